This design comes from an exercise in tuning for small area, a short achievable clock period and few clock cycles on the open sky130 flow, not from production work. RTL that was checked went through simulation tests only; none was proved equivalent to the original. Runs are listed by start time; runs that overlapped did not see each other's results, and the first one shown may already differ from the original design. The series may have gaps, and a smaller design here may also do less where the tests do not look. Function not checked in runs 2 and 5 to 8: the RTL went through the layout flow alone.

--- flow/config.mk ---
export PLATFORM = sky130hd
export DESIGN_NAME = duration_text_to_seconds_core
export DESIGN_NICKNAME = duration_text_to_seconds_core
export VERILOG_FILES = /design/flow/design.v
export SDC_FILE = /design/flow/constraint.sdc
export NUM_CORES = 4
export LEC_CHECK = 0
export CAP_MARGIN = 20
export CORE_MARGIN = 2
export CORE_UTILIZATION = 40
export SLEW_MARGIN = 20
--- flow/run.sh ---
#!/bin/bash
# synth_recipe.tcl (not shown) runs the flow's synth.tcl, then flattens the netlist and writes it again
# the make line also repeats each setting of config.mk as NAME=value (left out here)
make -C /OpenROAD-flow-scripts/flow DESIGN_CONFIG=/design/flow/config.mk WORK_HOME=/design/flow/orfs CLKGATE_MAP_FILE= SYNTH_SCRIPT=/design/flow/synth_recipe.tcl finish
--- flow/constraint.sdc ---
create_clock -name core_clock -period 5.5 [get_ports {clk}]
set_input_delay 1.1000 -clock core_clock [delete_from_list [all_inputs] [get_ports {clk}]]
set_output_delay 1.1000 -clock core_clock [all_outputs]
set_load 0.01 [all_outputs]
--- flow/design.v ---
package dtts_pkg;
  localparam int NUMBER_BITS_DEF = 31;
  localparam int CHAR_BITS       = 8;
  localparam int TOTAL_BITS      = 43;
  localparam int SECS_PER_HOUR = 3600;
  localparam int SECS_PER_MIN  = 60;
  localparam logic [CHAR_BITS-1:0] CH_TAB   = 8'h09;
  localparam logic [CHAR_BITS-1:0] CH_CR    = 8'h0D;
  localparam logic [CHAR_BITS-1:0] CH_SPACE = 8'h20;
  localparam logic [CHAR_BITS-1:0] CH_ZERO  = 8'h30;
  localparam logic [CHAR_BITS-1:0] CH_NINE  = 8'h39;
  localparam logic [CHAR_BITS-1:0] CH_COLON = 8'h3A;
  localparam logic [CHAR_BITS-1:0] CH_LC_H  = 8'h68;
  localparam logic [CHAR_BITS-1:0] CH_LC_M  = 8'h6D;
  localparam logic [CHAR_BITS-1:0] CH_LC_S  = 8'h73;
  localparam logic [3:0] G_START = 4'd0;
  localparam logic [3:0] G_N1    = 4'd1;
  localparam logic [3:0] G_C1    = 4'd2;
  localparam logic [3:0] G_C1N   = 4'd3;
  localparam logic [3:0] G_C2    = 4'd4;
  localparam logic [3:0] G_C2N   = 4'd5;
  localparam logic [3:0] G_H     = 4'd6;
  localparam logic [3:0] G_HN    = 4'd7;
  localparam logic [3:0] G_HNM   = 4'd8;
  localparam logic [3:0] G_HNMN  = 4'd9;
  localparam logic [3:0] G_M     = 4'd10;
  localparam logic [3:0] G_MN    = 4'd11;
  localparam logic [3:0] G_SEND  = 4'd12;
  localparam logic [3:0] G_ERR   = 4'd13;
endpackage
import dtts_pkg::*;
module dtts_parser #(
  parameter int NUMBER_BITS = NUMBER_BITS_DEF
) (
  input  logic                   clk,
  input  logic                   rst_n,
  input  logic                   step,
  input  logic [CHAR_BITS-1:0]   char_code,
  input  logic                   last_char,
  output logic [NUMBER_BITS-1:0] fin_hours,
  output logic [NUMBER_BITS-1:0] fin_minutes,
  output logic [NUMBER_BITS-1:0] fin_seconds,
  output logic                   fin_ok
);
  localparam int WIDE_BITS = NUMBER_BITS + 4;
  logic [3:0]               state_r, state_nxt;
  logic [NUMBER_BITS-1:0]   acc_r, acc_nxt;
  logic                     ovf_r, ovf_nxt;
  logic [NUMBER_BITS-1:0]   hours_r, hours_nxt;
  logic [NUMBER_BITS-1:0]   minutes_r, minutes_nxt;
  logic [NUMBER_BITS-1:0]   seconds_r, seconds_nxt;
  logic                     is_ws, is_digit, is_sep;
  logic                     num_start, num_cont;
  logic [NUMBER_BITS-1:0]   base_acc;
  logic                     base_ovf;
  logic [WIDE_BITS-1:0]     wide;
  logic                     wide_ovf;
  logic [NUMBER_BITS-1:0]   cur_val;
  logic [NUMBER_BITS-1:0]   end_val;
  assign is_ws    = (char_code == CH_SPACE) || (char_code >= CH_TAB && char_code <= CH_CR);
  assign is_digit = (char_code >= CH_ZERO) && (char_code <= CH_NINE);
  assign is_sep   = (char_code == CH_COLON) || (char_code == CH_LC_H)
                  || (char_code == CH_LC_M) || (char_code == CH_LC_S);
  assign base_acc = num_start ? '0 : acc_r;
  assign base_ovf = num_start ? 1'b0 : ovf_r;
  assign wide     = (WIDE_BITS'(base_acc) << 3) + (WIDE_BITS'(base_acc) << 1)
                  + WIDE_BITS'(char_code[3:0]);
  assign wide_ovf = wide[WIDE_BITS-1:NUMBER_BITS] != '0;
  assign cur_val  = ovf_r ? '0 : acc_r;
  always_comb begin
    num_start = 1'b0;
    num_cont  = 1'b0;
    case (state_r)
      G_START, G_C1, G_C2, G_H, G_HNM, G_M: num_start = 1'b1;
      G_N1, G_C1N, G_C2N, G_HN, G_HNMN, G_MN: num_cont = 1'b1;
      default: ;
    endcase
  end
  always_comb begin
    state_nxt   = state_r;
    acc_nxt     = acc_r;
    ovf_nxt     = ovf_r;
    hours_nxt   = hours_r;
    minutes_nxt = minutes_r;
    seconds_nxt = seconds_r;
    if (is_ws) begin
      state_nxt = state_r;
    end else if (is_digit) begin
      if (num_start || num_cont) begin
        case (state_r)
          G_START: state_nxt = G_N1;
          G_C1:    state_nxt = G_C1N;
          G_C2:    state_nxt = G_C2N;
          G_H:     state_nxt = G_HN;
          G_HNM:   state_nxt = G_HNMN;
          G_M:     state_nxt = G_MN;
          default: state_nxt = state_r;
        endcase
        if (base_ovf) begin
          acc_nxt = '0;
          ovf_nxt = 1'b1;
        end else if (wide_ovf) begin
          acc_nxt = '0;
          ovf_nxt = 1'b1;
        end else begin
          acc_nxt = wide[NUMBER_BITS-1:0];
          ovf_nxt = 1'b0;
        end
      end else begin
        state_nxt = G_ERR;
      end
    end else if (is_sep) begin
      state_nxt = G_ERR;
      case (state_r)
        G_N1: begin
          if (char_code == CH_COLON) begin
            minutes_nxt = cur_val;
            state_nxt   = G_C1;
          end else if (char_code == CH_LC_H) begin
            hours_nxt = cur_val;
            state_nxt = G_H;
          end else if (char_code == CH_LC_M) begin
            minutes_nxt = cur_val;
            state_nxt   = G_M;
          end else begin
            seconds_nxt = cur_val;
            state_nxt   = G_SEND;
          end
        end
        G_C1N: begin
          if (char_code == CH_COLON) begin
            hours_nxt   = minutes_r;
            minutes_nxt = cur_val;
            state_nxt   = G_C2;
          end
        end
        G_HN: begin
          if (char_code == CH_LC_M) begin
            minutes_nxt = cur_val;
            state_nxt   = G_HNM;
          end else if (char_code == CH_LC_S) begin
            seconds_nxt = cur_val;
            state_nxt   = G_SEND;
          end
        end
        G_HNMN, G_MN: begin
          if (char_code == CH_LC_S) begin
            seconds_nxt = cur_val;
            state_nxt   = G_SEND;
          end
        end
        default: state_nxt = G_ERR;
      endcase
    end else begin
      state_nxt = G_ERR;
    end
  end
  assign end_val = ovf_nxt ? '0 : acc_nxt;
  always_comb begin
    fin_hours   = hours_nxt;
    fin_minutes = minutes_nxt;
    fin_seconds = seconds_nxt;
    fin_ok      = 1'b1;
    case (state_nxt)
      G_N1, G_HN:                  fin_minutes = end_val;
      G_C1N, G_C2N, G_HNMN, G_MN:  fin_seconds = end_val;
      G_H, G_HNM, G_M, G_SEND:     fin_ok = 1'b1;
      default:                     fin_ok = 1'b0;
    endcase
    if (!fin_ok) begin
      fin_hours   = '0;
      fin_minutes = '0;
      fin_seconds = '0;
    end
  end
  always_ff @(posedge clk) begin
    if (!rst_n) begin
      state_r   <= G_START;
      acc_r     <= '0;
      ovf_r     <= 1'b0;
      hours_r   <= '0;
      minutes_r <= '0;
      seconds_r <= '0;
    end else if (step) begin
      if (last_char) begin
        state_r   <= G_START;
        acc_r     <= '0;
        ovf_r     <= 1'b0;
        hours_r   <= '0;
        minutes_r <= '0;
        seconds_r <= '0;
      end else begin
        state_r   <= state_nxt;
        acc_r     <= acc_nxt;
        ovf_r     <= ovf_nxt;
        hours_r   <= hours_nxt;
        minutes_r <= minutes_nxt;
        seconds_r <= seconds_nxt;
      end
    end
  end
endmodule
import dtts_pkg::*;
module dtts_total #(
  parameter int NUMBER_BITS = NUMBER_BITS_DEF
) (
  input  logic                   clk,
  input  logic                   prod_en,
  input  logic                   sum_en,
  input  logic [NUMBER_BITS-1:0] hours,
  input  logic [NUMBER_BITS-1:0] minutes,
  input  logic [NUMBER_BITS-1:0] seconds,
  input  logic                   ok,
  output logic [TOTAL_BITS-1:0]  total_seconds,
  output logic                   matched
);
  logic [TOTAL_BITS-1:0]  hprod_r;
  logic [TOTAL_BITS-1:0]  mprod_r;
  logic [NUMBER_BITS-1:0] secs_r;
  logic                   ok_r;
  logic [TOTAL_BITS-1:0]  total_r;
  logic                   matched_r;
  always_ff @(posedge clk) begin
    if (prod_en) begin
      hprod_r <= TOTAL_BITS'(hours) * TOTAL_BITS'(SECS_PER_HOUR);
      mprod_r <= TOTAL_BITS'(minutes) * TOTAL_BITS'(SECS_PER_MIN);
      secs_r  <= seconds;
      ok_r    <= ok;
    end
  end
  always_ff @(posedge clk) begin
    if (sum_en) begin
      total_r   <= hprod_r + mprod_r + TOTAL_BITS'(secs_r);
      matched_r <= ok_r;
    end
  end
  assign total_seconds = total_r;
  assign matched       = matched_r;
endmodule
import dtts_pkg::*;
module duration_text_to_seconds_core #(
  parameter int NUMBER_BITS = NUMBER_BITS_DEF
) (
  input  logic                  clk,
  input  logic                  rst_n,
  input  logic                  in_valid,
  output logic                  in_ready,
  input  logic [CHAR_BITS-1:0]  in_char_code,
  input  logic                  in_last_char,
  output logic                  out_valid,
  input  logic                  out_ready,
  output logic [TOTAL_BITS-1:0] out_total_seconds,
  output logic                  out_matched
);
  logic                   a_valid_r;
  logic [CHAR_BITS-1:0]   a_char_r;
  logic                   a_last_r;
  logic                   c_valid_r;
  logic [NUMBER_BITS-1:0] c_hours_r, c_minutes_r, c_seconds_r;
  logic                   c_ok_r;
  logic                   d_valid_r;
  logic                   o_valid_r;
  logic                   o_free, d_free, c_free, a_go, a_free;
  logic [NUMBER_BITS-1:0] fin_hours, fin_minutes, fin_seconds;
  logic                   fin_ok;
  assign o_free = !o_valid_r || out_ready;
  assign d_free = !d_valid_r || o_free;
  assign c_free = !c_valid_r || d_free;
  assign a_go   = a_valid_r && (!a_last_r || c_free);
  assign a_free = !a_valid_r || a_go;
  assign in_ready = a_free;
  always_ff @(posedge clk) begin
    if (!rst_n) begin
      a_valid_r <= 1'b0;
      c_valid_r <= 1'b0;
      d_valid_r <= 1'b0;
      o_valid_r <= 1'b0;
    end else begin
      if (a_free) a_valid_r <= in_valid;
      if (c_free) c_valid_r <= a_go && a_last_r;
      if (d_free) d_valid_r <= c_valid_r;
      if (o_free) o_valid_r <= d_valid_r;
    end
  end
  always_ff @(posedge clk) begin
    if (a_free) begin
      a_char_r <= in_char_code;
      a_last_r <= in_last_char;
    end
  end
  always_ff @(posedge clk) begin
    if (c_free) begin
      c_hours_r   <= fin_hours;
      c_minutes_r <= fin_minutes;
      c_seconds_r <= fin_seconds;
      c_ok_r      <= fin_ok;
    end
  end
  dtts_parser #(
    .NUMBER_BITS(NUMBER_BITS)
  ) u_parser (
    .clk        (clk),
    .rst_n      (rst_n),
    .step       (a_go),
    .char_code  (a_char_r),
    .last_char  (a_last_r),
    .fin_hours  (fin_hours),
    .fin_minutes(fin_minutes),
    .fin_seconds(fin_seconds),
    .fin_ok     (fin_ok)
  );
  dtts_total #(
    .NUMBER_BITS(NUMBER_BITS)
  ) u_total (
    .clk          (clk),
    .prod_en      (d_free),
    .sum_en       (o_free),
    .hours        (c_hours_r),
    .minutes      (c_minutes_r),
    .seconds      (c_seconds_r),
    .ok           (c_ok_r),
    .total_seconds(out_total_seconds),
    .matched      (out_matched)
  );
  assign out_valid = o_valid_r;
endmodule
==> results of run 1 <==
metrics by stage:
stage                     TNS [ps]  hold slack [ps]  std cells  utilization
after floorplan                  0              400       2480            -
after global placement           0              401       3317        0.428
after detailed placement         0              405       3317        0.428
after CTS                        0              422       3399        0.452
after global routing         -8.27              435       3400        0.452
final                            0              422       3400        0.452
area by class of cell:
type | count | area, um^2 | area share
Timing Repair Buffer | 86 | 848 | 0.0284
Sequential cell | 388 | 10300 | 0.345
Clock inverter | 27 | 385 | 0.0129
Inverter | 154 | 579 | 0.0194
Clock buffer | 55 | 1200 | 0.0404
Tap cell | 864 | 1080 | 0.0362
Multi-Input combinational cell | 1826 | 15400 | 0.517
sequential cells by signal (all words and copies together) (netlist names), 4 cells and up:
name,flops
u_parser.acc_r,31
a_char_r,8
u_total.hprod_r,39
u_total.secs_r,31
u_parser.seconds_r,31
u_parser.hours_r,31
u_total.total_r,43
u_total.mprod_r,35
c_hours_r,31
u_parser.state_r,4
c_seconds_r,31
u_parser.minutes_r,31
c_minutes_r,31
Yosys cell counts, drive strengths merged (18+ instances only):
master	number	area share
edfxtp	253	0.28
ha	248	0.12
nor2b	162	0.038
nor2	156	0.022
inv	154	0.022
fa	142	0.11
dfxtp	135	0.10
a211oi	110	0.036
a21oi	110	0.021
nand2	101	0.014
a22oi	96	0.027
o21ai	95	0.018
clkbuf	83	0.012
xnor2	82	0.027
a21o	67	0.019
nand2b	49	0.011
xor2	44	0.014
and2	40	0.0094
a222oi	31	0.012
buf	29	0.0070
o21a	25	0.0070
nand3	23	0.0043
a22o	19	0.0062
a32oi	18	0.0059
repair_timing:
item | in CTS | in global routing
setup endpoints to repair | 0 | 4
hold buffers | 0 | 0
resized for setup | 0 | 2
setup buffers | 0 | 1
cells by family (layout without fill, tap and decap cells):
| logic type | count (synthesis) | count (layout) | share of synthesized area |
|---|---|---|---|
| xor+xnor | 126 | 126 | 0.0413 |
| buf+inv | 266 | 322 | 0.0403 |
| mux | 11 | 11 | 0.00416 |
| flops | 388 | 388 | 0.385 |
| fa+ha+maj | 390 | 390 | 0.222 |
| compound gates | 688 | 688 | 0.187 |
| simple gates | 611 | 611 | 0.120 |
how the worst min path moves through the flow:
stage	endpoint	depth (start not counted)
2_1_floorplan	u_total.matched_r	0
3_3_place_gp	u_total.total_r[0]	0
3_5_place_dp	u_total.secs_r[1]	0
4_1_cts	u_total.secs_r[1]	0
5_1_grt	u_total.secs_r[0]	0
6_report	u_total.matched_r	0
layer usage:
metal,track usage,vias to the layer above
met5,0,-
met2,0.299,480
met1,0.258,9338
met3,0.0222,116
li1,-,9150
met4,0.0603,0
==> summary.txt, run 1 <==
Outcome
  • Status: timing/DRC/antenna clean

Finish
  • Share of cells above drive strength 1: 0.0611
  • Commonest cells after routing, fill and taps aside: 253 x edfxtp_1, 248 x ha_1, 162 x nor2b_1, 153 x nor2_1, 152 x inv_1
  • Final layout net count: 2,904
  • Filler cell count: 6,005
  • Commonest non-fill, non-tap cell in the layout: edfxtp_1
  • Diodes inserted: 0
  • P&R area growth vs syn: 11.5%
  • Fin area: 29,800 um^2

Logic synthesis
  • Mapped Cells: 2,480
  • Post-synth cell types: 81
  • Synthesized cell area: 26,700 um^2
  • Post-synthesis area per instance: 10.8 um^2
  • Sequential share of the synthesized area: 0.385
  • Post-synthesis async set-or-reset flop share: 0
  • Ys Warns: 3
  • Synthesized flop and latch total: 388
  • Syn nets: 2,883
  • Ys flop type: edfxtp_1
  • Number of flops mapped to enable cells by yosys: 253

CTS
  • Root Driver: clkbuf_16
  • Clk slew on worst S/H paths: 60 ps
  • Num CTS Buffers: 45
  • H-tree Lvls: 2
  • TritonCTS clock tree: done
  • CTS Sinks: 388
  • Worst-Skew Late Latency: 610 ps
  • Max Buffers Root-to-Sink: 3

Detailed routing
  • Wl on met1: 30,300 um
  • DR DRC count: 0
  • Drt pass-1 iters: 7
  • Post-route ant nets: 0
  • DR top layer: met4
  • Final WL: 63,900 um
  • Vias/cell: 5.61
  • Avg WL per Cell: 18.8 um
  • Via count: 19,100
  • DR WL met3: 2700 um
  • Met2 WL: 29,100 um
  • DRT iter0 DRCs: 1,341

Floorplan
  • DIE AREA: 68,900 um^2
  • Core ar.: 66,000 um^2
  • IO Pins: 59
  • Die W: 263 um
  • Initial Util: 0.405
  • Row cnt: 94
  • Die H: 263 um

Critical path
  • Crit. Startpoint: c_hours_r[6]
  • Maximum fanout along the worst path: 6
  • CP Depth: 15
  • Slowest-stage cell, CP: fa_1
  • Worst reg2reg endpoint: u_total.hprod_r[40]
  • CP Cell Sequence: fa_1 > ha_1 > inv_1 > fa_1 > inv_1 > ha_1 > ha_1 > a2111oi_1 > o21ai_0 > a31o_2 > and3b_1 > o41a_1 > a41o_1 > o31a_1 > o311ai_1
  • CP Capture Type: register
  • CP peak stage delay: 520 ps
  • FF-to-FF Start: c_hours_r[6]
  • Bufs and invs on worst path: 2
  • CP Capture Point: u_total.hprod_r[40]
  • Worst EP required: 5890 ps
  • Top cell by count, worst path: ha_1
  • Critical Path Source Type: register
  • CP Class: reg -> reg
  • Cell family contributing the most delay on the critical path: compound AO/OA/AOI/OAI gates
  • FF-to-FF path depth: 15
  • Register-to-register setup slack: 340 ps
  • CP Data Arrival Time: 5540 ps

Placed design
  • DP HPWL: 47,600 um
  • # port buffers: 58
  • RD Place Congestion: 0.863
  • Placed instance area: 28,200 um^2
  • Pre-CTS setup slack: 277 ps

Timing
  • Crit path time final: 5160 ps
  • F_max: 0.194 GHz
  • Rel. slew slack: 0.275
  • Least-Margin Pin Slew: 1090 ps
  • Post-layout worst setup margin: 345 ps
  • Final Max Slew Viols: 0
  • Worst Skew: 40.4 ps
  • Finish-stage setup viols: 0
  • Final Cycle Share: 0.937
  • Final hold violation count: 0

Global routing
  • Largest net degree at the start of global routing: 107
  • GRT overflow: 0
  • Initial antenna violation count: 4
  • First-pass GRT wire length: 104,000 um
  • GRT Util Overall: 0.185
  • Vias in the first global route: 19,400

Min path
  • Hold Path Class: reg -> reg
  • Hold Crit Start: u_total.ok_r

Run
  • # Max-Cap Violations: 0
Testbench counts, summed over its fixed seeds: cycles 24,826.
Power of run 1 is not shown: the default activity estimate is doubtful for this run.
==> inputs of run 2 (changes only) <==
==> flow/design.v (replaced) <==
package dtts_pkg;
  localparam int NUMBER_BITS_DEF = 31;
  localparam int CHAR_BITS       = 8;
  localparam int TOTAL_BITS      = 43;
  localparam int SECS_PER_HOUR = 3600;
  localparam int SECS_PER_MIN  = 60;
  localparam logic [CHAR_BITS-1:0] CH_TAB   = 8'h09;
  localparam logic [CHAR_BITS-1:0] CH_CR    = 8'h0D;
  localparam logic [CHAR_BITS-1:0] CH_SPACE = 8'h20;
  localparam logic [CHAR_BITS-1:0] CH_ZERO  = 8'h30;
  localparam logic [CHAR_BITS-1:0] CH_NINE  = 8'h39;
  localparam logic [CHAR_BITS-1:0] CH_COLON = 8'h3A;
  localparam logic [CHAR_BITS-1:0] CH_LC_H  = 8'h68;
  localparam logic [CHAR_BITS-1:0] CH_LC_M  = 8'h6D;
  localparam logic [CHAR_BITS-1:0] CH_LC_S  = 8'h73;
  localparam logic [3:0] G_START = 4'd0;
  localparam logic [3:0] G_N1    = 4'd1;
  localparam logic [3:0] G_C1    = 4'd2;
  localparam logic [3:0] G_C1N   = 4'd3;
  localparam logic [3:0] G_C2    = 4'd4;
  localparam logic [3:0] G_C2N   = 4'd5;
  localparam logic [3:0] G_H     = 4'd6;
  localparam logic [3:0] G_HN    = 4'd7;
  localparam logic [3:0] G_HNM   = 4'd8;
  localparam logic [3:0] G_HNMN  = 4'd9;
  localparam logic [3:0] G_M     = 4'd10;
  localparam logic [3:0] G_MN    = 4'd11;
  localparam logic [3:0] G_SEND  = 4'd12;
  localparam logic [3:0] G_ERR   = 4'd13;
  localparam int OP_BITS = 5;
  localparam logic [OP_BITS-1:0] OP_ZERO    = 5'b00000;
  localparam logic [OP_BITS-1:0] OP_T       = 5'b00001;
  localparam logic [OP_BITS-1:0] OP_ACC     = 5'b10000;
  localparam logic [OP_BITS-1:0] OP_ACC60   = 5'b10100;
  localparam logic [OP_BITS-1:0] OP_ACC3600 = 5'b10010;
  localparam logic [OP_BITS-1:0] OP_T_ACC   = 5'b10001;
  localparam logic [OP_BITS-1:0] OP_T_ACC60 = 5'b10101;
  localparam logic [OP_BITS-1:0] OP_T60_ACC = 5'b01100;
endpackage
import dtts_pkg::*;
module dtts_parser #(
  parameter int NUMBER_BITS = NUMBER_BITS_DEF
) (
  input  logic                   clk,
  input  logic                   rst_n,
  input  logic                   step,
  input  logic [CHAR_BITS-1:0]   char_code,
  input  logic                   last_char,
  output logic [NUMBER_BITS-1:0] acc,
  output logic                   op_valid,   
  output logic [OP_BITS-1:0]     op,
  output logic                   op_final,
  output logic                   op_ok
);
  localparam int WIDE_BITS = NUMBER_BITS + 4;
  logic [3:0]               state_r, state_nxt;
  logic [NUMBER_BITS-1:0]   acc_r, acc_nxt;
  logic                     ovf_r, ovf_nxt;
  logic                     is_ws, is_digit, is_sep;
  logic                     num_start, num_cont;
  logic [NUMBER_BITS-1:0]   base_acc;
  logic                     base_ovf;
  logic [WIDE_BITS-1:0]     wide;
  logic                     wide_ovf;
  logic [OP_BITS-1:0]       sep_op, end_op;
  logic                     sep_hit, end_ok;
  assign is_ws    = (char_code == CH_SPACE) || (char_code >= CH_TAB && char_code <= CH_CR);
  assign is_digit = (char_code >= CH_ZERO) && (char_code <= CH_NINE);
  assign is_sep   = (char_code == CH_COLON) || (char_code == CH_LC_H)
                  || (char_code == CH_LC_M) || (char_code == CH_LC_S);
  assign base_acc = num_start ? '0 : acc_r;
  assign base_ovf = num_start ? 1'b0 : ovf_r;
  assign wide     = (WIDE_BITS'(base_acc) << 3) + (WIDE_BITS'(base_acc) << 1)
                  + WIDE_BITS'(char_code[3:0]);
  assign wide_ovf = wide[WIDE_BITS-1:NUMBER_BITS] != '0;
  always_comb begin
    num_start = 1'b0;
    num_cont  = 1'b0;
    case (state_r)
      G_START, G_C1, G_C2, G_H, G_HNM, G_M: num_start = 1'b1;
      G_N1, G_C1N, G_C2N, G_HN, G_HNMN, G_MN: num_cont = 1'b1;
      default: ;
    endcase
  end
  always_comb begin
    state_nxt = state_r;
    acc_nxt   = acc_r;
    ovf_nxt   = ovf_r;
    sep_hit   = 1'b0;
    sep_op    = OP_ZERO;
    if (is_ws) begin
      state_nxt = state_r;
    end else if (is_digit) begin
      if (num_start || num_cont) begin
        case (state_r)
          G_START: state_nxt = G_N1;
          G_C1:    state_nxt = G_C1N;
          G_C2:    state_nxt = G_C2N;
          G_H:     state_nxt = G_HN;
          G_HNM:   state_nxt = G_HNMN;
          G_M:     state_nxt = G_MN;
          default: state_nxt = state_r;
        endcase
        if (base_ovf || wide_ovf) begin
          acc_nxt = '0;
          ovf_nxt = 1'b1;
        end else begin
          acc_nxt = wide[NUMBER_BITS-1:0];
          ovf_nxt = 1'b0;
        end
      end else begin
        state_nxt = G_ERR;
      end
    end else if (is_sep) begin
      state_nxt = G_ERR;
      case (state_r)
        G_N1: begin
          sep_hit = 1'b1;
          if (char_code == CH_COLON) begin
            sep_op    = OP_ACC;        
            state_nxt = G_C1;
          end else if (char_code == CH_LC_H) begin
            sep_op    = OP_ACC3600;
            state_nxt = G_H;
          end else if (char_code == CH_LC_M) begin
            sep_op    = OP_ACC60;
            state_nxt = G_M;
          end else begin
            sep_op    = OP_ACC;
            state_nxt = G_SEND;
          end
        end
        G_C1N: begin
          if (char_code == CH_COLON) begin
            sep_hit   = 1'b1;
            sep_op    = OP_T60_ACC;    
            state_nxt = G_C2;
          end
        end
        G_HN: begin
          if (char_code == CH_LC_M) begin
            sep_hit   = 1'b1;
            sep_op    = OP_T_ACC60;
            state_nxt = G_HNM;
          end else if (char_code == CH_LC_S) begin
            sep_hit   = 1'b1;
            sep_op    = OP_T_ACC;
            state_nxt = G_SEND;
          end
        end
        G_HNMN, G_MN: begin
          if (char_code == CH_LC_S) begin
            sep_hit   = 1'b1;
            sep_op    = OP_T_ACC;
            state_nxt = G_SEND;
          end
        end
        default: state_nxt = G_ERR;
      endcase
    end else begin
      state_nxt = G_ERR;
    end
  end
  always_comb begin
    end_ok = 1'b1;
    end_op = OP_T;
    case (state_nxt)
      G_N1:                    end_op = OP_ACC60;
      G_HN:                    end_op = OP_T_ACC60;
      G_C1N, G_C2N:            end_op = OP_T60_ACC;
      G_HNMN, G_MN:            end_op = OP_T_ACC;
      G_H, G_HNM, G_M, G_SEND: end_op = OP_T;
      default: begin
        end_ok = 1'b0;
        end_op = OP_ZERO;
      end
    endcase
  end
  assign op_valid = last_char || sep_hit;
  assign op_final = last_char;
  assign op_ok    = end_ok;
  assign op       = !last_char ? sep_op : (sep_hit && end_ok) ? sep_op : end_op;
  assign acc      = acc_r;
  always_ff @(posedge clk) begin
    if (!rst_n) begin
      state_r <= G_START;
    end else if (step) begin
      state_r <= last_char ? G_START : state_nxt;
    end
  end
  always_ff @(posedge clk) begin
    if (step) begin
      acc_r <= acc_nxt;
      ovf_r <= ovf_nxt;
    end
  end
endmodule
import dtts_pkg::*;
module dtts_total #(
  parameter int NUMBER_BITS = NUMBER_BITS_DEF
) (
  input  logic                   clk,
  input  logic                   en,
  input  logic [OP_BITS-1:0]     op,
  input  logic [NUMBER_BITS-1:0] acc,
  output logic [TOTAL_BITS-1:0]  total
);
  logic                  a_acc, a_t, k60, k3600, b_t;
  logic [TOTAL_BITS-1:0] t_r, a, b, prod;
  assign {a_acc, a_t, k60, k3600, b_t} = op;
  assign a = a_t ? t_r : a_acc ? TOTAL_BITS'(acc) : '0;
  assign b = b_t ? t_r : a_t ? TOTAL_BITS'(acc) : '0;
  always_comb begin
    if (k60)        prod = (a << 6) - (a << 2);
    else if (k3600) prod = (a << 12) - (a << 9) + (a << 4);
    else            prod = a;
  end
  always_ff @(posedge clk) begin
    if (en) t_r <= prod + b;
  end
  assign total = t_r;
endmodule
import dtts_pkg::*;
module duration_text_to_seconds_core #(
  parameter int NUMBER_BITS = NUMBER_BITS_DEF
) (
  input  logic                  clk,
  input  logic                  rst_n,
  input  logic                  in_valid,
  output logic                  in_ready,
  input  logic [CHAR_BITS-1:0]  in_char_code,
  input  logic                  in_last_char,
  output logic                  out_valid,
  input  logic                  out_ready,
  output logic [TOTAL_BITS-1:0] out_total_seconds,
  output logic                  out_matched
);
  logic                   a_valid_r;
  logic [CHAR_BITS-1:0]   a_char_r;
  logic                   a_last_r;
  logic                   m_valid_r;
  logic [OP_BITS-1:0]     m_op_r;
  logic                   m_final_r;
  logic                   m_ok_r;
  logic                   o_valid_r;
  logic                   o_matched_r;
  logic                   o_free, m_go, stall, a_go, a_free;
  logic [NUMBER_BITS-1:0] acc;
  logic                   p_op_valid, p_final, p_ok;
  logic [OP_BITS-1:0]     p_op;
  assign o_free = !o_valid_r || out_ready;
  assign stall  = m_valid_r && !o_free;
  assign m_go   = m_valid_r && o_free;
  assign a_go   = a_valid_r && !stall;
  assign a_free = !a_valid_r || a_go;
  assign in_ready = a_free;
  always_ff @(posedge clk) begin
    if (!rst_n) begin
      a_valid_r <= 1'b0;
      m_valid_r <= 1'b0;
      o_valid_r <= 1'b0;
    end else begin
      if (a_free) a_valid_r <= in_valid;
      if (!stall) m_valid_r <= a_go && p_op_valid;
      if (o_free) o_valid_r <= m_go && m_final_r;
    end
  end
  always_ff @(posedge clk) begin
    if (a_free) begin
      a_char_r <= in_char_code;
      a_last_r <= in_last_char;
    end
  end
  always_ff @(posedge clk) begin
    if (!stall) begin
      m_op_r    <= p_op;
      m_final_r <= p_final;
      m_ok_r    <= p_ok;
    end
  end
  always_ff @(posedge clk) begin
    if (m_go && m_final_r) o_matched_r <= m_ok_r;
  end
  dtts_parser #(
    .NUMBER_BITS(NUMBER_BITS)
  ) u_parser (
    .clk      (clk),
    .rst_n    (rst_n),
    .step     (a_go),
    .char_code(a_char_r),
    .last_char(a_last_r),
    .acc      (acc),
    .op_valid (p_op_valid),
    .op       (p_op),
    .op_final (p_final),
    .op_ok    (p_ok)
  );
  dtts_total #(
    .NUMBER_BITS(NUMBER_BITS)
  ) u_total (
    .clk  (clk),
    .en   (m_go),
    .op   (m_op_r),
    .acc  (acc),
    .total(out_total_seconds)
  );
  assign out_valid   = o_valid_r;
  assign out_matched = o_matched_r;
endmodule
==> summary.txt, run 2 <==
Logic synthesis
  • Top cell type's share of synthesized area: 0.183
  • Synthesized cell area: 15,100 um^2
  • Largest area contributor in the netlist: edfxtp_1
  • Post-synthesis async set-or-reset flop share: 0
  • Ys flop type: edfxtp_1
  • Syn nets: 2,091
  • Post-synthesis area per instance: 8.05 um^2
  • Post-synth top cells: 190 x ha_1, 173 x nand2_1, 159 x a21oi_1
  • Dominant cells by area after synthesis: edfxtp_1 18%, ha_1 16%, xnor2_1 6.3%
  • Number of flops mapped to enable cells by yosys: 92
  • Ys Warns: 3
  • Sequential share of the synthesized area: 0.195
  • Synthesized flop and latch total: 101
  • Mapped Cells: 1,872
  • Post-synth cell types: 96
  • Top-count cell post-synth: ha_1

Detailed routing
  • Via count: 15,300
  • Avg WL per Cell: 18.5 um
  • Vias/cell: 5.60
  • DRT iter0 DRCs: 1,102
  • Final WL: 50,600 um
  • Drt pass-1 iters: 6
  • DR DRC count: 0
  • Post-route ant nets: 0

Floorplan
  • Row cnt: 71
  • Die H: 198 um
  • IO Pins: 59
  • Core ar.: 37,400 um^2
  • DIE AREA: 39,300 um^2
  • Initial Util: 0.403
  • Die W: 198 um

Finish
  • Max reg flops: 43
  • Diodes inserted: 0
  • Largest regs: u_total.t_r x43, u_parser.acc_r x31, a_char_r x8
  • Most flops, register: u_total.t_r
  • Commonest cells after routing, fill and taps aside: 348 x buf_4, 181 x ha_1, 169 x nand2_1, 139 x nor2_1, 130 x a21oi_1
  • Commonest non-fill, non-tap cell in the layout: buf_4
  • P&R area growth vs syn: 30.2%
  • Share of cells above drive strength 1: 0.240
  • Filler cell count: 3,500
  • Footprint of the multi-input gates: 12,100 um^2
  • Sequential cell area: 2940 um^2
  • Util after Layout: 0.525
  • Final layout net count: 2,438
  • Fin area: 19,600 um^2

Timing
  • RSZ-0062 raised after global routing: yes
  • F_max: 0.172 GHz
  • Rel. slew slack: 0.486
  • Crit path time final: 5810 ps
  • Final hold violation count: 0
  • Least-Margin Pin Slew: 769 ps
  • Finish-stage setup viols: 10
  • Post-layout worst setup margin: -307 ps
  • Final hold slack: 425 ps
  • Final Cycle Share: 1.06
  • Final Max Slew Viols: 0
  • Total negative slack: -1410 ps
  • Worst Skew: 16.3 ps

CTS
  • Root Driver: clkbuf_16
  • Post-CTS Hold Buffers: 0
  • CTS Sinks: 101
  • TritonCTS clock tree: done
  • Clk slew on worst S/H paths: 70 ps
  • Num CTS Buffers: 9
  • H-tree Lvls: 3
  • Max Buffers Root-to-Sink: 2
  • Worst-Skew Late Latency: 370 ps

Critical path
  • CP Data Arrival Time: 5930 ps
  • FF-to-FF Start: m_op_r[3]
  • Slowest-stage cell, CP: edfxtp_1
  • CP Capture Type: register
  • CP Class: reg -> reg
  • Maximum fanout along the worst path: 10
  • Crit. Startpoint: m_op_r[3]
  • CP peak stage delay: 440 ps
  • Worst EP required: 5620 ps
  • Critical Path Source Type: register

Outcome
  • Status: finished with violations
  • Violated checks: negative setup slack

Global routing
  • Largest net degree at the start of global routing: 50
  • Vias in the first global route: 14,900
  • GRT overflow: 0
  • GRT Util Overall: 0.259
  • Initial antenna violation count: 0
  • First-pass GRT wire length: 79,900 um

Min path
  • Hold Crit Start: m_ok_r
  • Hold Path Class: reg -> reg

Run
  • # Max-Cap Violations: 0

Placed design
  • Placed instance area: 18,800 um^2
  • DP HPWL: 41,600 um
  • # port buffers: 58
  • RD Place Congestion: 0.944
run 2: cell count changes after synthesis, moves of 32 or more:
cell	before	now
nand2b_1	49	17
ha_1	248	190
nor2b_1	162	52
nand2_1	101	173
a21oi_1	108	159
dfxtp_1	135	9
edfxtp_1	253	92
a211oi_1	85	32
inv_1	154	103
fa_1	142	16
a22oi_1	96	16
run 2: area by class of cell:
cell class              count  area share
clock buffers              13      0.0127
clock inverters             3     0.00115
inverters                 106      0.0203
multi-input cells        1588       0.614
flip-flops and latches    101       0.150
well taps                 511      0.0326
repair buffers            413       0.170
run 2: kinds of logic after synthesis:
logic type,count (synthesis),share of synthesized area
compound gates,653,0.296
simple gates,555,0.177
fa+ha+maj,209,0.181
buf+inv,183,0.0505
xor+xnor,165,0.0959
flops,101,0.195
mux,6,0.00440
run 2: metal layers:
metal / track usage / wire length, um
met1: 0.360 / 24000
met3: 0.0319 / 2780
met4: 0.0835 / 1440
met2: 0.415 / 22400
met5: 0 / 0
run 2: timing repair:
item                       in CTS  in global routing
pin swaps                       9                 27
gates cloned                    0                  1
resized for setup              53                 42
setup buffers                   5                 10
setup endpoints to repair      12                 20
run 2: worst paths after layout:
kind | to | slack (ps) | cells after the start
worst max-delay path | u_total.t_r[39] | -310 | 29
worst min-delay path | o_matched_r | 420 | 0
worst max register to register | u_total.t_r[39] | -310 | 29
worst min register to register | o_matched_r | 420 | 0
run 2: critical path: cells and delay by family (launching register included):
kind	cells	cell delay [ps]
AO/OA/AOI/OAI	17	3140
XOR/XNOR	3	430
adder cells (fa/ha/maj)	3	700
buffers and inverters	5	770
flip-flops	1	440
AND/OR/NAND/NOR	1	70
run 2: per-stage QoR:
step | instances | setup WS, ps
detailed placement | 2703 | -480
floorplan | 1872 | -62.7
global route | 2735 | -526
finish | 2735 | -307
global placement | 2703 | -461
CTS | 2724 | -79.0
Power of run 2 is not shown: the default activity estimate is doubtful for this run.
==> inputs of run 3 (changes only) <==
--- a/flow/design.v
+++ b/flow/design.v
@@ -210,13 +210,15 @@
   assign {a_acc, a_t, k60, k3600, b_t} = op;
   assign a = a_t ? t_r : a_acc ? TOTAL_BITS'(acc) : '0;
   assign b = b_t ? t_r : a_t ? TOTAL_BITS'(acc) : '0;
-  always_comb begin
-    if (k60)        prod = (a << 6) - (a << 2);
-    else if (k3600) prod = (a << 12) - (a << 9) + (a << 4);
-    else            prod = a;
-  end
+  logic [TOTAL_BITS-1:0] t1, t2, t3;
+  logic                  cin;
+  assign t1  = k60 ? (a << 6) : k3600 ? (a << 12) : a;
+  assign t2  = k60 ? ~(a << 2) : k3600 ? ~(a << 9) : '0;
+  assign t3  = k3600 ? (a << 4) : b;
+  assign cin = k60 || k3600;
+  assign prod = t1 + t2 + t3 + TOTAL_BITS'(cin);
   always_ff @(posedge clk) begin
-    if (en) t_r <= prod + b;
+    if (en) t_r <= prod;
   end
   assign total = t_r;
 endmodule
--- a/flow/config.mk
+++ b/flow/config.mk
@@ -5,7 +5,9 @@
 export SDC_FILE = /design/flow/constraint.sdc
 export NUM_CORES = 4
 export LEC_CHECK = 0
+export ABC_CLOCK_PERIOD_IN_PS = 3500
 export CAP_MARGIN = 20
 export CORE_MARGIN = 2
 export CORE_UTILIZATION = 40
+export SETUP_SLACK_MARGIN = 1.5
 export SLEW_MARGIN = 20
==> summary.txt, run 3 <==
CTS
  • Num CTS Buffers: 9
  • TritonCTS clock tree: done
  • Clk slew on worst S/H paths: 90 ps
  • CTS Sinks: 101
  • Worst-Skew Late Latency: 370 ps
  • H-tree Lvls: 3
  • Post-CTS Hold Buffers: 0
  • Max Buffers Root-to-Sink: 2
  • Root Driver: clkbuf_16

Logic synthesis
  • Synthesized cell area: 11,500 um^2
  • Ys flop type: edfxtp_1
  • Largest family of logic cells by synthesized area: compound AO/OA/AOI/OAI gates
  • Number of flops mapped to enable cells by yosys: 92
  • Post-synth top cells: 140 x nand2_1, 122 x inv_1, 103 x ha_1
  • Syn nets: 1,492
  • Mux cell area share after synthesis: 0.00568
  • Dominant cells by area after synthesis: edfxtp_1 24%, ha_1 11%, fa_1 7.9%
  • Top-count cell post-synth: nand2_1
  • Largest area contributor in the netlist: edfxtp_1
  • Adder-cell share of the synthesized area: 0.191
  • Sequential share of the synthesized area: 0.257
  • Mapped Cells: 1,331
  • Synthesized flop and latch total: 101
  • Top cell type's share of synthesized area: 0.241
  • Post-synthesis async set-or-reset flop share: 0
  • Post-synth cell types: 81
  • Simple-gate portion of the synthesized area: 0.165
  • Post-synthesis xor/xnor area fraction: 0.0451
  • Compound-Gate Fraction of Synth Area: 0.275
  • Post-synthesis area per instance: 8.61 um^2
  • Ys Warns: 3

Finish
  • Commonest cells after routing, fill and taps aside: 123 x nand2_1, 108 x inv_1, 92 x edfxtp_1, 78 x a21oi_1, 78 x ha_1
  • Filler cell count: 2,562
  • P&R area growth vs syn: 26.9%
  • Commonest non-fill, non-tap cell in the layout: nand2_1
  • Non-filler cells, final: 1,805
  • Share of cells above drive strength 1: 0.212
  • Max reg flops: 43
  • Largest regs: u_total.t_r x43, u_parser.acc_r x31, a_char_r x8
  • Most flops, register: u_total.t_r
  • Diodes inserted: 0
  • Final layout net count: 1,583

Placed design
  • Dpl cells: 1,720
  • RD Place Congestion: 0.904
  • # port buffers: 58
  • DP HPWL: 25,200 um

Critical path
  • CP Class: reg -> reg
  • CP Capture Type: register
  • FF-to-FF Start: m_op_r[3]
  • Bufs and invs on worst path: 3
  • CP Data Arrival Time: 4570 ps
  • CP Cell Sequence: buf_6 > buf_12 > a22o_1 > or2_4 > o21a_1 > fa_1 > inv_2 > ha_4 > a21oi_2 > nor2b_1 > or4_4 > o21ai_4 > o211ai_4 > a31o_4 > o31ai_4 > or3_1 > nand3_1
  • Critical Path Source Type: register
  • CP peak stage delay: 500 ps
  • Worst EP required: 5630 ps
  • Cell family contributing the most delay on the critical path: compound AO/OA/AOI/OAI gates
  • Slowest-stage cell, CP: fa_1
  • Maximum fanout along the worst path: 5
  • Crit. Startpoint: m_op_r[3]

Detailed routing
  • DR DRC count: 0
  • Post-route ant nets: 0
  • Via count: 10,600
  • Avg WL per Cell: 19.3 um
  • Drt pass-1 iters: 6
  • Final WL: 34,900 um
  • Vias/cell: 5.86
  • DRT iter0 DRCs: 899

Timing
  • Final Cycle Share: 0.808
  • Final hold slack: 435 ps
  • Final Max Slew Viols: 0
  • RSZ-0062 raised after global routing: yes
  • F_max: 0.225 GHz
  • Worst Skew: 15.5 ps
  • Total negative slack: 0 ps
  • Least-Margin Pin Slew: 688 ps
  • Rel. slew slack: 0.540
  • Finish-stage setup viols: 0
  • Crit path time final: 4440 ps
  • Final hold violation count: 0

Global routing
  • Met2 usage: 0.379
  • GRT overflow: 0
  • Initial antenna violation count: 0
  • Gr busiest metal: met2
  • Met3 Use GR: 0.0235
  • Met1 Track Usage GR: 0.297
  • GRT Util Overall: 0.222
  • Vias in the first global route: 10,200
  • First-pass GRT wire length: 54,000 um
  • Largest net degree at the start of global routing: 73

Floorplan
  • Core ar.: 28,000 um^2
  • Row cnt: 61
  • Die H: 173 um
  • Initial Util: 0.409
  • IO Pins: 59
  • DIE AREA: 30,000 um^2
  • Die W: 173 um

Run
  • # Max-Cap Violations: 0

Min path
  • Hold Path Class: reg -> reg
  • Hold Crit Start: m_ok_r

Outcome
  • Status: timing/DRC/antenna clean
## run 3: changes by cell type after synthesis, moves of 33 or more
cell     delta
ha_1       -87
a21oi_1    -64
a21o_1     -57
xnor2_1    -72
nor2_1     -55
nand2_1    -33
xor2_1     -34
## run 3: final cells by class
| cell class | instances | area (um^2) | area share |
|---|---|---|---|
| sequential | 101 | 2940 | 0.202 |
| timing repair buffer | 142 | 1440 | 0.0988 |
| tap | 378 | 473 | 0.0325 |
| clock inverter | 7 | 86.3 | 0.00594 |
| multi-input combinational | 1046 | 8920 | 0.613 |
| inverter | 122 | 460 | 0.0317 |
| clock buffer | 9 | 225 | 0.0155 |
## run 3: cell families after synthesis
kind of cell,Yosys count
AO/OA/AOI/OAI,446
AND/OR/NAND/NOR,387
buffers and inverters,184
adder cells (fa/ha/maj),148
flip-flops,101
XOR/XNOR,59
multiplexers,6
## run 3: worst paths after layout
kind	slack [ps]	endpoint	cells past startpoint
setup / recovery	1060	u_total.t_r[39]	17
hold / removal	430	o_matched_r	0
setup reg to reg	1060	u_total.t_r[39]	17
hold reg to reg	430	o_matched_r	0
## run 3: repair_timing
action,4_1_cts,5_1_grt
resized for setup,119,140
setup buffers,30,33
endpoints found under the setup margin,63,61
gates cloned,3,3
pin swaps,39,81
hold endpoints to repair,0,0
## run 3: worst reg2reg max path, stage by stage (launching register included)
cell,delay (ps)
edfxtp_1,470
buf_6,180
buf_12,130
a22o_1,260
or2_4,290
o21a_1,190
fa_1,500
inv_2,50
ha_4,210
a21oi_2,120
nor2b_1,60
or4_4,490
o21ai_4,260
o211ai_4,150
a31o_4,300
o31ai_4,340
or3_1,160
nand3_1,80
## run 3: routing by layer
metal,part of all wire,routed length [um]
met4,0.025,877
met2,0.49,17000
met1,0.44,15300
met3,0.048,1680
met5,0,0
## run 3: stage by stage
step	setup WS, ps	cell area, um^2	util
6_report	1060	14500	0.519
3_3_place_gp	834	12500	0.446
4_1_cts	1190	13700	0.488
3_5_place_dp	727	12500	0.446
2_1_floorplan	1350	11600	-
5_1_grt	965	14500	0.519
Testbench counts for the RTL of run 3, summed over its fixed seeds: cycles 24,818.
Power of run 3 is not shown: the default activity estimate is doubtful for this run.
==> inputs of run 4 (changes only) <==
--- a/flow/config.mk
+++ b/flow/config.mk
@@ -5,9 +5,7 @@
 export SDC_FILE = /design/flow/constraint.sdc
 export NUM_CORES = 4
 export LEC_CHECK = 0
-export ABC_CLOCK_PERIOD_IN_PS = 3500
 export CAP_MARGIN = 20
 export CORE_MARGIN = 2
 export CORE_UTILIZATION = 40
-export SETUP_SLACK_MARGIN = 1.5
 export SLEW_MARGIN = 20
==> summary.txt, run 4 <==
Floorplan
  • IO Pins: 59
  • Initial Util: 0.409
  • DIE AREA: 30,000 um^2
  • Die H: 173 um
  • Row cnt: 61
  • Die W: 173 um
  • Core ar.: 28,000 um^2

Logic synthesis
  • Sequential share of the synthesized area: 0.257
  • Top cell type's share of synthesized area: 0.241
  • Post-synth cell types: 81
  • Post-synthesis area per instance: 8.61 um^2
  • Number of flops mapped to enable cells by yosys: 92
  • Dominant cells by area after synthesis: edfxtp_1 24%, ha_1 11%, fa_1 7.9%
  • Synthesized flop and latch total: 101
  • Top-count cell post-synth: nand2_1
  • Mapped Cells: 1,331
  • Largest area contributor in the netlist: edfxtp_1
  • Ys flop type: edfxtp_1
  • Post-synthesis async set-or-reset flop share: 0
  • Synthesized cell area: 11,500 um^2
  • Post-synth top cells: 140 x nand2_1, 122 x inv_1, 103 x ha_1
  • Syn nets: 1,492
  • Ys Warns: 3

Global routing
  • First-pass GRT wire length: 51,300 um
  • Vias in the first global route: 9,583
  • GRT Util Overall: 0.211
  • Largest net degree at the start of global routing: 73
  • GRT overflow: 0
  • Initial antenna violation count: 0

CTS
  • CTS Sinks: 101
  • Num CTS Buffers: 9
  • Root Driver: clkbuf_16
  • TritonCTS clock tree: done
  • Clk slew on worst S/H paths: 90 ps
  • Post-CTS Setup Bufs: 0
  • Max Buffers Root-to-Sink: 2
  • Worst-Skew Late Latency: 380 ps
  • Cts repair resizes: 0
  • H-tree Lvls: 3
  • Post-CTS Hold Buffers: 0

Detailed routing
  • Vias/cell: 5.75
  • Post-route ant nets: 0
  • Via count: 9,982
  • DRT iter0 DRCs: 882
  • Drt pass-1 iters: 6
  • Avg WL per Cell: 18.4 um
  • Final WL: 32,000 um
  • DR DRC count: 0

Finish
  • Max reg flops: 43
  • Commonest cells after routing, fill and taps aside: 140 x nand2_1, 122 x inv_1, 103 x ha_1, 95 x a21oi_1, 92 x edfxtp_1
  • P&R area growth vs syn: 10.9%
  • Final layout net count: 1,513
  • Most flops, register: u_total.t_r
  • Share of cells above drive strength 1: 0.0553
  • Commonest non-fill, non-tap cell in the layout: nand2_1
  • Largest regs: u_total.t_r x43, u_parser.acc_r x31, a_char_r x8
  • Diodes inserted: 0

Critical path
  • Critical Path Source Type: register
  • CP Capture Type: register
  • Worst EP required: 5620 ps
  • Maximum fanout along the worst path: 16
  • CP Data Arrival Time: 5000 ps
  • CP Class: reg -> reg

Run
  • # Max-Cap Violations: 0

Timing
  • Final Max Slew Viols: 0
  • Least-Margin Pin Slew: 778 ps
  • Worst Skew: 16.3 ps
  • F_max: 0.205 GHz
  • Crit path time final: 4880 ps
  • RSZ-0062 raised after global routing: no
  • Final hold slack: 421 ps
  • Final hold violation count: 0
  • Rel. slew slack: 0.481
  • Total negative slack: 0 ps
  • Finish-stage setup viols: 0
  • Final Cycle Share: 0.887

Placed design
  • DP HPWL: 24,500 um
  • # port buffers: 58
  • RD Place Congestion: 0.917

Outcome
  • Status: timing/DRC/antenna clean

Min path
  • Hold Path Class: reg -> reg
-- run 4: per-layer routing --
metal  global-route usage  up-vias  wire length, um
li1                     -     4863                -
met1                0.291     4772            14700
met2                0.354      308            15000
met3               0.0211       39             1610
met4               0.0604        0              622
met5                    0        -                0
-- run 4: kinds of logic (layout without fill, tap and decap cells) --
logic type,after synthesis,count (layout),share of synthesized area
adder cells (fa/ha/maj),148,148,0.191
XOR/XNOR,59,59,0.0451
AND/OR/NAND/NOR,387,387,0.165
buffers and inverters,184,210,0.0616
multiplexers,6,6,0.00568
AO/OA/AOI/OAI,446,446,0.275
flip-flops,101,101,0.257
-- run 4: through the flow --
stage,instances,instance area (um^2),util,worst slack (ps)
5_1_grt,1735,12700,0.454,281
2_1_floorplan,1331,11500,-,897
4_1_cts,1735,12700,0.454,670
3_5_place_dp,1719,12400,0.443,670
3_3_place_gp,1719,12400,0.443,811
6_report,1735,12700,0.454,620
-- run 4: final cells by class --
cell class              instances  area, um^2
well taps                     378         473
clock buffers                   9         225
repair buffers                 72         686
flip-flops and latches        101        2940
inverters                     122         458
multi-input cells            1046        7840
clock inverters                 7        88.8
fillers                      2777       15300
-- run 4: worst max-delay path, cell delays in order (launching register included) --
cell	delay, ps
edfxtp_1	410
or2_2	440
inv_1	450
nand2_1	130
fa_1	500
inv_1	40
ha_1	200
fa_1	410
a21o_1	200
a221oi_2	330
o21ai_1	180
a31o_2	310
o21ai_0	160
nand2b_1	120
a221oi_2	420
o21ai_0	160
xor2_1	160
-- run 4: worst paths after layout --
check                           startpoint         endpoint  slack, ps  cells past startpoint
worst min register to register      m_ok_r      o_matched_r        420                      0
worst max register to register   m_op_r[1]  u_total.t_r[18]        620                     16
worst max-delay path             m_op_r[1]  u_total.t_r[18]        620                     16
worst min-delay path                m_ok_r      o_matched_r        420                      0
Power of run 4 is not shown: the default activity estimate is doubtful for this run.
==> inputs of run 5 (changes only) <==
==> flow/design.v (replaced) <==
package dtts_pkg;
  localparam int NUMBER_BITS_DEF = 31;
  localparam int CHAR_BITS       = 8;
  localparam int TOTAL_BITS      = 43;
  localparam int SECS_PER_HOUR = 3600;
  localparam int SECS_PER_MIN  = 60;
  localparam logic [CHAR_BITS-1:0] CH_TAB   = 8'h09;
  localparam logic [CHAR_BITS-1:0] CH_CR    = 8'h0D;
  localparam logic [CHAR_BITS-1:0] CH_SPACE = 8'h20;
  localparam logic [CHAR_BITS-1:0] CH_ZERO  = 8'h30;
  localparam logic [CHAR_BITS-1:0] CH_NINE  = 8'h39;
  localparam logic [CHAR_BITS-1:0] CH_COLON = 8'h3A;
  localparam logic [CHAR_BITS-1:0] CH_LC_H  = 8'h68;
  localparam logic [CHAR_BITS-1:0] CH_LC_M  = 8'h6D;
  localparam logic [CHAR_BITS-1:0] CH_LC_S  = 8'h73;
  localparam logic [3:0] G_START = 4'd0;
  localparam logic [3:0] G_N1    = 4'd1;
  localparam logic [3:0] G_C1    = 4'd2;
  localparam logic [3:0] G_C1N   = 4'd3;
  localparam logic [3:0] G_C2    = 4'd4;
  localparam logic [3:0] G_C2N   = 4'd5;
  localparam logic [3:0] G_H     = 4'd6;
  localparam logic [3:0] G_HN    = 4'd7;
  localparam logic [3:0] G_HNM   = 4'd8;
  localparam logic [3:0] G_HNMN  = 4'd9;
  localparam logic [3:0] G_M     = 4'd10;
  localparam logic [3:0] G_MN    = 4'd11;
  localparam logic [3:0] G_SEND  = 4'd12;
  localparam logic [3:0] G_ERR   = 4'd13;
  localparam int OP_BITS = 5;
  localparam logic [OP_BITS-1:0] OP_ZERO    = 5'b00000;
  localparam logic [OP_BITS-1:0] OP_T       = 5'b00001;
  localparam logic [OP_BITS-1:0] OP_ACC     = 5'b10000;
  localparam logic [OP_BITS-1:0] OP_ACC60   = 5'b01000;
  localparam logic [OP_BITS-1:0] OP_ACC3600 = 5'b00100;
  localparam logic [OP_BITS-1:0] OP_T_ACC   = 5'b10001;
  localparam logic [OP_BITS-1:0] OP_T_ACC60 = 5'b01001;
  localparam logic [OP_BITS-1:0] OP_T60_ACC = 5'b00010;
  localparam logic [1:0] CL_OTHER = 2'b00;
  localparam logic [1:0] CL_WS    = 2'b01;
  localparam logic [1:0] CL_DIGIT = 2'b10;
  localparam logic [1:0] CL_SEP   = 2'b11;
  localparam logic [1:0] SP_COLON = 2'b10;
  localparam logic [1:0] SP_H     = 2'b00;
  localparam logic [1:0] SP_M     = 2'b01;
  localparam logic [1:0] SP_S     = 2'b11;
endpackage
import dtts_pkg::*;
module dtts_parser #(
  parameter int NUMBER_BITS = NUMBER_BITS_DEF
) (
  input  logic                   clk,
  input  logic                   rst_n,
  input  logic                   step,
  input  logic [1:0]             cls,
  input  logic [3:0]             nib,
  input  logic                   last_char,
  output logic [NUMBER_BITS-1:0] acc,
  output logic                   op_valid,    
  output logic [OP_BITS-1:0]     op,
  output logic                   op_ok
);
  logic [3:0]               state_r, state_nxt;
  logic [NUMBER_BITS-1:0]   acc_r;
  logic                     ovf_r;
  logic                     is_ws, is_digit, is_sep;
  logic                     num_start, num_cont;
  logic [NUMBER_BITS-1:0]   sum;
  logic                     sum_ovf;
  logic [OP_BITS-1:0]       sep_op, end_op;
  logic                     sep_hit, end_ok;
  assign is_ws    = cls == CL_WS;
  assign is_digit = cls == CL_DIGIT;
  assign is_sep   = cls == CL_SEP;
  assign sum      = (acc_r << 3) + (acc_r << 1) + NUMBER_BITS'(nib);
  assign sum_ovf  = (acc_r > NUMBER_BITS'(214748364))
                  || (acc_r == NUMBER_BITS'(214748364) && nib[3]);
  always_comb begin
    num_start = 1'b0;
    num_cont  = 1'b0;
    case (state_r)
      G_START, G_C1, G_C2, G_H, G_HNM, G_M: num_start = 1'b1;
      G_N1, G_C1N, G_C2N, G_HN, G_HNMN, G_MN: num_cont = 1'b1;
      default: ;
    endcase
  end
  always_comb begin
    state_nxt = state_r;
    sep_hit   = 1'b0;
    sep_op    = OP_ZERO;
    if (is_ws) begin
      state_nxt = state_r;
    end else if (is_digit) begin
      case (state_r)
        G_START: state_nxt = G_N1;
        G_C1:    state_nxt = G_C1N;
        G_C2:    state_nxt = G_C2N;
        G_H:     state_nxt = G_HN;
        G_HNM:   state_nxt = G_HNMN;
        G_M:     state_nxt = G_MN;
        G_N1, G_C1N, G_C2N, G_HN, G_HNMN, G_MN: state_nxt = state_r;
        default: state_nxt = G_ERR;
      endcase
    end else if (is_sep) begin
      state_nxt = G_ERR;
      case (state_r)
        G_N1: begin
          sep_hit = 1'b1;
          case (nib[1:0])
            SP_COLON: begin sep_op = OP_ACC;     state_nxt = G_C1;   end
            SP_H:     begin sep_op = OP_ACC3600; state_nxt = G_H;    end
            SP_M:     begin sep_op = OP_ACC60;   state_nxt = G_M;    end
            default:  begin sep_op = OP_ACC;     state_nxt = G_SEND; end
          endcase
        end
        G_C1N: begin
          if (nib[1:0] == SP_COLON) begin
            sep_hit   = 1'b1;
            sep_op    = OP_T60_ACC;
            state_nxt = G_C2;
          end
        end
        G_HN: begin
          if (nib[1:0] == SP_M) begin
            sep_hit   = 1'b1;
            sep_op    = OP_T_ACC60;
            state_nxt = G_HNM;
          end else if (nib[1:0] == SP_S) begin
            sep_hit   = 1'b1;
            sep_op    = OP_T_ACC;
            state_nxt = G_SEND;
          end
        end
        G_HNMN, G_MN: begin
          if (nib[1:0] == SP_S) begin
            sep_hit   = 1'b1;
            sep_op    = OP_T_ACC;
            state_nxt = G_SEND;
          end
        end
        default: state_nxt = G_ERR;
      endcase
    end else begin
      state_nxt = G_ERR;
    end
  end
  always_comb begin
    end_ok = 1'b1;
    end_op = OP_T;
    case (state_nxt)
      G_N1:                    end_op = OP_ACC60;
      G_HN:                    end_op = OP_T_ACC60;
      G_C1N, G_C2N:            end_op = OP_T60_ACC;
      G_HNMN, G_MN:            end_op = OP_T_ACC;
      G_H, G_HNM, G_M, G_SEND: end_op = OP_T;
      default: begin
        end_ok = 1'b0;
        end_op = OP_ZERO;
      end
    endcase
  end
  assign op_valid = last_char || sep_hit;
  assign op_ok    = end_ok;
  assign op       = !last_char ? sep_op : (sep_hit && end_ok) ? sep_op : end_op;
  assign acc      = acc_r;
  always_ff @(posedge clk) begin
    if (!rst_n) begin
      state_r <= G_START;
    end else if (step) begin
      state_r <= last_char ? G_START : state_nxt;
    end
  end
  always_ff @(posedge clk) begin
    if (step && is_digit) begin
      if (num_start) begin
        acc_r <= NUMBER_BITS'(nib);
        ovf_r <= 1'b0;
      end else if (ovf_r || sum_ovf) begin
        acc_r <= '0;
        ovf_r <= 1'b1;
      end else begin
        acc_r <= sum[NUMBER_BITS-1:0];
      end
    end
  end
endmodule
import dtts_pkg::*;
module dtts_total #(
  parameter int NUMBER_BITS = NUMBER_BITS_DEF
) (
  input  logic                   clk,
  input  logic                   en,
  input  logic [OP_BITS-1:0]     op,
  input  logic [NUMBER_BITS-1:0] acc,
  output logic [TOTAL_BITS-1:0]  total
);
  logic                  s_acc1, s_acc60, s_acc3600, s_t60, s_t;
  logic [TOTAL_BITS-1:0] t_r, x, t1, t2, t3, csa_s, csa_c;
  logic                  cin;
  assign {s_acc1, s_acc60, s_acc3600, s_t60, s_t} = op;
  assign x   = TOTAL_BITS'(acc);
  assign t1  = ({TOTAL_BITS{s_acc1}}    & x)
             | ({TOTAL_BITS{s_acc60}}   & (x << 6))
             | ({TOTAL_BITS{s_acc3600}} & (x << 12))
             | ({TOTAL_BITS{s_t60}}     & (t_r << 6));
  assign t2  = ({TOTAL_BITS{s_acc60}}   & ~(x << 2))
             | ({TOTAL_BITS{s_acc3600}} & ~(x << 9))
             | ({TOTAL_BITS{s_t60}}     & ~(t_r << 2));
  assign t3  = ({TOTAL_BITS{s_acc3600}} & (x << 4))
             | ({TOTAL_BITS{s_t}}       & t_r)
             | ({TOTAL_BITS{s_t60}}     & x);
  assign cin = s_acc60 || s_acc3600 || s_t60;
  assign csa_s = t1 ^ t2 ^ t3;
  assign csa_c = (t1 & t2) | (t1 & t3) | (t2 & t3);
  always_ff @(posedge clk) begin
    if (en) t_r <= csa_s + {csa_c[TOTAL_BITS-2:0], cin};
  end
  assign total = t_r;
endmodule
import dtts_pkg::*;
module duration_text_to_seconds_core #(
  parameter int NUMBER_BITS = NUMBER_BITS_DEF
) (
  input  logic                  clk,
  input  logic                  rst_n,
  input  logic                  in_valid,
  output logic                  in_ready,
  input  logic [CHAR_BITS-1:0]  in_char_code,
  input  logic                  in_last_char,
  output logic                  out_valid,
  input  logic                  out_ready,
  output logic [TOTAL_BITS-1:0] out_total_seconds,
  output logic                  out_matched
);
  logic                   a_valid_r;
  logic [1:0]             a_cls_r;
  logic [3:0]             a_nib_r;
  logic                   a_last_r;
  logic                   m_valid_r;
  logic [OP_BITS-1:0]     m_op_r;
  logic                   m_final_r;
  logic                   m_ok_r;
  logic                   o_valid_r;
  logic                   o_matched_r;
  logic                   o_free, m_go, stall, a_go, a_free;
  logic [1:0]             in_cls;
  logic [NUMBER_BITS-1:0] acc;
  logic                   p_op_valid, p_ok;
  logic [OP_BITS-1:0]     p_op;
  assign o_free = !o_valid_r || out_ready;
  assign stall  = m_valid_r && !o_free;
  assign m_go   = m_valid_r && o_free;
  assign a_go   = a_valid_r && !stall;
  assign a_free = !a_valid_r || a_go;
  assign in_ready = a_free;
  always_comb begin
    if (in_char_code == CH_SPACE || (in_char_code >= CH_TAB && in_char_code <= CH_CR))
      in_cls = CL_WS;
    else if (in_char_code >= CH_ZERO && in_char_code <= CH_NINE)
      in_cls = CL_DIGIT;
    else if (in_char_code == CH_COLON || in_char_code == CH_LC_H
             || in_char_code == CH_LC_M || in_char_code == CH_LC_S)
      in_cls = CL_SEP;
    else
      in_cls = CL_OTHER;
  end
  always_ff @(posedge clk) begin
    if (!rst_n) begin
      a_valid_r <= 1'b0;
      m_valid_r <= 1'b0;
      o_valid_r <= 1'b0;
    end else begin
      if (a_free) a_valid_r <= in_valid;
      if (!stall) m_valid_r <= a_go && p_op_valid;
      if (o_free) o_valid_r <= m_go && m_final_r;
    end
  end
  always_ff @(posedge clk) begin
    if (a_free) begin
      a_cls_r  <= in_cls;
      a_nib_r  <= in_char_code[3:0];
      a_last_r <= in_last_char;
    end
  end
  always_ff @(posedge clk) begin
    if (!stall) begin
      m_op_r    <= p_op;
      m_final_r <= a_last_r;
      m_ok_r    <= p_ok;
    end
  end
  always_ff @(posedge clk) begin
    if (m_go && m_final_r) o_matched_r <= m_ok_r;
  end
  dtts_parser #(
    .NUMBER_BITS(NUMBER_BITS)
  ) u_parser (
    .clk      (clk),
    .rst_n    (rst_n),
    .step     (a_go),
    .cls      (a_cls_r),
    .nib      (a_nib_r),
    .last_char(a_last_r),
    .acc      (acc),
    .op_valid (p_op_valid),
    .op       (p_op),
    .op_ok    (p_ok)
  );
  dtts_total #(
    .NUMBER_BITS(NUMBER_BITS)
  ) u_total (
    .clk  (clk),
    .en   (m_go),
    .op   (m_op_r),
    .acc  (acc),
    .total(out_total_seconds)
  );
  assign out_valid   = o_valid_r;
  assign out_matched = o_matched_r;
endmodule
==> summary.txt, run 5 <==
Outcome
  • Status: timing/DRC/antenna clean

Detailed routing
  • Post-route ant nets: 0
  • DRT iter0 DRCs: 1,231
  • Via count: 9,866
  • DR DRC count: 0
  • Vias/cell: 6.19
  • Avg WL per Cell: 19.9 um
  • Final WL: 31,700 um
  • Drt pass-1 iters: 9

Finish
  • Max reg flops: 43
  • Commonest non-fill, non-tap cell in the layout: nand2_1
  • P&R area growth vs syn: 9.97%
  • Most flops, register: u_total.t_r
  • Filler cell count: 2,620
  • Diodes inserted: 0
  • Share of cells above drive strength 1: 0.0383
  • Commonest cells after routing, fill and taps aside: 122 x nand2_1, 104 x ha_1, 90 x edfxtp_1, 86 x inv_1, 74 x nor2_1
  • Final layout net count: 1,409
  • Largest regs: u_total.t_r x43, u_parser.acc_r x31, m_op_r x5

Logic synthesis
  • Post-synthesis async set-or-reset flop share: 0
  • Top cell type's share of synthesized area: 0.246
  • Number of flops mapped to enable cells by yosys: 90
  • Mapped Cells: 1,250
  • Synthesized flop and latch total: 98
  • Post-synth top cells: 122 x nand2_1, 104 x ha_1, 90 x edfxtp_1
  • Top-count cell post-synth: nand2_1
  • Largest area contributor in the netlist: edfxtp_1
  • Syn nets: 1,412
  • Post-synthesis area per instance: 8.77 um^2
  • Sequential share of the synthesized area: 0.261
  • Ys Warns: 3
  • Post-synth cell types: 70
  • Synthesized cell area: 11,000 um^2
  • Dominant cells by area after synthesis: edfxtp_1 25%, ha_1 12%, fa_1 8.2%
  • Ys flop type: edfxtp_1

Critical path
  • Critical Path Source Type: register
  • CP peak stage delay: 570 ps
  • Maximum fanout along the worst path: 57
  • Cell family contributing the most delay on the critical path: compound AO/OA/AOI/OAI gates
  • CP Class: reg -> reg
  • CP Cell Sequence: buf_4 > nor3_1 > fa_1 > inv_1 > ha_1 > fa_1 > a21oi_1 > o221ai_2 > a311oi_2 > o41ai_2 > a211oi_1 > o41ai_2 > a221oi_1 > xnor2_1
  • CP Data Arrival Time: 4870 ps
  • Worst EP required: 5640 ps
  • Bufs and invs on worst path: 2
  • Slowest-stage cell, CP: fa_1
  • FF-to-FF Start: m_op_r[2]
  • Crit. Startpoint: m_op_r[2]
  • CP Capture Type: register

Global routing
  • GRT overflow: 0
  • Largest net degree at the start of global routing: 58
  • Initial antenna violation count: 0
  • GRT Util Overall: 0.223
  • Vias in the first global route: 9,548
  • First-pass GRT wire length: 51,400 um

Floorplan
  • Die W: 170 um
  • DIE AREA: 28,800 um^2
  • Row cnt: 60
  • Core ar.: 27,000 um^2
  • Initial Util: 0.407
  • Die H: 170 um
  • IO Pins: 59

CTS
  • Root Driver: clkbuf_16
  • Cts repair resizes: 0
  • Num CTS Buffers: 9
  • Max Buffers Root-to-Sink: 2
  • Clk slew on worst S/H paths: 90 ps
  • CTS Sinks: 98
  • Post-CTS Hold Buffers: 0
  • Worst-Skew Late Latency: 380 ps
  • TritonCTS clock tree: done
  • H-tree Lvls: 3
  • Post-CTS Setup Bufs: 0

Placed design
  • RD Place Congestion: 0.890
  • # port buffers: 58
  • DP HPWL: 23,500 um

Min path
  • Hold Path Class: reg -> reg
  • Hold Crit Start: m_ok_r

Timing
  • Finish-stage setup viols: 0
  • Final Max Slew Viols: 0
  • Least-Margin Pin Slew: 799 ps
  • Rel. slew slack: 0.468
  • Crit path time final: 4730 ps
  • Final Cycle Share: 0.861
  • Final hold violation count: 0
  • Total negative slack: 0 ps
  • Worst Skew: 26.0 ps
  • RSZ-0062 raised after global routing: no
  • F_max: 0.211 GHz

Run
  • # Max-Cap Violations: 0
-- run 5: cell count changes in the layout (fill, tap and decap cells not counted), sizes merged, moves of 13 or more --
| cell | previous run | this run |
|---|---|---|
| a221o | 26 | 1 |
| o21a | 40 | 7 |
| a22o | 20 | 3 |
| inv | 125 | 91 |
| nor2 | 92 | 75 |
| o22ai | 1 | 26 |
| a222oi | 0 | 34 |
| o21ai | 78 | 57 |
| a21oi | 97 | 73 |
| o21bai | 8 | 25 |
| nand2 | 140 | 122 |
| o221ai | 2 | 20 |
| a21boi | 22 | 9 |
| nor2b | 48 | 17 |
-- run 5: routing by layer --
layer,vias to the layer above,track usage,part of all wire
li1,4676,-,-
met1,4685,0.316,0.46
met2,444,0.350,0.45
met3,61,0.0378,0.078
met4,0,0.0658,0.020
met5,-,0,0
-- run 5: cell families after synthesis --
kind of cell,count (synthesis),share of synthesized area
buffers and inverters,174,0.0625
muxes,4,0.00365
and+or+nand+nor,339,0.148
DFF,98,0.261
adders and majority gates,149,0.201
xor gates and xnor gates,60,0.0479
AOI/OAI and AO/OA,426,0.276
-- run 5: worst paths after layout --
check	to	slack (ps)	depth (start not counted)
max	u_total.t_r[42]	770	14
min	o_matched_r	430	0
max reg2reg	u_total.t_r[42]	770	14
min reg2reg	o_matched_r	430	0
-- run 5: cell type report --
class | instances | area [um^2] | share of cell area
clock buffer | 12 | 279 | 0.0231
clock inverter | 4 | 35.0 | 0.00290
inverter | 88 | 330 | 0.0274
multi-input combinational | 978 | 7430 | 0.616
sequential | 98 | 2860 | 0.237
tap | 341 | 427 | 0.0354
timing repair buffer | 72 | 698 | 0.0579
-- run 5: metrics by stage --
step | utilization | std cells | hold slack (ps) | area (um^2) | setup slack, ps
detailed placement | 0.436 | 1577 | 416 | 11700 | 834
floorplan | - | 1250 | 400 | 11000 | 1300
finish | 0.448 | 1593 | 434 | 12100 | 766
global route | 0.448 | 1593 | 441 | 12100 | 551
global placement | 0.436 | 1577 | 419 | 11700 | 940
CTS | 0.448 | 1593 | 434 | 12100 | 864
Power of run 5 is not shown: the default activity estimate is doubtful for this run.
==> inputs of run 6 (changes only) <==
--- a/flow/design.v
+++ b/flow/design.v
@@ -52,14 +52,27 @@
   input  logic                   clk,
   input  logic                   rst_n,
   input  logic                   step,
-  input  logic [1:0]             cls,
-  input  logic [3:0]             nib,
+  input  logic [CHAR_BITS-1:0]   char_code,
   input  logic                   last_char,
   output logic [NUMBER_BITS-1:0] acc,
   output logic                   op_valid,    
   output logic [OP_BITS-1:0]     op,
   output logic                   op_ok
 );
+  logic [1:0]               cls;
+  logic [3:0]               nib;
+  always_comb begin
+    if (char_code == CH_SPACE || (char_code >= CH_TAB && char_code <= CH_CR))
+      cls = CL_WS;
+    else if (char_code >= CH_ZERO && char_code <= CH_NINE)
+      cls = CL_DIGIT;
+    else if (char_code == CH_COLON || char_code == CH_LC_H
+             || char_code == CH_LC_M || char_code == CH_LC_S)
+      cls = CL_SEP;
+    else
+      cls = CL_OTHER;
+  end
+  assign nib = char_code[3:0];
   logic [3:0]               state_r, state_nxt;
   logic [NUMBER_BITS-1:0]   acc_r;
   logic                     ovf_r;
@@ -189,7 +202,6 @@
   parameter int NUMBER_BITS = NUMBER_BITS_DEF
 ) (
   input  logic                   clk,
-  input  logic                   en,
   input  logic [OP_BITS-1:0]     op,
   input  logic [NUMBER_BITS-1:0] acc,
   output logic [TOTAL_BITS-1:0]  total
@@ -213,7 +225,7 @@
   assign csa_s = t1 ^ t2 ^ t3;
   assign csa_c = (t1 & t2) | (t1 & t3) | (t2 & t3);
   always_ff @(posedge clk) begin
-    if (en) t_r <= csa_s + {csa_c[TOTAL_BITS-2:0], cin};
+    t_r <= csa_s + {csa_c[TOTAL_BITS-2:0], cin};
   end
   assign total = t_r;
 endmodule
@@ -232,75 +244,48 @@
   output logic [TOTAL_BITS-1:0] out_total_seconds,
   output logic                  out_matched
 );
-  logic                   a_valid_r;
-  logic [1:0]             a_cls_r;
-  logic [3:0]             a_nib_r;
-  logic                   a_last_r;
-  logic                   m_valid_r;
-  logic [OP_BITS-1:0]     m_op_r;
+  logic                   m_valid_r;    
+  logic [OP_BITS-1:0]     m_op_r;       
   logic                   m_final_r;
-  logic                   m_ok_r;
   logic                   o_valid_r;
   logic                   o_matched_r;
-  logic                   o_free, m_go, stall, a_go, a_free;
-  logic [1:0]             in_cls;
+  logic                   stall, step, m_go;
+  logic [OP_BITS-1:0]     op_now;
   logic [NUMBER_BITS-1:0] acc;
   logic                   p_op_valid, p_ok;
   logic [OP_BITS-1:0]     p_op;
-  assign o_free = !o_valid_r || out_ready;
-  assign stall  = m_valid_r && !o_free;
-  assign m_go   = m_valid_r && o_free;
-  assign a_go   = a_valid_r && !stall;
-  assign a_free = !a_valid_r || a_go;
-  assign in_ready = a_free;
-  always_comb begin
-    if (in_char_code == CH_SPACE || (in_char_code >= CH_TAB && in_char_code <= CH_CR))
-      in_cls = CL_WS;
-    else if (in_char_code >= CH_ZERO && in_char_code <= CH_NINE)
-      in_cls = CL_DIGIT;
-    else if (in_char_code == CH_COLON || in_char_code == CH_LC_H
-             || in_char_code == CH_LC_M || in_char_code == CH_LC_S)
-      in_cls = CL_SEP;
-    else
-      in_cls = CL_OTHER;
-  end
+  assign stall    = m_valid_r && o_valid_r;
+  assign in_ready = !stall;
+  assign step     = in_valid && !stall;
+  assign m_go     = m_valid_r && !o_valid_r;
+  assign op_now   = o_valid_r ? OP_T : m_op_r;
   always_ff @(posedge clk) begin
     if (!rst_n) begin
-      a_valid_r <= 1'b0;
       m_valid_r <= 1'b0;
       o_valid_r <= 1'b0;
     end else begin
-      if (a_free) a_valid_r <= in_valid;
-      if (!stall) m_valid_r <= a_go && p_op_valid;
-      if (o_free) o_valid_r <= m_go && m_final_r;
-    end
-  end
-  always_ff @(posedge clk) begin
-    if (a_free) begin
-      a_cls_r  <= in_cls;
-      a_nib_r  <= in_char_code[3:0];
-      a_last_r <= in_last_char;
+      if (!stall) m_valid_r <= step && p_op_valid;
+      if (o_valid_r) o_valid_r <= !out_ready;
+      else           o_valid_r <= m_go && m_final_r;
     end
   end
   always_ff @(posedge clk) begin
     if (!stall) begin
-      m_op_r    <= p_op;
-      m_final_r <= a_last_r;
-      m_ok_r    <= p_ok;
+      m_op_r    <= (step && p_op_valid) ? p_op : OP_T;
+      m_final_r <= in_last_char;
     end
   end
   always_ff @(posedge clk) begin
-    if (m_go && m_final_r) o_matched_r <= m_ok_r;
+    if (m_go && m_final_r) o_matched_r <= m_op_r != OP_ZERO;
   end
   dtts_parser #(
     .NUMBER_BITS(NUMBER_BITS)
   ) u_parser (
     .clk      (clk),
     .rst_n    (rst_n),
-    .step     (a_go),
-    .cls      (a_cls_r),
-    .nib      (a_nib_r),
-    .last_char(a_last_r),
+    .step     (step),
+    .char_code(in_char_code),
+    .last_char(in_last_char),
     .acc      (acc),
     .op_valid (p_op_valid),
     .op       (p_op),
@@ -310,8 +295,7 @@
     .NUMBER_BITS(NUMBER_BITS)
   ) u_total (
     .clk  (clk),
-    .en   (m_go),
-    .op   (m_op_r),
+    .op   (op_now),
     .acc  (acc),
     .total(out_total_seconds)
   );
==> summary.txt, run 6 <==
Timing
  • Final Max Slew Viols: 0
  • Total negative slack: 0 ps
  • Final hold violation count: 0
  • Worst Skew: 11.3 ps
  • F_max: 0.203 GHz
  • Least-Margin Pin Slew: 832 ps
  • Finish-stage setup viols: 0
  • Post-layout worst setup margin: 585 ps
  • Rel. slew slack: 0.431
  • RSZ-0062 raised after global routing: no
  • Crit path time final: 4920 ps
  • Final Cycle Share: 0.894

Logic synthesis
  • Synthesized flop and latch total: 89
  • Post-synth top cells: 121 x nand2_1, 103 x ha_1, 80 x a21oi_1, 80 x nor2_1, 78 x o21ai_0
  • Number of flops mapped to enable cells by yosys: 39
  • Syn nets: 1,397
  • Post-synth cell types: 74
  • Sequential share of the synthesized area: 0.214
  • Post-synthesis async set-or-reset flop share: 0
  • Post-synthesis area per instance: 8.23 um^2
  • Synthesized cell area: 10,200 um^2
  • Ys Warns: 3
  • Top-count cell post-synth: nand2_1
  • Ys flop type: dfxtp_1
  • Largest area contributor in the netlist: ha_1
  • Mapped Cells: 1,236
  • Dominant cells by area after synthesis: ha_1 13%, edfxtp_1 12%, dfxtp_1 9.8%
  • Top cell type's share of synthesized area: 0.127

Detailed routing
  • Via count: 9,728
  • DR DRC count: 0
  • Avg WL per Cell: 20.2 um
  • DRT iter0 DRCs: 1,185
  • Final WL: 31,800 um
  • Vias/cell: 6.19
  • Drt pass-1 iters: 7
  • Post-route ant nets: 0

CTS
  • Post-CTS Setup Bufs: 0
  • Worst-Skew Late Latency: 360 ps
  • Post-CTS Hold Buffers: 0
  • Max Buffers Root-to-Sink: 2
  • CTS Sinks: 89
  • Num CTS Buffers: 9
  • H-tree Lvls: 3
  • Root Driver: clkbuf_16
  • TritonCTS clock tree: done
  • Cts repair resizes: 0
  • Clk slew on worst S/H paths: 70 ps

Critical path
  • CP Capture Type: register
  • Critical Path Source Type: register
  • CP Data Arrival Time: 5180 ps
  • Worst EP required: 5760 ps
  • Maximum fanout along the worst path: 37
  • CP Class: reg -> reg

Floorplan
  • IO Pins: 59
  • Die W: 163 um
  • Row cnt: 58
  • DIE AREA: 26,700 um^2
  • Core ar.: 25,100 um^2
  • Initial Util: 0.405
  • Die H: 163 um

Global routing
  • Vias in the first global route: 9,409
  • GRT overflow: 0
  • First-pass GRT wire length: 50,800 um
  • Largest net degree at the start of global routing: 43
  • GRT Util Overall: 0.239
  • Initial antenna violation count: 1

Finish
  • Non-filler cells, final: 1,571
  • Most flops, register: u_total.t_r
  • Final layout net count: 1,396
  • P&R area growth vs syn: 11.6%
  • Commonest non-fill, non-tap cell in the layout: nand2_1
  • Max reg flops: 43
  • Largest regs: u_total.t_r x43, u_parser.acc_r x31, m_op_r x5
  • Share of cells above drive strength 1: 0.0379
  • Commonest cells after routing, fill and taps aside: 121 x nand2_1, 103 x ha_1, 80 x nor2_1, 80 x a21oi_1, 78 x o21ai_0

Placed design
  • # port buffers: 58
  • Pre-CTS setup slack: 595 ps
  • DP HPWL: 23,400 um
  • Dpl cells: 1,554
  • RD Place Congestion: 0.909

Min path
  • Hold Path Class: reg -> reg

Outcome
  • Status: timing/DRC/antenna clean

Run
  • # Max-Cap Violations: 0
## run 6: logic make-up after synthesis
group                    after synthesis  share of synthesized area
XOR/XNOR                              58                     0.0499
adder cells (fa/ha/maj)              149                      0.216
buffers and inverters                143                     0.0530
AND/OR/NAND/NOR                      370                      0.177
multiplexers                           2                    0.00197
flip-flops                            89                      0.214
AO/OA/AOI/OAI                        425                      0.288
## run 6: layer usage
layer | part of all wire | up-vias | global-route usage
met3 | 0.081 | 80 | 0.0554
met4 | 0.030 | 0 | 0.0893
met5 | 0 | - | 0
li1 | - | 4590 | -
met2 | 0.46 | 450 | 0.379
met1 | 0.43 | 4608 | 0.315
## run 6: area by class of cell
cell class / count / area [um^2]
Tap cell: 330 / 413
Multi-Input combinational cell: 1004 / 7480
Sequential cell: 89 / 2170
Clock inverter: 5 / 105
Inverter: 56 / 210
Timing Repair Buffer: 75 / 733
Fill cell: 2516 / 13800
Antenna cell: 1 / 2.50
Clock buffer: 11 / 233
## run 6: stage by stage
stage	instance area, um^2	hold slack (ps)	utilization
2_1_floorplan	10200	491	-
3_3_place_gp	11000	529	0.439
3_5_place_dp	11000	534	0.439
4_1_cts	11300	554	0.452
5_1_grt	11400	583	0.452
6_report	11400	546	0.452
## run 6: worst max-delay path, stage by stage (launching register included)
cell	delay, ps
dfxtp_1	610
or2_2	760
a22oi_1	180
fa_1	470
inv_1	60
ha_1	200
fa_1	250
a211oi_1	110
o211ai_1	340
nand4_1	210
a311oi_1	690
o211ai_1	270
a21o_1	280
a211o_1	290
o311ai_0	80
## run 6: worst paths after layout
path / startpoint / to / slack [ps] / depth (start not counted)
worst max-delay path: o_valid_r / u_total.t_r[40] / 580 / 14
worst min-delay path: m_op_r[4] / o_matched_r / 550 / 2
worst max register to register: o_valid_r / u_total.t_r[40] / 580 / 14
worst min register to register: m_op_r[4] / o_matched_r / 550 / 2
Power of run 6 is not shown: the default activity estimate is doubtful for this run.
==> inputs of run 7 (changes only) <==
--- a/flow/design.v
+++ b/flow/design.v
@@ -52,27 +52,14 @@
   input  logic                   clk,
   input  logic                   rst_n,
   input  logic                   step,
-  input  logic [CHAR_BITS-1:0]   char_code,
+  input  logic [1:0]             cls,
+  input  logic [3:0]             nib,
   input  logic                   last_char,
   output logic [NUMBER_BITS-1:0] acc,
   output logic                   op_valid,    
   output logic [OP_BITS-1:0]     op,
   output logic                   op_ok
 );
-  logic [1:0]               cls;
-  logic [3:0]               nib;
-  always_comb begin
-    if (char_code == CH_SPACE || (char_code >= CH_TAB && char_code <= CH_CR))
-      cls = CL_WS;
-    else if (char_code >= CH_ZERO && char_code <= CH_NINE)
-      cls = CL_DIGIT;
-    else if (char_code == CH_COLON || char_code == CH_LC_H
-             || char_code == CH_LC_M || char_code == CH_LC_S)
-      cls = CL_SEP;
-    else
-      cls = CL_OTHER;
-  end
-  assign nib = char_code[3:0];
   logic [3:0]               state_r, state_nxt;
   logic [NUMBER_BITS-1:0]   acc_r;
   logic                     ovf_r;
@@ -244,35 +231,66 @@
   output logic [TOTAL_BITS-1:0] out_total_seconds,
   output logic                  out_matched
 );
+  logic                   a_valid_r;
+  logic [1:0]             a_cls_r;
+  logic [3:0]             a_nib_r;
+  logic                   a_last_r;
   logic                   m_valid_r;    
   logic [OP_BITS-1:0]     m_op_r;       
   logic                   m_final_r;
+  logic [OP_BITS-1:0]     sel_r;        
   logic                   o_valid_r;
   logic                   o_matched_r;
-  logic                   stall, step, m_go;
-  logic [OP_BITS-1:0]     op_now;
+  logic                   stall, step, a_free, m_go;
+  logic                   m_valid_nxt, o_valid_nxt;
+  logic [OP_BITS-1:0]     m_op_nxt;
+  logic [1:0]             in_cls;
   logic [NUMBER_BITS-1:0] acc;
   logic                   p_op_valid, p_ok;
   logic [OP_BITS-1:0]     p_op;
   assign stall    = m_valid_r && o_valid_r;
-  assign in_ready = !stall;
-  assign step     = in_valid && !stall;
+  assign step     = a_valid_r && !stall;
+  assign a_free   = !a_valid_r || !stall;
+  assign in_ready = a_free;
   assign m_go     = m_valid_r && !o_valid_r;
-  assign op_now   = o_valid_r ? OP_T : m_op_r;
+  always_comb begin
+    if (in_char_code == CH_SPACE || (in_char_code >= CH_TAB && in_char_code <= CH_CR))
+      in_cls = CL_WS;
+    else if (in_char_code >= CH_ZERO && in_char_code <= CH_NINE)
+      in_cls = CL_DIGIT;
+    else if (in_char_code == CH_COLON || in_char_code == CH_LC_H
+             || in_char_code == CH_LC_M || in_char_code == CH_LC_S)
+      in_cls = CL_SEP;
+    else
+      in_cls = CL_OTHER;
+  end
+  assign m_valid_nxt = stall || (step && p_op_valid);
+  assign m_op_nxt    = stall ? m_op_r : (step && p_op_valid) ? p_op : OP_T;
+  assign o_valid_nxt = o_valid_r ? !out_ready : (m_go && m_final_r);
   always_ff @(posedge clk) begin
     if (!rst_n) begin
+      a_valid_r <= 1'b0;
       m_valid_r <= 1'b0;
       o_valid_r <= 1'b0;
+      sel_r     <= OP_T;
     end else begin
-      if (!stall) m_valid_r <= step && p_op_valid;
-      if (o_valid_r) o_valid_r <= !out_ready;
-      else           o_valid_r <= m_go && m_final_r;
+      if (a_free) a_valid_r <= in_valid;
+      m_valid_r <= m_valid_nxt;
+      o_valid_r <= o_valid_nxt;
+      sel_r     <= (m_valid_nxt && !o_valid_nxt) ? m_op_nxt : OP_T;
+    end
+  end
+  always_ff @(posedge clk) begin
+    if (a_free) begin
+      a_cls_r  <= in_cls;
+      a_nib_r  <= in_char_code[3:0];
+      a_last_r <= in_last_char;
     end
   end
   always_ff @(posedge clk) begin
     if (!stall) begin
-      m_op_r    <= (step && p_op_valid) ? p_op : OP_T;
-      m_final_r <= in_last_char;
+      m_op_r    <= m_op_nxt;
+      m_final_r <= a_last_r;
     end
   end
   always_ff @(posedge clk) begin
@@ -284,8 +302,9 @@
     .clk      (clk),
     .rst_n    (rst_n),
     .step     (step),
-    .char_code(in_char_code),
-    .last_char(in_last_char),
+    .cls      (a_cls_r),
+    .nib      (a_nib_r),
+    .last_char(a_last_r),
     .acc      (acc),
     .op_valid (p_op_valid),
     .op       (p_op),
@@ -295,7 +314,7 @@
     .NUMBER_BITS(NUMBER_BITS)
   ) u_total (
     .clk  (clk),
-    .op   (op_now),
+    .op   (sel_r),
     .acc  (acc),
     .total(out_total_seconds)
   );
==> summary.txt, run 7 <==
Logic synthesis
  • Mapped Cells: 1,230
  • Ys flop type: dfxtp_1
  • Post-synthesis async set-or-reset flop share: 0
  • Post-synthesis area per instance: 8.45 um^2
  • Dominant cells by area after synthesis: edfxtp_1 13%, ha_1 12%, dfxtp_1 11%
  • Post-synth cell types: 71
  • Synthesized cell area: 10,400 um^2
  • Synthesized flop and latch total: 102
  • Top cell type's share of synthesized area: 0.133
  • Sequential share of the synthesized area: 0.241
  • Ys Warns: 3
  • Number of flops mapped to enable cells by yosys: 46
  • Largest area contributor in the netlist: edfxtp_1
  • Syn nets: 1,391
  • Post-synth top cells: 122 x nand2_1, 103 x ha_1, 81 x inv_1
  • Top-count cell post-synth: nand2_1

Detailed routing
  • Drt pass-1 iters: 9
  • Post-route ant nets: 0
  • DRT iter0 DRCs: 1,261
  • Final WL: 29,500 um
  • Avg WL per Cell: 18.9 um
  • Vias/cell: 6.08
  • DR DRC count: 0
  • Via count: 9,484

Critical path
  • Maximum fanout along the worst path: 31
  • Slowest-stage cell, CP: dfxtp_1
  • CP Capture Type: register
  • CP Data Arrival Time: 5030 ps
  • CP Cell Sequence: and2_1 > fa_1 > ha_1 > fa_1 > a211oi_1 > o2111ai_1 > a211oi_1 > a21oi_2 > o22ai_1 > o21ai_0 > a21boi_0 > xnor2_1
  • FF-to-FF path depth: 12
  • CP Class: reg -> reg
  • Critical Path Source Type: register
  • CP peak stage delay: 1080 ps
  • Worst EP required: 5790 ps

Global routing
  • Vias in the first global route: 9,029
  • Initial antenna violation count: 1
  • First-pass GRT wire length: 47,900 um
  • GRT overflow: 0
  • Met3 Use GR: 0.0375
  • Met2 usage: 0.341
  • Gr busiest metal: met2
  • Met1 Track Usage GR: 0.321
  • Largest net degree at the start of global routing: 67
  • GRT Util Overall: 0.222

Finish
  • Most flops, register: u_total.t_r
  • Largest regs: u_total.t_r x43, u_parser.acc_r x31
  • Commonest cells after routing, fill and taps aside: 122 x nand2_1, 103 x ha_1, 81 x inv_1, 77 x a21oi_1, 73 x nor2_1
  • Max reg flops: 43
  • Commonest non-fill, non-tap cell in the layout: nand2_1
  • Share of cells above drive strength 1: 0.0342
  • Filler cell count: 2,478
  • Final layout net count: 1,384
  • P&R area growth vs syn: 9.97%

Floorplan
  • DIE AREA: 27,300 um^2
  • Die H: 165 um
  • Core ar.: 25,300 um^2
  • IO Pins: 59
  • Initial Util: 0.410
  • Die W: 165 um
  • Row cnt: 58

Timing
  • Rel. slew slack: 0.235
  • F_max: 0.211 GHz
  • RSZ-0062 raised after global routing: no
  • Least-Margin Pin Slew: 1150 ps
  • Final hold violation count: 0
  • Worst Skew: 12.1 ps
  • Total negative slack: 0 ps
  • Final Max Slew Viols: 0
  • Finish-stage setup viols: 0
  • Final Cycle Share: 0.861
  • Crit path time final: 4730 ps

CTS
  • Post-CTS Setup Bufs: 0
  • Cts repair resizes: 0
  • Num CTS Buffers: 9
  • CTS Sinks: 102
  • Clk slew on worst S/H paths: 90 ps
  • TritonCTS clock tree: done
  • H-tree Lvls: 3
  • Root Driver: clkbuf_16
  • Max Buffers Root-to-Sink: 2
  • Worst-Skew Late Latency: 370 ps
  • Post-CTS Hold Buffers: 0

Min path
  • Depth of the worst hold-timing path: 2
  • Hold Path Class: reg -> reg

Run
  • # Max-Cap Violations: 0

Placed design
  • DP HPWL: 21,600 um
  • RD Place Congestion: 0.944
  • # port buffers: 58

Outcome
  • Status: timing/DRC/antenna clean
[run 7: cell types whose count changed after synthesis, sizes merged, moves of 8 or more]
cell | previous run | this run
o22ai | 8 | 26
o21bai | 13 | 25
clkbuf | 77 | 69
nand2b | 21 | 7
inv | 56 | 82
o22a | 20 | 0
o221ai | 9 | 18
o21ai | 80 | 64
a222oi | 14 | 32
[run 7: critical path: cells and delay by family (launching register included)]
kind / cells / cell delay [ps]
fa+ha+maj: 3 / 1100
simple gates: 1 / 270
compound gates: 7 / 2050
flops: 1 / 1080
xor+xnor: 1 / 140
[run 7: worst paths after layout]
path	start	endpoint	slack (ps)
max	sel_r[4]	u_total.t_r[36]	770
max reg2reg	sel_r[4]	u_total.t_r[36]	770
min reg2reg	m_op_r[4]	o_matched_r	570
min	m_op_r[4]	o_matched_r	570
[run 7: layout make-up]
type | count | area [um^2] | share of cell area
Antenna cell | 1 | 2.50 | 0.000219
Clock buffer | 9 | 225 | 0.0197
Clock inverter | 7 | 76.3 | 0.00668
Inverter | 84 | 315 | 0.0276
Multi-Input combinational cell | 961 | 7260 | 0.635
Sequential cell | 102 | 2500 | 0.219
Tap cell | 330 | 413 | 0.0361
Timing Repair Buffer | 65 | 633 | 0.0554
[run 7: per-stage QoR]
step	setup WS, ps	std cells	area [um^2]	util	hold WS [ps]
detailed placement	885	1542	11100	0.439	532
global route	544	1558	11400	0.451	619
global placement	914	1542	11100	0.439	547
CTS	849	1558	11400	0.451	572
finish	765	1559	11400	0.451	569
floorplan	1650	1230	10400	-	499
[run 7: cells by family after synthesis]
kind of cell / count (synthesis) / synth area share
flops: 102 / 0.241
fa+ha+maj: 148 / 0.211
xor+xnor: 63 / 0.0531
compound gates: 419 / 0.283
buf+inv: 167 / 0.0610
simple gates: 326 / 0.147
mux: 5 / 0.00482
[run 7: per-layer routing]
metal	share of wire	vias to the layer above
li1	-	4541
met1	0.46	4458
met2	0.44	443
met3	0.080	42
met4	0.016	0
met5	0	-
Power of run 7 is not shown: the default activity estimate is doubtful for this run.
==> inputs of run 8 (changes only) <==
--- a/flow/config.mk
+++ b/flow/config.mk
@@ -7,5 +7,5 @@
 export LEC_CHECK = 0
 export CAP_MARGIN = 20
 export CORE_MARGIN = 2
-export CORE_UTILIZATION = 40
+export CORE_UTILIZATION = 60
 export SLEW_MARGIN = 20
==> summary.txt, run 8 <==
Outcome
  • Status: timing/DRC/antenna clean

Timing
  • Final Max Slew Viols: 0
  • Final Cycle Share: 0.899
  • Finish-stage setup viols: 0
  • Worst Skew: 17.3 ps
  • Total negative slack: 0 ps
  • Least-Margin Pin Slew: 996 ps
  • F_max: 0.202 GHz
  • RSZ-0062 raised after global routing: no
  • Crit path time final: 4940 ps
  • Rel. slew slack: 0.334
  • Final hold violation count: 0
  • Final hold slack: 568 ps

Critical path
  • CP peak stage delay: 690 ps
  • CP Capture Type: register
  • Worst EP required: 5760 ps
  • Maximum fanout along the worst path: 25
  • FF-to-FF path depth: 13
  • Critical Path Source Type: register
  • Slowest-stage cell, CP: clkinv_1
  • CP Class: reg -> reg
  • Cell family contributing the most delay on the critical path: compound AO/OA/AOI/OAI gates
  • CP Cell Sequence: clkinv_1 > o22ai_1 > o21bai_1 > fa_1 > ha_1 > nand4_1 > a2111oi_0 > o21ai_1 > a2111oi_2 > o221ai_2 > o21ai_2 > a31oi_1 > xnor2_1
  • CP Data Arrival Time: 5200 ps
  • Bufs and invs on worst path: 1
  • CP Depth: 13

Floorplan
  • DIE AREA: 18,400 um^2
  • Initial Util: 0.607
  • Die W: 136 um
  • Row cnt: 48
  • Core ar.: 17,100 um^2
  • IO Pins: 59
  • Die H: 136 um

Global routing
  • Initial antenna violation count: 0
  • GRT Util Overall: 0.319
  • Largest net degree at the start of global routing: 32
  • Vias in the first global route: 8,838
  • First-pass GRT wire length: 46,300 um
  • GRT overflow: 0

Logic synthesis
  • Post-synth top cells: 122 x nand2_1, 103 x ha_1, 81 x inv_1
  • Dominant cells by area after synthesis: edfxtp_1 13%, ha_1 12%, dfxtp_1 11%
  • Synthesized flop and latch total: 102
  • Post-synthesis async set-or-reset flop share: 0
  • Syn nets: 1,391
  • Post-synthesis area per instance: 8.45 um^2
  • Number of flops mapped to enable cells by yosys: 46
  • Ys flop type: dfxtp_1
  • Largest area contributor in the netlist: edfxtp_1
  • Mapped Cells: 1,230
  • Sequential share of the synthesized area: 0.241
  • Top-count cell post-synth: nand2_1
  • Synthesized cell area: 10,400 um^2
  • Top cell type's share of synthesized area: 0.133
  • Post-synth cell types: 71
  • Ys Warns: 3

CTS
  • Post-CTS Setup Bufs: 0
  • CTS Sinks: 102
  • Post-CTS Hold Buffers: 0
  • H-tree Lvls: 3
  • Max Buffers Root-to-Sink: 2
  • Clk slew on worst S/H paths: 80 ps
  • Cts repair resizes: 0
  • Num CTS Buffers: 9
  • Root Driver: clkbuf_16
  • TritonCTS clock tree: done
  • Worst-Skew Late Latency: 370 ps

Detailed routing
  • Avg WL per Cell: 20.0 um
  • Via count: 9,575
  • DR DRC count: 0
  • Vias/cell: 6.57
  • Drt pass-1 iters: 12
  • Post-route ant nets: 0
  • Final WL: 29,100 um
  • DRT iter0 DRCs: 1,151

Run
  • # Max-Cap Violations: 0

Placed design
  • RD Place Congestion: 0.994
  • DP HPWL: 21,600 um
  • # port buffers: 58

Finish
  • P&R area growth vs syn: 8.78%
  • Commonest cells after routing, fill and taps aside: 122 x nand2_1, 103 x ha_1, 81 x inv_1, 77 x a21oi_1, 73 x nor2_1
  • Largest regs: u_total.t_r x43, u_parser.acc_r x31
  • Most flops, register: u_total.t_r
  • Final layout net count: 1,388
  • Share of cells above drive strength 1: 0.0373
  • Max reg flops: 43
  • Util after Layout: 0.660
  • Diodes inserted: 0
  • Commonest non-fill, non-tap cell in the layout: nand2_1

Min path
  • Hold Path Class: reg -> reg
  • Depth of the worst hold-timing path: 2
-- run 8: cell counts after synthesis --
Identical to the previous run, type by type.
-- run 8: path summary, 6_finish.rpt --
| check | start | to | slack (ps) |
|---|---|---|---|
| worst max register to register | sel_r[2] | u_total.t_r[35] | 560 |
| worst min-delay path | m_op_r[4] | o_matched_r | 570 |
| worst max-delay path | sel_r[2] | u_total.t_r[35] | 560 |
| worst min register to register | m_op_r[4] | o_matched_r | 570 |
-- run 8: logic make-up after synthesis --
family	after synthesis	share of synthesized area
xor+xnor	63	0.0531
buf+inv	167	0.0610
compound gates	419	0.283
simple gates	326	0.147
flops	102	0.241
mux	5	0.00482
fa+ha+maj	148	0.211
-- run 8: area by class of cell --
type	count	area, um^2
Clock buffer	9	225
Clock inverter	7	56.3
Fill cell	1540	5810
Inverter	84	315
Multi-Input combinational cell	961	7260
Sequential cell	102	2500
Tap cell	225	282
Timing Repair Buffer	69	663
-- run 8: routing by layer --
metal	routed length [um]	GRT usage	part of all wire	up-vias
met4	650	0.0897	0.022	0
met1	12700	0.452	0.43	4462
met5	0	0	0	-
met3	3020	0.0722	0.10	56
met2	12800	0.490	0.44	504
li1	-	-	-	4553
-- run 8: per-stage QoR --
stage / area (um^2) / setup WS, ps / cells
floorplan: 10400 / 1650 / 1230
global placement: 11000 / 859 / 1441
detailed placement: 11000 / 745 / 1441
CTS: 11300 / 752 / 1457
global route: 11300 / 407 / 1457
finish: 11300 / 557 / 1457
-- run 8: worst register-to-register path, delay by kind of cell, from the launching register on --
| kind | cells | cell delay (ps) |
|---|---|---|
| compound gates | 8 | 2330 |
| simple gates | 1 | 180 |
| flops | 1 | 620 |
| xor+xnor | 1 | 140 |
| fa+ha+maj | 2 | 880 |
| buf+inv | 1 | 690 |
Power of run 8 is not shown: the default activity estimate is doubtful for this run.
==> inputs of run 9 (changes only) <==
--- a/flow/design.v
+++ b/flow/design.v
@@ -27,15 +27,14 @@
   localparam logic [3:0] G_MN    = 4'd11;
   localparam logic [3:0] G_SEND  = 4'd12;
   localparam logic [3:0] G_ERR   = 4'd13;
-  localparam int OP_BITS = 5;
-  localparam logic [OP_BITS-1:0] OP_ZERO    = 5'b00000;
-  localparam logic [OP_BITS-1:0] OP_T       = 5'b00001;
-  localparam logic [OP_BITS-1:0] OP_ACC     = 5'b10000;
-  localparam logic [OP_BITS-1:0] OP_ACC60   = 5'b01000;
-  localparam logic [OP_BITS-1:0] OP_ACC3600 = 5'b00100;
-  localparam logic [OP_BITS-1:0] OP_T_ACC   = 5'b10001;
-  localparam logic [OP_BITS-1:0] OP_T_ACC60 = 5'b01001;
-  localparam logic [OP_BITS-1:0] OP_T60_ACC = 5'b00010;
+  localparam int OP_BITS = 4;
+  localparam logic [OP_BITS-1:0] OP_ZERO    = 4'b0000;
+  localparam logic [OP_BITS-1:0] OP_T       = 4'b0001;
+  localparam logic [OP_BITS-1:0] OP_ACC     = 4'b1000;
+  localparam logic [OP_BITS-1:0] OP_ACC60   = 4'b0100;
+  localparam logic [OP_BITS-1:0] OP_T60     = 4'b0010;
+  localparam logic [OP_BITS-1:0] OP_T_ACC   = 4'b1001;
+  localparam logic [OP_BITS-1:0] OP_T_ACC60 = 4'b0101;
   localparam logic [1:0] CL_OTHER = 2'b00;
   localparam logic [1:0] CL_WS    = 2'b01;
   localparam logic [1:0] CL_DIGIT = 2'b10;
@@ -58,17 +57,17 @@
   output logic [NUMBER_BITS-1:0] acc,
   output logic                   op_valid,    
   output logic [OP_BITS-1:0]     op,
-  output logic                   op_ok
+  output logic                   op_p2        
 );
   logic [3:0]               state_r, state_nxt;
   logic [NUMBER_BITS-1:0]   acc_r;
   logic                     ovf_r;
   logic                     is_ws, is_digit, is_sep;
-  logic                     num_start, num_cont;
+  logic                     num_start;
   logic [NUMBER_BITS-1:0]   sum;
   logic                     sum_ovf;
   logic [OP_BITS-1:0]       sep_op, end_op;
-  logic                     sep_hit, end_ok;
+  logic                     sep_p2, sep_hit, end_ok;
   assign is_ws    = cls == CL_WS;
   assign is_digit = cls == CL_DIGIT;
   assign is_sep   = cls == CL_SEP;
@@ -77,10 +76,8 @@
                   || (acc_r == NUMBER_BITS'(214748364) && nib[3]);
   always_comb begin
     num_start = 1'b0;
-    num_cont  = 1'b0;
     case (state_r)
       G_START, G_C1, G_C2, G_H, G_HNM, G_M: num_start = 1'b1;
-      G_N1, G_C1N, G_C2N, G_HN, G_HNMN, G_MN: num_cont = 1'b1;
       default: ;
     endcase
   end
@@ -88,6 +85,7 @@
     state_nxt = state_r;
     sep_hit   = 1'b0;
     sep_op    = OP_ZERO;
+    sep_p2    = 1'b0;
     if (is_ws) begin
       state_nxt = state_r;
     end else if (is_digit) begin
@@ -107,16 +105,17 @@
         G_N1: begin
           sep_hit = 1'b1;
           case (nib[1:0])
-            SP_COLON: begin sep_op = OP_ACC;     state_nxt = G_C1;   end
-            SP_H:     begin sep_op = OP_ACC3600; state_nxt = G_H;    end
-            SP_M:     begin sep_op = OP_ACC60;   state_nxt = G_M;    end
-            default:  begin sep_op = OP_ACC;     state_nxt = G_SEND; end
+            SP_COLON: begin sep_op = OP_ACC60; state_nxt = G_C1; end
+            SP_H:     begin sep_op = OP_ACC60; sep_p2 = 1'b1; state_nxt = G_H; end
+            SP_M:     begin sep_op = OP_ACC60; state_nxt = G_M; end
+            default:  begin sep_op = OP_ACC;   state_nxt = G_SEND; end
           endcase
         end
         G_C1N: begin
           if (nib[1:0] == SP_COLON) begin
             sep_hit   = 1'b1;
-            sep_op    = OP_T60_ACC;
+            sep_op    = OP_T_ACC;
+            sep_p2    = 1'b1;
             state_nxt = G_C2;
           end
         end
@@ -148,21 +147,27 @@
     end_ok = 1'b1;
     end_op = OP_T;
     case (state_nxt)
-      G_N1:                    end_op = OP_ACC60;
-      G_HN:                    end_op = OP_T_ACC60;
-      G_C1N, G_C2N:            end_op = OP_T60_ACC;
-      G_HNMN, G_MN:            end_op = OP_T_ACC;
-      G_H, G_HNM, G_M, G_SEND: end_op = OP_T;
+      G_N1:                        end_op = OP_ACC60;
+      G_HN:                        end_op = OP_T_ACC60;
+      G_C1N, G_C2N, G_HNMN, G_MN:  end_op = OP_T_ACC;
+      G_H, G_HNM, G_M, G_SEND:     end_op = OP_T;
       default: begin
         end_ok = 1'b0;
         end_op = OP_ZERO;
       end
     endcase
   end
-  assign op_valid = last_char || sep_hit;
-  assign op_ok    = end_ok;
-  assign op       = !last_char ? sep_op : (sep_hit && end_ok) ? sep_op : end_op;
-  assign acc      = acc_r;
+  always_comb begin
+    op_valid = last_char || sep_hit;
+    if (sep_hit && (end_ok || !last_char)) begin
+      op    = sep_op;
+      op_p2 = sep_p2;
+    end else begin
+      op    = end_op;
+      op_p2 = 1'b0;
+    end
+  end
+  assign acc = acc_r;
   always_ff @(posedge clk) begin
     if (!rst_n) begin
       state_r <= G_START;
@@ -179,7 +184,7 @@
         acc_r <= '0;
         ovf_r <= 1'b1;
       end else begin
-        acc_r <= sum[NUMBER_BITS-1:0];
+        acc_r <= sum;
       end
     end
   end
@@ -193,29 +198,76 @@
   input  logic [NUMBER_BITS-1:0] acc,
   output logic [TOTAL_BITS-1:0]  total
 );
-  logic                  s_acc1, s_acc60, s_acc3600, s_t60, s_t;
+  logic                  s_x1, s_x60, s_t60, s_t;
   logic [TOTAL_BITS-1:0] t_r, x, t1, t2, t3, csa_s, csa_c;
   logic                  cin;
-  assign {s_acc1, s_acc60, s_acc3600, s_t60, s_t} = op;
+  assign {s_x1, s_x60, s_t60, s_t} = op;
   assign x   = TOTAL_BITS'(acc);
-  assign t1  = ({TOTAL_BITS{s_acc1}}    & x)
-             | ({TOTAL_BITS{s_acc60}}   & (x << 6))
-             | ({TOTAL_BITS{s_acc3600}} & (x << 12))
-             | ({TOTAL_BITS{s_t60}}     & (t_r << 6));
-  assign t2  = ({TOTAL_BITS{s_acc60}}   & ~(x << 2))
-             | ({TOTAL_BITS{s_acc3600}} & ~(x << 9))
-             | ({TOTAL_BITS{s_t60}}     & ~(t_r << 2));
-  assign t3  = ({TOTAL_BITS{s_acc3600}} & (x << 4))
-             | ({TOTAL_BITS{s_t}}       & t_r)
-             | ({TOTAL_BITS{s_t60}}     & x);
-  assign cin = s_acc60 || s_acc3600 || s_t60;
+  assign t1  = ({TOTAL_BITS{s_x1}}  & x)
+             | ({TOTAL_BITS{s_x60}} & (x << 6))
+             | ({TOTAL_BITS{s_t60}} & (t_r << 6));
+  assign t2  = ({TOTAL_BITS{s_x60}} & ~(x << 2))
+             | ({TOTAL_BITS{s_t60}} & ~(t_r << 2));
+  assign t3  = {TOTAL_BITS{s_t}} & t_r;
+  assign cin = s_x60 || s_t60;
   assign csa_s = t1 ^ t2 ^ t3;
   assign csa_c = (t1 & t2) | (t1 & t3) | (t2 & t3);
+  logic [TOTAL_BITS-1:0] sum;
+  dtts_add #(.W(TOTAL_BITS), .KIND(1)) u_add (
+    .a  (csa_s),
+    .b  ({csa_c[TOTAL_BITS-2:0], 1'b0}),
+    .cin(cin),
+    .s  (sum)
+  );
   always_ff @(posedge clk) begin
-    t_r <= csa_s + {csa_c[TOTAL_BITS-2:0], cin};
+    t_r <= sum;
   end
   assign total = t_r;
 endmodule
+module dtts_add #(
+  parameter int W    = 43,
+  parameter int KIND = 0
+) (
+  input  logic [W-1:0] a,
+  input  logic [W-1:0] b,
+  input  logic         cin,
+  output logic [W-1:0] s
+);
+  logic [W-1:0] p, g, gg, pp;
+  always_comb begin
+    p  = a ^ b;
+    g  = a & b;
+    gg = g;
+    pp = p;
+    gg[0] = g[0] | (p[0] & cin);
+    if (KIND == 0) begin
+      for (int l = 0; (1 << l) < W; l++)
+        for (int i = (2 << l) - 1; i < W; i += (2 << l)) begin
+          gg[i] = gg[i] | (pp[i] & gg[i - (1 << l)]);
+          pp[i] = pp[i] & pp[i - (1 << l)];
+        end
+      for (int l = 5; l >= 0; l--)
+        for (int i = 3 * (1 << l) - 1; i < W; i += (2 << l)) begin
+          gg[i] = gg[i] | (pp[i] & gg[i - (1 << l)]);
+          pp[i] = pp[i] & pp[i - (1 << l)];
+        end
+    end else if (KIND == 1) begin
+      for (int l = 0; (1 << l) < W; l++)
+        for (int i = 0; i < W; i++)
+          if (((i >> l) & 1) == 1) begin
+            gg[i] = gg[i] | (pp[i] & gg[((i >> l) << l) - 1]);
+            pp[i] = pp[i] & pp[((i >> l) << l) - 1];
+          end
+    end else begin
+      for (int l = 0; (1 << l) < W; l++)
+        for (int i = W - 1; i >= (1 << l); i--) begin
+          gg[i] = gg[i] | (pp[i] & gg[i - (1 << l)]);
+          pp[i] = pp[i] & pp[i - (1 << l)];
+        end
+    end
+    s = p ^ {gg[W-2:0], cin};
+  end
+endmodule
 import dtts_pkg::*;
 module duration_text_to_seconds_core #(
   parameter int NUMBER_BITS = NUMBER_BITS_DEF
@@ -237,22 +289,23 @@
   logic                   a_last_r;
   logic                   m_valid_r;    
   logic [OP_BITS-1:0]     m_op_r;       
-  logic                   m_final_r;
+  logic                   m_p2_r;       
+  logic                   m_final_r;    
   logic [OP_BITS-1:0]     sel_r;        
   logic                   o_valid_r;
   logic                   o_matched_r;
-  logic                   stall, step, a_free, m_go;
-  logic                   m_valid_nxt, o_valid_nxt;
+  logic                   m_run, stall, step, a_free;
+  logic                   m_valid_nxt, m_p2_nxt, m_final_nxt, o_valid_nxt;
   logic [OP_BITS-1:0]     m_op_nxt;
   logic [1:0]             in_cls;
   logic [NUMBER_BITS-1:0] acc;
-  logic                   p_op_valid, p_ok;
+  logic                   p_op_valid, p_p2;
   logic [OP_BITS-1:0]     p_op;
-  assign stall    = m_valid_r && o_valid_r;
+  assign m_run    = m_valid_r && !o_valid_r;
+  assign stall    = m_valid_r && (o_valid_r || (m_p2_r && p_op_valid));
   assign step     = a_valid_r && !stall;
   assign a_free   = !a_valid_r || !stall;
   assign in_ready = a_free;
-  assign m_go     = m_valid_r && !o_valid_r;
   always_comb begin
     if (in_char_code == CH_SPACE || (in_char_code >= CH_TAB && in_char_code <= CH_CR))
       in_cls = CL_WS;
@@ -264,9 +317,25 @@
     else
       in_cls = CL_OTHER;
   end
-  assign m_valid_nxt = stall || (step && p_op_valid);
-  assign m_op_nxt    = stall ? m_op_r : (step && p_op_valid) ? p_op : OP_T;
-  assign o_valid_nxt = o_valid_r ? !out_ready : (m_go && m_final_r);
+  always_comb begin
+    if (m_valid_r && o_valid_r) begin
+      m_valid_nxt = 1'b1;
+      m_op_nxt    = m_op_r;
+      m_p2_nxt    = m_p2_r;
+      m_final_nxt = m_final_r;
+    end else if (m_valid_r && m_p2_r) begin
+      m_valid_nxt = 1'b1;
+      m_op_nxt    = OP_T60;
+      m_p2_nxt    = 1'b0;
+      m_final_nxt = m_final_r;
+    end else begin
+      m_valid_nxt = step && p_op_valid;
+      m_op_nxt    = p_op;
+      m_p2_nxt    = p_p2;
+      m_final_nxt = a_last_r;
+    end
+  end
+  assign o_valid_nxt = o_valid_r ? !out_ready : (m_run && m_final_r && !m_p2_r);
   always_ff @(posedge clk) begin
     if (!rst_n) begin
       a_valid_r <= 1'b0;
@@ -288,13 +357,12 @@
     end
   end
   always_ff @(posedge clk) begin
-    if (!stall) begin
-      m_op_r    <= m_op_nxt;
-      m_final_r <= a_last_r;
-    end
+    m_op_r    <= m_op_nxt;
+    m_p2_r    <= m_p2_nxt;
+    m_final_r <= m_final_nxt;
   end
   always_ff @(posedge clk) begin
-    if (m_go && m_final_r) o_matched_r <= m_op_r != OP_ZERO;
+    if (m_run && m_final_r && !m_p2_r) o_matched_r <= m_op_r != OP_ZERO;
   end
   dtts_parser #(
     .NUMBER_BITS(NUMBER_BITS)
@@ -308,7 +376,7 @@
     .acc      (acc),
     .op_valid (p_op_valid),
     .op       (p_op),
-    .op_ok    (p_ok)
+    .op_p2    (p_p2)
   );
   dtts_total #(
     .NUMBER_BITS(NUMBER_BITS)
--- a/flow/config.mk
+++ b/flow/config.mk
@@ -7,5 +7,6 @@
 export LEC_CHECK = 0
 export CAP_MARGIN = 20
 export CORE_MARGIN = 2
-export CORE_UTILIZATION = 60
+export CORE_UTILIZATION = 40
+export SETUP_SLACK_MARGIN = 1.0
 export SLEW_MARGIN = 20
==> summary.txt, run 9 <==
Critical path
  • Critical Path Source Type: register
  • Register-to-register setup slack: 1290 ps
  • Top cell by count, worst path: fa_1
  • CP Data Arrival Time: 4500 ps
  • CP Class: reg -> reg
  • Worst EP required: 5780 ps
  • Slowest-stage cell, CP: fa_1
  • CP peak stage delay: 510 ps
  • FF-to-FF Start: sel_r[1]
  • Bufs and invs on worst path: 3
  • CP Cell Sequence: buf_4 > clkinv_1 > buf_6 > nand2_1 > fa_1 > ha_1 > fa_1 > a211oi_1 > o211a_1 > o2bb2ai_1 > a21o_2 > a31oi_4 > o21ai_0 > a31oi_1 > xnor2_1
  • FF-to-FF path depth: 15
  • CP Capture Type: register
  • Worst reg2reg endpoint: u_total.t_r[38]
  • Maximum fanout along the worst path: 42
  • Cell family contributing the most delay on the critical path: compound AO/OA/AOI/OAI gates

Placed design
  • # port buffers: 58
  • Pre-CTS setup slack: 674 ps
  • RD Place Congestion: 0.855
  • DP HPWL: 18,100 um
  • Dpl cells: 1,334

Min path
  • Depth of the worst hold-timing path: 2
  • Hold Path Class: reg -> reg
  • Hold Crit Start: m_op_r[1]
  • Hold Path Sink: m_op_r[1]

Finish
  • Max reg flops: 43
  • Final layout net count: 1,225
  • Commonest cells after routing, fill and taps aside: 110 x inv_1, 102 x ha_1, 92 x nand2_1, 62 x nor2_1, 59 x a21oi_1
  • Filler cell count: 2,235
  • Commonest non-fill, non-tap cell in the layout: inv_1
  • Share of cells above drive strength 1: 0.0404
  • Footprint of the multi-input gates: 6210 um^2
  • Most flops, register: u_total.t_r
  • Non-filler cells, final: 1,350
  • Sequential cell area: 2430 um^2
  • Largest regs: u_total.t_r x43, u_parser.acc_r x31
  • Diodes inserted: 0
  • P&R area growth vs syn: 12.8%

Timing
  • Total negative slack: 0 ps
  • Least-Margin Pin Slew: 655 ps
  • Rel. slew slack: 0.558
  • Worst Skew: 6.79 ps
  • Final Max Slew Viols: 0
  • Post-layout worst setup margin: 1290 ps
  • RSZ-0062 raised after global routing: no
  • Crit path time final: 4210 ps
  • F_max: 0.237 GHz
  • Finish-stage setup viols: 0
  • Final hold violation count: 0
  • Final Cycle Share: 0.766

Outcome
  • Status: timing/DRC/antenna clean

Logic synthesis
  • Sequential share of the synthesized area: 0.265
  • Dominant cells by area after synthesis: ha_1 14%, edfxtp_1 14%, dfxtp_1 13%
  • Post-synth top cells: 109 x inv_1, 102 x ha_1, 92 x nand2_1
  • Ys Warns: 4
  • Largest area contributor in the netlist: ha_1
  • Top-count cell post-synth: inv_1
  • Post-synthesis area per instance: 9.04 um^2
  • Mapped Cells: 1,013
  • Post-synthesis async set-or-reset flop share: 0
  • Syn nets: 1,178
  • Synthesized flop and latch total: 100
  • Top cell type's share of synthesized area: 0.139
  • Post-synth cell types: 76
  • Number of flops mapped to enable cells by yosys: 42
  • Ys flop type: dfxtp_1
  • Synthesized cell area: 9160 um^2

Global routing
  • GRT overflow: 0
  • Largest net degree at the start of global routing: 43
  • Initial antenna violation count: 0
  • Vias in the first global route: 7,639
  • First-pass GRT wire length: 39,100 um
  • GRT Util Overall: 0.203

Run
  • # Max-Cap Violations: 0

CTS
  • H-tree Lvls: 3
  • Post-CTS Hold Buffers: 0
  • Root Driver: clkbuf_16
  • Clk slew on worst S/H paths: 70 ps
  • Num CTS Buffers: 9
  • TritonCTS clock tree: done
  • Max Buffers Root-to-Sink: 2
  • CTS Sinks: 100
  • Worst-Skew Late Latency: 360 ps

Detailed routing
  • Via count: 7,725
  • Vias/cell: 5.72
  • Drt pass-1 iters: 8
  • Avg WL per Cell: 17.5 um
  • Final WL: 23,600 um
  • DRT iter0 DRCs: 629
  • Post-route ant nets: 0
  • DR DRC count: 0

Floorplan
  • Die H: 155 um
  • Row cnt: 55
  • IO Pins: 59
  • Core ar.: 22,600 um^2
  • Die W: 155 um
  • Initial Util: 0.406
  • DIE AREA: 24,100 um^2
==> run 9: cell types whose count changed after synthesis, sizes merged, moves of 11 or more <==
| cell | change |
|---|---|
| nand2 | -30 |
| a21oi | -19 |
| o221ai | -18 |
| o21bai | -18 |
| a21o | -16 |
| o22a | +19 |
| clkbuf | -47 |
| xor2 | -11 |
| o21ai | -30 |
| inv | +27 |
| o22ai | -17 |
| a22oi | -45 |
==> run 9: worst register-to-register path: stages (launching register included) <==
cell       delay [ps]
dfxtp_1           310
buf_4             190
clkinv_1           70
buf_6             310
nand2_1           230
fa_1              510
ha_1              200
fa_1              410
a211oi_1          320
o211a_1           230
o2bb2ai_1         150
a21o_2            300
a31oi_4           320
o21ai_0           190
a31oi_1           260
xnor2_1           140
==> run 9: worst max-delay path by stage <==
stage,from,to,slack (ps),depth (start not counted)
5_1_grt,sel_r[2],u_total.t_r[38],1020,14
3_3_place_gp,sel_r[2],u_total.t_r[38],850,14
4_1_cts,sel_r[2],u_total.t_r[42],1010,14
2_1_floorplan,sel_r[2],u_total.t_r[42],1730,14
3_5_place_dp,sel_r[2],u_total.t_r[38],670,14
6_report,sel_r[1],u_total.t_r[38],1290,15
==> run 9: metrics by stage <==
step                hold slack [ps]  cell area, um^2   util
finish                          494            10300  0.457
CTS                             501            10300  0.456
global placement                473            10000  0.445
floorplan                       446             9160      -
detailed placement              473            10000  0.445
global route                    532            10300  0.457
==> run 9: cell families (layout without fill, tap and decap cells) <==
kind of cell               after synthesis  after routing  share of synthesized area
buffers and inverters                  142            194                     0.0609
muxes                                    6              6                    0.00697
and+or+nand+nor                        282            282                      0.151
AOI/OAI and AO/OA                      275            275                      0.215
xor gates and xnor gates                56             56                     0.0536
DFF                                    100            100                      0.265
adders and majority gates              152            152                      0.249
==> run 9: repair_timing <==
| item | CTS | global route |
|---|---|---|
| setup buffers | 0 | 0 |
| gates cloned | 0 | 0 |
| setup endpoints to repair | 11 | 11 |
| gates resized for setup | 2 | 5 |
==> run 9: area by class of cell <==
| type | count | share of cell area |
|---|---|---|
| clock inverters | 4 | 0.00182 |
| flip-flops and latches | 100 | 0.235 |
| multi-input cells | 771 | 0.601 |
| inverters | 111 | 0.0403 |
| repair buffers | 67 | 0.0643 |
| clock buffers | 12 | 0.0229 |
| well taps | 285 | 0.0345 |
==> run 9: layer usage <==
metal	track usage	part of all wire	up-vias
li1	-	-	3744
met1	0.275	0.46	3693
met2	0.337	0.46	255
met3	0.0331	0.056	33
met4	0.0524	0.020	0
met5	0	0	-
Testbench counts for the RTL of run 9, summed over its fixed seeds: cycles 25,175.
Power of run 9 is not shown: the default activity estimate is doubtful for this run.
==> inputs of run 10 (changes only) <==
--- a/flow/config.mk
+++ b/flow/config.mk
@@ -8,5 +8,5 @@
 export CAP_MARGIN = 20
 export CORE_MARGIN = 2
 export CORE_UTILIZATION = 40
-export SETUP_SLACK_MARGIN = 1.0
+export SETUP_SLACK_MARGIN = 2.0
 export SLEW_MARGIN = 20
==> summary.txt, run 10 <==
Logic synthesis
  • Post-synthesis async set-or-reset flop share: 0
  • Synthesized flop and latch total: 100
  • Sequential share of the synthesized area: 0.265
  • Mapped Cells: 1,013
  • Post-synthesis area per instance: 9.04 um^2
  • Ys flop type: dfxtp_1
  • Dominant cells by area after synthesis: ha_1 14%, edfxtp_1 14%, dfxtp_1 13%
  • Syn nets: 1,178
  • Post-synth top cells: 109 x inv_1, 102 x ha_1, 92 x nand2_1
  • Ys Warns: 4
  • Top cell type's share of synthesized area: 0.139
  • Top-count cell post-synth: inv_1
  • Synthesized cell area: 9160 um^2
  • Number of flops mapped to enable cells by yosys: 42
  • Largest area contributor in the netlist: ha_1
  • Post-synth cell types: 76

Detailed routing
  • Avg WL per Cell: 17.9 um
  • DRT iter0 DRCs: 617
  • Final WL: 25,200 um
  • Drt pass-1 iters: 8
  • DR DRC count: 0
  • Vias/cell: 5.74
  • Post-route ant nets: 0
  • Via count: 8,090

Critical path
  • Worst EP required: 5750 ps
  • Critical Path Source Type: register
  • CP Capture Type: register
  • CP Data Arrival Time: 3840 ps
  • Maximum fanout along the worst path: 20
  • CP Class: reg -> reg

Timing
  • Least-Margin Pin Slew: 762 ps
  • Final hold slack: 503 ps
  • Final Cycle Share: 0.653
  • Worst Skew: 10.3 ps
  • RSZ-0062 raised after global routing: yes
  • Crit path time final: 3590 ps
  • Rel. slew slack: 0.491
  • Total negative slack: 0 ps
  • Final hold violation count: 0
  • Finish-stage setup viols: 0
  • Final Max Slew Viols: 0
  • F_max: 0.278 GHz

Placed design
  • DP HPWL: 18,000 um
  • # port buffers: 58
  • RD Place Congestion: 0.838

Finish
  • Max reg flops: 43
  • Diodes inserted: 0
  • Most flops, register: u_total.t_r
  • Largest regs: u_total.t_r x43, u_parser.acc_r x31
  • Final layout net count: 1,285
  • Commonest non-fill, non-tap cell in the layout: inv_1
  • P&R area growth vs syn: 23.9%
  • Util after Layout: 0.503
  • Share of cells above drive strength 1: 0.149
  • Commonest cells after routing, fill and taps aside: 105 x inv_1, 88 x nand2_1, 87 x ha_1, 60 x nor2_1, 60 x buf_4

Floorplan
  • DIE AREA: 24,100 um^2
  • IO Pins: 59
  • Initial Util: 0.406
  • Die W: 155 um
  • Row cnt: 55
  • Core ar.: 22,600 um^2
  • Die H: 155 um

CTS
  • Clk slew on worst S/H paths: 70 ps
  • Root Driver: clkbuf_16
  • CTS Sinks: 100
  • H-tree Lvls: 3
  • Worst-Skew Late Latency: 360 ps
  • Num CTS Buffers: 9
  • Max Buffers Root-to-Sink: 2
  • TritonCTS clock tree: done

Run
  • # Max-Cap Violations: 0

Global routing
  • Initial antenna violation count: 0
  • First-pass GRT wire length: 40,000 um
  • GRT Util Overall: 0.209
  • Largest net degree at the start of global routing: 38
  • GRT overflow: 0
  • Vias in the first global route: 7,784

Outcome
  • Status: timing/DRC/antenna clean

Min path
  • Hold Path Class: reg -> reg
[run 10: layout make-up]
type / count / area, um^2
Clock buffer: 11 / 264
Clock inverter: 5 / 31.3
Fill cell: 2143 / 11200
Inverter: 111 / 432
Multi-Input combinational cell: 771 / 6660
Sequential cell: 100 / 2430
Tap cell: 285 / 357
Timing Repair Buffer: 125 / 1160
Timing Repair inverter: 2 / 11.3
[run 10: through the flow]
stage	cell area (um^2)	cells	setup slack, ps
2_1_floorplan	9200	1013	1990
3_3_place_gp	10000	1333	1240
3_5_place_dp	10000	1333	1160
4_1_cts	10700	1372	1900
5_1_grt	11300	1410	1760
6_report	11300	1410	1910
[run 10: timing repair]
action / CTS / global route
endpoints found under the setup margin: 41 / 29
cloned: 3 / 0
setup buffers: 20 / 38
resized for setup: 49 / 59
pin swaps: 34 / 45
hold buffers: 0 / 0
[run 10: cell families after synthesis]
family / count (synthesis) / share of synthesized area
compound gates: 275 / 0.215
flops: 100 / 0.265
buf+inv: 142 / 0.0609
fa+ha+maj: 152 / 0.249
xor+xnor: 56 / 0.0536
mux: 6 / 0.00697
simple gates: 282 / 0.151
[run 10: final timing paths]
kind / cells after the start / endpoint / start / slack [ps]
min: 2 / m_op_r[0] / m_op_r[0] / 500
max reg2reg: 14 / u_total.t_r[41] / sel_r[2] / 1910
min reg2reg: 2 / m_op_r[0] / m_op_r[0] / 500
max: 14 / u_total.t_r[41] / sel_r[2] / 1910
[run 10: critical path: stages, from the launching register on]
cell	delay, ps
dfxtp_4	400
buf_12	170
a222oi_1	460
fa_1	510
inv_2	90
ha_4	150
and3_4	210
o2111ai_4	130
o2bb2ai_4	190
a21o_4	210
a31oi_4	130
o41ai_4	470
buf_4	190
a21oi_2	50
xnor2_1	120
[run 10: metal layers]
layer  wire, um  global-route usage
met1      11000               0.275
met2      12300               0.361
met3       1520              0.0312
met4        443              0.0507
met5          0                   0
Power of run 10 is not shown: the default activity estimate is doubtful for this run.
==> inputs of run 11 (changes only) <==
--- a/flow/config.mk
+++ b/flow/config.mk
@@ -8,5 +8,5 @@
 export CAP_MARGIN = 20
 export CORE_MARGIN = 2
 export CORE_UTILIZATION = 40
-export SETUP_SLACK_MARGIN = 2.0
+export SETUP_SLACK_MARGIN = 1.5
 export SLEW_MARGIN = 20
==> summary.txt, run 11 <==
Finish
  • Largest regs: u_total.t_r x43, u_parser.acc_r x31
  • Diodes inserted: 0
  • Share of cells above drive strength 1: 0.0606
  • Final layout net count: 1,233
  • Commonest non-fill, non-tap cell in the layout: inv_1
  • P&R area growth vs syn: 14.9%
  • Most flops, register: u_total.t_r
  • Filler cell count: 2,225
  • Max reg flops: 43
  • Commonest cells after routing, fill and taps aside: 110 x inv_1, 102 x ha_1, 90 x nand2_1, 62 x nor2_1, 58 x clkdlybuf4s50_1

Global routing
  • GRT Util Overall: 0.204
  • Vias in the first global route: 7,694
  • Largest net degree at the start of global routing: 43
  • First-pass GRT wire length: 39,300 um
  • Initial antenna violation count: 0
  • GRT overflow: 0

Critical path
  • FF-to-FF Start: sel_r[1]
  • Worst EP required: 5800 ps
  • Register-to-register setup slack: 1630 ps
  • CP Capture Type: register
  • CP Data Arrival Time: 4170 ps
  • Worst reg2reg endpoint: u_total.t_r[32]
  • Maximum fanout along the worst path: 21
  • CP Class: reg -> reg
  • Critical Path Source Type: register
  • Crit. Startpoint: sel_r[1]
  • FF-to-FF path depth: 15

Detailed routing
  • Avg WL per Cell: 17.7 um
  • DR DRC count: 0
  • Final WL: 24,100 um
  • Wl on met1: 11,100 um
  • DR WL met3: 1270 um
  • Vias/cell: 5.70
  • Drt pass-1 iters: 6
  • Met2 WL: 11,300 um
  • DR top layer: met4
  • Post-route ant nets: 0
  • Via count: 7,744
  • DRT iter0 DRCs: 604

Timing
  • Crit path time final: 3870 ps
  • Final Max Slew Viols: 0
  • Final hold violation count: 0
  • F_max: 0.258 GHz
  • RSZ-0062 raised after global routing: yes
  • Worst Skew: 7.80 ps
  • Final Cycle Share: 0.704
  • Finish-stage setup viols: 0
  • Rel. slew slack: 0.558
  • Total negative slack: 0 ps
  • Least-Margin Pin Slew: 664 ps

Logic synthesis
  • Largest area contributor in the netlist: ha_1
  • Number of flops mapped to enable cells by yosys: 42
  • Post-synthesis area per instance: 9.04 um^2
  • Mapped Cells: 1,013
  • Post-synth top cells: 109 x inv_1, 102 x ha_1, 92 x nand2_1
  • Ys Warns: 4
  • Top-count cell post-synth: inv_1
  • Post-synth cell types: 76
  • Syn nets: 1,178
  • Post-synthesis async set-or-reset flop share: 0
  • Ys flop type: dfxtp_1
  • Synthesized flop and latch total: 100
  • Sequential share of the synthesized area: 0.265
  • Synthesized cell area: 9160 um^2
  • Dominant cells by area after synthesis: ha_1 14%, edfxtp_1 14%, dfxtp_1 13%
  • Top cell type's share of synthesized area: 0.139

Floorplan
  • Die H: 155 um
  • Initial Util: 0.406
  • IO Pins: 59
  • DIE AREA: 24,100 um^2
  • Core ar.: 22,600 um^2
  • Die W: 155 um
  • Row cnt: 55

CTS
  • Max Buffers Root-to-Sink: 2
  • Num CTS Buffers: 9
  • CTS Sinks: 100
  • Clk slew on worst S/H paths: 70 ps
  • TritonCTS clock tree: done
  • Worst-Skew Late Latency: 360 ps
  • Root Driver: clkbuf_16
  • H-tree Lvls: 3

Outcome
  • Status: timing/DRC/antenna clean

Min path
  • Hold Path Class: reg -> reg
  • Depth of the worst hold-timing path: 2
  • Hold Crit Start: m_op_r[1]
  • Hold Path Sink: m_op_r[1]

Placed design
  • # port buffers: 58
  • DP HPWL: 18,100 um
  • RD Place Congestion: 0.855

Run
  • # Max-Cap Violations: 0
run 11: cell types whose count changed in the layout (fill, tap and decap cells not counted), moves of 4 or more:
cell	change
ha_4	-12
inv_2	-4
inv_1	+5
o21ai_0	+5
ha_1	+15
a21oi_1	+5
buf_4	-49
run 11: how the worst max path moves through the flow:
stage,end,slack (ps),cells after the start
6_report,u_total.t_r[32],1630,15
5_1_grt,u_total.t_r[32],1460,15
4_1_cts,u_total.t_r[38],1500,15
3_5_place_dp,u_total.t_r[38],670,14
3_3_place_gp,u_total.t_r[38],850,14
2_1_floorplan,u_total.t_r[42],1730,14
run 11: routing by layer:
| layer | GRT usage | vias to the layer above |
|---|---|---|
| met5 | 0 | - |
| met4 | 0.0581 | 0 |
| met3 | 0.0337 | 31 |
| met2 | 0.339 | 234 |
| met1 | 0.274 | 3708 |
| li1 | - | 3771 |
run 11: through the flow:
stage                     instance area [um^2]   util  hold WS (ps)  worst slack [ps]  instances
final                                    10500  0.466           494              1630       1358
after global routing                     10500  0.466           532              1460       1358
after CTS                                10400  0.460           501              1500       1352
after detailed placement                 10000  0.445           473               674       1334
after global placement                   10000  0.445           473               851       1334
after floorplan                           9160      -           446              1730       1013
run 11: timing repair:
item                       4_1_cts  5_1_grt
setup buffers                    2        5
pin swaps                        1        3
hold buffers                     0        0
gates resized for setup         14       17
setup endpoints to repair       29       21
gates cloned                     0        1
run 11: final cells by class:
class	instances	area, um^2	area share
Clock buffer	12	236	0.0225
Inverter	111	424	0.0403
Sequential cell	100	2430	0.231
Multi-Input combinational cell	771	6280	0.597
Clock inverter	4	18.8	0.00178
Tap cell	285	357	0.0339
Timing Repair Buffer	75	778	0.0740
run 11: critical path, cell delays in order (launching register included):
cell        delay, ps
dfxtp_1           360
buf_8             180
clkinvlp_4        180
buf_12            200
nand2_2           110
fa_1              400
ha_1              200
fa_1              410
a211oi_2          260
o211a_1           230
o2bb2ai_2         110
a21o_4            260
a31oi_4           270
buf_4             180
fa_1              400
inv_1              60
run 11: kinds of logic (layout without fill, tap and decap cells):
group           count (synthesis)  count (layout)  share of synthesized area
xor+xnor                       56              56                     0.0536
fa+ha+maj                     152             152                      0.249
simple gates                  282             282                      0.151
buf+inv                       142             202                     0.0609
flops                         100             100                      0.265
mux                             6               6                    0.00697
compound gates                275             275                      0.215
Power of run 11 is not shown: the default activity estimate is doubtful for this run.
==> inputs of run 12 (changes only) <==
--- a/flow/design.v
+++ b/flow/design.v
@@ -34,7 +34,6 @@
   localparam logic [OP_BITS-1:0] OP_ACC60   = 4'b0100;
   localparam logic [OP_BITS-1:0] OP_T60     = 4'b0010;
   localparam logic [OP_BITS-1:0] OP_T_ACC   = 4'b1001;
-  localparam logic [OP_BITS-1:0] OP_T_ACC60 = 4'b0101;
   localparam logic [1:0] CL_OTHER = 2'b00;
   localparam logic [1:0] CL_WS    = 2'b01;
   localparam logic [1:0] CL_DIGIT = 2'b10;
@@ -57,7 +56,8 @@
   output logic [NUMBER_BITS-1:0] acc,
   output logic                   op_valid,    
   output logic [OP_BITS-1:0]     op,
-  output logic                   op_p2        
+  output logic                   op_p2,       
+  output logic                   op_rev       
 );
   logic [3:0]               state_r, state_nxt;
   logic [NUMBER_BITS-1:0]   acc_r;
@@ -67,7 +67,7 @@
   logic [NUMBER_BITS-1:0]   sum;
   logic                     sum_ovf;
   logic [OP_BITS-1:0]       sep_op, end_op;
-  logic                     sep_p2, sep_hit, end_ok;
+  logic                     sep_p2, sep_rev, sep_hit, end_ok, end_p2;
   assign is_ws    = cls == CL_WS;
   assign is_digit = cls == CL_DIGIT;
   assign is_sep   = cls == CL_SEP;
@@ -86,6 +86,7 @@
     sep_hit   = 1'b0;
     sep_op    = OP_ZERO;
     sep_p2    = 1'b0;
+    sep_rev   = 1'b0;
     if (is_ws) begin
       state_nxt = state_r;
     end else if (is_digit) begin
@@ -106,7 +107,7 @@
           sep_hit = 1'b1;
           case (nib[1:0])
             SP_COLON: begin sep_op = OP_ACC60; state_nxt = G_C1; end
-            SP_H:     begin sep_op = OP_ACC60; sep_p2 = 1'b1; state_nxt = G_H; end
+            SP_H:     begin sep_op = OP_ACC60; state_nxt = G_H; end
             SP_M:     begin sep_op = OP_ACC60; state_nxt = G_M; end
             default:  begin sep_op = OP_ACC;   state_nxt = G_SEND; end
           endcase
@@ -122,11 +123,14 @@
         G_HN: begin
           if (nib[1:0] == SP_M) begin
             sep_hit   = 1'b1;
-            sep_op    = OP_T_ACC60;
+            sep_op    = OP_T_ACC;
+            sep_p2    = 1'b1;
             state_nxt = G_HNM;
           end else if (nib[1:0] == SP_S) begin
             sep_hit   = 1'b1;
-            sep_op    = OP_T_ACC;
+            sep_op    = OP_T60;
+            sep_p2    = 1'b1;
+            sep_rev   = 1'b1;
             state_nxt = G_SEND;
           end
         end
@@ -146,11 +150,13 @@
   always_comb begin
     end_ok = 1'b1;
     end_op = OP_T;
+    end_p2 = 1'b0;
     case (state_nxt)
       G_N1:                        end_op = OP_ACC60;
-      G_HN:                        end_op = OP_T_ACC60;
+      G_HN:                        begin end_op = OP_T_ACC; end_p2 = 1'b1; end
       G_C1N, G_C2N, G_HNMN, G_MN:  end_op = OP_T_ACC;
-      G_H, G_HNM, G_M, G_SEND:     end_op = OP_T;
+      G_H:                         end_op = OP_T60;
+      G_HNM, G_M, G_SEND:          end_op = OP_T;
       default: begin
         end_ok = 1'b0;
         end_op = OP_ZERO;
@@ -160,11 +166,13 @@
   always_comb begin
     op_valid = last_char || sep_hit;
     if (sep_hit && (end_ok || !last_char)) begin
-      op    = sep_op;
-      op_p2 = sep_p2;
+      op     = sep_op;
+      op_p2  = sep_p2 || (last_char && state_nxt == G_H);
+      op_rev = sep_rev;
     end else begin
-      op    = end_op;
-      op_p2 = 1'b0;
+      op     = end_op;
+      op_p2  = end_p2;
+      op_rev = 1'b0;
     end
   end
   assign acc = acc_r;
@@ -194,28 +202,30 @@
   parameter int NUMBER_BITS = NUMBER_BITS_DEF
 ) (
   input  logic                   clk,
-  input  logic [OP_BITS-1:0]     op,
+  input  logic [OP_BITS-1:0]     op,       
+  input  logic [OP_BITS-1:0]     op_hi,    
   input  logic [NUMBER_BITS-1:0] acc,
   output logic [TOTAL_BITS-1:0]  total
 );
-  logic                  s_x1, s_x60, s_t60, s_t;
-  logic [TOTAL_BITS-1:0] t_r, x, t1, t2, t3, csa_s, csa_c;
+  localparam int LO = 22;   
+  logic                  lo_x1, lo_x60, lo_t60, lo_t, hi_x1, hi_x60, hi_t60, hi_t;
+  logic [TOTAL_BITS-1:0] s_x1, s_x60, s_t60, s_t;
+  logic [TOTAL_BITS-1:0] t_r, x, t1, t2;
   logic                  cin;
-  assign {s_x1, s_x60, s_t60, s_t} = op;
+  assign {lo_x1, lo_x60, lo_t60, lo_t} = op;
+  assign {hi_x1, hi_x60, hi_t60, hi_t} = op_hi;
+  assign s_x1  = {{(TOTAL_BITS-LO){hi_x1}},  {LO{lo_x1}}};
+  assign s_x60 = {{(TOTAL_BITS-LO){hi_x60}}, {LO{lo_x60}}};
+  assign s_t60 = {{(TOTAL_BITS-LO){hi_t60}}, {LO{lo_t60}}};
+  assign s_t   = {{(TOTAL_BITS-LO){hi_t}},   {LO{lo_t}}};
   assign x   = TOTAL_BITS'(acc);
-  assign t1  = ({TOTAL_BITS{s_x1}}  & x)
-             | ({TOTAL_BITS{s_x60}} & (x << 6))
-             | ({TOTAL_BITS{s_t60}} & (t_r << 6));
-  assign t2  = ({TOTAL_BITS{s_x60}} & ~(x << 2))
-             | ({TOTAL_BITS{s_t60}} & ~(t_r << 2));
-  assign t3  = {TOTAL_BITS{s_t}} & t_r;
-  assign cin = s_x60 || s_t60;
-  assign csa_s = t1 ^ t2 ^ t3;
-  assign csa_c = (t1 & t2) | (t1 & t3) | (t2 & t3);
+  assign t1  = (s_x1 & x) | (s_x60 & (x << 6)) | (s_t60 & (t_r << 6));
+  assign t2  = (s_x60 & ~(x << 2)) | (s_t60 & ~(t_r << 2)) | (s_t & t_r);
+  assign cin = lo_x60 || lo_t60;
   logic [TOTAL_BITS-1:0] sum;
   dtts_add #(.W(TOTAL_BITS), .KIND(1)) u_add (
-    .a  (csa_s),
-    .b  ({csa_c[TOTAL_BITS-2:0], 1'b0}),
+    .a  (t1),
+    .b  (t2),
     .cin(cin),
     .s  (sum)
   );
@@ -290,19 +300,23 @@
   logic                   m_valid_r;    
   logic [OP_BITS-1:0]     m_op_r;       
   logic                   m_p2_r;       
+  logic                   m_rev_r;      
   logic                   m_final_r;    
   logic [OP_BITS-1:0]     sel_r;        
+  logic [OP_BITS-1:0]     sel_n_r;      
   logic                   o_valid_r;
   logic                   o_matched_r;
   logic                   m_run, stall, step, a_free;
-  logic                   m_valid_nxt, m_p2_nxt, m_final_nxt, o_valid_nxt;
+  logic                   m_valid_nxt, m_p2_nxt, m_rev_nxt, m_final_nxt, o_valid_nxt;
   logic [OP_BITS-1:0]     m_op_nxt;
   logic [1:0]             in_cls;
   logic [NUMBER_BITS-1:0] acc;
-  logic                   p_op_valid, p_p2;
+  logic                   p_op_valid, p_p2, p_rev;
   logic [OP_BITS-1:0]     p_op;
   assign m_run    = m_valid_r && !o_valid_r;
-  assign stall    = m_valid_r && (o_valid_r || (m_p2_r && p_op_valid));
+  assign stall    = m_valid_r && (o_valid_r
+                                  || (m_p2_r && (a_last_r || a_cls_r == CL_SEP
+                                                 || (m_rev_r && a_cls_r == CL_DIGIT))));
   assign step     = a_valid_r && !stall;
   assign a_free   = !a_valid_r || !stall;
   assign in_ready = a_free;
@@ -322,16 +336,19 @@
       m_valid_nxt = 1'b1;
       m_op_nxt    = m_op_r;
       m_p2_nxt    = m_p2_r;
+      m_rev_nxt   = m_rev_r;
       m_final_nxt = m_final_r;
     end else if (m_valid_r && m_p2_r) begin
       m_valid_nxt = 1'b1;
-      m_op_nxt    = OP_T60;
+      m_op_nxt    = m_rev_r ? OP_T_ACC : OP_T60;
       m_p2_nxt    = 1'b0;
+      m_rev_nxt   = 1'b0;
       m_final_nxt = m_final_r;
     end else begin
       m_valid_nxt = step && p_op_valid;
       m_op_nxt    = p_op;
       m_p2_nxt    = p_p2;
+      m_rev_nxt   = p_rev;
       m_final_nxt = a_last_r;
     end
   end
@@ -342,11 +359,13 @@
       m_valid_r <= 1'b0;
       o_valid_r <= 1'b0;
       sel_r     <= OP_T;
+      sel_n_r   <= ~OP_T;
     end else begin
       if (a_free) a_valid_r <= in_valid;
       m_valid_r <= m_valid_nxt;
       o_valid_r <= o_valid_nxt;
       sel_r     <= (m_valid_nxt && !o_valid_nxt) ? m_op_nxt : OP_T;
+      sel_n_r   <= (m_valid_nxt && !o_valid_nxt) ? ~m_op_nxt : ~OP_T;
     end
   end
   always_ff @(posedge clk) begin
@@ -359,6 +378,7 @@
   always_ff @(posedge clk) begin
     m_op_r    <= m_op_nxt;
     m_p2_r    <= m_p2_nxt;
+    m_rev_r   <= m_rev_nxt;
     m_final_r <= m_final_nxt;
   end
   always_ff @(posedge clk) begin
@@ -376,13 +396,15 @@
     .acc      (acc),
     .op_valid (p_op_valid),
     .op       (p_op),
-    .op_p2    (p_p2)
+    .op_p2    (p_p2),
+    .op_rev   (p_rev)
   );
   dtts_total #(
     .NUMBER_BITS(NUMBER_BITS)
   ) u_total (
     .clk  (clk),
     .op   (sel_r),
+    .op_hi(~sel_n_r),
     .acc  (acc),
     .total(out_total_seconds)
   );
--- a/flow/config.mk
+++ b/flow/config.mk
@@ -8,5 +8,5 @@
 export CAP_MARGIN = 20
 export CORE_MARGIN = 2
 export CORE_UTILIZATION = 40
-export SETUP_SLACK_MARGIN = 1.5
+export SETUP_SLACK_MARGIN = 2.0
 export SLEW_MARGIN = 20
==> summary.txt, run 12 <==
Outcome
  • Status: timing/DRC/antenna clean

Critical path
  • CP Class: reg -> reg
  • CP Capture Type: register
  • Worst EP required: 5790 ps
  • Maximum fanout along the worst path: 10
  • Critical Path Source Type: register
  • CP Data Arrival Time: 3720 ps

Timing
  • Final hold violation count: 0
  • Crit path time final: 3430 ps
  • Final Max Slew Viols: 0
  • F_max: 0.292 GHz
  • Worst Skew: 10.4 ps
  • Total negative slack: 0 ps
  • Rel. slew slack: 0.640
  • Least-Margin Pin Slew: 536 ps
  • Finish-stage setup viols: 0
  • Final Cycle Share: 0.623
  • RSZ-0062 raised after global routing: yes

Logic synthesis
  • Number of flops mapped to enable cells by yosys: 43
  • Compound-Gate Fraction of Synth Area: 0.255
  • Sequential share of the synthesized area: 0.304
  • Mapped Cells: 942
  • Post-synthesis area per instance: 8.84 um^2
  • Dominant cells by area after synthesis: edfxtp_1 16%, ha_1 15%, dfxtp_1 15%
  • Adder-cell share of the synthesized area: 0.169
  • Top cell type's share of synthesized area: 0.155
  • Post-synth cell types: 72
  • Ys Warns: 4
  • Top-count cell post-synth: ha_1
  • Synthesized flop and latch total: 105
  • Ys flop type: dfxtp_1
  • Syn nets: 1,063
  • Simple-gate portion of the synthesized area: 0.157
  • Synthesized cell area: 8330 um^2
  • Mux cell area share after synthesis: 0.00240
  • Largest area contributor in the netlist: edfxtp_1
  • Post-synth top cells: 100 x ha_1, 84 x inv_1, 66 x nor2_1
  • Post-synthesis xor/xnor area fraction: 0.0589
  • Post-synthesis async set-or-reset flop share: 0
  • Largest family of logic cells by synthesized area: compound AO/OA/AOI/OAI gates

Run
  • # Max-Cap Violations: 0

Global routing
  • GRT overflow: 0
  • First-pass GRT wire length: 35,300 um
  • Largest net degree at the start of global routing: 33
  • GRT Util Overall: 0.200
  • Initial antenna violation count: 0
  • Vias in the first global route: 6,915

Placed design
  • # port buffers: 58
  • DP HPWL: 16,400 um
  • RD Place Congestion: 0.893

Finish
  • Most flops, register: u_total.t_r
  • Commonest cells after routing, fill and taps aside: 95 x ha_1, 82 x inv_1, 63 x nor2_1, 61 x nand2_1, 58 x clkdlybuf4s50_1
  • Diodes inserted: 0
  • Largest regs: u_total.t_r x43, u_parser.acc_r x31
  • Max reg flops: 43
  • Final layout net count: 1,150
  • Commonest non-fill, non-tap cell in the layout: ha_1
  • P&R area growth vs syn: 19.8%
  • Share of cells above drive strength 1: 0.119

CTS
  • CTS Sinks: 105
  • Clk slew on worst S/H paths: 80 ps
  • Worst-Skew Late Latency: 360 ps
  • H-tree Lvls: 3
  • TritonCTS clock tree: done
  • Num CTS Buffers: 9
  • Post-CTS Hold Buffers: 0
  • Root Driver: clkbuf_16
  • Max Buffers Root-to-Sink: 2

Floorplan
  • Die W: 148 um
  • Row cnt: 52
  • DIE AREA: 22,000 um^2
  • Initial Util: 0.409
  • Core ar.: 20,400 um^2
  • IO Pins: 59
  • Die H: 148 um

Detailed routing
  • Via count: 7,472
  • DRT iter0 DRCs: 575
  • Vias/cell: 5.73
  • Final WL: 22,000 um
  • Avg WL per Cell: 16.9 um
  • Post-route ant nets: 0
  • DR DRC count: 0
  • Drt pass-1 iters: 6

Min path
  • Hold Path Class: reg -> reg
[run 12: cell families after synthesis]
logic type,after synthesis
XOR/XNOR,56
adder cells (fa/ha/maj),108
buffers and inverters,116
AND/OR/NAND/NOR,260
flip-flops,105
AO/OA/AOI/OAI,295
multiplexers,2
[run 12: final timing paths]
check,startpoint,endpoint,slack [ps],cells after the start
setup / recovery,sel_r[2],u_total.t_r[42],2070,13
hold / removal,m_op_r[1],m_op_r[1],500,1
hold reg to reg,m_op_r[1],m_op_r[1],500,1
setup reg to reg,sel_r[2],u_total.t_r[42],2070,13
[run 12: layer usage]
layer  vias up  GRT usage  wire (um)
li1       3688          -          -
met1      3520      0.278      10300
met2       223      0.320      10100
met3        41     0.0233       1130
met4         0     0.0719        522
met5         -          0          0
[run 12: what timing repair did]
action,4_1_cts,5_1_grt
resized for setup,19,34
pin swaps,1,15
setup buffers,10,33
gates cloned,2,0
endpoints found under the setup margin,25,22
[run 12: through the flow]
| stage | util | setup WS (ps) | instance area, um^2 | std cells | hold WS (ps) |
|---|---|---|---|---|---|
| global route | 0.490 | 1900 | 9980 | 1304 | 504 |
| global placement | 0.450 | 1570 | 9160 | 1243 | 482 |
| CTS | 0.470 | 1940 | 9570 | 1271 | 497 |
| detailed placement | 0.450 | 1510 | 9160 | 1243 | 486 |
| finish | 0.490 | 2070 | 9980 | 1304 | 501 |
| floorplan | - | 2020 | 8330 | 942 | 424 |
[run 12: layout make-up]
type / instances / area, um^2
clock buffer: 9 / 225
clock inverter: 7 / 60.1
fill: 1952 / 10400
inverter: 84 / 323
multi-input combinational: 721 / 5520
sequential: 105 / 2560
tap: 270 / 338
timing repair buffer: 106 / 945
timing repair inverter: 2 / 15.0
[run 12: worst max-delay path, cell delays in order, from the launching register on]
cell        delay, ps
dfxtp_4           420
clkinvlp_4        210
buf_4             200
o221ai_1          220
ha_1              310
nand4_1           190
inv_1             100
a2111oi_4         400
a211oi_2          140
o21ai_1           130
or3b_4            390
or3_4             350
a31oi_4           170
xnor2_1           120
Testbench counts for the RTL of run 12, summed over its fixed seeds: cycles 25,341.
Power of run 12 is not shown: the default activity estimate is doubtful for this run.
==> inputs of run 13 (changes only) <==
--- a/flow/design.v
+++ b/flow/design.v
@@ -71,7 +71,14 @@
   assign is_ws    = cls == CL_WS;
   assign is_digit = cls == CL_DIGIT;
   assign is_sep   = cls == CL_SEP;
-  assign sum      = (acc_r << 3) + (acc_r << 1) + NUMBER_BITS'(nib);
+  logic [NUMBER_BITS-2:0]   half;
+  dtts_add #(.W(NUMBER_BITS-1), .KIND(1)) u_dadd (
+    .a  ({acc_r[NUMBER_BITS-4:0], nib[2] | nib[3], nib[1] | nib[3]}),
+    .b  (acc_r[NUMBER_BITS-2:0]),
+    .cin(nib[3]),
+    .s  (half)
+  );
+  assign sum      = {half, nib[0]};
   assign sum_ovf  = (acc_r > NUMBER_BITS'(214748364))
                   || (acc_r == NUMBER_BITS'(214748364) && nib[3]);
   always_comb begin
@@ -219,9 +226,9 @@
   assign s_t60 = {{(TOTAL_BITS-LO){hi_t60}}, {LO{lo_t60}}};
   assign s_t   = {{(TOTAL_BITS-LO){hi_t}},   {LO{lo_t}}};
   assign x   = TOTAL_BITS'(acc);
-  assign t1  = (s_x1 & x) | (s_x60 & (x << 6)) | (s_t60 & (t_r << 6));
-  assign t2  = (s_x60 & ~(x << 2)) | (s_t60 & ~(t_r << 2)) | (s_t & t_r);
-  assign cin = lo_x60 || lo_t60;
+  assign t1  = (s_x1 & x) | (s_x60 & ((x << 6) | 4)) | (s_t60 & ((t_r << 6) | 4));
+  assign t2  = (s_x60 & (~x << 2)) | (s_t60 & (~t_r << 2)) | (s_t & t_r);
+  assign cin = 1'b0;
   logic [TOTAL_BITS-1:0] sum;
   dtts_add #(.W(TOTAL_BITS), .KIND(1)) u_add (
     .a  (t1),
==> summary.txt, run 13 <==
Outcome
  • Status: timing/DRC/antenna clean

CTS
  • Max Buffers Root-to-Sink: 2
  • Clk slew on worst S/H paths: 70 ps
  • Num CTS Buffers: 9
  • Post-CTS Hold Buffers: 0
  • TritonCTS clock tree: done
  • Worst-Skew Late Latency: 360 ps
  • H-tree Lvls: 3
  • CTS Sinks: 105
  • Root Driver: clkbuf_16

Global routing
  • Met3 Use GR: 0.0325
  • GRT overflow: 0
  • Gr busiest metal: met2
  • Initial antenna violation count: 0
  • Vias in the first global route: 6,272
  • First-pass GRT wire length: 32,600 um
  • Met1 Track Usage GR: 0.281
  • Largest net degree at the start of global routing: 38
  • GRT Util Overall: 0.200
  • Met2 usage: 0.313

Logic synthesis
  • Ys Warns: 5
  • Mapped Cells: 885
  • Largest area contributor in the netlist: edfxtp_1
  • Post-synthesis async set-or-reset flop share: 0
  • Post-synth top cells: 77 x inv_1, 71 x ha_1, 66 x nor2_1
  • Synthesized cell area: 7840 um^2
  • Synthesized flop and latch total: 105
  • Post-synthesis area per instance: 8.86 um^2
  • Dominant cells by area after synthesis: edfxtp_1 16%, dfxtp_1 16%, ha_1 11%
  • Top-count cell post-synth: inv_1
  • Post-synth cell types: 72
  • Ys flop type: dfxtp_1
  • Top cell type's share of synthesized area: 0.165
  • Number of flops mapped to enable cells by yosys: 43
  • Syn nets: 981
  • Sequential share of the synthesized area: 0.323

Timing
  • RSZ-0062 raised after global routing: yes
  • Final hold slack: 534 ps
  • Worst Skew: 8.07 ps
  • Least-Margin Pin Slew: 601 ps
  • Rel. slew slack: 0.599
  • Crit path time final: 3510 ps
  • F_max: 0.285 GHz
  • Finish-stage setup viols: 0
  • Final Max Slew Viols: 0
  • Final Cycle Share: 0.638
  • Final hold violation count: 0
  • Total negative slack: 0 ps

Run
  • # Max-Cap Violations: 0

Finish
  • Commonest cells after routing, fill and taps aside: 76 x inv_1, 65 x nor2_1, 63 x nand2_1, 63 x ha_1, 58 x clkdlybuf4s50_1
  • Filler cell count: 1,852
  • Share of cells above drive strength 1: 0.123
  • Largest regs: u_total.t_r x43, u_parser.acc_r x31
  • Max reg flops: 43
  • Most flops, register: u_total.t_r
  • Sequential cell area: 2550 um^2
  • Diodes inserted: 0
  • Commonest non-fill, non-tap cell in the layout: inv_1
  • Final layout net count: 1,071
  • Footprint of the multi-input gates: 5080 um^2
  • P&R area growth vs syn: 22.0%

Floorplan
  • Initial Util: 0.405
  • Die W: 144 um
  • Row cnt: 51
  • IO Pins: 59
  • Die H: 144 um
  • DIE AREA: 20,700 um^2
  • Core ar.: 19,300 um^2

Detailed routing
  • DR DRC count: 0
  • Via count: 7,008
  • Final WL: 21,000 um
  • Post-route ant nets: 0
  • Avg WL per Cell: 16.9 um
  • Drt pass-1 iters: 7
  • DRT iter0 DRCs: 518
  • Vias/cell: 5.63

Critical path
  • Critical Path Source Type: register
  • FF-to-FF path depth: 14
  • FF-to-FF Start: sel_r[2]
  • CP Capture Type: register
  • CP Class: reg -> reg
  • CP Data Arrival Time: 3810 ps
  • Worst reg2reg endpoint: u_total.t_r[23]
  • Register-to-register setup slack: 1990 ps
  • Worst EP required: 5800 ps
  • Maximum fanout along the worst path: 7

Min path
  • Hold Crit Start: m_op_r[2]
  • Hold Path Class: reg -> reg
  • Hold Path Sink: m_op_r[2]
  • Depth of the worst hold-timing path: 1

Placed design
  • RD Place Congestion: 0.839
  • # port buffers: 58
  • DP HPWL: 14,500 um
-- run 13: per-stage QoR --
stage | utilization | cell area (um^2) | std cells | setup slack [ps]
2_1_floorplan | - | 7840 | 885 | 2140
3_3_place_gp | 0.447 | 8640 | 1176 | 1460
3_5_place_dp | 0.447 | 8640 | 1176 | 1370
4_1_cts | 0.471 | 9100 | 1209 | 2000
5_1_grt | 0.495 | 9570 | 1245 | 1890
6_report | 0.495 | 9570 | 1245 | 1990
-- run 13: metal layers --
layer	wire length, um	up-vias
met1	9860	3276
li1	-	3468
met3	1190	27
met5	0	-
met2	9540	237
met4	440	0
-- run 13: timing repair --
action,in CTS,in global routing
gates cloned,3,0
setup buffers,14,36
setup endpoints to repair,26,21
pin swaps,2,20
resized for setup,17,34
-- run 13: critical path, cell delays in order (launching register included) --
cell	delay (ps)
dfxtp_4	390
buf_4	180
clkinvlp_4	210
o221ai_4	250
ha_4	240
a211o_1	320
a21o_1	230
a22o_1	220
a31oi_4	230
buf_4	160
a21boi_2	60
o21a_1	180
o21a_1	220
or4b_1	470
nand4_1	80
-- run 13: worst max-delay path by stage --
stage | from | end | slack, ps | cells after the start
6_report | sel_r[2] | u_total.t_r[23] | 1990 | 14
5_1_grt | u_parser.acc_r[17] | u_total.t_r[23] | 1890 | 13
3_5_place_dp | sel_r[2] | u_total.t_r[42] | 1370 | 12
2_1_floorplan | sel_r[2] | u_total.t_r[23] | 2140 | 14
4_1_cts | u_parser.acc_r[20] | u_total.t_r[42] | 2000 | 13
3_3_place_gp | sel_r[2] | u_total.t_r[42] | 1460 | 12
-- run 13: final cells by class --
class                   count  share of cell area
clock inverters             4             0.00275
repair buffers            112               0.103
clock buffers              12              0.0280
multi-input cells         667               0.532
well taps                 265              0.0347
repair inverters            3             0.00209
inverters                  77              0.0310
flip-flops and latches    105               0.266
-- run 13: kinds of logic after synthesis --
family,count (synthesis),synth area share
flops,105,0.323
simple gates,277,0.177
fa+ha+maj,83,0.144
compound gates,265,0.253
buf+inv,113,0.0556
xor+xnor,42,0.0479
Testbench counts for the RTL of run 13, summed over its fixed seeds: cycles 25,341.
Power of run 13 is not shown: the default activity estimate is doubtful for this run.
==> inputs of run 14 (changes only) <==
==> flow/flow/run.sh (new file) <==
#!/bin/bash
# The standard layout (standard.sh, unchanged synthesis and steps),
# with the smallest buffer, sky130_fd_sc_hd__buf_1, as the buffer that
# global placement puts on every input and output port. Timing repair may
# still resize those buffers. The make output goes to standard_sh.log here;
# ORFS keeps each step's log under orfs/logs.
set -euo pipefail
export BUFFER_PORTS_ARGS="-buffer_cell sky130_fd_sc_hd__buf_1"
bash standard.sh > standard_sh.log 2>&1
==> flow/standard.sh (new file) <==
#!/bin/bash
# synth_recipe.tcl (not shown) runs the flow's synth.tcl, then flattens the netlist and writes it again
# the make line also repeats each setting of config.mk as NAME=value (left out here)
make -C /OpenROAD-flow-scripts/flow DESIGN_CONFIG=/design/flow/config.mk WORK_HOME=/design/flow/orfs CLKGATE_MAP_FILE= SYNTH_SCRIPT=/design/flow/synth_recipe.tcl "${@:-finish}"
removed: flow/run.sh
==> summary.txt, run 14 <==
Placed design
  • DP HPWL: 14,600 um
  • # port buffers: 58
  • RD Place Congestion: 0.831

Floorplan
  • Die W: 144 um
  • Core ar.: 19,300 um^2
  • IO Pins: 59
  • DIE AREA: 20,700 um^2
  • Die H: 144 um
  • Initial Util: 0.405
  • Row cnt: 51

Timing
  • Total negative slack: 0 ps
  • Final hold violation count: 0
  • Least-Margin Pin Slew: 577 ps
  • Finish-stage setup viols: 0
  • Final Cycle Share: 0.611
  • F_max: 0.298 GHz
  • Final Max Slew Viols: 0
  • RSZ-0062 raised after global routing: yes
  • Crit path time final: 3360 ps
  • Worst Skew: 8.05 ps
  • Rel. slew slack: 0.615

Logic synthesis
  • Top-count cell post-synth: inv_1
  • Ys Warns: 5
  • Ys flop type: dfxtp_1
  • Post-synth cell types: 72
  • Sequential share of the synthesized area: 0.323
  • Synthesized cell area: 7840 um^2
  • Number of flops mapped to enable cells by yosys: 43
  • Post-synth top cells: 77 x inv_1, 71 x ha_1, 66 x nor2_1
  • Dominant cells by area after synthesis: edfxtp_1 16%, dfxtp_1 16%, ha_1 11%
  • Post-synthesis area per instance: 8.86 um^2
  • Largest area contributor in the netlist: edfxtp_1
  • Synthesized flop and latch total: 105
  • Syn nets: 981
  • Post-synthesis async set-or-reset flop share: 0
  • Mapped Cells: 885
  • Top cell type's share of synthesized area: 0.165

CTS
  • Clk slew on worst S/H paths: 70 ps
  • TritonCTS clock tree: done
  • Post-CTS Hold Buffers: 0
  • CTS Sinks: 105
  • Max Buffers Root-to-Sink: 2
  • Worst-Skew Late Latency: 360 ps
  • Num CTS Buffers: 9
  • Root Driver: clkbuf_16
  • H-tree Lvls: 3

Global routing
  • Largest net degree at the start of global routing: 38
  • GRT Util Overall: 0.198
  • GRT overflow: 0
  • First-pass GRT wire length: 32,500 um
  • Vias in the first global route: 6,394
  • Initial antenna violation count: 0

Finish
  • Commonest cells after routing, fill and taps aside: 75 x inv_1, 65 x nor2_1, 65 x ha_1, 64 x nand2_1, 58 x buf_1
  • Share of cells above drive strength 1: 0.111
  • Largest regs: u_total.t_r x43, u_parser.acc_r x31
  • Diodes inserted: 0
  • Commonest non-fill, non-tap cell in the layout: inv_1
  • Most flops, register: u_total.t_r
  • Final layout net count: 1,060
  • P&R area growth vs syn: 16.5%
  • Max reg flops: 43

Run
  • # Max-Cap Violations: 0

Detailed routing
  • DRT iter0 DRCs: 502
  • Post-route ant nets: 0
  • DR DRC count: 0
  • Via count: 6,982
  • Final WL: 20,500 um
  • Avg WL per Cell: 16.6 um
  • Drt pass-1 iters: 6
  • Vias/cell: 5.66

Critical path
  • Register-to-register setup slack: 2140 ps
  • Maximum fanout along the worst path: 5
  • Worst EP required: 5790 ps
  • CP Class: reg -> reg
  • Critical Path Source Type: register
  • CP Data Arrival Time: 3660 ps
  • CP Capture Type: register

Min path
  • Hold Path Class: reg -> reg

Outcome
  • Status: timing/DRC/antenna clean
[run 14: cell counts after synthesis]
No cell type changed its count.
[run 14: timing repair]
| item | CTS | global route |
|---|---|---|
| pin swaps | 3 | 23 |
| endpoints found under the setup margin | 30 | 24 |
| setup buffers | 13 | 26 |
| gates resized for setup | 16 | 36 |
| gates cloned | 4 | 0 |
[run 14: kinds of logic after synthesis]
group,count (synthesis),synth area share
and+or+nand+nor,277,0.177
AOI/OAI and AO/OA,265,0.253
buffers and inverters,113,0.0556
DFF,105,0.323
adders and majority gates,83,0.144
xor gates and xnor gates,42,0.0479
[run 14: cell type report]
type	instances	area, um^2
Clock buffer	10	239
Clock inverter	6	41.3
Fill cell	1853	10200
Inverter	77	297
Multi-Input combinational cell	667	5080
Sequential cell	105	2550
Tap cell	265	332
Timing Repair Buffer	100	566
Timing Repair inverter	4	27.5
[run 14: path summary, 6_finish.rpt]
| path | from | endpoint | cells past startpoint |
|---|---|---|---|
| hold reg to reg | a_valid_r | a_valid_r | 2 |
| hold / removal | a_valid_r | a_valid_r | 2 |
| setup / recovery | sel_r[2] | u_total.t_r[23] | 13 |
| setup reg to reg | sel_r[2] | u_total.t_r[23] | 13 |
[run 14: per-stage QoR]
step	setup WS, ps	utilization	cells	hold WS (ps)	area [um^2]
after floorplan	2140	-	885	421	7840
after global placement	1510	0.427	1175	515	8270
after detailed placement	1410	0.427	1175	516	8270
after CTS	2000	0.450	1208	535	8700
after global routing	1950	0.472	1234	575	9130
final	2140	0.472	1234	535	9130
[run 14: layer usage]
metal,track usage,part of all wire,vias to the layer above
li1,-,-,3461
met1,0.271,0.47,3313
met2,0.319,0.46,187
met3,0.0341,0.051,21
met4,0.0583,0.018,0
met5,0,0,-
[run 14: worst max-delay path, stage by stage (launching register included)]
cell and delay [ps]:
dfxtp_4 370, buf_6 140, clkinvlp_4 190, o221ai_4 260
ha_4 240, a211o_1 320, a21o_1 240, a22o_1 220
a31oi_4 220, a21boi_1 140, o21a_1 200, o21a_1 200
or4b_1 480, nand4_1 80
Power of run 14 is not shown: the default activity estimate is doubtful for this run.

re-timing with driven ports:
No port has a modelled driver above. Below, the same layouts with a new extraction and two added sets of constraints. Step 1 sets driving cells, clkbuf_16 on the clock port and buf_2 on the other inputs (assumed; they add their load-dependent delay and slew). Step 2 adds t to the input delays and takes it off the output delays; t is the mean of the earliest and latest rising clock arrival at the registers after step 1. Input paths then give back, and output paths get back, about the clock's delay inside the block. Three values: no drivers, after step 1, after step 2; two values: the first two.
run	t (ns)	slack for setup (ns)	hold slack, ns	latest minus earliest clock arrival (ns)	slew at the worst register clock pin (ns)
run 1	0.645	0.345 / 0.345 / 0.345	0.422 / 0.422 / 0.422	0.043 / 0.044	0.06 / 0.06
run 2	0.417	-0.307 / -0.307 / -0.307	0.425 / 0.425 / 0.425	0.016 / 0.016	0.08 / 0.08
run 3	0.412	1.058 / 1.058 / 1.058	0.435 / 0.435 / 0.435	0.015 / 0.015	0.09 / 0.09
run 4	0.413	0.620 / 0.620 / 0.620	0.421 / 0.421 / 0.421	0.016 / 0.016	0.09 / 0.09
run 5	0.417	0.766 / 0.766 / 0.766	0.434 / 0.434 / 0.434	0.026 / 0.026	0.09 / 0.09
run 6	0.402	0.585 / 0.585 / 0.585	0.546 / 0.546 / 0.546	0.011 / 0.011	0.07 / 0.07
run 7	0.409	0.765 / 0.765 / 0.765	0.569 / 0.569 / 0.569	0.012 / 0.013	0.09 / 0.09
run 8	0.407	0.557 / 0.557 / 0.557	0.568 / 0.568 / 0.568	0.017 / 0.017	0.08 / 0.08
run 9	0.395	1.285 / 1.285 / 1.285	0.494 / 0.494 / 0.494	0.007 / 0.007	0.07 / 0.07
run 10	0.399	1.906 / 1.906 / 1.906	0.503 / 0.503 / 0.503	0.011 / 0.011	0.08 / 0.08
run 11	0.398	1.628 / 1.628 / 1.628	0.494 / 0.494 / 0.494	0.008 / 0.008	0.07 / 0.07
run 12	0.403	2.071 / 2.071 / 2.071	0.501 / 0.501 / 0.501	0.011 / 0.011	0.08 / 0.08
run 13	0.400	1.992 / 1.992 / 1.992	0.534 / 0.534 / 0.534	0.008 / 0.009	0.07 / 0.07
run 14	0.396	2.140 / 2.140 / 2.140	0.535 / 0.535 / 0.535	0.010 / 0.009	0.08 / 0.08
